Context: an optimization exercise on an open-source flow, tuned for small area, a short achievable clock period and few clock cycles per item. The choices shown serve that exercise and are no tape-out recipe. Function was checked by simulation only, so behaviour that the tests miss may differ from the original. The runs stand in the order in which they began. Some may have run side by side, so a run need not build on the results above it, and the first need not be the original design. Not every run is shown, and edits may drop behaviour that the tests do not exercise. Power is estimated from default activity; no workload was simulated.

$ cat flow/config.mk
export PLATFORM = sky130hd
export DESIGN_NAME = two_finger_gesture_classifier_unit
export DESIGN_NICKNAME = two_finger_gesture_classifier_unit
export VERILOG_FILES = /design/flow/design.v
export SDC_FILE = /design/flow/constraint.sdc
export NUM_CORES = 4
export LEC_CHECK = 0
export CAP_MARGIN = 20
export CORE_MARGIN = 2
export CORE_UTILIZATION = 40
export SLEW_MARGIN = 20
$ cat flow/constraint.sdc
create_clock -name core_clock -period 11.0 [get_ports {clock}]
set_input_delay 2.2000 -clock core_clock [delete_from_list [all_inputs] [get_ports {clock}]]
set_output_delay 2.2000 -clock core_clock [all_outputs]
set_load 0.01 [all_outputs]
$ cat flow/run.sh
#!/bin/bash
# synth_recipe.tcl (not shown) runs the flow's synth.tcl, then flattens the netlist and writes it again
# the make line also repeats each setting of config.mk as NAME=value (left out here)
make -C /OpenROAD-flow-scripts/flow DESIGN_CONFIG=/design/flow/config.mk WORK_HOME=/design/flow/orfs CLKGATE_MAP_FILE= SYNTH_SCRIPT=/design/flow/synth_recipe.tcl finish
$ cat flow/design.v
package tfgc_pkg;
   localparam int MAX_CONTACTS_DEF = 4;
   localparam int COORD_BITS_DEF   = 12;
   localparam logic [2:0] OP_PRESS   = 3'd0;
   localparam logic [2:0] OP_MOVE    = 3'd1;
   localparam logic [2:0] OP_RELEASE = 3'd2;
   localparam logic [2:0] OP_TICK    = 3'd3;
   localparam logic [2:0] OP_QUERY   = 3'd4;
   localparam logic [1:0] GEST_NONE     = 2'd0;
   localparam logic [1:0] GEST_MOVE     = 2'd1;
   localparam logic [1:0] GEST_PINCH    = 2'd2;
   localparam logic [1:0] GEST_LONG_TAP = 2'd3;
   localparam logic [1:0] CSR_ACTIVE = 2'd0;
   localparam logic [1:0] CSR_GATE   = 2'd1;
   localparam logic [1:0] CSR_LONG   = 2'd2;
   localparam logic [2:0]  ACTIVE_RST = 3'd4;
   localparam logic [11:0] GATE_RST   = 12'd5;
   localparam logic [15:0] LONG_RST   = 16'd1500;
   localparam logic [15:0] HOLD_MAX   = 16'hFFFF;
   localparam logic signed [63:0] Q16_ONE  = 64'sd65536;
   localparam logic signed [63:0] Q16_HALF = 64'sd32768;
   localparam logic signed [31:0] SAT_MAX  = 32'sh7FFFFFFF;
   localparam logic signed [31:0] SAT_MIN  = 32'sh80000000;
   typedef enum logic [3:0] {
      ST_IDLE,
      ST_MV_WAIT,
      ST_TICK_RD,
      ST_TICK_WR,
      ST_Q_A,
      ST_Q_B,
      ST_Q_DEC,
      ST_LT_B,
      ST_MUL,
      ST_P_DEC,
      ST_SQRT,
      ST_DIV,
      ST_P_OUT,
      ST_FIN
   } state_type;
   function automatic logic signed [31:0] sat32(input logic signed [63:0] v);
      logic signed [31:0] r;
      if (v > 64'(SAT_MAX)) r = SAT_MAX;
      else if (v < 64'(SAT_MIN)) r = SAT_MIN;
      else r = v[31:0];
      sat32 = r;
   endfunction
endpackage
module two_finger_gesture_classifier_unit #(
   parameter int MAX_CONTACTS = tfgc_pkg::MAX_CONTACTS_DEF,
   parameter int COORD_BITS   = tfgc_pkg::COORD_BITS_DEF
) (
   input  logic               clock,
   input  logic               reset,
   input  logic               req_valid,
   output logic               req_stall,
   input  logic [2:0]         req_op,
   input  logic [1:0]         req_contact,
   input  logic [11:0]        req_pos_x,
   input  logic [11:0]        req_pos_y,
   output logic               rsp_valid,
   input  logic               rsp_stall,
   output logic [1:0]         rsp_gesture,
   output logic signed [31:0] rsp_value_x,
   output logic signed [31:0] rsp_value_y,
   output logic [2:0]         rsp_touch_count,
   input  logic               csr_write,
   input  logic [1:0]         csr_index,
   input  logic [15:0]        csr_wdata
);
   localparam int SW   = (MAX_CONTACTS > 1) ? $clog2(MAX_CONTACTS) : 1;
   localparam int NW   = $clog2(MAX_CONTACTS + 1);
   localparam int DW   = COORD_BITS + 1;
   localparam int EW   = COORD_BITS + 3;
   localparam int PW   = 2 * EW;
   localparam int AW   = 2 * EW + 1;
   localparam int K    = EW + 8;
   localparam int SQW  = 2 * K;
   localparam int SUMW = COORD_BITS + 2;
   localparam int NUMW = SUMW + 24;
   localparam int CW   = $clog2(NUMW + 1);
   localparam int ENTW = 2 * COORD_BITS + 2 * DW + 16;
   typedef struct packed {
      logic [COORD_BITS-1:0]  lx;
      logic [COORD_BITS-1:0]  ly;
      logic signed [DW-1:0]   dx;
      logic signed [DW-1:0]   dy;
      logic [15:0]            hold;
   } entry_type;
   tfgc_pkg::state_type state_ff, state_in;
   logic [ENTW-1:0]        mem_ff [0:MAX_CONTACTS-1];
   entry_type              rdata_ff;
   logic [SW-1:0]          raddr, waddr;
   logic                   wen;
   entry_type              wdata;
   logic [2:0]             active_ff;
   logic [11:0]            gate_ff;
   logic [15:0]            long_ff;
   logic [MAX_CONTACTS-1:0] touched_ff, touched_in;
   logic [SW-1:0]          slot_ff, slot_in, slot_b_ff, slot_b_in, idx_ff, idx_in;
   logic [COORD_BITS-1:0]  x_ff, x_in, y_ff, y_in;
   entry_type              ent_a_ff, ent_a_in, ent_b_ff, ent_b_in;
   logic [1:0]             gest_ff, gest_in;
   logic signed [31:0]     vx_ff, vx_in, vy_ff, vy_in;
   logic signed [AW-1:0]   dot_ff, dot_in, l2_ff, l2_in, d2_ff, d2_in;
   logic signed [PW-1:0]   prod_ff, prod_in;
   logic [CW-1:0]          step_ff, step_in;
   logic                   neg_ff, neg_in;
   logic [SQW-1:0]         rad_ff, rad_in;
   logic [K:0]             srem_ff, srem_in;
   logic [K-1:0]           root_ff, root_in;
   logic [K-1:0]           remx_ff, remx_in, remy_ff, remy_in;
   logic [NUMW-1:0]        numx_ff, numx_in, numy_ff, numy_in;
   logic                   rsp_valid_ff;
   logic [1:0]             rsp_gesture_ff;
   logic signed [31:0]     rsp_value_x_ff, rsp_value_y_ff;
   logic [2:0]             rsp_count_ff;
   logic                   rsp_load;
   logic [2:0]             count_now;
   logic [NW-1:0]          n_slots;
   logic [MAX_CONTACTS-1:0] inuse;
   logic                   accept;
   logic                   cfg_clear;
   assign req_stall       = (state_ff != tfgc_pkg::ST_IDLE);
   assign accept          = req_valid && !req_stall;
   assign rsp_valid       = rsp_valid_ff;
   assign rsp_gesture     = rsp_gesture_ff;
   assign rsp_value_x     = rsp_value_x_ff;
   assign rsp_value_y     = rsp_value_y_ff;
   assign rsp_touch_count = rsp_count_ff;
   assign cfg_clear       = csr_write && (csr_index == tfgc_pkg::CSR_ACTIVE) &&
                            (csr_wdata[2:0] != active_ff);
   always_comb begin
      n_slots = (int'(active_ff) > MAX_CONTACTS) ? NW'(MAX_CONTACTS) : NW'(active_ff);
      for (int i = 0; i < MAX_CONTACTS; i++) inuse[i] = (i < int'(n_slots));
   end
   always_ff @(posedge clock) begin
      if (wen) mem_ff[waddr] <= wdata;
      rdata_ff <= mem_ff[raddr];
   end
   always_ff @(posedge clock) begin
      if (reset) begin
         active_ff <= tfgc_pkg::ACTIVE_RST;
         gate_ff   <= tfgc_pkg::GATE_RST;
         long_ff   <= tfgc_pkg::LONG_RST;
      end else if (csr_write) begin
         unique case (csr_index)
            tfgc_pkg::CSR_ACTIVE: active_ff <= csr_wdata[2:0];
            tfgc_pkg::CSR_GATE:   gate_ff   <= csr_wdata[11:0];
            tfgc_pkg::CSR_LONG:   long_ff   <= csr_wdata;
            default: ;
         endcase
      end
   end
   always_ff @(posedge clock) begin
      if (reset) begin
         state_ff   <= tfgc_pkg::ST_IDLE;
         touched_ff <= '0;
      end else begin
         state_ff   <= state_in;
         touched_ff <= cfg_clear ? '0 : touched_in;
      end
   end
   always_ff @(posedge clock) begin
      slot_ff  <= slot_in;
      slot_b_ff <= slot_b_in;
      idx_ff   <= idx_in;
      x_ff     <= x_in;
      y_ff     <= y_in;
      ent_a_ff <= ent_a_in;
      ent_b_ff <= ent_b_in;
      gest_ff  <= gest_in;
      vx_ff    <= vx_in;
      vy_ff    <= vy_in;
      dot_ff   <= dot_in;
      l2_ff    <= l2_in;
      d2_ff    <= d2_in;
      prod_ff  <= prod_in;
      step_ff  <= step_in;
      neg_ff   <= neg_in;
      rad_ff   <= rad_in;
      srem_ff  <= srem_in;
      root_ff  <= root_in;
      remx_ff  <= remx_in;
      remy_ff  <= remy_in;
      numx_ff  <= numx_in;
      numy_ff  <= numy_in;
   end
   always_ff @(posedge clock) begin
      if (reset) begin
         rsp_valid_ff <= 1'b0;
      end else if (rsp_load) begin
         rsp_valid_ff <= 1'b1;
      end else if (!rsp_stall) begin
         rsp_valid_ff <= 1'b0;
      end
   end
   always_ff @(posedge clock) begin
      if (rsp_load) begin
         rsp_gesture_ff <= gest_ff;
         rsp_value_x_ff <= vx_ff;
         rsp_value_y_ff <= vy_ff;
         rsp_count_ff   <= count_now;
      end
   end
   always_comb begin
      count_now = '0;
      for (int i = 0; i < MAX_CONTACTS; i++)
         if (inuse[i] && touched_ff[i]) count_now = count_now + 3'd1;
   end
   always_comb begin
      logic [1:0]             cnt;
      logic [SW-1:0]          fa, fb;
      logic                   in_range;
      logic [SW-1:0]          cslot;
      logic [COORD_BITS-1:0]  cx, cy;
      logic signed [DW-1:0]   mdx, mdy, adx, ady;
      logic                   h0, h1;
      logic signed [EW-1:0]   pxa, pya, pxb, pyb, exp, eyp, exl, eyl, ma, mb;
      logic signed [63:0]     tx, ty;
      logic [DW-1:0]          ax0, ax1, ay0, ay1;
      logic [SUMW-1:0]        sx, sy;
      logic [K+2:0]           st;
      logic [K+1:0]           trial;
      logic [K:0]             dtx, dty;
      state_in   = state_ff;
      touched_in = touched_ff;
      slot_in    = slot_ff;
      slot_b_in  = slot_b_ff;
      idx_in     = idx_ff;
      x_in       = x_ff;
      y_in       = y_ff;
      ent_a_in   = ent_a_ff;
      ent_b_in   = ent_b_ff;
      gest_in    = gest_ff;
      vx_in      = vx_ff;
      vy_in      = vy_ff;
      dot_in     = dot_ff;
      l2_in      = l2_ff;
      d2_in      = d2_ff;
      prod_in    = prod_ff;
      step_in    = step_ff;
      neg_in     = neg_ff;
      rad_in     = rad_ff;
      srem_in    = srem_ff;
      root_in    = root_ff;
      remx_in    = remx_ff;
      remy_in    = remy_ff;
      numx_in    = numx_ff;
      numy_in    = numy_ff;
      raddr      = slot_ff;
      waddr      = slot_ff;
      wen        = 1'b0;
      wdata      = ent_a_ff;
      rsp_load   = 1'b0;
      cnt = '0;
      fa  = '0;
      fb  = '0;
      for (int i = 0; i < MAX_CONTACTS; i++) begin
         if (inuse[i] && touched_ff[i]) begin
            if (cnt == 2'd0) fa = SW'(i);
            else if (cnt == 2'd1) fb = SW'(i);
            if (cnt != 2'd2) cnt = cnt + 2'd1;
         end
      end
      in_range = int'(req_contact) < int'(n_slots);
      cslot    = SW'(req_contact);
      cx       = COORD_BITS'(req_pos_x);
      cy       = COORD_BITS'(req_pos_y);
      mdx = DW'(signed'({1'b0, x_ff})) - DW'(signed'({1'b0, rdata_ff.lx}));
      mdy = DW'(signed'({1'b0, y_ff})) - DW'(signed'({1'b0, rdata_ff.ly}));
      adx = (mdx < 0) ? -mdx : mdx;
      ady = (mdy < 0) ? -mdy : mdy;
      h0 = (ent_a_ff.dx == '0) && (ent_a_ff.dy == '0);
      h1 = (ent_b_ff.dx == '0) && (ent_b_ff.dy == '0);
      pxa = EW'(signed'({1'b0, ent_a_ff.lx})) - EW'(ent_a_ff.dx);
      pya = EW'(signed'({1'b0, ent_a_ff.ly})) - EW'(ent_a_ff.dy);
      pxb = EW'(signed'({1'b0, ent_b_ff.lx})) - EW'(ent_b_ff.dx);
      pyb = EW'(signed'({1'b0, ent_b_ff.ly})) - EW'(ent_b_ff.dy);
      exp = pxb - pxa;
      eyp = pyb - pya;
      exl = EW'(signed'({1'b0, ent_b_ff.lx})) - EW'(signed'({1'b0, ent_a_ff.lx}));
      eyl = EW'(signed'({1'b0, ent_b_ff.ly})) - EW'(signed'({1'b0, ent_a_ff.ly}));
      case (step_ff)
         CW'(0):  begin ma = EW'(ent_a_ff.dx); mb = EW'(ent_b_ff.dx); end
         CW'(1):  begin ma = EW'(ent_a_ff.dy); mb = EW'(ent_b_ff.dy); end
         CW'(2):  begin ma = exp; mb = exp; end
         CW'(3):  begin ma = eyp; mb = eyp; end
         CW'(4):  begin ma = exl; mb = exl; end
         default: begin ma = eyl; mb = eyl; end
      endcase
      ax0 = (ent_a_ff.dx < 0) ? DW'(-ent_a_ff.dx) : DW'(ent_a_ff.dx);
      ax1 = (ent_b_ff.dx < 0) ? DW'(-ent_b_ff.dx) : DW'(ent_b_ff.dx);
      ay0 = (ent_a_ff.dy < 0) ? DW'(-ent_a_ff.dy) : DW'(ent_a_ff.dy);
      ay1 = (ent_b_ff.dy < 0) ? DW'(-ent_b_ff.dy) : DW'(ent_b_ff.dy);
      sx  = SUMW'(ax0) + SUMW'(ax1);
      sy  = SUMW'(ay0) + SUMW'(ay1);
      tx = 64'sd0;
      ty = 64'sd0;
      st    = {srem_ff, rad_ff[SQW-1 -: 2]};
      trial = {root_ff, 2'b01};
      dtx   = {remx_ff, numx_ff[NUMW-1]};
      dty   = {remy_ff, numy_ff[NUMW-1]};
      unique case (state_ff)
         tfgc_pkg::ST_IDLE: begin
            if (accept) begin
               slot_in = cslot;
               x_in    = cx;
               y_in    = cy;
               gest_in = tfgc_pkg::GEST_NONE;
               vx_in   = '0;
               vy_in   = '0;
               state_in = tfgc_pkg::ST_FIN;
               if (req_op == tfgc_pkg::OP_PRESS ||
                   (req_op == tfgc_pkg::OP_MOVE && !touched_ff[cslot])) begin
                  if (in_range) begin
                     wen        = 1'b1;
                     waddr      = cslot;
                     wdata      = {cx, cy, {DW{1'b0}}, {DW{1'b0}}, 16'd0};
                     touched_in[cslot] = 1'b1;
                  end
               end else if (req_op == tfgc_pkg::OP_MOVE) begin
                  if (in_range) begin
                     raddr    = cslot;
                     state_in = tfgc_pkg::ST_MV_WAIT;
                  end
               end else if (req_op == tfgc_pkg::OP_RELEASE) begin
                  if (in_range) touched_in[cslot] = 1'b0;
               end else if (req_op == tfgc_pkg::OP_TICK) begin
                  if (n_slots != '0) begin
                     idx_in   = '0;
                     state_in = tfgc_pkg::ST_TICK_RD;
                  end
               end else if (req_op == tfgc_pkg::OP_QUERY) begin
                  if (cnt == 2'd2) begin
                     raddr     = fa;
                     slot_in   = fa;
                     slot_b_in = fb;
                     state_in  = tfgc_pkg::ST_Q_A;
                  end
               end
            end
         end
         tfgc_pkg::ST_MV_WAIT: begin
            wen   = 1'b1;
            wdata = {x_ff, y_ff, mdx, mdy, rdata_ff.hold};
            if (32'(unsigned'(adx)) > 32'(gate_ff) || 32'(unsigned'(ady)) > 32'(gate_ff))
               wdata.hold = '0;
            state_in = tfgc_pkg::ST_FIN;
         end
         tfgc_pkg::ST_TICK_RD: begin
            raddr    = idx_ff;
            state_in = tfgc_pkg::ST_TICK_WR;
         end
         tfgc_pkg::ST_TICK_WR: begin
            waddr = idx_ff;
            wdata = rdata_ff;
            wdata.hold = rdata_ff.hold + 16'd1;
            wen   = touched_ff[idx_ff] && (rdata_ff.hold != tfgc_pkg::HOLD_MAX);
            if (int'(idx_ff) + 1 >= int'(n_slots)) begin
               state_in = tfgc_pkg::ST_FIN;
            end else begin
               idx_in   = idx_ff + SW'(1);
               state_in = tfgc_pkg::ST_TICK_RD;
            end
         end
         tfgc_pkg::ST_Q_A: begin
            ent_a_in = rdata_ff;
            raddr    = slot_b_ff;
            state_in = tfgc_pkg::ST_Q_B;
         end
         tfgc_pkg::ST_Q_B: begin
            ent_b_in = rdata_ff;
            state_in = tfgc_pkg::ST_Q_DEC;
         end
         tfgc_pkg::ST_Q_DEC: begin
            if (h0 && h1) begin
               if (ent_a_ff.hold <= long_ff) begin
                  state_in = tfgc_pkg::ST_FIN;
               end else begin
                  wen   = 1'b1;
                  waddr = slot_ff;
                  wdata = ent_a_ff;
                  wdata.hold = '0;
                  if (ent_b_ff.hold <= long_ff) begin
                     state_in = tfgc_pkg::ST_FIN;
                  end else begin
                     tx = (signed'(64'(ent_a_ff.lx)) + signed'(64'(ent_b_ff.lx))) *
                          tfgc_pkg::Q16_HALF;
                     ty = (signed'(64'(ent_a_ff.ly)) + signed'(64'(ent_b_ff.ly))) *
                          tfgc_pkg::Q16_HALF;
                     gest_in  = tfgc_pkg::GEST_LONG_TAP;
                     vx_in    = tfgc_pkg::sat32(tx);
                     vy_in    = tfgc_pkg::sat32(ty);
                     state_in = tfgc_pkg::ST_LT_B;
                  end
               end
            end else begin
               step_in  = '0;
               state_in = tfgc_pkg::ST_MUL;
            end
         end
         tfgc_pkg::ST_LT_B: begin
            wen   = 1'b1;
            waddr = slot_b_ff;
            wdata = ent_b_ff;
            wdata.hold = '0;
            state_in = tfgc_pkg::ST_FIN;
         end
         tfgc_pkg::ST_MUL: begin
            prod_in = PW'(ma) * PW'(mb);
            case (step_ff)
               CW'(1):  dot_in = AW'(prod_ff);
               CW'(2):  dot_in = dot_ff + AW'(prod_ff);
               CW'(3):  l2_in  = AW'(prod_ff);
               CW'(4):  l2_in  = l2_ff + AW'(prod_ff);
               CW'(5):  d2_in  = AW'(prod_ff);
               CW'(6):  d2_in  = d2_ff + AW'(prod_ff);
               default: ;
            endcase
            step_in = step_ff + CW'(1);
            if (step_ff == CW'(6)) state_in = tfgc_pkg::ST_P_DEC;
         end
         tfgc_pkg::ST_P_DEC: begin
            if (!h0 && !h1 && dot_ff >= 0) begin
               tx = (64'(ent_a_ff.dx) + 64'(ent_b_ff.dx)) * tfgc_pkg::Q16_HALF;
               ty = (64'(ent_a_ff.dy) + 64'(ent_b_ff.dy)) * tfgc_pkg::Q16_HALF;
               gest_in  = tfgc_pkg::GEST_MOVE;
               vx_in    = tfgc_pkg::sat32(tx);
               vy_in    = tfgc_pkg::sat32(ty);
               state_in = tfgc_pkg::ST_FIN;
            end else if (l2_ff == '0) begin
               gest_in  = tfgc_pkg::GEST_PINCH;
               vx_in    = tfgc_pkg::SAT_MAX;
               vy_in    = tfgc_pkg::SAT_MAX;
               state_in = tfgc_pkg::ST_FIN;
            end else begin
               neg_in   = d2_ff < l2_ff;
               numx_in  = {sx, 24'd0};
               numy_in  = {sy, 24'd0};
               rad_in   = {l2_ff[PW-1:0], 16'd0};
               srem_in  = '0;
               root_in  = '0;
               step_in  = '0;
               state_in = tfgc_pkg::ST_SQRT;
            end
         end
         tfgc_pkg::ST_SQRT: begin
            if (st >= (K+3)'(trial)) begin
               srem_in = (K+1)'(st - (K+3)'(trial));
               root_in = {root_ff[K-2:0], 1'b1};
            end else begin
               srem_in = (K+1)'(st);
               root_in = {root_ff[K-2:0], 1'b0};
            end
            rad_in  = {rad_ff[SQW-3:0], 2'b00};
            step_in = step_ff + CW'(1);
            if (step_ff == CW'(K-1)) begin
               remx_in  = '0;
               remy_in  = '0;
               step_in  = '0;
               state_in = tfgc_pkg::ST_DIV;
            end
         end
         tfgc_pkg::ST_DIV: begin
            if (dtx >= {1'b0, root_ff}) begin
               remx_in = K'(dtx - {1'b0, root_ff});
               numx_in = {numx_ff[NUMW-2:0], 1'b1};
            end else begin
               remx_in = K'(dtx);
               numx_in = {numx_ff[NUMW-2:0], 1'b0};
            end
            if (dty >= {1'b0, root_ff}) begin
               remy_in = K'(dty - {1'b0, root_ff});
               numy_in = {numy_ff[NUMW-2:0], 1'b1};
            end else begin
               remy_in = K'(dty);
               numy_in = {numy_ff[NUMW-2:0], 1'b0};
            end
            step_in = step_ff + CW'(1);
            if (step_ff == CW'(NUMW-1)) state_in = tfgc_pkg::ST_P_OUT;
         end
         tfgc_pkg::ST_P_OUT: begin
            tx = signed'(64'(numx_ff));
            ty = signed'(64'(numy_ff));
            gest_in  = tfgc_pkg::GEST_PINCH;
            vx_in    = tfgc_pkg::sat32(neg_ff ? tfgc_pkg::Q16_ONE - tx : tfgc_pkg::Q16_ONE + tx);
            vy_in    = tfgc_pkg::sat32(neg_ff ? tfgc_pkg::Q16_ONE - ty : tfgc_pkg::Q16_ONE + ty);
            state_in = tfgc_pkg::ST_FIN;
         end
         tfgc_pkg::ST_FIN: begin
            if (!rsp_valid_ff || !rsp_stall) begin
               rsp_load = 1'b1;
               state_in = tfgc_pkg::ST_IDLE;
            end
         end
         default: state_in = tfgc_pkg::ST_IDLE;
      endcase
   end
endmodule
==> metrics.md, run 1 <==
| Metric | Value |
|---|---|
| Met3 Use GR | 3.22% |
| Vias in the first global route | 50600 |
| Worst hold path class | register to register |
| Final period utilization | 95.6% |
| Final wirelength | 208000 µm |
| Die width | 419 µm |
| Grt peak-use layer | met2 |
| CTS Root Cell | clkbuf_16 |
| # setup viols final | 0 |
| Die area | 175000 µm² |
| XOR/XNOR Fraction of Synth Area | 5.19% |
| Tightest hold margin | 0.417 ns |
| Setup repair bufs after CTS | 0 |
| Syn Inst Count | 6638 |
| Seq cells post-synth | 996 |
| Grt met2 use | 38.9% |
| Synthesis warning total | 1 |
| Total GRT Usage | 23.6% |
| Hold Startpoint | vy_ff[5] |
| Worst Skew | 0.0633 ns |
| Die height | 419 µm |
| Share of layout cells above drive strength 1 | 6.45% |
| Crit path capture type | register |
| Mapped cell area | 68800 µm² |
| Hold Fails Final Rpt | 0 |
| Total gr overflow | 0 |
| Startpoint Class | register |
| CP max stage delay | 0.71 ns |
| Post-synthesis sequential area ratio | 41.9% |
| Cts hold-fix bufs | 0 |
| Detailed-route via count | 50900 |
| Max-slew violations | 0 |
| H-tree level count | 3 |
| Slew @ Worst Pin | 1.18 ns |
| Largest net degree at the start of global routing | 130 |
| Period minus WS final | 10.51 ns |
| Unrepaired setup endpoints after global routing | no |
| First-pass GRT wire length | 314000 µm |
| Setup crit start | ent_b_ff[16] |
| Most frequent CP cell | fa_1 |
| Clock-pin slew on the worst setup and hold paths | 0.06 ns |
| Avg Cell Area, Syn | 10.4 µm² |
| Crit path kind | register to register |
| Crit path max fanout | 8 |
| # port buffers | 122 |
| Design area | 77200 µm² |
| Area Overhead vs Synth | 12.1% |
| Hpwl dp | 159000 µm |
| Critical Path RT | 11.51 ns |
| Simple-Gate Fraction of Synth Area | 12.1% |
| Crit-path slowest cell | a2111oi_0 |
| Multiplexer share of the synthesized area | 3.86% |
| CTS Buf Count | 109 |
| Final Util | 45.1% |
| Clock Path Buffers | 3 |
| GP Congestion | 0.980 |
| Initial DRC count | 4337 |
| NumNets Final | 7648 |
| Antenna violations before repair | 7 |
| Boundary Pins | 123 |
| Drt pass-1 iters | 6 |
| Later-pin clock latency in the skew report | 0.78 ns |
| WL/cell | 22.7 µm |
| Post-Syn Nets | 7493 |
| Post-route ant nets | 0 |
| Met1 Use GR | 31.3% |
| Cell variety after synth | 91 |
| Cts repair resizes | 0 |
| Max-slew headroom | 20.9% |
| Drc violations | 0 |
| Compound-cell area share of the yosys netlist | 14.2% |
| Main combinational cell family by area after synthesis | adder cells |
| Outcome | finished clean |
| Sum Neg Setup Slack | 0 ns |
| Clock Sink Count | 996 |
| Placement Rows | 152 |
| Area after DPL | 73400 µm² |
| Drt via density | 5.53 |
| Initial Util | 40.2% |
| Worst reg2reg startpoint | ent_b_ff[16] |
| CP Data Arrival Time | 11.02 ns |
| Core box area | 171000 µm² |
| Async set-reset flop share out of synthesis | 0% |
| MaxCap Viol Count | 0 |
| EDFF count, synth | 890 |
| CTS tree | done |
| Area share of fa/ha/maj cells after synthesis | 17.7% |
| F_max | 95.1 MHz |
| Synth Flop Type | edfxtp_1 |
[cells by family (layout without fill, tap and decap cells)]
group	after synthesis	in the layout
compound gates	1496	1496
mux	262	262
simple gates	1777	1777
fa+ha+maj	803	803
buf+inv	896	1146
xor+xnor	408	408
flops	996	996
other cells	0	1
[worst max-delay path: cells and delay by family, from the launching register on]
kind / cells / cell delay, ns
and+or+nand+nor: 6 / 1.64
xor gates and xnor gates: 2 / 0.18
adders and majority gates: 11 / 4.59
DFF: 1 / 0.44
buffers and inverters: 9 / 0.83
AOI/OAI and AO/OA: 11 / 2.61
[per-layer routing]
metal,vias up,part of all wire (%)
met4,10,4.1
li1,24100,-
met2,1475,47
met3,338,5.7
met5,-,0.030
met1,25000,43
[per-stage QoR]
step	cells	setup slack (ns)
global route	9199	0.0575
detailed placement	8992	0.460
floorplan	6638	1.23
global placement	8992	0.466
CTS	9198	0.449
finish	9199	0.487
[cell type report]
| type | instances | area [µm²] |
|---|---|---|
| antenna | 1 | 2.50 |
| fill | 16000 | 94200 |
| sequential | 996 | 28800 |
| clock buffer | 137 | 2860 |
| tap | 2310 | 2890 |
| clock inverter | 69 | 872 |
| timing repair buffer | 277 | 2400 |
| multi-input combinational | 4746 | 36800 |
| inverter | 663 | 2490 |
[path summary, 6_finish.rpt]
kind | to | slack, ns | cells past startpoint
min | rsp_value_y_ff[5] | 0.42 | 0
max | prod_ff[26] | 0.49 | 39
min reg2reg | rsp_value_y_ff[5] | 0.42 | 0
max reg2reg | prod_ff[26] | 0.49 | 39
[cell usage in the layout (no fill, tap or decap), types with 34 or more instances in the layout]
cell	n
xor2_1	151
a21o_1	125
fa_1	285
and2_1	63
nand2b_1	81
and3_1	38
a22oi_1	45
dfxtp_1	106
clkbuf_16	109
nor4_1	35
o211ai_1	40
inv_1	663
nor2b_1	64
ha_1	518
buf_4	154
clkdlybuf4s50_1	122
nand4_1	44
a221o_1	34
o21bai_1	38
o21a_1	62
or3_1	39
nand2_1	584
nand3_1	119
a211oi_1	48
mux2i_1	254
nor3_1	88
edfxtp_1	890
o21ai_0	389
nor2_1	481
a21oi_1	328
o31ai_1	48
xnor2_1	257
[flip-flops by register name, summed over array words and instances (netlist names), 31 cells and up, named ones only]
name and count:
dot_ff 31, numy_ff 38, vy_ff 32, ent_a_ff 66
ent_b_ff 66, rsp_value_y_ff 32, rsp_value_x_ff 32, vx_ff 32
numx_ff 38, l2_ff 31, mem_ff 264, rdata_ff 66
d2_ff 31
[synthesized netlist by cell type (all sizes together) (120+ instances only)]
master	number	share of area, %
a21o	125	1.4
a21oi	331	2.4
clkbuf	186	1.0
edfxtp	890	39
fa	285	8.3
ha	518	9.4
inv	663	3.6
mux2i	254	3.7
nand2	587	3.2
nand3	120	0.87
nor2	492	2.7
o21ai	409	3.0
xnor2	257	3.3
xor2	151	1.9
Testbench counts, summed over its fixed seeds: cycles 102,076, items 6,484.
Power of run 1 is not shown: default switching activity piles up to over one toggle a cycle in this logic, so the estimate is an artifact.
==> run 2: changes to the inputs <==
==> flow/design.v (replaced) <==
package tfgc_pkg;
   localparam int MAX_CONTACTS_DEF = 4;
   localparam int COORD_BITS_DEF   = 12;
   localparam logic [2:0] OP_PRESS   = 3'd0;
   localparam logic [2:0] OP_MOVE    = 3'd1;
   localparam logic [2:0] OP_RELEASE = 3'd2;
   localparam logic [2:0] OP_TICK    = 3'd3;
   localparam logic [2:0] OP_QUERY   = 3'd4;
   localparam logic [1:0] GEST_NONE     = 2'd0;
   localparam logic [1:0] GEST_MOVE     = 2'd1;
   localparam logic [1:0] GEST_PINCH    = 2'd2;
   localparam logic [1:0] GEST_LONG_TAP = 2'd3;
   localparam logic [1:0] CSR_ACTIVE = 2'd0;
   localparam logic [1:0] CSR_GATE   = 2'd1;
   localparam logic [1:0] CSR_LONG   = 2'd2;
   localparam logic [2:0]  ACTIVE_RST = 3'd4;
   localparam logic [11:0] GATE_RST   = 12'd5;
   localparam logic [15:0] LONG_RST   = 16'd1500;
   localparam logic [15:0] HOLD_MAX   = 16'hFFFF;
   localparam logic signed [63:0] Q16_ONE  = 64'sd65536;
   localparam logic signed [63:0] Q16_HALF = 64'sd32768;
   localparam logic signed [31:0] SAT_MAX  = 32'sh7FFFFFFF;
   localparam logic signed [31:0] SAT_MIN  = 32'sh80000000;
   typedef enum logic [3:0] {
      ST_IDLE,
      ST_MV_WAIT,
      ST_TICK_RD,
      ST_TICK_WR,
      ST_Q_A,
      ST_Q_B,
      ST_Q_DEC,
      ST_LT_B,
      ST_MUL,
      ST_P_DEC,
      ST_SQRT,
      ST_DIV,
      ST_P_OUT,
      ST_FIN
   } state_type;
   function automatic logic signed [31:0] sat32(input logic signed [63:0] v);
      logic signed [31:0] r;
      if (v > 64'(SAT_MAX)) r = SAT_MAX;
      else if (v < 64'(SAT_MIN)) r = SAT_MIN;
      else r = v[31:0];
      sat32 = r;
   endfunction
endpackage
module two_finger_gesture_classifier_unit #(
   parameter int MAX_CONTACTS = tfgc_pkg::MAX_CONTACTS_DEF,
   parameter int COORD_BITS   = tfgc_pkg::COORD_BITS_DEF
) (
   input  logic               clock,
   input  logic               reset,
   input  logic               req_valid,
   output logic               req_stall,
   input  logic [2:0]         req_op,
   input  logic [1:0]         req_contact,
   input  logic [11:0]        req_pos_x,
   input  logic [11:0]        req_pos_y,
   output logic               rsp_valid,
   input  logic               rsp_stall,
   output logic [1:0]         rsp_gesture,
   output logic signed [31:0] rsp_value_x,
   output logic signed [31:0] rsp_value_y,
   output logic [2:0]         rsp_touch_count,
   input  logic               csr_write,
   input  logic [1:0]         csr_index,
   input  logic [15:0]        csr_wdata
);
   localparam int QD  = 8;
   localparam int QAW = 3;
   localparam int QEW = 2 + 3 + 1 + 1 + 14 + 14;
   localparam int KS  = 3;
   localparam int SQC = (21 + KS - 1) / KS;
   localparam int RADW = 2 * KS * SQC;
   localparam int KD  = 3;
   localparam int XW  = 58;
   logic [2:0]        active_ff;
   logic [11:0]       gate_ff;
   logic [15:0]       long_ff;
   logic [3:0]        touched_ff;
   logic [3:0][11:0]  px_ff, py_ff;
   logic [3:0][12:0]  mx_ff, my_ff;
   logic [3:0][15:0]  hold_ff;
   logic [2:0]        n_slots;
   logic              in_range, accept;
   logic              is_press, is_move, is_rel, is_tick, is_query;
   logic              cfg_clear;
   logic [QEW-1:0]    q_mem [0:QD-1];
   logic [QAW-1:0]    q_wp, q_rp;
   logic [QAW:0]      q_cnt;
   logic [QEW-1:0]    q_new, q_head;
   logic              q_pop;
   logic              s_busy, s_prep;
   logic [3:0]        s_cnt;
   logic signed [12:0] s_exp, s_eyp, s_exl, s_eyl;
   logic [12:0]       s_sx, s_sy;
   logic              s_neg;
   logic [RADW-1:0]   s_rad;
   logic [22:0]       s_rem;
   logic [20:0]       s_root;
   logic [4:0]        s_j0;
   logic              d_busy, d_done;
   logic [3:0]        d_cnt;
   logic [20:0]       d_r;
   logic              d_neg;
   logic [XW-1:0]     d_xx, d_xy;
   logic              rsp_valid_ff;
   logic [1:0]        rsp_gesture_ff;
   logic [31:0]       rsp_value_x_ff, rsp_value_y_ff;
   logic [2:0]        rsp_count_ff;
   assign rsp_valid       = rsp_valid_ff;
   assign rsp_gesture     = rsp_gesture_ff;
   assign rsp_value_x     = rsp_value_x_ff;
   assign rsp_value_y     = rsp_value_y_ff;
   assign rsp_touch_count = rsp_count_ff;
   assign n_slots   = (active_ff > 3'd4) ? 3'd4 : active_ff;
   assign in_range  = {1'b0, req_contact} < n_slots;
   assign is_press  = (req_op == tfgc_pkg::OP_PRESS);
   assign is_move   = (req_op == tfgc_pkg::OP_MOVE);
   assign is_rel    = (req_op == tfgc_pkg::OP_RELEASE);
   assign is_tick   = (req_op == tfgc_pkg::OP_TICK);
   assign is_query  = (req_op == tfgc_pkg::OP_QUERY);
   assign req_stall = (q_cnt == (QAW+1)'(QD)) || (is_query && s_busy);
   assign accept    = req_valid && !req_stall;
   assign cfg_clear = csr_write && (csr_index == tfgc_pkg::CSR_ACTIVE) &&
                      (csr_wdata[2:0] != active_ff);
   always_ff @(posedge clock) begin
      if (reset) begin
         active_ff <= tfgc_pkg::ACTIVE_RST;
         gate_ff   <= tfgc_pkg::GATE_RST;
         long_ff   <= tfgc_pkg::LONG_RST;
      end else if (csr_write) begin
         case (csr_index)
            tfgc_pkg::CSR_ACTIVE: active_ff <= csr_wdata[2:0];
            tfgc_pkg::CSR_GATE:   gate_ff   <= csr_wdata[11:0];
            tfgc_pkg::CSR_LONG:   long_ff   <= csr_wdata;
            default: ;
         endcase
      end
   end
   logic [11:0]        c_px, c_py;
   logic signed [12:0] c_dx, c_dy;
   logic [11:0]        c_adx, c_ady;
   logic               c_big, c_touched;
   logic [1:0]         qa, qb;
   logic               have2;
   logic [11:0]        pxa, pya, pxb, pyb, ppxa, ppya, ppxb, ppyb;
   logic signed [12:0] mxa, mya, mxb, myb;
   logic [15:0]        hla, hlb;
   logic               ha, hb, lta, ltb;
   logic signed [25:0] dpx, dpy;
   logic signed [26:0] dot;
   logic [11:0]        amxa, amya, amxb, amyb;
   logic [12:0]        sx, sy;
   logic signed [12:0] exp, eyp, exl, eyl;
   logic signed [13:0] smx, smy;
   logic [12:0]        spx, spy;
   logic [3:0]         touched_in;
   logic [2:0]         cnt_next;
   logic [1:0]         g_new;
   logic               eng_new, sat_new;
   logic signed [13:0] bx_new, by_new;
   logic               clr_a, clr_b, job;
   always_comb begin
      c_px = px_ff[req_contact];
      c_py = py_ff[req_contact];
      c_touched = touched_ff[req_contact];
      c_dx = signed'({1'b0, req_pos_x}) - signed'({1'b0, c_px});
      c_dy = signed'({1'b0, req_pos_y}) - signed'({1'b0, c_py});
      c_adx = c_dx[12] ? 12'(-c_dx) : c_dx[11:0];
      c_ady = c_dy[12] ? 12'(-c_dy) : c_dy[11:0];
      c_big = (c_adx > gate_ff) || (c_ady > gate_ff);
   end
   always_comb begin
      logic [1:0] cnt;
      cnt = '0;
      qa  = '0;
      qb  = '0;
      for (int i = 0; i < 4; i++) begin
         if (touched_ff[i]) begin
            if (cnt == 2'd0) qa = 2'(i);
            else if (cnt == 2'd1) qb = 2'(i);
            if (cnt != 2'd2) cnt = cnt + 2'd1;
         end
      end
      have2 = (cnt == 2'd2);
   end
   always_comb begin
      pxa = px_ff[qa];  pya = py_ff[qa];
      pxb = px_ff[qb];  pyb = py_ff[qb];
      mxa = mx_ff[qa];  mya = my_ff[qa];
      mxb = mx_ff[qb];  myb = my_ff[qb];
      hla = hold_ff[qa];
      hlb = hold_ff[qb];
      ha  = (mxa == '0) && (mya == '0);
      hb  = (mxb == '0) && (myb == '0);
      lta = hla > long_ff;
      ltb = hlb > long_ff;
      dpx = mxa * mxb;
      dpy = mya * myb;
      dot = 27'(dpx) + 27'(dpy);
      amxa = mxa[12] ? 12'(-mxa) : mxa[11:0];
      amya = mya[12] ? 12'(-mya) : mya[11:0];
      amxb = mxb[12] ? 12'(-mxb) : mxb[11:0];
      amyb = myb[12] ? 12'(-myb) : myb[11:0];
      sx  = 13'(amxa) + 13'(amxb);
      sy  = 13'(amya) + 13'(amyb);
      ppxa = pxa - mxa[11:0];
      ppya = pya - mya[11:0];
      ppxb = pxb - mxb[11:0];
      ppyb = pyb - myb[11:0];
      exp = signed'({1'b0, ppxb}) - signed'({1'b0, ppxa});
      eyp = signed'({1'b0, ppyb}) - signed'({1'b0, ppya});
      exl = signed'({1'b0, pxb}) - signed'({1'b0, pxa});
      eyl = signed'({1'b0, pyb}) - signed'({1'b0, pya});
      smx = 14'(mxa) + 14'(mxb);
      smy = 14'(mya) + 14'(myb);
      spx = 13'(pxa) + 13'(pxb);
      spy = 13'(pya) + 13'(pyb);
   end
   always_comb begin
      touched_in = touched_ff;
      if (in_range) begin
         if (is_press || is_move) touched_in[req_contact] = 1'b1;
         if (is_rel)              touched_in[req_contact] = 1'b0;
      end
      cnt_next = 3'(touched_in[0]) + 3'(touched_in[1]) + 3'(touched_in[2]) +
                 3'(touched_in[3]);
      g_new   = tfgc_pkg::GEST_NONE;
      eng_new = 1'b0;
      sat_new = 1'b0;
      bx_new  = '0;
      by_new  = '0;
      clr_a   = 1'b0;
      clr_b   = 1'b0;
      job     = 1'b0;
      if (is_query && have2) begin
         if (ha && hb) begin
            if (lta) begin
               clr_a = 1'b1;
               if (ltb) begin
                  clr_b  = 1'b1;
                  g_new  = tfgc_pkg::GEST_LONG_TAP;
                  bx_new = 14'(spx);
                  by_new = 14'(spy);
               end
            end
         end else if (!ha && !hb && !dot[26]) begin
            g_new  = tfgc_pkg::GEST_MOVE;
            bx_new = smx;
            by_new = smy;
         end else begin
            g_new = tfgc_pkg::GEST_PINCH;
            if (exp == '0 && eyp == '0) begin
               sat_new = 1'b1;
            end else begin
               eng_new = 1'b1;
               job     = 1'b1;
            end
         end
      end
      q_new = {g_new, cnt_next, eng_new, sat_new, bx_new, by_new};
   end
   always_ff @(posedge clock) begin
      if (reset) begin
         touched_ff <= '0;
      end else begin
         if (accept) touched_ff <= touched_in;
         if (cfg_clear) touched_ff <= '0;
      end
   end
   for (genvar i = 0; i < 4; i++) begin : g_slot
      logic sel, wr_new, wr_mv, tk, clr;
      assign sel    = accept && in_range && (req_contact == 2'(i));
      assign wr_new = sel && (is_press || (is_move && !c_touched));
      assign wr_mv  = sel && is_move && c_touched;
      assign tk     = accept && is_tick && touched_ff[i] && (hold_ff[i] != 16'hFFFF);
      assign clr    = accept && ((clr_a && qa == 2'(i)) || (clr_b && qb == 2'(i)));
      always_ff @(posedge clock) begin
         if (wr_new || wr_mv) begin
            px_ff[i] <= req_pos_x;
            py_ff[i] <= req_pos_y;
         end
         if (wr_new) begin
            mx_ff[i] <= '0;
            my_ff[i] <= '0;
         end else if (wr_mv) begin
            mx_ff[i] <= c_dx;
            my_ff[i] <= c_dy;
         end
         if (wr_new || (wr_mv && c_big) || clr) hold_ff[i] <= '0;
         else if (tk) hold_ff[i] <= hold_ff[i] + 16'd1;
      end
   end
   assign q_head = q_mem[q_rp];
   always_ff @(posedge clock) begin
      if (accept) q_mem[q_wp] <= q_new;
   end
   always_ff @(posedge clock) begin
      if (reset) begin
         q_wp  <= '0;
         q_rp  <= '0;
         q_cnt <= '0;
      end else begin
         if (accept) q_wp <= q_wp + QAW'(1);
         if (q_pop)  q_rp <= q_rp + QAW'(1);
         q_cnt <= q_cnt + (QAW+1)'(accept) - (QAW+1)'(q_pop);
      end
   end
   logic [24:0]  e_len2, e_dist2;
   logic [4:0]   e_msb;
   logic         s_last, s_hand, d_free;
   logic [22:0]  s_rem_n;
   logic [20:0]  s_root_n;
   always_comb begin
      logic [11:0] a0, a1, a2, a3;
      logic [23:0] q0, q1, q2, q3;
      a0 = s_exp[12] ? 12'(-s_exp) : s_exp[11:0];
      a1 = s_eyp[12] ? 12'(-s_eyp) : s_eyp[11:0];
      a2 = s_exl[12] ? 12'(-s_exl) : s_exl[11:0];
      a3 = s_eyl[12] ? 12'(-s_eyl) : s_eyl[11:0];
      q0 = a0 * a0;
      q1 = a1 * a1;
      q2 = a2 * a2;
      q3 = a3 * a3;
      e_len2  = 25'(q0) + 25'(q1);
      e_dist2 = 25'(q2) + 25'(q3);
      e_msb = '0;
      for (int i = 0; i < 25; i++) if (e_len2[i]) e_msb = 5'(i);
   end
   always_comb begin
      logic [24:0] rem2, trial;
      logic [25:0] sdf;
      s_rem_n  = s_rem;
      s_root_n = s_root;
      for (int k = 0; k < KS; k++) begin
         rem2  = {s_rem_n[22:0], s_rad[RADW-1-2*k -: 2]};
         trial = {2'b00, s_root_n, 2'b01};
         sdf   = {1'b0, rem2} - {1'b0, trial};
         if (!sdf[25]) begin
            s_rem_n  = 23'(sdf);
            s_root_n = {s_root_n[19:0], 1'b1};
         end else begin
            s_rem_n  = 23'(rem2);
            s_root_n = {s_root_n[19:0], 1'b0};
         end
      end
   end
   assign s_last = s_busy && !s_prep && (s_cnt == 4'(SQC - 1));
   assign d_free = !d_busy || (d_done && q_pop && q_head[QEW-6]);
   assign s_hand = s_last && d_free;
   always_ff @(posedge clock) begin
      if (reset) begin
         s_busy <= 1'b0;
         s_prep <= 1'b0;
      end else begin
         if (accept && job) begin
            s_busy <= 1'b1;
            s_prep <= 1'b1;
         end else if (s_prep) begin
            s_prep <= 1'b0;
         end else if (s_hand) begin
            s_busy <= 1'b0;
         end
      end
   end
   always_ff @(posedge clock) begin
      if (accept && job) begin
         s_exp <= exp;
         s_eyp <= eyp;
         s_exl <= exl;
         s_eyl <= eyl;
         s_sx  <= sx;
         s_sy  <= sy;
      end
      if (s_prep) begin
         s_neg  <= e_dist2 < e_len2;
         s_rad  <= RADW'({e_len2, 16'd0});
         s_rem  <= '0;
         s_root <= '0;
         s_cnt  <= '0;
         s_j0   <= 5'(e_msb >> 1);
      end else if (s_busy && !s_last) begin
         s_rad  <= {s_rad[RADW-2*KS-1:0], (2*KS)'(0)};
         s_rem  <= s_rem_n;
         s_root <= s_root_n;
         s_cnt  <= s_cnt + 4'd1;
      end
   end
   logic [3:0]    h_cyc;
   logic [5:0]    h_sh;
   logic [XW-1:0] d_xx_n, d_xy_n;
   always_comb begin
      logic [4:0] ms;
      logic [5:0] js;
      ms = '0;
      for (int i = 0; i < 13; i++) if (s_sx[i] | s_sy[i]) ms = 5'(i);
      js = 6'(ms) + 6'd16 - 6'(s_j0);
      h_cyc = 4'((js + 6'(KD)) / 6'(KD));
      h_sh  = 6'(XW - 22 - 24 + 1) - 6'(KD) * 6'(h_cyc) + 6'd24;
   end
   always_comb begin
      logic [21:0] t2;
      logic [22:0] df;
      d_xx_n = d_xx;
      d_xy_n = d_xy;
      for (int k = 0; k < KD; k++) begin
         t2 = d_xx_n[XW-1:XW-22];
         df = {1'b0, t2} - {2'b00, d_r};
         if (!df[22]) d_xx_n = {df[20:0], d_xx_n[XW-23:0], 1'b1};
         else         d_xx_n = {d_xx_n[XW-2:0], 1'b0};
         t2 = d_xy_n[XW-1:XW-22];
         df = {1'b0, t2} - {2'b00, d_r};
         if (!df[22]) d_xy_n = {df[20:0], d_xy_n[XW-23:0], 1'b1};
         else         d_xy_n = {d_xy_n[XW-2:0], 1'b0};
      end
   end
   always_ff @(posedge clock) begin
      if (reset) begin
         d_busy <= 1'b0;
         d_done <= 1'b0;
      end else begin
         if (s_hand) begin
            d_busy <= 1'b1;
            d_done <= 1'b0;
         end else if (d_busy && !d_done && d_cnt == 4'd1) begin
            d_done <= 1'b1;
         end else if (d_done && q_pop && q_head[QEW-6]) begin
            d_busy <= 1'b0;
            d_done <= 1'b0;
         end
      end
   end
   always_ff @(posedge clock) begin
      if (s_hand) begin
         d_r   <= s_root_n;
         d_neg <= s_neg;
         d_cnt <= h_cyc;
         d_xx  <= XW'({s_sx, 24'd0}) << h_sh;
         d_xy  <= XW'({s_sy, 24'd0}) << h_sh;
      end else if (d_busy && !d_done) begin
         d_xx  <= d_xx_n;
         d_xy  <= d_xy_n;
         d_cnt <= d_cnt - 4'd1;
      end
   end
   logic        load_ok, head_ok;
   logic [31:0] o_vx, o_vy;
   always_comb begin
      logic signed [13:0] hx, hy;
      load_ok = !rsp_valid_ff || !rsp_stall;
      head_ok = (q_cnt != '0) && (!q_head[QEW-6] || d_done);
      q_pop   = load_ok && head_ok;
      hx = q_head[27:14];
      hy = q_head[13:0];
      if (q_head[QEW-6]) begin
         o_vx = d_neg ? 32'd65536 - 32'(d_xx[28:0]) : 32'd65536 + 32'(d_xx[28:0]);
         o_vy = d_neg ? 32'd65536 - 32'(d_xy[28:0]) : 32'd65536 + 32'(d_xy[28:0]);
      end else if (q_head[QEW-7]) begin
         o_vx = 32'h7FFFFFFF;
         o_vy = 32'h7FFFFFFF;
      end else begin
         o_vx = {{3{hx[13]}}, hx, 15'd0};
         o_vy = {{3{hy[13]}}, hy, 15'd0};
      end
   end
   always_ff @(posedge clock) begin
      if (reset) begin
         rsp_valid_ff <= 1'b0;
      end else if (load_ok) begin
         rsp_valid_ff <= head_ok;
      end
   end
   always_ff @(posedge clock) begin
      if (q_pop) begin
         rsp_gesture_ff <= q_head[QEW-1:QEW-2];
         rsp_count_ff   <= q_head[QEW-3:QEW-5];
         rsp_value_x_ff <= o_vx;
         rsp_value_y_ff <= o_vy;
      end
   end
endmodule
--- a/flow/config.mk
+++ b/flow/config.mk
@@ -7,2 +7,3 @@
 export LEC_CHECK = 0
+export ABC_AREA = 1
 export CAP_MARGIN = 20
==> run 2 against run 1 <==
Against the previous run:
- worst setup slack improved by 0.016 ns
- cell count is 60% higher
- die area up 37%
- critical path type unchanged
- highest routed layer unchanged
- first-iteration DRC count is 69% higher
==> metrics.md, run 2 <==
| Metric | Value |
|---|---|
| Area after DPL | 99700 µm² |
| Later-pin clock latency in the skew report | 0.83 ns |
| Avg Cell Area, Syn | 8.30 µm² |
| Critical Path RT | 11.38 ns |
| Most common cell after layout, fill and taps aside | inv_1 |
| Compound-cell area share of the yosys netlist | 13.3% |
| R2R depth | 36 |
| Design area | 103000 µm² |
| CTS tree | done |
| Leading area contributor after synthesis | edfxtp_1 |
| Hold Startpoint | s_root[4] |
| Most common cell in the synthesized netlist | inv_1 |
| Detailed-route via count | 78800 |
| Most frequent CP cell | fa_1 |
| Total GRT Usage | 25.9% |
| Period minus WS final | 10.50 ns |
| Antenna violations before repair | 12 |
| NumNets Final | 13100 |
| Max-slew headroom | 23.1% |
| Clock Sink Count | 965 |
| Slew @ Worst Pin | 1.14 ns |
| Vias in the first global route | 78100 |
| Setup repair bufs after CTS | 0 |
| Cell variety after synth | 71 |
| Die width | 490 µm |
| Biggest register | q_mem |
| # port buffers | 122 |
| Drt pass-1 iters | 6 |
| First-pass GRT wire length | 475000 µm |
| Core box area | 235000 µm² |
| CTS Root Cell | clkbuf_16 |
| Hpwl dp | 248000 µm |
| Drc violations | 0 |
| CTS Buf Count | 107 |
| Syn Inst Count | 11400 |
| GP Congestion | 1.03 |
| Hold EP | d_r[7] |
| CP max stage delay | 0.60 ns |
| Share of layout cells above drive strength 1 | 5.08% |
| Cts hold-fix bufs | 0 |
| Synthesis warning total | 1 |
| Startpoint Class | register |
| Worst hold path cell count | 0 |
| Largest net degree at the start of global routing | 81 |
| Crit-path slowest cell | fa_1 |
| Initial Util | 40.2% |
| Async set-reset flop share out of synthesis | 0% |
| Setup crit start | touched_ff[0] |
| Sum Neg Setup Slack | 0 ns |
| WL/cell | 21.3 µm |
| Crit path max fanout | 26 |
| Placed cell count | 14500 |
| Hold Fails Final Rpt | 0 |
| F_max | 95.3 MHz |
| Non-Filler Instances | 14700 |
| CP Data Arrival Time | 10.87 ns |
| Multiplexer share of the synthesized area | 0% |
| Crit path kind | register to register |
| Outcome | finished clean |
| XOR/XNOR Fraction of Synth Area | 4.47% |
| Worst reg2reg startpoint | touched_ff[0] |
| Post-Syn Nets | 13100 |
| Post-route ant nets | 0 |
| Clock-pin slew on the worst setup and hold paths | 0.06 ns |
| Placement Rows | 178 |
| Crit path capture type | register |
| Top flop regs | q_mem x280, hold_ff x64 |
| Worst Skew | 0.128 ns |
| Synth top area share | 22.1% |
| Main combinational cell family by area after synthesis | adder cells |
| Post-synthesis sequential area ratio | 27.9% |
| Area Overhead vs Synth | 9.67% |
| Clock Path Buffers | 3 |
| Die area | 240000 µm² |
| Top post-synthesis cells by count | inv_1, nand2_1, nor2_1 |
| Initial DRC count | 7336 |
| Commonest non-fill, non-tap cells in the layout | inv_1, nand2_1, nor2_1 |
| Mapped cell area | 94300 µm² |
| EDFF count, synth | 695 |
| Filler Cells Inserted | 23300 |
| Area share of fa/ha/maj cells after synthesis | 28.3% |
| R2r setup slk | 0.50 ns |
| Seq cells post-synth | 965 |
| Synth Flop Type | edfxtp_1 |
| Total gr overflow | 0 |
| # setup viols final | 0 |
| Largest register FFs | 280 |
| Max-slew violations | 0 |
| Final wirelength | 313000 µm |
| Unrepaired setup endpoints after global routing | no |
| Drt via density | 5.37 |
| Worst hold path class | register to register |
| Die height | 490 µm |
| Simple-Gate Fraction of Synth Area | 16.4% |
| Final period utilization | 95.4% |
| Top post-synthesis cells by area | edfxtp_1, fa_1, ha_1 |
| Boundary Pins | 123 |
| H-tree level count | 3 |
| Reg-to-reg endpoint | s_sy[7] |
| MaxCap Viol Count | 0 |
run 2: cell count changes after synthesis, moves of 122 or more:
cell	previous run	this run
mux2i_1	254	0
fa_1	285	807
dfxtp_1	106	270
a21oi_1	331	696
nor2_1	491	983
inv_1	663	1988
nand3_1	120	409
nand2_1	587	1961
o21ai_0	391	744
ha_1	518	839
o22ai_1	22	160
edfxtp_1	890	695
xnor2_1	257	135
xor2_1	151	344
run 2: cell families after synthesis:
logic type / after synthesis
adder cells (fa/ha/maj): 1646
AO/OA/AOI/OAI: 2135
XOR/XNOR: 480
buffers and inverters: 2396
flip-flops: 965
AND/OR/NAND/NOR: 3733
run 2: critical path: cells and delay by family, from the launching register on:
| family | cells | cell delay, ns |
|---|---|---|
| adders and majority gates | 11 | 4.74 |
| xor gates and xnor gates | 1 | 0.13 |
| and+or+nand+nor | 8 | 1.39 |
| buffers and inverters | 10 | 1.87 |
| AOI/OAI and AO/OA | 6 | 1.54 |
| DFF | 1 | 0.43 |
run 2: final cells by class:
type | instances | area [µm²] | share of cell area (%)
Antenna cell | 3 | 7.51 | 0.00726
Clock buffer | 141 | 2970 | 2.88
Clock inverter | 57 | 699 | 0.676
Inverter | 2057 | 7730 | 7.47
Multi-Input combinational cell | 7995 | 59000 | 57.1
Sequential cell | 965 | 26300 | 25.4
Tap cell | 3150 | 3940 | 3.81
Timing Repair Buffer | 323 | 2760 | 2.66
run 2: worst max path at each step:
stage	cells after the start	slack [ns]	endpoint
finish	36	0.50	s_sy[7]
detailed placement	35	0.34	q_mem[7][10]
CTS	38	0.34	s_sy[6]
floorplan	38	0.60	s_exl[0]
global route	36	0.0004	q_mem[5][8]
global placement	41	0.44	s_sx[8]
run 2: per-layer routing:
metal  global-route usage, %  part of all wire (%)
met4                    9.08                   4.0
met3                    4.33                   7.3
met1                    35.5                    44
met2                    41.5                    45
met5                       0                 0.011
run 2: repair_timing:
| item | CTS | global route |
|---|---|---|
| endpoints found under the hold margin | 0 | 0 |
| endpoints found under the setup margin | 0 | 246 |
| resized for setup | 0 | 4 |
run 2: through the flow:
stage | hold WS, ns | utilization (%) | setup slack (ns)
after global routing | 0.414 | 44.0 | 0.000378
after detailed placement | 0.414 | 42.5 | 0.335
after global placement | 0.412 | 42.5 | 0.436
after floorplan | 0.400 | - | 0.601
after CTS | 0.391 | 44.0 | 0.337
final | 0.394 | 44.1 | 0.503
Testbench counts for the RTL of run 2, summed over its fixed seeds: cycles 11,524, items 6,484.
Power of run 2 is not shown: the default activity estimate is doubtful for this run.
==> run 3: changes to the inputs <==
==> flow/design.v (replaced) <==
package tfgc_pkg;
   localparam int MAX_CONTACTS_DEF = 4;
   localparam int COORD_BITS_DEF   = 12;
   localparam logic [2:0] OP_PRESS   = 3'd0;
   localparam logic [2:0] OP_MOVE    = 3'd1;
   localparam logic [2:0] OP_RELEASE = 3'd2;
   localparam logic [2:0] OP_TICK    = 3'd3;
   localparam logic [2:0] OP_QUERY   = 3'd4;
   localparam logic [1:0] GEST_NONE     = 2'd0;
   localparam logic [1:0] GEST_MOVE     = 2'd1;
   localparam logic [1:0] GEST_PINCH    = 2'd2;
   localparam logic [1:0] GEST_LONG_TAP = 2'd3;
   localparam logic [1:0] CSR_ACTIVE = 2'd0;
   localparam logic [1:0] CSR_GATE   = 2'd1;
   localparam logic [1:0] CSR_LONG   = 2'd2;
   localparam logic [2:0]  ACTIVE_RST = 3'd4;
   localparam logic [11:0] GATE_RST   = 12'd5;
   localparam logic [15:0] LONG_RST   = 16'd1500;
   localparam logic [15:0] HOLD_MAX   = 16'hFFFF;
   localparam logic signed [63:0] Q16_ONE  = 64'sd65536;
   localparam logic signed [63:0] Q16_HALF = 64'sd32768;
   localparam logic signed [31:0] SAT_MAX  = 32'sh7FFFFFFF;
   localparam logic signed [31:0] SAT_MIN  = 32'sh80000000;
   typedef enum logic [3:0] {
      ST_IDLE,
      ST_MV_WAIT,
      ST_TICK_RD,
      ST_TICK_WR,
      ST_Q_A,
      ST_Q_B,
      ST_Q_DEC,
      ST_LT_B,
      ST_MUL,
      ST_P_DEC,
      ST_SQRT,
      ST_DIV,
      ST_P_OUT,
      ST_FIN
   } state_type;
   function automatic logic signed [31:0] sat32(input logic signed [63:0] v);
      logic signed [31:0] r;
      if (v > 64'(SAT_MAX)) r = SAT_MAX;
      else if (v < 64'(SAT_MIN)) r = SAT_MIN;
      else r = v[31:0];
      sat32 = r;
   endfunction
endpackage
module two_finger_gesture_classifier_unit #(
   parameter int MAX_CONTACTS = tfgc_pkg::MAX_CONTACTS_DEF,
   parameter int COORD_BITS   = tfgc_pkg::COORD_BITS_DEF
) (
   input  logic               clock,
   input  logic               reset,
   input  logic               req_valid,
   output logic               req_stall,
   input  logic [2:0]         req_op,
   input  logic [1:0]         req_contact,
   input  logic [11:0]        req_pos_x,
   input  logic [11:0]        req_pos_y,
   output logic               rsp_valid,
   input  logic               rsp_stall,
   output logic [1:0]         rsp_gesture,
   output logic signed [31:0] rsp_value_x,
   output logic signed [31:0] rsp_value_y,
   output logic [2:0]         rsp_touch_count,
   input  logic               csr_write,
   input  logic [1:0]         csr_index,
   input  logic [15:0]        csr_wdata
);
   localparam int QD  = 16;
   localparam int QAW = 4;
   localparam int QEW = 7;
   localparam int PD  = 4;
   localparam int PAW = 2;
   localparam int K1  = 3;
   localparam int C1  = 4;
   localparam int K2  = 3;
   localparam int C2  = 3;
   localparam int KD  = 2;
   logic [2:0]        active_ff;
   logic [11:0]       gate_ff;
   logic [15:0]       long_ff;
   logic [3:0]        touched_ff;
   logic [3:0][11:0]  px_ff, py_ff;
   logic [3:0][12:0]  mx_ff, my_ff;
   logic [3:0][15:0]  hold_ff;
   logic [2:0]        n_slots;
   logic              in_range, accept;
   logic              is_press, is_move, is_rel, is_tick, is_query;
   logic              cfg_clear, st_change;
   logic [1:0]        pq_a, pq_b;
   logic              pq_have2, pq_dneg, pq_valid;
   logic [QEW-1:0]    q_mem [0:QD-1];
   logic [QAW-1:0]    q_wp, q_rp;
   logic [QAW:0]      q_cnt;
   logic [QEW-1:0]    q_new, q_head;
   logic              q_full, q_pop;
   logic [27:0]       p_mem [0:PD-1];
   logic [PAW-1:0]    p_wp, p_rp;
   logic [PAW:0]      p_cnt;
   logic [27:0]       p_new, p_head;
   logic              p_full, p_push, p_pop;
   logic              j_valid;
   logic [11:0]       j_ax, j_ay, j_bx, j_by;
   logic [12:0]       j_sx, j_sy;
   logic              rsp_valid_ff;
   logic [1:0]        rsp_gesture_ff;
   logic [31:0]       rsp_value_x_ff, rsp_value_y_ff;
   logic [2:0]        rsp_count_ff;
   assign rsp_valid       = rsp_valid_ff;
   assign rsp_gesture     = rsp_gesture_ff;
   assign rsp_value_x     = rsp_value_x_ff;
   assign rsp_value_y     = rsp_value_y_ff;
   assign rsp_touch_count = rsp_count_ff;
   assign n_slots   = (active_ff > 3'd4) ? 3'd4 : active_ff;
   assign in_range  = {1'b0, req_contact} < n_slots;
   assign is_press  = (req_op == tfgc_pkg::OP_PRESS);
   assign is_move   = (req_op == tfgc_pkg::OP_MOVE);
   assign is_rel    = (req_op == tfgc_pkg::OP_RELEASE);
   assign is_tick   = (req_op == tfgc_pkg::OP_TICK);
   assign is_query  = (req_op == tfgc_pkg::OP_QUERY);
   assign q_full    = (q_cnt == (QAW+1)'(QD));
   assign p_full    = (p_cnt == (PAW+1)'(PD));
   assign req_stall = q_full || (is_query && (!pq_valid || j_valid || p_full));
   assign accept    = req_valid && !req_stall;
   assign cfg_clear = csr_write && (csr_index == tfgc_pkg::CSR_ACTIVE) &&
                      (csr_wdata[2:0] != active_ff);
   assign st_change = (accept && in_range && (is_press || is_move || is_rel)) || cfg_clear;
   always_ff @(posedge clock) begin
      if (reset) begin
         active_ff <= tfgc_pkg::ACTIVE_RST;
         gate_ff   <= tfgc_pkg::GATE_RST;
         long_ff   <= tfgc_pkg::LONG_RST;
      end else if (csr_write) begin
         case (csr_index)
            tfgc_pkg::CSR_ACTIVE: active_ff <= csr_wdata[2:0];
            tfgc_pkg::CSR_GATE:   gate_ff   <= csr_wdata[11:0];
            tfgc_pkg::CSR_LONG:   long_ff   <= csr_wdata;
            default: ;
         endcase
      end
   end
   always_ff @(posedge clock) begin
      logic [1:0]         cnt, fa, fb;
      logic signed [12:0] ax, ay, bx, by;
      logic signed [26:0] dot;
      cnt = '0;
      fa  = '0;
      fb  = '0;
      for (int i = 0; i < 4; i++) begin
         if (touched_ff[i]) begin
            if (cnt == 2'd0) fa = 2'(i);
            else if (cnt == 2'd1) fb = 2'(i);
            if (cnt != 2'd2) cnt = cnt + 2'd1;
         end
      end
      ax  = mx_ff[fa];
      ay  = my_ff[fa];
      bx  = mx_ff[fb];
      by  = my_ff[fb];
      dot = 27'(ax * bx) + 27'(ay * by);
      pq_a     <= fa;
      pq_b     <= fb;
      pq_have2 <= (cnt == 2'd2);
      pq_dneg  <= dot[26];
      pq_valid <= !reset && !st_change;
   end
   logic [3:0]         big;
   logic               c_touched;
   logic signed [12:0] c_dx, c_dy;
   always_comb begin
      for (int i = 0; i < 4; i++) begin
         logic signed [12:0] ex, ey;
         logic signed [13:0] g;
         ex = signed'({1'b0, req_pos_x}) - signed'({1'b0, px_ff[i]});
         ey = signed'({1'b0, req_pos_y}) - signed'({1'b0, py_ff[i]});
         g  = signed'({2'b00, gate_ff});
         big[i] = (14'(ex) > g) || (14'(ex) < -g) || (14'(ey) > g) || (14'(ey) < -g);
      end
      c_touched = touched_ff[req_contact];
      c_dx = signed'({1'b0, req_pos_x}) - signed'({1'b0, px_ff[req_contact]});
      c_dy = signed'({1'b0, req_pos_y}) - signed'({1'b0, py_ff[req_contact]});
   end
   logic [1:0]         qa, qb;
   logic [11:0]        pxa, pya, pxb, pyb, ppxa, ppya, ppxb, ppyb;
   logic signed [12:0] mxa, mya, mxb, myb;
   logic               ha, hb, lta, ltb;
   logic [11:0]        amxa, amya, amxb, amyb;
   logic [12:0]        sx, sy;
   logic signed [12:0] exp, eyp, exl, eyl;
   logic signed [13:0] smx, smy;
   logic [12:0]        spx, spy;
   always_comb begin
      qa  = pq_a;
      qb  = pq_b;
      pxa = px_ff[qa];  pya = py_ff[qa];
      pxb = px_ff[qb];  pyb = py_ff[qb];
      mxa = mx_ff[qa];  mya = my_ff[qa];
      mxb = mx_ff[qb];  myb = my_ff[qb];
      ha  = (mxa == '0) && (mya == '0);
      hb  = (mxb == '0) && (myb == '0);
      lta = hold_ff[qa] > long_ff;
      ltb = hold_ff[qb] > long_ff;
      amxa = mxa[12] ? 12'(-mxa) : mxa[11:0];
      amya = mya[12] ? 12'(-mya) : mya[11:0];
      amxb = mxb[12] ? 12'(-mxb) : mxb[11:0];
      amyb = myb[12] ? 12'(-myb) : myb[11:0];
      sx  = 13'(amxa) + 13'(amxb);
      sy  = 13'(amya) + 13'(amyb);
      ppxa = pxa - mxa[11:0];
      ppya = pya - mya[11:0];
      ppxb = pxb - mxb[11:0];
      ppyb = pyb - myb[11:0];
      exp = signed'({1'b0, ppxb}) - signed'({1'b0, ppxa});
      eyp = signed'({1'b0, ppyb}) - signed'({1'b0, ppya});
      exl = signed'({1'b0, pxb}) - signed'({1'b0, pxa});
      eyl = signed'({1'b0, pyb}) - signed'({1'b0, pya});
      smx = 14'(mxa) + 14'(mxb);
      smy = 14'(mya) + 14'(myb);
      spx = 13'(pxa) + 13'(pxb);
      spy = 13'(pya) + 13'(pyb);
   end
   logic [3:0]  touched_in;
   logic [2:0]  cnt_next;
   logic [1:0]  g_new, k_new;
   logic        clr_a, clr_b, job;
   always_comb begin
      touched_in = touched_ff;
      if (in_range) begin
         if (is_press || is_move) touched_in[req_contact] = 1'b1;
         if (is_rel)              touched_in[req_contact] = 1'b0;
      end
      cnt_next = 3'(touched_in[0]) + 3'(touched_in[1]) + 3'(touched_in[2]) +
                 3'(touched_in[3]);
      g_new  = tfgc_pkg::GEST_NONE;
      k_new  = 2'd0;
      p_new  = '0;
      p_push = 1'b0;
      clr_a  = 1'b0;
      clr_b  = 1'b0;
      job    = 1'b0;
      if (is_query && pq_have2) begin
         if (ha && hb) begin
            if (lta) begin
               clr_a = 1'b1;
               if (ltb) begin
                  clr_b  = 1'b1;
                  g_new  = tfgc_pkg::GEST_LONG_TAP;
                  k_new  = 2'd1;
                  p_push = 1'b1;
                  p_new  = {1'b0, spx, 1'b0, spy};
               end
            end
         end else if (!ha && !hb && !pq_dneg) begin
            g_new  = tfgc_pkg::GEST_MOVE;
            k_new  = 2'd1;
            p_push = 1'b1;
            p_new  = {smx, smy};
         end else begin
            g_new = tfgc_pkg::GEST_PINCH;
            if (exp == '0 && eyp == '0) begin
               k_new = 2'd2;
            end else begin
               k_new = 2'd3;
               job   = 1'b1;
            end
         end
      end
      q_new = {g_new, cnt_next, k_new};
   end
   always_ff @(posedge clock) begin
      if (reset) begin
         touched_ff <= '0;
      end else begin
         if (accept) touched_ff <= touched_in;
         if (cfg_clear) touched_ff <= '0;
      end
   end
   for (genvar i = 0; i < 4; i++) begin : g_slot
      logic sel, wr_new, wr_mv, tk, clr;
      assign sel    = accept && in_range && (req_contact == 2'(i));
      assign wr_new = sel && (is_press || (is_move && !touched_ff[i]));
      assign wr_mv  = sel && is_move && touched_ff[i];
      assign tk     = accept && is_tick && touched_ff[i] && (hold_ff[i] != 16'hFFFF);
      assign clr    = accept && ((clr_a && qa == 2'(i)) || (clr_b && qb == 2'(i)));
      always_ff @(posedge clock) begin
         if (wr_new || wr_mv) begin
            px_ff[i] <= req_pos_x;
            py_ff[i] <= req_pos_y;
         end
         if (wr_new) begin
            mx_ff[i] <= '0;
            my_ff[i] <= '0;
         end else if (wr_mv) begin
            mx_ff[i] <= c_dx;
            my_ff[i] <= c_dy;
         end
         if (wr_new || (wr_mv && big[i]) || clr) hold_ff[i] <= '0;
         else if (tk) hold_ff[i] <= hold_ff[i] + 16'd1;
      end
   end
   assign q_head = q_mem[q_rp];
   assign p_head = p_mem[p_rp];
   always_ff @(posedge clock) begin
      if (accept) q_mem[q_wp] <= q_new;
      if (accept && p_push) p_mem[p_wp] <= p_new;
   end
   always_ff @(posedge clock) begin
      if (reset) begin
         q_wp  <= '0;
         q_rp  <= '0;
         q_cnt <= '0;
         p_wp  <= '0;
         p_rp  <= '0;
         p_cnt <= '0;
      end else begin
         if (accept) q_wp <= q_wp + QAW'(1);
         if (q_pop)  q_rp <= q_rp + QAW'(1);
         q_cnt <= q_cnt + (QAW+1)'(accept) - (QAW+1)'(q_pop);
         if (accept && p_push) p_wp <= p_wp + PAW'(1);
         if (p_pop)            p_rp <= p_rp + PAW'(1);
         p_cnt <= p_cnt + (PAW+1)'(accept && p_push) - (PAW+1)'(p_pop);
      end
   end
   always_ff @(posedge clock) begin
      if (accept && job) begin
         j_ax <= exp[12] ? 12'(-exp) : exp[11:0];
         j_ay <= eyp[12] ? 12'(-eyp) : eyp[11:0];
         j_bx <= exl[12] ? 12'(-exl) : exl[11:0];
         j_by <= eyl[12] ? 12'(-eyl) : eyl[11:0];
         j_sx <= sx;
         j_sy <= sy;
      end
   end
   logic [24:0] e_len2, e_dist2;
   logic [25:0] e_len2n;
   logic [3:0]  e_sh;
   logic [4:0]  e_wsh;
   logic [3:0]  e_cyc;
   function automatic logic [24:0] sq12(input logic [11:0] v);
      logic [24:0] acc;
      acc = '0;
      for (int i = 0; i < 12; i++)
         acc = acc + ((25'({v >> (i + 1), 2'b01}) << (2 * i)) & {25{v[i]}});
      sq12 = acc;
   endfunction
   always_comb begin
      logic [11:0] o;
      logic [3:0]  m;
      logic [12:0] so;
      logic [3:0]  ms;
      logic [5:0]  n, nr;
      e_len2  = sq12(j_ax) + sq12(j_ay);
      e_dist2 = sq12(j_bx) + sq12(j_by);
      o = j_ax | j_ay;
      m = '0;
      for (int i = 0; i < 12; i++) if (o[i]) m = 4'(i);
      e_sh    = 4'd11 - m;
      e_len2n = 26'(e_len2) << (2 * e_sh);
      so = j_sx | j_sy;
      ms = '0;
      for (int i = 0; i < 13; i++) if (so[i]) ms = 4'(i);
      n     = 6'(ms) + 6'd6 + 6'(e_sh);
      e_cyc = 4'((n + 6'(KD - 1)) / 6'(KD));
      nr    = 6'(KD) * 6'(e_cyc);
      e_wsh = 5'(6'd18 - 6'(ms) - (nr - n));
   end
   logic              s1_valid, s1_last, s1_take;
   logic [1:0]        s1_cnt;
   logic [23:0]       s1_rad;
   logic [13:0]       s1_rem, s1_rem_n;
   logic [11:0]       s1_root, s1_root_n;
   logic [1:0]        s1_low;
   logic [12:0]       s1_sx, s1_sy;
   logic              s1_neg;
   logic [3:0]        s1_sh, s1_cyc;
   logic [4:0]        s1_wsh;
   always_comb begin
      logic [15:0] rem2, trial;
      logic [16:0] df;
      s1_rem_n  = s1_rem;
      s1_root_n = s1_root;
      for (int k = 0; k < K1; k++) begin
         rem2  = {s1_rem_n, s1_rad[23-2*k -: 2]};
         trial = {2'b00, s1_root_n, 2'b01};
         df    = {1'b0, rem2} - {1'b0, trial};
         if (!df[16]) begin
            s1_rem_n  = 14'(df);
            s1_root_n = {s1_root_n[10:0], 1'b1};
         end else begin
            s1_rem_n  = 14'(rem2);
            s1_root_n = {s1_root_n[10:0], 1'b0};
         end
      end
   end
   logic              s2_valid, s2_last, s2_take;
   logic [1:0]        s2_cnt;
   logic [1:0]        s2_rad;
   logic [22:0]       s2_rem, s2_rem_n;
   logic [20:0]       s2_root, s2_root_n;
   logic [12:0]       s2_sx, s2_sy;
   logic              s2_neg;
   logic [3:0]        s2_sh, s2_cyc;
   logic [4:0]        s2_wsh;
   always_comb begin
      logic [24:0] rem2, trial;
      logic [25:0] df;
      s2_rem_n  = s2_rem;
      s2_root_n = s2_root;
      for (int k = 0; k < K2; k++) begin
         rem2  = {s2_rem_n, (k == 0 && s2_cnt == 2'd0) ? s2_rad : 2'b00};
         trial = {2'b00, s2_root_n, 2'b01};
         df    = {1'b0, rem2} - {1'b0, trial};
         if (!df[25]) begin
            s2_rem_n  = 23'(df);
            s2_root_n = {s2_root_n[19:0], 1'b1};
         end else begin
            s2_rem_n  = 23'(rem2);
            s2_root_n = {s2_root_n[19:0], 1'b0};
         end
      end
   end
   logic [1:0]        d_busy, d_done;
   logic [1:0][20:0]  d_d;
   logic [1:0][20:0]  d_rx, d_ry;
   logic [1:0][28:0]  d_qx, d_qy;
   logic [1:0][3:0]   d_cnt;
   logic [1:0]        d_neg;
   logic              d_hturn, d_tturn;
   logic              d_take;
   logic [1:0]        d_rel;
   assign d_take  = s2_last && !d_busy[d_hturn];
   assign s2_take = !s2_valid || d_take;
   assign s1_last = s1_valid && (s1_cnt == 2'(C1 - 1));
   assign s2_last = s2_valid && (s2_cnt == 2'(C2 - 1));
   assign s1_take = !s1_valid || (s1_last && s2_take);
   always_ff @(posedge clock) begin
      if (reset) begin
         j_valid  <= 1'b0;
         s1_valid <= 1'b0;
         s2_valid <= 1'b0;
      end else begin
         if (accept && job) j_valid <= 1'b1;
         else if (s1_take)  j_valid <= 1'b0;
         if (s1_take)       s1_valid <= j_valid;
         if (s2_take)       s2_valid <= s1_last;
      end
   end
   always_ff @(posedge clock) begin
      if (s1_take) begin
         s1_cnt  <= '0;
         s1_rad  <= e_len2n[25:2];
         s1_low  <= e_len2n[1:0];
         s1_rem  <= '0;
         s1_root <= '0;
         s1_sx   <= j_sx;
         s1_sy   <= j_sy;
         s1_neg  <= e_dist2 < e_len2;
         s1_sh   <= e_sh;
         s1_cyc  <= e_cyc;
         s1_wsh  <= e_wsh;
      end else if (s1_valid && !s1_last) begin
         s1_cnt  <= s1_cnt + 2'd1;
         s1_rad  <= {s1_rad[23-2*K1:0], (2*K1)'(0)};
         s1_rem  <= s1_rem_n;
         s1_root <= s1_root_n;
      end
      if (s2_take) begin
         s2_cnt  <= '0;
         s2_rad  <= s1_low;
         s2_rem  <= 23'(s1_rem_n);
         s2_root <= 21'(s1_root_n);
         s2_sx   <= s1_sx;
         s2_sy   <= s1_sy;
         s2_neg  <= s1_neg;
         s2_sh   <= s1_sh;
         s2_cyc  <= s1_cyc;
         s2_wsh  <= s1_wsh;
      end else if (s2_valid && !s2_last) begin
         s2_cnt  <= s2_cnt + 2'd1;
         s2_rem  <= s2_rem_n;
         s2_root <= s2_root_n;
      end
   end
   for (genvar u = 0; u < 2; u++) begin : g_div
      logic        ld;
      logic [20:0] rx, ry;
      logic [28:0] qx, qy;
      assign ld = d_take && (d_hturn == 1'(u));
      always_comb begin
         logic [21:0] t;
         logic [22:0] df;
         rx = d_rx[u];
         ry = d_ry[u];
         qx = d_qx[u];
         qy = d_qy[u];
         for (int k = 0; k < KD; k++) begin
            t  = {rx, 1'b0};
            df = {1'b0, t} - {2'b00, d_d[u]};
            if (!df[22]) begin rx = df[20:0]; qx = {qx[27:0], 1'b1}; end
            else         begin rx = t[20:0];  qx = {qx[27:0], 1'b0}; end
            t  = {ry, 1'b0};
            df = {1'b0, t} - {2'b00, d_d[u]};
            if (!df[22]) begin ry = df[20:0]; qy = {qy[27:0], 1'b1}; end
            else         begin ry = t[20:0];  qy = {qy[27:0], 1'b0}; end
         end
      end
      always_ff @(posedge clock) begin
         if (reset) begin
            d_busy[u] <= 1'b0;
            d_done[u] <= 1'b0;
         end else if (ld) begin
            d_busy[u] <= 1'b1;
            d_done[u] <= 1'b0;
         end else if (d_rel[u]) begin
            d_busy[u] <= 1'b0;
            d_done[u] <= 1'b0;
         end else if (d_busy[u] && !d_done[u] && d_cnt[u] == 4'd1) begin
            d_done[u] <= 1'b1;
         end
      end
      always_ff @(posedge clock) begin
         if (ld) begin
            d_d[u]   <= s2_root_n & ~((21'd1 << s2_sh) - 21'd1);
            d_rx[u]  <= 21'(32'(s2_sx) << s2_wsh);
            d_ry[u]  <= 21'(32'(s2_sy) << s2_wsh);
            d_qx[u]  <= '0;
            d_qy[u]  <= '0;
            d_cnt[u] <= s2_cyc;
            d_neg[u] <= s2_neg;
         end else if (d_busy[u] && !d_done[u]) begin
            d_rx[u]  <= rx;
            d_ry[u]  <= ry;
            d_qx[u]  <= qx;
            d_qy[u]  <= qy;
            d_cnt[u] <= d_cnt[u] - 4'd1;
         end
      end
   end
   always_ff @(posedge clock) begin
      if (reset) begin
         d_hturn <= 1'b0;
         d_tturn <= 1'b0;
      end else begin
         if (d_take) d_hturn <= !d_hturn;
         if (q_pop && q_head[1:0] == 2'd3) d_tturn <= !d_tturn;
      end
   end
   logic        load_ok, head_ok;
   logic [31:0] o_vx, o_vy;
   always_comb begin
      logic signed [13:0] hx, hy;
      logic [28:0]        eqx, eqy;
      logic               eneg;
      load_ok = !rsp_valid_ff || !rsp_stall;
      head_ok = (q_cnt != '0) && (q_head[1:0] != 2'd3 || d_done[d_tturn]);
      q_pop   = load_ok && head_ok;
      p_pop   = q_pop && (q_head[1:0] == 2'd1);
      d_rel   = '0;
      d_rel[d_tturn] = q_pop && (q_head[1:0] == 2'd3);
      hx   = p_head[27:14];
      hy   = p_head[13:0];
      eqx  = d_qx[d_tturn];
      eqy  = d_qy[d_tturn];
      eneg = d_neg[d_tturn];
      case (q_head[1:0])
         2'd1: begin
            o_vx = {{3{hx[13]}}, hx, 15'd0};
            o_vy = {{3{hy[13]}}, hy, 15'd0};
         end
         2'd2: begin
            o_vx = 32'h7FFFFFFF;
            o_vy = 32'h7FFFFFFF;
         end
         2'd3: begin
            o_vx = eneg ? 32'd65536 - 32'(eqx) : 32'd65536 + 32'(eqx);
            o_vy = eneg ? 32'd65536 - 32'(eqy) : 32'd65536 + 32'(eqy);
         end
         default: begin
            o_vx = '0;
            o_vy = '0;
         end
      endcase
   end
   always_ff @(posedge clock) begin
      if (reset) begin
         rsp_valid_ff <= 1'b0;
      end else if (load_ok) begin
         rsp_valid_ff <= head_ok;
      end
   end
   always_ff @(posedge clock) begin
      if (q_pop) begin
         rsp_gesture_ff <= q_head[6:5];
         rsp_count_ff   <= q_head[4:2];
         rsp_value_x_ff <= o_vx;
         rsp_value_y_ff <= o_vy;
      end
   end
endmodule
==> run 3 against run 2 <==
Against the previous run:
- first-iteration DRC count increased by 7.2%
- worst setup slack improved by 0.70 ns
- non-clock buffer count decreased by 76
- sequential cell count up 178
- global-route usage decreased by 1.6 points
- synthesized cell count up 18%
- largest cell class unchanged
- count of clock-buffer cells in the layout is 35 higher
- synthesized area grew 15%
==> metrics.md, run 3 <==
| Metric | Value |
|---|---|
| CTS tree | done |
| Outcome | finished clean |
| MaxCap Viol Count | 0 |
| Period minus WS final | 9.80 ns |
| # port buffers | 122 |
| Filler Cells Inserted | 27000 |
| Drt pass-1 iters | 6 |
| Clock Sink Count | 1143 |
| Placement Rows | 190 |
| Crit path capture type | register |
| Top flop regs | p_mem x112, q_mem x112, hold_ff x64 |
| Die width | 524 µm |
| Cts hold-fix bufs | 0 |
| Most common cell in the synthesized netlist | inv_1 |
| Vias in the first global route | 87000 |
| Detailed-route via count | 91300 |
| Mapped cell area | 108000 µm² |
| Final period utilization | 89.1% |
| Post-Syn Nets | 15200 |
| Later-pin clock latency in the skew report | 0.84 ns |
| Crit-path slowest cell | clkinv_2 |
| Hpwl dp | 264000 µm |
| Avg Cell Area, Syn | 8.10 µm² |
| Cts repair resizes | 0 |
| H-tree level count | 4 |
| Post-synthesis sequential area ratio | 27.9% |
| Most frequent CP cell | fa_1 |
| WL/cell | 20.0 µm |
| First-pass GRT wire length | 517000 µm |
| Boundary Pins | 123 |
| Initial DRC count | 7862 |
| Most common cell after layout, fill and taps aside | inv_1 |
| Antenna violations before repair | 18 |
| Total GRT Usage | 24.4% |
| Synth Flop Type | edfxtp_1 |
| Initial Util | 40.3% |
| Total gr overflow | 0 |
| Syn Inst Count | 13400 |
| Final wirelength | 340000 µm |
| Worst Path Buf+Inv | 8 |
| Top post-synthesis cells by area | edfxtp_1, ha_1, fa_1 |
| Core box area | 268000 µm² |
| Hold Fails Final Rpt | 0 |
| Crit path kind | register to register |
| CTS Root Cell | clkbuf_16 |
| Setup repair bufs after CTS | 0 |
| Synthesis warning total | 1 |
| WP depth | 32 |
| Max-slew violations | 0 |
| Commonest non-fill, non-tap cells in the layout | inv_1, nand2_1, ha_1 |
| Top post-synthesis cells by count | inv_1, nand2_1, ha_1 |
| CP Data Arrival Time | 10.48 ns |
| Critical Path RT | 11.68 ns |
| Leading area contributor after synthesis | edfxtp_1 |
| Slew @ Worst Pin | 1.28 ns |
| Async set-reset flop share out of synthesis | 0% |
| Worst Skew | 0.0650 ns |
| GP Congestion | 0.973 |
| Largest net degree at the start of global routing | 90 |
| Seq cells post-synth | 1143 |
| Worst hold path class | register to register |
| Area Overhead vs Synth | 9.02% |
| Drc violations | 0 |
| F_max | 102 MHz |
| Cell variety after synth | 73 |
| Post-route ant nets | 0 |
| Max-slew headroom | 14.0% |
| NumNets Final | 15200 |
| Clock Path Buffers | 4 |
| Crit path max fanout | 75 |
| Unrepaired setup endpoints after global routing | no |
| Worst hold path cell count | 0 |
| Die area | 275000 µm² |
| Startpoint Class | register |
| Sum Neg Setup Slack | 0 ns |
| Share of layout cells above drive strength 1 | 4.12% |
| Synth top area share | 20.4% |
| Top cell family by delay on the critical path | adder cells |
| Die height | 524 µm |
| Register area | 30200 µm² |
| Clock-pin slew on the worst setup and hold paths | 0.07 ns |
| EDFF count, synth | 733 |
| R2R depth | 32 |
| # setup viols final | 0 |
| Multi-input gate area | 67400 µm² |
| CTS Buf Count | 143 |
| Drt via density | 5.37 |
| CP max stage delay | 0.80 ns |
run 3: cells by family (layout without fill, tap and decap cells):
kind of cell    after synthesis  count (layout)  synth area share, %
compound gates             2998            2998                 16.3
simple gates               3932            3932                 15.0
other cells                   0               5                    0
fa+ha+maj                  1791            1791                 25.2
buf+inv                    2786            2872                 9.81
flops                      1143            1143                 27.9
mux                          45              45                0.417
xor+xnor                    658             658                 5.33
run 3: stage by stage:
| stage | util (%) | instances | setup slack, ns | cell area (µm²) | hold WS (ns) |
|---|---|---|---|---|---|
| 2_1_floorplan | - | 13400 | 0.481 | 108000 | 0.400 |
| 3_3_place_gp | 42.2 | 16700 | 1.81 | 113000 | 0.401 |
| 3_5_place_dp | 42.2 | 16700 | 1.70 | 113000 | 0.405 |
| 4_1_cts | 43.9 | 17000 | 1.67 | 118000 | 0.382 |
| 5_1_grt | 43.9 | 17000 | 0.557 | 118000 | 0.396 |
| 6_report | 43.9 | 17000 | 1.20 | 118000 | 0.385 |
run 3: final timing paths:
path / from / endpoint / slack, ns
worst max-delay path: touched_ff[0] / pq_dneg / 1.20
worst min-delay path: s1_sx[2] / s2_sx[2] / 0.38
worst max register to register: touched_ff[0] / pq_dneg / 1.20
worst min register to register: s1_sx[2] / s2_sx[2] / 0.38
run 3: area by class of cell:
type                    instances  area share [%]
well taps                    3552            3.77
flip-flops and latches       1143            25.6
diodes                          5          0.0106
multi-input cells            9424            57.2
inverters                    2378            7.57
clock buffers                 176            3.25
repair buffers                247            1.86
clock inverters                71           0.696
run 3: worst reg2reg max path, delay by kind of cell, from the launching register on:
family | cells | cell delay, ns
simple gates | 7 | 0.64
compound gates | 7 | 2.18
flops | 1 | 0.43
fa+ha+maj | 10 | 4.36
buf+inv | 8 | 2.13
run 3: metal layers:
| metal | vias to the layer above | GRT usage [%] | part of all wire [%] |
|---|---|---|---|
| met5 | - | 0 | 0.026 |
| met4 | 12 | 8.61 | 3.9 |
| met3 | 632 | 4.07 | 7.3 |
| met2 | 2974 | 39.2 | 45 |
| met1 | 43200 | 33.0 | 44 |
| li1 | 44400 | - | - |
Testbench counts for the RTL of run 3, summed over its fixed seeds: cycles 6,669, items 6,484.
Power of run 3 is left out: the tool's default activity adds up to more than one toggle a clock period on the data nets, which glitch-free logic cannot reach.
==> run 4: changes to the inputs <==
--- a/flow/design.v
+++ b/flow/design.v
@@ -102,3 +102,4 @@
    logic              p_full, p_push, p_pop;
-   logic              j_valid;
+   logic              j_valid, j_ph;
+   logic [24:0]       j_len2;
    logic [11:0]       j_ax, j_ay, j_bx, j_by;
@@ -142,26 +143,39 @@
    end
+   logic signed [12:0] pr_ax, pr_ay, pr_bx, pr_by;
+   logic               pc_small;
+   logic signed [14:0] pc_fdot;
+   logic signed [26:0] sr_acc, sr_acc_n;
+   logic [3:0]         sr_cnt;
+   logic               sr_done;
+   always_comb begin
+      pc_small = (pr_ax[12:6] == {7{pr_ax[6]}}) && (pr_ay[12:6] == {7{pr_ay[6]}}) &&
+                 (pr_bx[12:6] == {7{pr_bx[6]}}) && (pr_by[12:6] == {7{pr_by[6]}});
+      pc_fdot = 15'(signed'(pr_ax[6:0]) * signed'(pr_bx[6:0])) +
+                15'(signed'(pr_ay[6:0]) * signed'(pr_by[6:0]));
+   end
+   always_comb begin
+      logic signed [26:0] ta, tb;
+      ta = pr_bx[sr_cnt] ? 27'(pr_ax) : 27'sd0;
+      tb = pr_by[sr_cnt] ? 27'(pr_ay) : 27'sd0;
+      if (sr_cnt == 4'd12) sr_acc_n = 27'sd0 - ta - tb;
+      else                 sr_acc_n = (sr_acc <<< 1) + ta + tb;
+   end
    always_ff @(posedge clock) begin
-      logic [1:0]         cnt, fa, fb;
-      logic signed [12:0] ax, ay, bx, by;
-      logic signed [26:0] dot;
-      cnt = '0;
-      fa  = '0;
-      fb  = '0;
-      for (int i = 0; i < 4; i++) begin
-         if (touched_ff[i]) begin
-            if (cnt == 2'd0) fa = 2'(i);
-            else if (cnt == 2'd1) fb = 2'(i);
-            if (cnt != 2'd2) cnt = cnt + 2'd1;
+      if (reset || st_change) begin
+         pq_valid <= 1'b0;
+         sr_cnt   <= 4'd12;
+         sr_done  <= 1'b0;
+      end else if (!pq_valid) begin
+         if (pc_small) begin
+            pq_valid <= 1'b1;
+            pq_dneg  <= pc_fdot[14];
+         end else if (sr_done) begin
+            pq_valid <= 1'b1;
+            pq_dneg  <= sr_acc[26];
+         end else begin
+            sr_acc <= sr_acc_n;
+            sr_cnt <= sr_cnt - 4'd1;
+            if (sr_cnt == 4'd0) sr_done <= 1'b1;
          end
       end
-      ax  = mx_ff[fa];
-      ay  = my_ff[fa];
-      bx  = mx_ff[fb];
-      by  = my_ff[fb];
-      dot = 27'(ax * bx) + 27'(ay * by);
-      pq_a     <= fa;
-      pq_b     <= fb;
-      pq_have2 <= (cnt == 2'd2);
-      pq_dneg  <= dot[26];
-      pq_valid <= !reset && !st_change;
    end
@@ -278,2 +292,32 @@
    end
+   logic [3:0]         wr_new_v, wr_mv_v;
+   logic [3:0][12:0]   nmx, nmy;
+   always_comb begin
+      for (int i = 0; i < 4; i++) begin
+         nmx[i] = wr_new_v[i] ? 13'd0 : wr_mv_v[i] ? c_dx : mx_ff[i];
+         nmy[i] = wr_new_v[i] ? 13'd0 : wr_mv_v[i] ? c_dy : my_ff[i];
+      end
+   end
+   always_ff @(posedge clock) begin
+      logic [3:0]              tn;
+      logic [1:0]              cnt, fa, fb;
+      tn = (reset || cfg_clear) ? 4'd0 : accept ? touched_in : touched_ff;
+      cnt = '0;
+      fa  = '0;
+      fb  = '0;
+      for (int i = 0; i < 4; i++) begin
+         if (tn[i]) begin
+            if (cnt == 2'd0) fa = 2'(i);
+            else if (cnt == 2'd1) fb = 2'(i);
+            if (cnt != 2'd2) cnt = cnt + 2'd1;
+         end
+      end
+      pq_a     <= fa;
+      pq_b     <= fb;
+      pq_have2 <= (cnt == 2'd2);
+      pr_ax    <= nmx[fa];
+      pr_ay    <= nmy[fa];
+      pr_bx    <= nmx[fb];
+      pr_by    <= nmy[fb];
+   end
    for (genvar i = 0; i < 4; i++) begin : g_slot
@@ -283,2 +327,4 @@
       assign wr_mv  = sel && is_move && touched_ff[i];
+      assign wr_new_v[i] = wr_new;
+      assign wr_mv_v[i]  = wr_mv;
       assign tk     = accept && is_tick && touched_ff[i] && (hold_ff[i] != 16'hFFFF);
@@ -332,5 +378,9 @@
          j_sy <= sy;
+      end else if (j_valid && !j_ph && s1_take) begin
+         j_ax   <= j_bx;
+         j_ay   <= j_by;
+         j_len2 <= e_len2;
       end
    end
-   logic [24:0] e_len2, e_dist2;
+   logic [24:0] e_len2;
    logic [25:0] e_len2n;
@@ -353,3 +403,2 @@
       e_len2  = sq12(j_ax) + sq12(j_ay);
-      e_dist2 = sq12(j_bx) + sq12(j_by);
       o = j_ax | j_ay;
@@ -439,2 +488,3 @@
          j_valid  <= 1'b0;
+         j_ph     <= 1'b0;
          s1_valid <= 1'b0;
@@ -442,5 +492,12 @@
       end else begin
-         if (accept && job) j_valid <= 1'b1;
-         else if (s1_take)  j_valid <= 1'b0;
-         if (s1_take)       s1_valid <= j_valid;
+         if (accept && job) begin
+            j_valid <= 1'b1;
+            j_ph    <= 1'b0;
+         end else if (j_ph) begin
+            j_valid <= 1'b0;
+            j_ph    <= 1'b0;
+         end else if (j_valid && s1_take) begin
+            j_ph    <= 1'b1;
+         end
+         if (s1_take)       s1_valid <= j_valid && !j_ph;
          if (s2_take)       s2_valid <= s1_last;
@@ -457,3 +514,2 @@
          s1_sy   <= j_sy;
-         s1_neg  <= e_dist2 < e_len2;
          s1_sh   <= e_sh;
@@ -467,2 +523,3 @@
       end
+      if (j_ph) s1_neg <= e_len2 < j_len2;
       if (s2_take) begin
--- a/flow/config.mk
+++ b/flow/config.mk
@@ -11,2 +11,3 @@
 export CORE_UTILIZATION = 40
+export SETUP_SLACK_MARGIN = 3
 export SLEW_MARGIN = 20
==> run 4 against run 3 <==
Against the previous run:
- critical path depth decreased by 11
- worst hold slack better by 0.032 ns
- critical path type is now input port to register
- highest routed layer unchanged
- sequential share of layout area increased by 3.8 points
- sequential cell count rose by 108
- first-iteration DRC count is 7.5% lower
- worst setup slack better by 2.3 ns
==> metrics.md, run 4 <==
| Metric | Value |
|---|---|
| Placement Rows | 185 |
| Commonest non-fill, non-tap cells in the layout | nand2_1, inv_1, ha_1 |
| Outcome | finished clean |
| Drc violations | 0 |
| Unrepaired setup endpoints after global routing | no |
| Top post-synthesis cells by area | edfxtp_1, ha_1, dfxtp_1 |
| Crit path max fanout | 73 |
| # setup viols final | 0 |
| Top flop regs | p_mem x112, q_mem x112, hold_ff x64 |
| Pre-CTS WS | 1.47 ns |
| # port buffers | 122 |
| Placed cell count | 15900 |
| Synth Flop Type | edfxtp_1 |
| Worst hold path cell count | 0 |
| Die width | 509 µm |
| Core box area | 254000 µm² |
| Async set-reset flop share out of synthesis | 0% |
| CP Data Arrival Time | 8.23 ns |
| Synthesis warning total | 1 |
| Top post-synthesis cells by count | nand2_1, inv_1, ha_1 |
| Non-Filler Instances | 16200 |
| Worst Skew | 0.0461 ns |
| Max-slew violations | 0 |
| Vias in the first global route | 82300 |
| Initial DRC count | 7276 |
| Most common cell after layout, fill and taps aside | nand2_1 |
| Period minus WS final | 7.50 ns |
| H-tree level count | 4 |
| Multi-input gate area | 59800 µm² |
| F_max | 133 MHz |
| Clock-pin slew on the worst setup and hold paths | 0.06 ns |
| Initial Util | 40.1% |
| CTS tree | done |
| Slew @ Worst Pin | 1.19 ns |
| Register area | 32900 µm² |
| Power per cell area | 273 nW/µm² |
| Die area | 259000 µm² |
| Leading area contributor after synthesis | edfxtp_1 |
| Worst Path Buf+Inv | 6 |
| Hpwl dp | 241000 µm |
| Most frequent CP cell | o21ai_0 |
| CTS Root Cell | clkbuf_16 |
| Total gr overflow | 0 |
| Post-synthesis sequential area ratio | 32.3% |
| CTS Buf Count | 149 |
| Total GRT Usage | 23.9% |
| Drt pass-1 iters | 7 |
| Crit path capture type | register |
| Worst hold path class | register to register |
| Critical Path RT | 11.73 ns |
| Tightest hold margin | 0.417 ns |
| Final wirelength | 316000 µm |
| Top cell family by delay on the critical path | buffers and inverters |
| Later-pin clock latency in the skew report | 0.84 ns |
| Final period utilization | 68.2% |
| EDFF count, synth | 784 |
| Hold Fails Final Rpt | 0 |
| MaxCap Viol Count | 0 |
| Clock Sink Count | 1251 |
| WL/cell | 19.5 µm |
| Boundary Pins | 123 |
| Crit-path slowest cell | clkinv_1 |
| Crit path cell chain | clkdlybuf4s50_1 -> ha_1 -> nand2_1 -> a21oi_1 -> inv_1 -> nand2_1 -> o21ai_0 -> o21ai_0 -> inv_1 -> nor2_1 -> nor2_1 -> ha_1 -> o21ai_0 -> ha_1 -> inv_1 -> a31oi_4 -> buf_4 -> clkinv_1 -> o21ai_0 -> a21oi_1 -> a21oi_1 |
| R2R depth | 44 |
| Clock Path Buffers | 3 |
| Post-Syn Nets | 14100 |
| CP max stage delay | 1.14 ns |
| GP Congestion | 0.970 |
| First-pass GRT wire length | 483000 µm |
| Cell variety after synth | 79 |
| Worst setup margin | 3.50 ns |
| WP depth | 21 |
| Avg Cell Area, Syn | 8.02 µm² |
| Area Overhead vs Synth | 9.85% |
| Largest net degree at the start of global routing | 85 |
| Detailed-route via count | 86900 |
| Filler Cells Inserted | 25600 |
| Sum Neg Setup Slack | 0 ns |
| Startpoint Class | input port |
| Share of layout cells above drive strength 1 | 4.56% |
| Cts hold-fix bufs | 0 |
| Max-slew headroom | 20.1% |
| Die height | 509 µm |
| Antenna violations before repair | 7 |
| NumNets Final | 14100 |
| Seq cells post-synth | 1251 |
| Static leakage | 0.0516 µW |
| VDD IR-drop max | 0.410 mV |
| Drt via density | 5.38 |
| Mapped cell area | 102000 µm² |
| Synth top area share | 23.1% |
| Most common cell in the synthesized netlist | nand2_1 |
| Crit path kind | input port to register |
| Post-route ant nets | 0 |
| Syn Inst Count | 12700 |
-- run 4: cell count changes after synthesis, moves of 35 or more --
cell,before,now
a21oi_1,1046,972
a22oi_1,100,65
dfxtp_1,410,467
edfxtp_1,733,784
fa_1,645,281
ha_1,1146,1058
inv_1,2329,1986
nand2_1,2262,2189
nand3_1,345,466
nor2_1,907,791
o21ai_0,840,902
or2_2,69,34
-- run 4: final timing paths --
kind	from	to	slack, ns
setup / recovery	req_contact[1]	pr_bx[12]	3.50
hold / removal	s1_sx[5]	s2_sx[5]	0.42
setup reg to reg	s2_root[4]	s2_rem[9]	3.54
hold reg to reg	s1_sx[5]	s2_sx[5]	0.42
-- run 4: cell families (layout without fill, tap and decap cells) --
family | after synthesis | after routing | synth area share, %
and+or+nand+nor | 3906 | 3909 | 16.1
AOI/OAI and AO/OA | 3030 | 3030 | 17.6
buffers and inverters | 2445 | 2544 | 9.22
adders and majority gates | 1339 | 1339 | 18.5
DFF | 1251 | 1251 | 32.3
xor gates and xnor gates | 678 | 678 | 5.83
muxes | 42 | 42 | 0.413
other | 0 | 5 | 0
-- run 4: metrics by stage --
step	total power (µW)	area, µm²	utilization [%]
after global routing	33200	112000	44.1
after CTS	30200	112000	44.0
final	30500	112000	44.1
after detailed placement	24900	106000	41.9
after global placement	24800	106000	41.9
after floorplan	19900	102000	-
-- run 4: where the power goes --
part,internal [µW],switching (µW)
clock network,3000,2180
logic,6780,12100
registers,5940,541
total,15700,14800
-- run 4: area by class of cell --
cell class | count | share of cell area, %
Antenna cell | 5 | 0.0112
Timing Repair Buffer | 231 | 1.84
Timing Repair inverter | 1 | 0.00671
Multi-Input combinational cell | 8998 | 53.5
Inverter | 2036 | 6.87
Sequential cell | 1251 | 29.4
Clock inverter | 75 | 0.809
Tap cell | 3366 | 3.77
Clock buffer | 201 | 3.81
-- run 4: repair_timing --
action | in CTS | in global routing
setup buffers | 1 | 9
pin swaps | 0 | 5
resized for setup | 11 | 41
cloned | 1 | 3
setup endpoints to repair | 68 | 129
-- run 4: worst register-to-register path: cells and delay by family (launching register included) --
family | cells | cell delay (ns)
buf+inv | 6 | 0.89
fa+ha+maj | 3 | 1.15
simple gates | 23 | 2.82
flops | 1 | 0.35
compound gates | 12 | 1.97
-- run 4: layer usage --
metal	vias to the layer above	global-route usage [%]	wire, µm
met3	531	3.28	19400
met1	40800	32.1	140000
li1	43000	-	-
met5	-	0	11
met4	2	8.65	12300
met2	2608	39.0	144000
Testbench counts for the RTL of run 4, summed over its fixed seeds: cycles 6,669, items 6,484.
==> run 5: changes to the inputs <==
--- a/flow/design.v
+++ b/flow/design.v
@@ -106,11 +106,9 @@
    logic [12:0]       j_sx, j_sy;
-   logic              rsp_valid_ff;
-   logic [1:0]        rsp_gesture_ff;
-   logic [31:0]       rsp_value_x_ff, rsp_value_y_ff;
-   logic [2:0]        rsp_count_ff;
-   assign rsp_valid       = rsp_valid_ff;
-   assign rsp_gesture     = rsp_gesture_ff;
-   assign rsp_value_x     = rsp_value_x_ff;
-   assign rsp_value_y     = rsp_value_y_ff;
-   assign rsp_touch_count = rsp_count_ff;
+   logic              load_ok, head_ok;
+   logic [31:0]       o_vx, o_vy;
+   assign rsp_valid       = head_ok;
+   assign rsp_gesture     = q_head[6:5];
+   assign rsp_value_x     = o_vx;
+   assign rsp_value_y     = o_vy;
+   assign rsp_touch_count = q_head[4:2];
    assign n_slots   = (active_ff > 3'd4) ? 3'd4 : active_ff;
@@ -181,3 +179,3 @@
    end
-   logic [3:0]         big;
+   logic               c_big;
    logic               c_touched;
@@ -185,10 +183,3 @@
    always_comb begin
-      for (int i = 0; i < 4; i++) begin
-         logic signed [12:0] ex, ey;
-         logic signed [13:0] g;
-         ex = signed'({1'b0, req_pos_x}) - signed'({1'b0, px_ff[i]});
-         ey = signed'({1'b0, req_pos_y}) - signed'({1'b0, py_ff[i]});
-         g  = signed'({2'b00, gate_ff});
-         big[i] = (14'(ex) > g) || (14'(ex) < -g) || (14'(ey) > g) || (14'(ey) < -g);
-      end
+      logic signed [13:0] g;
       c_touched = touched_ff[req_contact];
@@ -196,2 +187,4 @@
       c_dy = signed'({1'b0, req_pos_y}) - signed'({1'b0, py_ff[req_contact]});
+      g  = signed'({2'b00, gate_ff});
+      c_big = (14'(c_dx) > g) || (14'(c_dx) < -g) || (14'(c_dy) > g) || (14'(c_dy) < -g);
    end
@@ -227,4 +220,4 @@
       ppyb = pyb - myb[11:0];
-      exp = signed'({1'b0, ppxb}) - signed'({1'b0, ppxa});
-      eyp = signed'({1'b0, ppyb}) - signed'({1'b0, ppya});
+      exp = 13'(14'(pxb) - 14'(pxa) - 14'(mxb) + 14'(mxa));
+      eyp = 13'(14'(pyb) - 14'(pya) - 14'(myb) + 14'(mya));
       exl = signed'({1'b0, pxb}) - signed'({1'b0, pxa});
@@ -343,3 +336,3 @@
          end
-         if (wr_new || (wr_mv && big[i]) || clr) hold_ff[i] <= '0;
+         if (wr_new || (wr_mv && c_big) || clr) hold_ff[i] <= '0;
          else if (tk) hold_ff[i] <= hold_ff[i] + 16'd1;
@@ -605,4 +598,2 @@
    end
-   logic        load_ok, head_ok;
-   logic [31:0] o_vx, o_vy;
    always_comb begin
@@ -611,3 +602,3 @@
       logic               eneg;
-      load_ok = !rsp_valid_ff || !rsp_stall;
+      load_ok = !rsp_stall;
       head_ok = (q_cnt != '0) && (q_head[1:0] != 2'd3 || d_done[d_tturn]);
@@ -641,17 +632,2 @@
    end
-   always_ff @(posedge clock) begin
-      if (reset) begin
-         rsp_valid_ff <= 1'b0;
-      end else if (load_ok) begin
-         rsp_valid_ff <= head_ok;
-      end
-   end
-   always_ff @(posedge clock) begin
-      if (q_pop) begin
-         rsp_gesture_ff <= q_head[6:5];
-         rsp_count_ff   <= q_head[4:2];
-         rsp_value_x_ff <= o_vx;
-         rsp_value_y_ff <= o_vy;
-      end
-   end
 endmodule
--- a/flow/config.mk
+++ b/flow/config.mk
@@ -10,4 +10,5 @@
 export CORE_MARGIN = 2
-export CORE_UTILIZATION = 40
-export SETUP_SLACK_MARGIN = 3
+export CORE_UTILIZATION = 55
+export PLACE_DENSITY = 0.68
+export SETUP_SLACK_MARGIN = 3.5
 export SLEW_MARGIN = 20
==> run 5 against run 4 <==
Against the previous run:
- first-iteration DRC count increased by 11%
- die area decreased by 34%
- critical path depth increased by 10
- sequential power decreased by 11%
- still clean on timing, DRC and antenna
- clock power decreased by 6.6%
==> metrics.md, run 5 <==
| Metric | Value |
|---|---|
| Detailed-route via count | 82300 |
| Crit-path slowest cell | clkdlybuf4s50_1 |
| Most frequent CP cell | nor2_1 |
| Commonest non-fill, non-tap cells in the layout | nand2_1, inv_1, o21ai_0 |
| CTS Buf Count | 137 |
| Critical Path RT | 11.73 ns |
| Area Overhead vs Synth | 9.97% |
| # setup viols final | 0 |
| Final wirelength | 310000 µm |
| Cell variety after synth | 78 |
| Non-Filler Instances | 14100 |
| Most common cell after layout, fill and taps aside | nand2_1 |
| F_max | 137 MHz |
| Top post-synthesis cells by count | nand2_1, inv_1, o21ai_0 |
| CP Data Arrival Time | 8.01 ns |
| Worst Skew | 0.0534 ns |
| Worst hold path cell count | 0 |
| VDD IR-drop max | 0.319 mV |
| Syn Inst Count | 11700 |
| MaxCap Viol Count | 0 |
| Die height | 414 µm |
| Placed cell count | 13700 |
| Post-synthesis sequential area ratio | 33.4% |
| Worst Path Buf+Inv | 6 |
| Post-Syn Nets | 12800 |
| Power per cell area | 281 nW/µm² |
| NumNets Final | 12900 |
| WP depth | 31 |
| Clock Sink Count | 1181 |
| Synthesis warning total | 1 |
| Design area | 102000 µm² |
| Hold EP | s2_sy[3] |
| Hpwl dp | 236000 µm |
| Die area | 171000 µm² |
| Worst reg2reg startpoint | j_ay[4] |
| Post-route ant nets | 0 |
| Sum Neg Setup Slack | 0 ns |
| Worst hold path class | register to register |
| R2R depth | 29 |
| CTS tree | done |
| Vias in the first global route | 78700 |
| # port buffers | 122 |
| Synth top area share | 23.3% |
| Outcome | finished clean |
| Startpoint Class | input port |
| Slew @ Worst Pin | 1.18 ns |
| R2r setup slk | 3.95 ns |
| Synth Flop Type | edfxtp_1 |
| H-tree level count | 4 |
| Final period utilization | 66.1% |
| Avg Cell Area, Syn | 7.89 µm² |
| Static leakage | 0.0477 µW |
| Leading area contributor after synthesis | edfxtp_1 |
| CP max stage delay | 0.61 ns |
| Unrepaired setup endpoints after global routing | yes |
| Seq cells post-synth | 1181 |
| EDFF count, synth | 715 |
| Drt pass-1 iters | 6 |
| Total gr overflow | 0 |
| Top post-synthesis cells by area | edfxtp_1, ha_1, dfxtp_1 |
| Drt via density | 5.85 |
| Initial DRC count | 8075 |
| Placement Rows | 150 |
| Clock Path Buffers | 3 |
| Total GRT Usage | 35.6% |
| Area after DPL | 95600 µm² |
| Period minus WS final | 7.28 ns |
| Top flop regs | p_mem x112, q_mem x112, hold_ff x64 |
| GP Congestion | 1.01 |
| Hold Startpoint | s1_sy[3] |
| Crit path max fanout | 23 |
| Antenna violations before repair | 8 |
| Boundary Pins | 123 |
| WL/cell | 22.0 µm |
| Filler Cells Inserted | 15100 |
| Max-slew headroom | 21.5% |
| Top cell family by delay on the critical path | compound AO/OA/AOI/OAI gates |
| Later-pin clock latency in the skew report | 0.85 ns |
| Reg-to-reg endpoint | s1_neg |
| Crit path capture type | register |
| Mapped cell area | 92300 µm² |
| Crit path kind | input port to register |
| Clock-pin slew on the worst setup and hold paths | 0.06 ns |
| CTS Root Cell | clkbuf_16 |
| Share of layout cells above drive strength 1 | 5.32% |
| Largest net degree at the start of global routing | 87 |
| Most common cell in the synthesized netlist | nand2_1 |
| Hold Fails Final Rpt | 0 |
| Max-slew violations | 0 |
| Die width | 414 µm |
| Core box area | 167000 µm² |
| First-pass GRT wire length | 465000 µm |
| Async set-reset flop share out of synthesis | 0% |
| Drc violations | 0 |
| Initial Util | 55.3% |
-- run 5: kinds of logic after synthesis --
kind of cell             count (synthesis)  synth area share (%)
adder cells (fa/ha/maj)               1085                  17.3
AND/OR/NAND/NOR                       3632                  16.3
multiplexers                            37                 0.403
buffers and inverters                 2445                  10.1
XOR/XNOR                               555                  5.27
AO/OA/AOI/OAI                         2765                  17.3
flip-flops                            1181                  33.4
-- run 5: worst max-delay path by stage --
| stage | startpoint | end |
|---|---|---|
| 3_3_place_gp | req_op[2] | pr_by[12] |
| 4_1_cts | s2_root[0] | s2_rem[5] |
| 3_5_place_dp | req_op[2] | pr_by[12] |
| 5_1_grt | req_contact[1] | hold_ff[39] |
| 2_1_floorplan | s2_root[0] | s2_rem[7] |
| 6_report | req_contact[1] | hold_ff[39] |
-- run 5: per-stage QoR --
stage / total power (µW) / setup slack, ns / util (%) / hold WS, ns
after floorplan: 17900 / 4.77 / - / 0.400
after global placement: 22900 / 2.21 / 57.2 / 0.402
after detailed placement: 23100 / 2.28 / 57.2 / 0.405
after CTS: 28100 / 3.51 / 60.2 / 0.417
after global routing: 30800 / 3.45 / 60.8 / 0.422
final: 28600 / 3.72 / 60.8 / 0.416
-- run 5: final cells by class --
cell class              count  area [µm²]  area share (%)
repair buffers            301        2750            2.71
inverters                2053        7750            7.63
repair inverters            4        27.5          0.0271
clock inverters            76        1030            1.01
well taps                2204        2760            2.72
flip-flops and latches   1181       30800            30.3
diodes                      4        10.0         0.00986
multi-input cells        8075       52600            51.8
clock buffers             177        3770            3.72
-- run 5: power by group --
part | switching (µW) | internal (µW)
combinational | 11500 | 6430
sequential | 437 | 5360
clock | 2060 | 2790
-- run 5: what timing repair did --
action                                  CTS  global route
resized for setup                        32            89
pin swaps                                 1            10
hold buffers                              0             0
gates cloned                              3             2
endpoints found under the setup margin  233           297
setup buffers                             4            68
-- run 5: per-layer routing --
metal / part of all wire (%) / vias up / GRT usage, % / wire length, µm
met3: 7.7 / 750 / 5.91 / 23900
met4: 6.0 / 4 / 18.5 / 18600
met5: 0.0055 / - / 0 / 17
li1: - / 39000 / - / -
met2: 46 / 3490 / 58.9 / 144000
met1: 40 / 39100 / 44.6 / 124000
Testbench counts for the RTL of run 5, summed over its fixed seeds: cycles 6,661, items 6,484.
==> run 6: changes to the inputs <==
--- a/flow/design.v
+++ b/flow/design.v
@@ -69,11 +69,11 @@
 );
-   localparam int QD  = 16;
-   localparam int QAW = 4;
+   localparam int QD  = 20;
+   localparam int QAW = 5;
    localparam int QEW = 7;
-   localparam int PD  = 4;
-   localparam int PAW = 2;
+   localparam int PD  = 5;
+   localparam int PAW = 3;
    localparam int K1  = 3;
    localparam int C1  = 4;
-   localparam int K2  = 3;
-   localparam int C2  = 3;
+   localparam int K2  = 2;
+   localparam int C2  = 4;
    localparam int KD  = 2;
@@ -104,2 +104,3 @@
    logic [24:0]       j_len2;
+   logic [3:0]        j_sh;
    logic [11:0]       j_ax, j_ay, j_bx, j_by;
@@ -113,13 +114,35 @@
    assign rsp_touch_count = q_head[4:2];
+   logic              f_valid, f_stall;
+   logic [2:0]        f_op;
+   logic [1:0]        f_c;
+   logic [11:0]       f_x, f_y;
+   always_ff @(posedge clock) begin
+      if (reset) begin
+         f_valid <= 1'b0;
+      end else if (req_valid && !req_stall) begin
+         f_valid <= 1'b1;
+      end else if (accept) begin
+         f_valid <= 1'b0;
+      end
+   end
+   always_ff @(posedge clock) begin
+      if (req_valid && !req_stall) begin
+         f_op <= req_op;
+         f_c  <= req_contact;
+         f_x  <= req_pos_x;
+         f_y  <= req_pos_y;
+      end
+   end
    assign n_slots   = (active_ff > 3'd4) ? 3'd4 : active_ff;
-   assign in_range  = {1'b0, req_contact} < n_slots;
-   assign is_press  = (req_op == tfgc_pkg::OP_PRESS);
-   assign is_move   = (req_op == tfgc_pkg::OP_MOVE);
-   assign is_rel    = (req_op == tfgc_pkg::OP_RELEASE);
-   assign is_tick   = (req_op == tfgc_pkg::OP_TICK);
-   assign is_query  = (req_op == tfgc_pkg::OP_QUERY);
+   assign in_range  = {1'b0, f_c} < n_slots;
+   assign is_press  = (f_op == tfgc_pkg::OP_PRESS);
+   assign is_move   = (f_op == tfgc_pkg::OP_MOVE);
+   assign is_rel    = (f_op == tfgc_pkg::OP_RELEASE);
+   assign is_tick   = (f_op == tfgc_pkg::OP_TICK);
+   assign is_query  = (f_op == tfgc_pkg::OP_QUERY);
    assign q_full    = (q_cnt == (QAW+1)'(QD));
    assign p_full    = (p_cnt == (PAW+1)'(PD));
-   assign req_stall = q_full || (is_query && (!pq_valid || j_valid || p_full));
-   assign accept    = req_valid && !req_stall;
+   assign f_stall   = q_full || (is_query && (!pq_valid || j_valid || p_full));
+   assign req_stall = f_valid && f_stall;
+   assign accept    = f_valid && !f_stall;
    assign cfg_clear = csr_write && (csr_index == tfgc_pkg::CSR_ACTIVE) &&
@@ -142,2 +165,3 @@
    logic signed [12:0] pr_ax, pr_ay, pr_bx, pr_by;
+   logic [11:0]        pr_pxa, pr_pya, pr_pxb, pr_pyb;
    logic               pc_small;
@@ -184,5 +208,5 @@
       logic signed [13:0] g;
-      c_touched = touched_ff[req_contact];
-      c_dx = signed'({1'b0, req_pos_x}) - signed'({1'b0, px_ff[req_contact]});
-      c_dy = signed'({1'b0, req_pos_y}) - signed'({1'b0, py_ff[req_contact]});
+      c_touched = touched_ff[f_c];
+      c_dx = signed'({1'b0, f_x}) - signed'({1'b0, px_ff[f_c]});
+      c_dy = signed'({1'b0, f_y}) - signed'({1'b0, py_ff[f_c]});
       g  = signed'({2'b00, gate_ff});
@@ -202,6 +226,6 @@
       qb  = pq_b;
-      pxa = px_ff[qa];  pya = py_ff[qa];
-      pxb = px_ff[qb];  pyb = py_ff[qb];
-      mxa = mx_ff[qa];  mya = my_ff[qa];
-      mxb = mx_ff[qb];  myb = my_ff[qb];
+      pxa = pr_pxa;     pya = pr_pya;
+      pxb = pr_pxb;     pyb = pr_pyb;
+      mxa = pr_ax;      mya = pr_ay;
+      mxb = pr_bx;      myb = pr_by;
       ha  = (mxa == '0) && (mya == '0);
@@ -236,4 +260,4 @@
       if (in_range) begin
-         if (is_press || is_move) touched_in[req_contact] = 1'b1;
-         if (is_rel)              touched_in[req_contact] = 1'b0;
+         if (is_press || is_move) touched_in[f_c] = 1'b1;
+         if (is_rel)              touched_in[f_c] = 1'b0;
       end
@@ -287,4 +311,7 @@
    logic [3:0][12:0]   nmx, nmy;
+   logic [3:0][11:0]   npx, npy;
    always_comb begin
       for (int i = 0; i < 4; i++) begin
+         npx[i] = (wr_new_v[i] || wr_mv_v[i]) ? f_x : px_ff[i];
+         npy[i] = (wr_new_v[i] || wr_mv_v[i]) ? f_y : py_ff[i];
          nmx[i] = wr_new_v[i] ? 13'd0 : wr_mv_v[i] ? c_dx : mx_ff[i];
@@ -296,3 +323,3 @@
       logic [1:0]              cnt, fa, fb;
-      tn = (reset || cfg_clear) ? 4'd0 : accept ? touched_in : touched_ff;
+      tn = accept ? touched_in : touched_ff;
       cnt = '0;
@@ -309,3 +336,3 @@
       pq_b     <= fb;
-      pq_have2 <= (cnt == 2'd2);
+      pq_have2 <= (cnt == 2'd2) && !reset && !cfg_clear;
       pr_ax    <= nmx[fa];
@@ -314,2 +341,6 @@
       pr_by    <= nmy[fb];
+      pr_pxa   <= npx[fa];
+      pr_pya   <= npy[fa];
+      pr_pxb   <= npx[fb];
+      pr_pyb   <= npy[fb];
    end
@@ -317,3 +348,3 @@
       logic sel, wr_new, wr_mv, tk, clr;
-      assign sel    = accept && in_range && (req_contact == 2'(i));
+      assign sel    = accept && in_range && (f_c == 2'(i));
       assign wr_new = sel && (is_press || (is_move && !touched_ff[i]));
@@ -326,4 +357,4 @@
          if (wr_new || wr_mv) begin
-            px_ff[i] <= req_pos_x;
-            py_ff[i] <= req_pos_y;
+            px_ff[i] <= f_x;
+            py_ff[i] <= f_y;
          end
@@ -355,7 +386,7 @@
       end else begin
-         if (accept) q_wp <= q_wp + QAW'(1);
-         if (q_pop)  q_rp <= q_rp + QAW'(1);
+         if (accept) q_wp <= (q_wp == QAW'(QD - 1)) ? '0 : q_wp + QAW'(1);
+         if (q_pop)  q_rp <= (q_rp == QAW'(QD - 1)) ? '0 : q_rp + QAW'(1);
          q_cnt <= q_cnt + (QAW+1)'(accept) - (QAW+1)'(q_pop);
-         if (accept && p_push) p_wp <= p_wp + PAW'(1);
-         if (p_pop)            p_rp <= p_rp + PAW'(1);
+         if (accept && p_push) p_wp <= (p_wp == PAW'(PD - 1)) ? '0 : p_wp + PAW'(1);
+         if (p_pop)            p_rp <= (p_rp == PAW'(PD - 1)) ? '0 : p_rp + PAW'(1);
          p_cnt <= p_cnt + (PAW+1)'(accept && p_push) - (PAW+1)'(p_pop);
@@ -371,3 +402,3 @@
          j_sy <= sy;
-      end else if (j_valid && !j_ph && s1_take) begin
+      end else if (j_valid && !j_ph) begin
          j_ax   <= j_bx;
@@ -375,2 +406,3 @@
          j_len2 <= e_len2;
+         j_sh   <= e_sh;
       end
@@ -379,2 +411,3 @@
    logic [25:0] e_len2n;
+   logic        e_neg;
    logic [3:0]  e_sh;
@@ -382,9 +415,4 @@
    logic [3:0]  e_cyc;
-   function automatic logic [24:0] sq12(input logic [11:0] v);
-      logic [24:0] acc;
-      acc = '0;
-      for (int i = 0; i < 12; i++)
-         acc = acc + ((25'({v >> (i + 1), 2'b01}) << (2 * i)) & {25{v[i]}});
-      sq12 = acc;
-   endfunction
+   logic        e_root1;
+   logic [1:0]  e_rem1;
    always_comb begin
@@ -395,3 +423,11 @@
       logic [5:0]  n, nr;
-      e_len2  = sq12(j_ax) + sq12(j_ay);
+      logic [25:0] dd, nl;
+      nl = {1'b0, j_len2};
+      dd = ({26{j_ph}} & ~nl) + {25'd0, j_ph};
+      for (int i = 0; i < 12; i++) begin
+         dd = dd + ((26'({j_ax >> (i + 1), 2'b01}) << (2 * i)) & {26{j_ax[i]}});
+         dd = dd + ((26'({j_ay >> (i + 1), 2'b01}) << (2 * i)) & {26{j_ay[i]}});
+      end
+      e_len2 = dd[24:0];
+      e_neg  = dd[25];
       o = j_ax | j_ay;
@@ -400,3 +436,5 @@
       e_sh    = 4'd11 - m;
-      e_len2n = 26'(e_len2) << (2 * e_sh);
+      e_len2n = 26'(j_len2) << (2 * j_sh);
+      e_root1 = |e_len2n[25:24];
+      e_rem1  = e_len2n[25:24] - 2'(e_root1);
       so = j_sx | j_sy;
@@ -404,3 +442,3 @@
       for (int i = 0; i < 13; i++) if (so[i]) ms = 4'(i);
-      n     = 6'(ms) + 6'd6 + 6'(e_sh);
+      n     = 6'(ms) + 6'd6 + 6'(j_sh);
       e_cyc = 4'((n + 6'(KD - 1)) / 6'(KD));
@@ -413,4 +451,3 @@
    logic [13:0]       s1_rem, s1_rem_n;
-   logic [11:0]       s1_root, s1_root_n;
-   logic [1:0]        s1_low;
+   logic [12:0]       s1_root, s1_root_n;
    logic [12:0]       s1_sx, s1_sy;
@@ -426,3 +463,3 @@
          rem2  = {s1_rem_n, s1_rad[23-2*k -: 2]};
-         trial = {2'b00, s1_root_n, 2'b01};
+         trial = {1'b0, s1_root_n, 2'b01};
          df    = {1'b0, rem2} - {1'b0, trial};
@@ -430,6 +467,6 @@
             s1_rem_n  = 14'(df);
-            s1_root_n = {s1_root_n[10:0], 1'b1};
+            s1_root_n = {s1_root_n[11:0], 1'b1};
          end else begin
             s1_rem_n  = 14'(rem2);
-            s1_root_n = {s1_root_n[10:0], 1'b0};
+            s1_root_n = {s1_root_n[11:0], 1'b0};
          end
@@ -439,3 +476,2 @@
    logic [1:0]        s2_cnt;
-   logic [1:0]        s2_rad;
    logic [22:0]       s2_rem, s2_rem_n;
@@ -452,3 +488,3 @@
       for (int k = 0; k < K2; k++) begin
-         rem2  = {s2_rem_n, (k == 0 && s2_cnt == 2'd0) ? s2_rad : 2'b00};
+         rem2  = {s2_rem_n, 2'b00};
          trial = {2'b00, s2_root_n, 2'b01};
@@ -488,9 +524,9 @@
             j_ph    <= 1'b0;
-         end else if (j_ph) begin
+         end else if (j_valid && !j_ph) begin
+            j_ph    <= 1'b1;
+         end else if (j_ph && s1_take) begin
             j_valid <= 1'b0;
             j_ph    <= 1'b0;
-         end else if (j_valid && s1_take) begin
-            j_ph    <= 1'b1;
          end
-         if (s1_take)       s1_valid <= j_valid && !j_ph;
+         if (s1_take)       s1_valid <= j_ph;
          if (s2_take)       s2_valid <= s1_last;
@@ -501,9 +537,9 @@
          s1_cnt  <= '0;
-         s1_rad  <= e_len2n[25:2];
-         s1_low  <= e_len2n[1:0];
-         s1_rem  <= '0;
-         s1_root <= '0;
+         s1_rad  <= e_len2n[23:0];
+         s1_rem  <= 14'(e_rem1);
+         s1_root <= 13'(e_root1);
          s1_sx   <= j_sx;
          s1_sy   <= j_sy;
-         s1_sh   <= e_sh;
+         s1_neg  <= e_neg;
+         s1_sh   <= j_sh;
          s1_cyc  <= e_cyc;
@@ -516,6 +552,4 @@
       end
-      if (j_ph) s1_neg <= e_len2 < j_len2;
       if (s2_take) begin
          s2_cnt  <= '0;
-         s2_rad  <= s1_low;
          s2_rem  <= 23'(s1_rem_n);
--- a/flow/config.mk
+++ b/flow/config.mk
@@ -12,3 +12,3 @@
 export PLACE_DENSITY = 0.68
-export SETUP_SLACK_MARGIN = 3.5
+export SETUP_SLACK_MARGIN = 4.2
 export SLEW_MARGIN = 20
==> run 6 against run 5 <==
Against the previous run:
- still clean
- design area increased by 2.7%
- worst hold slack got worse by 0.0019 ns
- non-clock buffer count decreased by 78
- global-route usage decreased by 3.2 points
- first-iteration DRC count decreased by 5.9%
- combinational power decreased by 61%
- sequential share of layout area increased by 1.9 points
- largest cell class unchanged
- highest routed layer is now met4
==> metrics.md, run 6 <==
| Metric | Value |
|---|---|
| Slew @ Worst Pin | 1.31 ns |
| Top post-synthesis cells by area | edfxtp_1, dfxtp_1, ha_1 |
| H-tree level count | 4 |
| Area share of fa/ha/maj cells after synthesis | 16.9% |
| Clock Sink Count | 1326 |
| Hold Fails Final Rpt | 0 |
| Crit path capture type | primary output |
| Commonest non-fill, non-tap cells in the layout | nand2_1, inv_1, o21ai_0 |
| Synthesis warning total | 1 |
| R2r setup slk | 4.48 ns |
| EDFF count, synth | 710 |
| Number of diodes | 0 |
| MaxCap Viol Count | 0 |
| Later-pin clock latency in the skew report | 0.84 ns |
| Compound-cell area share of the yosys netlist | 16.3% |
| Top flop regs | p_mem x140, q_mem x140, hold_ff x64 |
| Drc violations | 0 |
| Placement Rows | 152 |
| Post-synthesis sequential area ratio | 35.3% |
| CTS Buf Count | 153 |
| Simple-Gate Fraction of Synth Area | 16.9% |
| Drt pass-1 iters | 8 |
| Die area | 177000 µm² |
| Area Overhead vs Synth | 9.32% |
| Hpwl dp | 219000 µm |
| Synth Flop Type | edfxtp_1 |
| Top post-synthesis cells by count | nand2_1, inv_1, o21ai_0 |
| First-pass GRT wire length | 445000 µm |
| Total GRT Usage | 32.4% |
| Final wirelength | 291000 µm |
| Pre-CTS WS | 3.60 ns |
| Die height | 420 µm |
| Most common cell after layout, fill and taps aside | nand2_1 |
| Vias in the first global route | 79200 |
| Final period utilization | 60.0% |
| Max-slew headroom | 12.6% |
| Non-Filler Instances | 14300 |
| Critical Path RT | 8.80 ns |
| F_max | 151 MHz |
| # port buffers | 122 |
| Antenna violations before repair | 2 |
| Period minus WS final | 6.60 ns |
| Total gr overflow | 0 |
| WL/cell | 20.3 µm |
| Max-slew violations | 0 |
| Sum Neg Setup Slack | 0 ns |
| Crit path kind | register to primary output |
| Multiplexer share of the synthesized area | 0.556% |
| Boundary Pins | 123 |
| Crit path max fanout | 16 |
| Main combinational cell family by area after synthesis | adder cells |
| Initial DRC count | 7598 |
| Power per cell area | 177 nW/µm² |
| Async set-reset flop share out of synthesis | 0% |
| Detailed-route via count | 82000 |
| Outcome | finished clean |
| NumNets Final | 13000 |
| Clock-pin slew on the worst setup and hold paths | 0.06 ns |
| Avg Cell Area, Syn | 8.00 µm² |
| Unrepaired setup endpoints after global routing | yes |
| Drt via density | 5.73 |
| Placed cell count | 14000 |
| Most common cell in the synthesized netlist | nand2_1 |
| Mapped cell area | 95400 µm² |
| Worst hold path class | register to register |
| Largest net degree at the start of global routing | 87 |
| Initial Util | 55.5% |
| Startpoint Class | register |
| CTS Root Cell | clkbuf_16 |
| Static leakage | 0.0480 µW |
| GP Congestion | 1.02 |
| Tightest hold margin | 0.414 ns |
| Design area | 104000 µm² |
| Post-Syn Nets | 13100 |
| Clock Path Buffers | 3 |
| VDD IR-drop max | 0.218 mV |
| CTS tree | done |
| Worst Skew | 0.0357 ns |
| Post-route ant nets | 0 |
| Die width | 420 µm |
| Syn Inst Count | 11900 |
| Synth top area share | 22.4% |
| Worst setup margin | 4.40 ns |
| Leading area contributor after synthesis | edfxtp_1 |
| Share of layout cells above drive strength 1 | 5.17% |
| Seq cells post-synth | 1326 |
| CP Data Arrival Time | 4.40 ns |
| Area after DPL | 98400 µm² |
| XOR/XNOR Fraction of Synth Area | 4.81% |
| Cell variety after synth | 77 |
| Core box area | 172000 µm² |
| # setup viols final | 0 |
[run 6: critical path, stage by stage (launching register included)]
cell and delay, ns:
dfxtp_4 0.38, buf_4 0.17, inv_4 0.18, o21ai_0 0.25, nor2_1 0.18, nand2_1 0.10
nor2_1 0.14, nand2_1 0.16, nor4_2 0.31, nand2_1 0.16, nand2_1 0.11, nand2_2 0.10
nor2_2 0.17, inv_2 0.06, o21ai_2 0.12, nand2_1 0.06, nand2_1 0.06, nand3_1 0.14
o211ai_1 0.14, clkdlybuf4s50_1 0.57
[run 6: cells by family (layout without fill, tap and decap cells)]
logic type	Yosys count	in the layout
buffers and inverters	2298	2384
AO/OA/AOI/OAI	2760	2760
AND/OR/NAND/NOR	3868	3868
flip-flops	1326	1326
XOR/XNOR	524	524
multiplexers	53	53
adder cells (fa/ha/maj)	1087	1087
[run 6: metrics by stage]
| stage | power [µW] | utilization, % |
|---|---|---|
| floorplan | 10700 | - |
| global placement | 12800 | 57.2 |
| detailed placement | 12900 | 57.2 |
| CTS | 18400 | 60.5 |
| global route | 19600 | 60.6 |
| finish | 18500 | 60.6 |
[run 6: layer usage]
| layer | global-route usage (%) | wire, µm | vias up | part of all wire [%] |
|---|---|---|---|---|
| li1 | - | - | 39500 | - |
| met5 | 0 | 0 | - | 0 |
| met3 | 4.31 | 19100 | 666 | 6.6 |
| met2 | 53.1 | 134000 | 2971 | 46 |
| met4 | 17.0 | 16600 | 0 | 5.7 |
| met1 | 41.6 | 121000 | 38800 | 42 |
[run 6: final timing paths]
kind,startpoint,end,depth (start not counted)
setup reg to reg,pr_ax[1],pq_dneg,18
hold reg to reg,s1_wsh[2],s2_wsh[2],0
hold / removal,s1_wsh[2],s2_wsh[2],0
setup / recovery,d_tturn,rsp_value_x[25],19
[run 6: report_power, final]
part           internal [µW]  switching, µW
combinational           2540           4450
clock                   3170           2260
sequential              5670            403
[run 6: what timing repair did]
| item | CTS | global route |
|---|---|---|
| hold buffers | 0 | 0 |
| setup buffers | 7 | 8 |
| gates resized for setup | 28 | 28 |
| setup endpoints to repair | 65 | 99 |
| gates cloned | 1 | 7 |
| pin swaps | 2 | 2 |
[run 6: area by class of cell]
type                    instances  area (µm²)
fillers                     15400       67700
flip-flops and latches       1326       33700
multi-input cells            8292       53100
repair inverters                4        27.5
clock inverters                92        1180
well taps                    2310        2890
inverters                    1871        7070
clock buffers                 194        4210
repair buffers                223        2140
Testbench counts for the RTL of run 6, summed over its fixed seeds: cycles 6,674, items 6,484.
==> run 7: changes to the inputs <==
--- a/flow/design.v
+++ b/flow/design.v
@@ -71,3 +71,3 @@
    localparam int QAW = 5;
-   localparam int QEW = 7;
+   localparam int QEW = 6;
    localparam int PD  = 5;
@@ -110,6 +110,9 @@
    assign rsp_valid       = head_ok;
-   assign rsp_gesture     = q_head[6:5];
+   assign rsp_gesture     = (q_head[2:0] == 3'd0) ? tfgc_pkg::GEST_NONE :
+                            (q_head[2:0] == 3'd1) ? tfgc_pkg::GEST_MOVE :
+                            (q_head[2:0] == 3'd2) ? tfgc_pkg::GEST_LONG_TAP :
+                                                    tfgc_pkg::GEST_PINCH;
    assign rsp_value_x     = o_vx;
    assign rsp_value_y     = o_vy;
-   assign rsp_touch_count = q_head[4:2];
+   assign rsp_touch_count = q_head[5:3];
    logic              f_valid, f_stall;
@@ -178,7 +181,9 @@
    always_comb begin
-      logic signed [26:0] ta, tb;
+      logic signed [26:0] ta, tb, base;
+      logic               first;
       ta = pr_bx[sr_cnt] ? 27'(pr_ax) : 27'sd0;
       tb = pr_by[sr_cnt] ? 27'(pr_ay) : 27'sd0;
-      if (sr_cnt == 4'd12) sr_acc_n = 27'sd0 - ta - tb;
-      else                 sr_acc_n = (sr_acc <<< 1) + ta + tb;
+      first    = (sr_cnt == 4'd12);
+      base     = first ? 27'sd0 : (sr_acc <<< 1);
+      sr_acc_n = base + (ta ^ {27{first}}) + (tb ^ {27{first}}) + 27'(signed'({1'b0, first, 1'b0}));
    end
@@ -255,3 +260,3 @@
    logic [2:0]  cnt_next;
-   logic [1:0]  g_new, k_new;
+   logic [2:0]  k_new;
    logic        clr_a, clr_b, job;
@@ -265,4 +270,3 @@
                  3'(touched_in[3]);
-      g_new  = tfgc_pkg::GEST_NONE;
-      k_new  = 2'd0;
+      k_new  = 3'd0;
       p_new  = '0;
@@ -278,4 +282,3 @@
                   clr_b  = 1'b1;
-                  g_new  = tfgc_pkg::GEST_LONG_TAP;
-                  k_new  = 2'd1;
+                  k_new  = 3'd2;
                   p_push = 1'b1;
@@ -285,4 +288,3 @@
          end else if (!ha && !hb && !pq_dneg) begin
-            g_new  = tfgc_pkg::GEST_MOVE;
-            k_new  = 2'd1;
+            k_new  = 3'd1;
             p_push = 1'b1;
@@ -290,7 +292,6 @@
          end else begin
-            g_new = tfgc_pkg::GEST_PINCH;
             if (exp == '0 && eyp == '0) begin
-               k_new = 2'd2;
+               k_new = 3'd3;
             end else begin
-               k_new = 2'd3;
+               k_new = 3'd4;
                job   = 1'b1;
@@ -299,3 +300,3 @@
       end
-      q_new = {g_new, cnt_next, k_new};
+      q_new = {cnt_next, k_new};
    end
@@ -413,4 +414,2 @@
    logic [3:0]  e_sh;
-   logic [4:0]  e_wsh;
-   logic [3:0]  e_cyc;
    logic        e_root1;
@@ -420,5 +419,2 @@
       logic [3:0]  m;
-      logic [12:0] so;
-      logic [3:0]  ms;
-      logic [5:0]  n, nr;
       logic [25:0] dd, nl;
@@ -439,9 +435,2 @@
       e_rem1  = e_len2n[25:24] - 2'(e_root1);
-      so = j_sx | j_sy;
-      ms = '0;
-      for (int i = 0; i < 13; i++) if (so[i]) ms = 4'(i);
-      n     = 6'(ms) + 6'd6 + 6'(j_sh);
-      e_cyc = 4'((n + 6'(KD - 1)) / 6'(KD));
-      nr    = 6'(KD) * 6'(e_cyc);
-      e_wsh = 5'(6'd18 - 6'(ms) - (nr - n));
    end
@@ -454,4 +443,3 @@
    logic              s1_neg;
-   logic [3:0]        s1_sh, s1_cyc;
-   logic [4:0]        s1_wsh;
+   logic [3:0]        s1_sh;
    always_comb begin
@@ -480,4 +468,17 @@
    logic              s2_neg;
-   logic [3:0]        s2_sh, s2_cyc;
-   logic [4:0]        s2_wsh;
+   logic [3:0]        s2_sh;
+   logic [4:0]        h_wsh;
+   logic [3:0]        h_cyc;
+   always_comb begin
+      logic [12:0] so;
+      logic [3:0]  ms;
+      logic [5:0]  n, nr;
+      so = s2_sx | s2_sy;
+      ms = '0;
+      for (int i = 0; i < 13; i++) if (so[i]) ms = 4'(i);
+      n     = 6'(ms) + 6'd6 + 6'(s2_sh);
+      h_cyc = 4'((n + 6'(KD - 1)) / 6'(KD));
+      nr    = 6'(KD) * 6'(h_cyc);
+      h_wsh = 5'(6'd18 - 6'(ms) - (nr - n));
+   end
    always_comb begin
@@ -544,4 +545,2 @@
          s1_sh   <= j_sh;
-         s1_cyc  <= e_cyc;
-         s1_wsh  <= e_wsh;
       end else if (s1_valid && !s1_last) begin
@@ -560,4 +559,2 @@
          s2_sh   <= s1_sh;
-         s2_cyc  <= s1_cyc;
-         s2_wsh  <= s1_wsh;
       end else if (s2_valid && !s2_last) begin
@@ -608,7 +605,7 @@
             d_d[u]   <= s2_root_n & ~((21'd1 << s2_sh) - 21'd1);
-            d_rx[u]  <= 21'(32'(s2_sx) << s2_wsh);
-            d_ry[u]  <= 21'(32'(s2_sy) << s2_wsh);
+            d_rx[u]  <= 21'(32'(s2_sx) << h_wsh);
+            d_ry[u]  <= 21'(32'(s2_sy) << h_wsh);
             d_qx[u]  <= '0;
             d_qy[u]  <= '0;
-            d_cnt[u] <= s2_cyc;
+            d_cnt[u] <= h_cyc;
             d_neg[u] <= s2_neg;
@@ -629,3 +626,3 @@
          if (d_take) d_hturn <= !d_hturn;
-         if (q_pop && q_head[1:0] == 2'd3) d_tturn <= !d_tturn;
+         if (q_pop && q_head[2:0] == 3'd4) d_tturn <= !d_tturn;
       end
@@ -637,7 +634,7 @@
       load_ok = !rsp_stall;
-      head_ok = (q_cnt != '0) && (q_head[1:0] != 2'd3 || d_done[d_tturn]);
+      head_ok = (q_cnt != '0) && (q_head[2:0] != 3'd4 || d_done[d_tturn]);
       q_pop   = load_ok && head_ok;
-      p_pop   = q_pop && (q_head[1:0] == 2'd1);
+      p_pop   = q_pop && (q_head[2:0] == 3'd1 || q_head[2:0] == 3'd2);
       d_rel   = '0;
-      d_rel[d_tturn] = q_pop && (q_head[1:0] == 2'd3);
+      d_rel[d_tturn] = q_pop && (q_head[2:0] == 3'd4);
       hx   = p_head[27:14];
@@ -647,4 +644,4 @@
       eneg = d_neg[d_tturn];
-      case (q_head[1:0])
-         2'd1: begin
+      case (q_head[2:0])
+         3'd1, 3'd2: begin
             o_vx = {{3{hx[13]}}, hx, 15'd0};
@@ -652,3 +649,3 @@
          end
-         2'd2: begin
+         3'd3: begin
             o_vx = 32'h7FFFFFFF;
@@ -656,5 +653,5 @@
          end
-         2'd3: begin
-            o_vx = eneg ? 32'd65536 - 32'(eqx) : 32'd65536 + 32'(eqx);
-            o_vy = eneg ? 32'd65536 - 32'(eqy) : 32'd65536 + 32'(eqy);
+         3'd4: begin
+            o_vx = 32'd65536 + (32'(eqx) ^ {32{eneg}}) + {31'd0, eneg};
+            o_vy = 32'd65536 + (32'(eqy) ^ {32{eneg}}) + {31'd0, eneg};
          end
--- a/flow/config.mk
+++ b/flow/config.mk
@@ -10,4 +10,4 @@
 export CORE_MARGIN = 2
-export CORE_UTILIZATION = 55
-export PLACE_DENSITY = 0.68
+export CORE_UTILIZATION = 65
+export PLACE_DENSITY = 0.75
 export SETUP_SLACK_MARGIN = 4.2
==> run 7 against run 6 <==
Against the previous run:
- global-route usage grew 6.6 points
- clock power shrank 12%
- sequential power barely moved
- die area down 17%
- non-clock buffer count up 20
- highest routed layer is now met5
==> metrics.md, run 7 <==
| Metric | Value |
|---|---|
| Worst Skew | 0.0494 ns |
| Final wirelength | 291000 µm |
| Crit path max fanout | 10 |
| Hold Fails Final Rpt | 0 |
| Worst hold path class | register to register |
| MaxCap Viol Count | 0 |
| Max-slew headroom | 19.6% |
| Unrepaired setup endpoints after global routing | no |
| Static leakage | 0.0457 µW |
| Die height | 383 µm |
| Most frequent CP cell | fa_1 |
| Sum Neg Setup Slack | 0 ns |
| Async set-reset flop share out of synthesis | 0% |
| Startpoint Class | register |
| Final Util | 70.7% |
| R2R depth | 19 |
| Top flop regs | p_mem x140, q_mem x120, hold_ff x64 |
| Biggest register | p_mem |
| Avg Cell Area, Syn | 7.96 µm² |
| Die area | 147000 µm² |
| Slew @ Worst Pin | 1.20 ns |
| Top post-synthesis cells by area | edfxtp_1, dfxtp_1, ha_1 |
| Largest net degree at the start of global routing | 90 |
| Drc violations | 0 |
| Clock Path Buffers | 3 |
| Non-Filler Instances | 13700 |
| Critical Path RT | 11.51 ns |
| Vias in the first global route | 80000 |
| Outcome | finished clean |
| Total gr overflow | 0 |
| Post-route ant nets | 0 |
| Mapped cell area | 93300 µm² |
| Period minus WS final | 6.60 ns |
| Synthesis warning total | 1 |
| Boundary Pins | 123 |
| GP Congestion | 1.04 |
| Clock-pin slew on the worst setup and hold paths | 0.07 ns |
| Worst hold path cell count | 0 |
| Cts hold-fix bufs | 0 |
| Initial DRC count | 9024 |
| Top post-synthesis cells by count | nand2_1, inv_1, o21ai_0 |
| Drt pass-1 iters | 7 |
| Post-Syn Nets | 12800 |
| Filler Cells Inserted | 11600 |
| Placed cell count | 13400 |
| Core box area | 143000 µm² |
| Most common cell in the synthesized netlist | nand2_1 |
| Post-synthesis sequential area ratio | 34.9% |
| Final period utilization | 60.0% |
| CP Data Arrival Time | 7.12 ns |
| NumNets Final | 12800 |
| # port buffers | 122 |
| Max-slew violations | 0 |
| VDD IR-drop max | 0.214 mV |
| # setup viols final | 0 |
| Hpwl dp | 217000 µm |
| Antenna violations before repair | 8 |
| WL/cell | 21.3 µm |
| H-tree level count | 4 |
| Most common cell after layout, fill and taps aside | nand2_1 |
| Area Overhead vs Synth | 8.37% |
| F_max | 151 MHz |
| Crit path capture type | register |
| Clock Sink Count | 1288 |
| EDFF count, synth | 672 |
| Die width | 383 µm |
| Syn Inst Count | 11700 |
| Crit path kind | register to register |
| CP max stage delay | 0.67 ns |
| Crit path cell chain | clkinvlp_4 -> or2_2 -> fa_1 -> inv_1 -> fa_1 -> inv_1 -> fa_1 -> inv_1 -> fa_1 -> inv_1 -> fa_1 -> inv_1 -> fa_1 -> ha_1 -> nand4_1 -> nor3_1 -> a221oi_1 -> xnor2_2 -> a21oi_1 |
| Placement Rows | 139 |
| Later-pin clock latency in the skew report | 0.81 ns |
| Leading area contributor after synthesis | edfxtp_1 |
| Total GRT Usage | 38.9% |
| Cell variety after synth | 79 |
| CTS Buf Count | 138 |
| Seq cells post-synth | 1288 |
| First-pass GRT wire length | 446000 µm |
| Power per cell area | 203 nW/µm² |
| Share of layout cells above drive strength 1 | 4.50% |
| Synth Flop Type | edfxtp_1 |
| Crit-path slowest cell | dfxtp_1 |
| Drt via density | 6.06 |
| Synth top area share | 21.6% |
| Commonest non-fill, non-tap cells in the layout | nand2_1, inv_1, o21ai_0 |
| Detailed-route via count | 83000 |
| CTS Root Cell | clkbuf_16 |
| Largest register FFs | 140 |
| CTS tree | done |
| Initial Util | 65.2% |
run 7: repair_timing:
action / CTS / global route
setup endpoints to repair: 69 / 153
gates cloned: 3 / 5
setup buffers: 9 / 10
resized for setup: 19 / 41
run 7: logic make-up after synthesis:
kind of cell	count (synthesis)	synth area share [%]
mux	14	0.150
xor+xnor	613	5.78
buf+inv	2192	9.03
fa+ha+maj	1056	16.9
compound gates	2782	16.7
simple gates	3779	16.6
flops	1288	34.9
run 7: cell type report:
| class | instances | area (µm²) | area share (%) |
|---|---|---|---|
| diodes | 1 | 2.50 | 0.00248 |
| clock buffers | 187 | 3850 | 3.81 |
| clock inverters | 68 | 797 | 0.788 |
| inverters | 1748 | 6630 | 6.56 |
| multi-input cells | 8245 | 52600 | 52.0 |
| flip-flops and latches | 1288 | 32500 | 32.2 |
| well taps | 1903 | 2380 | 2.36 |
| repair buffers | 243 | 2280 | 2.25 |
| repair inverters | 5 | 32.5 | 0.0322 |
run 7: per-stage QoR:
stage          total power [µW]  setup slack, ns  area (µm²)  hold slack [ns]
2_1_floorplan             12500             5.39       93300            0.400
3_3_place_gp              15200             3.74       95900            0.402
3_5_place_dp              15500             3.59       95900            0.405
4_1_cts                   20300             4.20      101000            0.417
5_1_grt                   21700             4.22      101000            0.415
6_report                  20500             4.40      101000            0.412
run 7: power breakdown:
| group | leakage, µW | switching, µW | internal [µW] |
|---|---|---|---|
| Sequential | 0.0113 | 432 | 5680 |
| Combinational | 0.0322 | 6270 | 3390 |
| Clock | 0.00223 | 2080 | 2690 |
| Total | 0.0457 | 8780 | 11800 |
run 7: routing by layer:
layer,GRT usage [%],share of wire (%),up-vias
met4,23.0,6.6,8
met3,5.86,8.4,884
li1,-,-,38900
met1,48.4,38,39100
met2,64.3,47,4099
met5,0,0.016,-
run 7: path summary, 6_finish.rpt:
path / startpoint / end / slack [ns]
max: pr_by[6] / pq_dneg / 4.40
min: s1_sx[5] / s2_sx[5] / 0.41
max reg2reg: pr_by[6] / pq_dneg / 4.40
min reg2reg: s1_sx[5] / s2_sx[5] / 0.41
run 7: critical path: cells and delay by family (launching register included):
kind | cells | cell delay, ns
adders and majority gates | 7 | 3.42
xor gates and xnor gates | 1 | 0.32
DFF | 1 | 0.67
buffers and inverters | 6 | 0.75
and+or+nand+nor | 3 | 0.56
AOI/OAI and AO/OA | 2 | 0.60
Testbench counts for the RTL of run 7, summed over its fixed seeds: cycles 6,674, items 6,484.
==> run 8: changes to the inputs <==
--- a/flow/design.v
+++ b/flow/design.v
@@ -72,4 +72,2 @@
    localparam int QEW = 6;
-   localparam int PD  = 5;
-   localparam int PAW = 3;
    localparam int K1  = 3;
@@ -97,7 +95,2 @@
    logic              q_full, q_pop;
-   logic [27:0]       p_mem [0:PD-1];
-   logic [PAW-1:0]    p_wp, p_rp;
-   logic [PAW:0]      p_cnt;
-   logic [27:0]       p_new, p_head;
-   logic              p_full, p_push, p_pop;
    logic              j_valid, j_ph;
@@ -106,3 +99,4 @@
    logic [11:0]       j_ax, j_ay, j_bx, j_by;
-   logic [12:0]       j_sx, j_sy;
+   logic [13:0]       j_sx, j_sy;
+   logic              j_bp;
    logic              load_ok, head_ok;
@@ -146,4 +140,3 @@
    assign q_full    = (q_cnt == (QAW+1)'(QD));
-   assign p_full    = (p_cnt == (PAW+1)'(PD));
-   assign f_stall   = q_full || (is_query && (!pq_valid || j_valid || p_full));
+   assign f_stall   = q_full || (is_query && (!pq_valid || j_valid));
    assign req_stall = f_valid && f_stall;
@@ -261,3 +254,4 @@
    logic [2:0]  k_new;
-   logic        clr_a, clr_b, job;
+   logic        clr_a, clr_b, job, bp;
+   logic [13:0] bp_x, bp_y;
    always_comb begin
@@ -271,4 +265,5 @@
       k_new  = 3'd0;
-      p_new  = '0;
-      p_push = 1'b0;
+      bp_x   = '0;
+      bp_y   = '0;
+      bp     = 1'b0;
       clr_a  = 1'b0;
@@ -283,4 +278,6 @@
                   k_new  = 3'd2;
-                  p_push = 1'b1;
-                  p_new  = {1'b0, spx, 1'b0, spy};
+                  job    = 1'b1;
+                  bp     = 1'b1;
+                  bp_x   = {1'b0, spx};
+                  bp_y   = {1'b0, spy};
                end
@@ -289,4 +286,6 @@
             k_new  = 3'd1;
-            p_push = 1'b1;
-            p_new  = {smx, smy};
+            job    = 1'b1;
+            bp     = 1'b1;
+            bp_x   = smx;
+            bp_y   = smy;
          end else begin
@@ -373,6 +372,4 @@
    assign q_head = q_mem[q_rp];
-   assign p_head = p_mem[p_rp];
    always_ff @(posedge clock) begin
       if (accept) q_mem[q_wp] <= q_new;
-      if (accept && p_push) p_mem[p_wp] <= p_new;
    end
@@ -383,5 +380,2 @@
          q_cnt <= '0;
-         p_wp  <= '0;
-         p_rp  <= '0;
-         p_cnt <= '0;
       end else begin
@@ -390,5 +384,2 @@
          q_cnt <= q_cnt + (QAW+1)'(accept) - (QAW+1)'(q_pop);
-         if (accept && p_push) p_wp <= (p_wp == PAW'(PD - 1)) ? '0 : p_wp + PAW'(1);
-         if (p_pop)            p_rp <= (p_rp == PAW'(PD - 1)) ? '0 : p_rp + PAW'(1);
-         p_cnt <= p_cnt + (PAW+1)'(accept && p_push) - (PAW+1)'(p_pop);
       end
@@ -401,4 +392,5 @@
          j_by <= eyl[12] ? 12'(-eyl) : eyl[11:0];
-         j_sx <= sx;
-         j_sy <= sy;
+         j_sx <= bp ? bp_x : 14'(sx);
+         j_sy <= bp ? bp_y : 14'(sy);
+         j_bp <= bp;
       end else if (j_valid && !j_ph) begin
@@ -441,4 +433,4 @@
    logic [12:0]       s1_root, s1_root_n;
-   logic [12:0]       s1_sx, s1_sy;
-   logic              s1_neg;
+   logic [13:0]       s1_sx, s1_sy;
+   logic              s1_neg, s1_bp;
    logic [3:0]        s1_sh;
@@ -466,4 +458,4 @@
    logic [20:0]       s2_root, s2_root_n;
-   logic [12:0]       s2_sx, s2_sy;
-   logic              s2_neg;
+   logic [13:0]       s2_sx, s2_sy;
+   logic              s2_neg, s2_bp;
    logic [3:0]        s2_sh;
@@ -475,3 +467,3 @@
       logic [5:0]  n, nr;
-      so = s2_sx | s2_sy;
+      so = s2_sx[12:0] | s2_sy[12:0];
       ms = '0;
@@ -524,3 +516,3 @@
             j_valid <= 1'b1;
-            j_ph    <= 1'b0;
+            j_ph    <= bp;
          end else if (j_valid && !j_ph) begin
@@ -537,3 +529,4 @@
       if (s1_take) begin
-         s1_cnt  <= '0;
+         s1_cnt  <= j_bp ? 2'(C1 - 1) : 2'd0;
+         s1_bp   <= j_bp;
          s1_rad  <= e_len2n[23:0];
@@ -552,3 +545,4 @@
       if (s2_take) begin
-         s2_cnt  <= '0;
+         s2_cnt  <= s1_bp ? 2'(C2 - 1) : 2'd0;
+         s2_bp   <= s1_bp;
          s2_rem  <= 23'(s1_rem_n);
@@ -594,3 +588,3 @@
             d_busy[u] <= 1'b1;
-            d_done[u] <= 1'b0;
+            d_done[u] <= s2_bp;
          end else if (d_rel[u]) begin
@@ -607,4 +601,4 @@
             d_ry[u]  <= 21'(32'(s2_sy) << h_wsh);
-            d_qx[u]  <= '0;
-            d_qy[u]  <= '0;
+            d_qx[u]  <= s2_bp ? 29'(signed'(s2_sx)) : 29'd0;
+            d_qy[u]  <= s2_bp ? 29'(signed'(s2_sy)) : 29'd0;
             d_cnt[u] <= h_cyc;
@@ -626,5 +620,6 @@
          if (d_take) d_hturn <= !d_hturn;
-         if (q_pop && q_head[2:0] == 3'd4) d_tturn <= !d_tturn;
+         if (q_pop && h_eng) d_tturn <= !d_tturn;
       end
    end
+   logic h_eng;
    always_comb begin
@@ -633,10 +628,8 @@
       logic               eneg;
+      h_eng   = (q_head[2:0] == 3'd1) || (q_head[2:0] == 3'd2) || (q_head[2:0] == 3'd4);
       load_ok = !rsp_stall;
-      head_ok = (q_cnt != '0) && (q_head[2:0] != 3'd4 || d_done[d_tturn]);
+      head_ok = (q_cnt != '0) && (!h_eng || d_done[d_tturn]);
       q_pop   = load_ok && head_ok;
-      p_pop   = q_pop && (q_head[2:0] == 3'd1 || q_head[2:0] == 3'd2);
       d_rel   = '0;
-      d_rel[d_tturn] = q_pop && (q_head[2:0] == 3'd4);
-      hx   = p_head[27:14];
-      hy   = p_head[13:0];
+      d_rel[d_tturn] = q_pop && h_eng;
       eqx  = d_qx[d_tturn];
@@ -644,2 +637,4 @@
       eneg = d_neg[d_tturn];
+      hx   = eqx[13:0];
+      hy   = eqy[13:0];
       case (q_head[2:0])
--- a/flow/config.mk
+++ b/flow/config.mk
@@ -10,5 +10,5 @@
 export CORE_MARGIN = 2
-export CORE_UTILIZATION = 65
-export PLACE_DENSITY = 0.75
-export SETUP_SLACK_MARGIN = 4.2
+export CORE_UTILIZATION = 60
+export PLACE_DENSITY = 0.72
+export SETUP_SLACK_MARGIN = 4.5
 export SLEW_MARGIN = 20
==> run 8 against run 7 <==
Against the previous run:
- sequential cell count down 144
- count of clock-buffer cells in the layout down 19
- maximum frequency up 2.7%
- largest cell class unchanged
- total power up 31%
- worst setup slack better by 0.17 ns
- combinational power up 72%
- highest routed layer unchanged
==> metrics.md, run 8 <==
| Metric | Value |
|---|---|
| Design area | 97900 µm² |
| # setup viols final | 0 |
| Area share of fa/ha/maj cells after synthesis | 17.5% |
| VDD IR-drop max | 0.452 mV |
| R2R depth | 25 |
| Largest register FFs | 120 |
| Total GRT Usage | 37.3% |
| Most common cell after layout, fill and taps aside | nand2_1 |
| Later-pin clock latency in the skew report | 0.82 ns |
| Post-route ant nets | 0 |
| GP Congestion | 0.989 |
| Post-synthesis sequential area ratio | 33.1% |
| Period minus WS final | 6.43 ns |
| Reg-to-reg endpoint | j_len2[24] |
| H-tree level count | 4 |
| MaxCap Viol Count | 0 |
| Hpwl dp | 218000 µm |
| Multiplexer share of the synthesized area | 0.236% |
| Critical Path RT | 8.80 ns |
| Leading area contributor after synthesis | edfxtp_1 |
| Total gr overflow | 0 |
| Worst Skew | 0.0551 ns |
| Clock-pin slew on the worst setup and hold paths | 0.06 ns |
| Startpoint Class | register |
| Post-Syn Nets | 12500 |
| Seq cells post-synth | 1144 |
| Drt via density | 5.96 |
| Outcome | finished clean |
| Max-slew headroom | 22.3% |
| Drc violations | 0 |
| CTS Root Cell | clkbuf_16 |
| Async set-reset flop share out of synthesis | 0% |
| # port buffers | 122 |
| CTS tree | done |
| Crit path kind | register to primary output |
| WL/cell | 21.5 µm |
| Unrepaired setup endpoints after global routing | yes |
| Placed cell count | 13100 |
| Synth top area share | 22.3% |
| Pre-CTS WS | 3.71 ns |
| Max-slew violations | 0 |
| Non-Filler Instances | 13400 |
| Area Overhead vs Synth | 9.95% |
| Static leakage | 0.0445 µW |
| Biggest register | q_mem |
| EDFF count, synth | 661 |
| Final wirelength | 289000 µm |
| Setup crit end | rsp_value_x[21] |
| First-pass GRT wire length | 439000 µm |
| Detailed-route via count | 79900 |
| Area after DPL | 91600 µm² |
| Syn Inst Count | 11400 |
| Power per cell area | 274 nW/µm² |
| Mapped cell area | 89100 µm² |
| Crit path capture type | primary output |
| Avg Cell Area, Syn | 7.84 µm² |
| Simple-Gate Fraction of Synth Area | 17.0% |
| Commonest non-fill, non-tap cells in the layout | nand2_1, inv_1, o21ai_0 |
| Drt pass-1 iters | 8 |
| Sum Neg Setup Slack | 0 ns |
| Top flop regs | q_mem x120, hold_ff x64 |
| Clock Sink Count | 1144 |
| Final Util | 66.4% |
| R2r setup slk | 4.78 ns |
| Cell variety after synth | 80 |
| Vias in the first global route | 76700 |
| Clock Path Buffers | 3 |
| Initial DRC count | 8199 |
| Synthesis warning total | 1 |
| Synth Flop Type | edfxtp_1 |
| Die height | 389 µm |
| Die area | 152000 µm² |
| Initial Util | 60.4% |
| Most common cell in the synthesized netlist | nand2_1 |
| Main combinational cell family by area after synthesis | adder cells |
| NumNets Final | 12500 |
| Core box area | 147000 µm² |
| CTS Buf Count | 131 |
| Placement Rows | 141 |
| F_max | 155 MHz |
| Antenna violations before repair | 8 |
| Die width | 389 µm |
| Largest net degree at the start of global routing | 83 |
| XOR/XNOR Fraction of Synth Area | 5.61% |
| Crit path max fanout | 15 |
| Hold Fails Final Rpt | 0 |
| Worst setup margin | 4.57 ns |
| Cts hold-fix bufs | 0 |
| Slew @ Worst Pin | 1.16 ns |
| Worst reg2reg startpoint | j_ph |
| CP Data Arrival Time | 4.23 ns |
| Top post-synthesis cells by count | nand2_1, inv_1, o21ai_0 |
| Worst hold path class | register to register |
| Share of layout cells above drive strength 1 | 6.09% |
| Compound-cell area share of the yosys netlist | 17.0% |
| Final period utilization | 58.5% |
| Top post-synthesis cells by area | edfxtp_1, dfxtp_1, ha_1 |
| Boundary Pins | 123 |
==> run 8: cell count changes after synthesis, sizes merged, moves of 27 or more <==
| cell | change |
|---|---|
| xor2 | -76 |
| o22ai | -92 |
| a32oi | -51 |
| clkbuf | -37 |
| xnor2 | +27 |
| nor2 | -269 |
| dfxtp | -133 |
| a22oi | +45 |
| nand2 | +125 |
==> run 8: area by class of cell <==
cell class | instances | area [µm²]
Multi-Input combinational cell | 8032 | 51800
Fill cell | 12500 | 49600
Sequential cell | 1144 | 29600
Inverter | 1767 | 6700
Clock buffer | 168 | 3630
Timing Repair Buffer | 295 | 2840
Tap cell | 1930 | 2410
Clock inverter | 71 | 888
Timing Repair inverter | 10 | 70.1
Antenna cell | 6 | 15.0
==> run 8: how the worst min path moves through the flow <==
stage                     startpoint        end  slack, ns  cells past startpoint
after floorplan              j_sx[0]   s1_sx[0]       0.40                      0
after global placement      j_sx[12]  s1_sx[12]       0.40                      0
after detailed placement    j_sy[11]  s1_sy[11]       0.40                      0
after CTS                   s1_sh[3]   s2_sh[3]       0.40                      0
after global routing        s1_sh[3]   s2_sh[3]       0.42                      0
final                       s1_sh[3]   s2_sh[3]       0.40                      0
==> run 8: critical path, stage by stage (launching register included) <==
cell,delay [ns]
dfxtp_4,0.41
o21ai_0,0.45
a21oi_1,0.14
a21oi_1,0.16
o21ai_0,0.11
nand3_1,0.12
o21ai_0,0.20
or2_2,0.35
nand3_1,0.12
buf_8,0.22
clkinvlp_4,0.19
a21oi_1,0.31
o21ai_1,0.13
clkdlybuf4s50_1,0.50
==> run 8: cells by family (layout without fill, tap and decap cells) <==
kind of cell | after synthesis | count (layout)
adder cells (fa/ha/maj) | 1047 | 1047
XOR/XNOR | 564 | 564
other | 0 | 6
flip-flops | 1144 | 1144
AND/OR/NAND/NOR | 3674 | 3676
AO/OA/AOI/OAI | 2724 | 2724
multiplexers | 21 | 21
buffers and inverters | 2186 | 2311
==> run 8: stage by stage <==
step	total power, µW	hold WS (ns)
3_5_place_dp	21800	0.405
5_1_grt	29300	0.420
4_1_cts	26600	0.401
2_1_floorplan	17400	0.400
6_report	26900	0.400
3_3_place_gp	21500	0.402
==> run 8: power by group <==
part	internal, µW	switching [µW]	total (µW)
clock network	2640	1940	4580
registers	5200	526	5720
logic	6440	10100	16600
total	14300	12600	26900
==> run 8: per-layer routing <==
metal  routed length (µm)  GRT usage, %
met3                23600          5.74
met2               132000          60.5
met4                17600          19.9
met1               115000          48.1
met5                   37             0
==> run 8: repair_timing <==
| action | CTS | global route |
|---|---|---|
| setup buffers | 20 | 74 |
| cloned | 12 | 5 |
| pin swaps | 1 | 14 |
| endpoints found under the setup margin | 225 | 326 |
| resized for setup | 83 | 145 |
Testbench counts for the RTL of run 8, summed over its fixed seeds: cycles 6,674, items 6,484.
==> run 9: changes to the inputs <==
--- a/flow/config.mk
+++ b/flow/config.mk
@@ -10,5 +10,5 @@
 export CORE_MARGIN = 2
-export CORE_UTILIZATION = 60
-export PLACE_DENSITY = 0.72
-export SETUP_SLACK_MARGIN = 4.5
+export CORE_UTILIZATION = 65
+export PLACE_DENSITY = 0.75
+export SETUP_SLACK_MARGIN = 5
 export SLEW_MARGIN = 20
==> run 9 against run 8 <==
Against the previous run:
- still clean
- clock power is 0.9% higher
- wire length is 2.7% higher
- global-route usage is 3.2 points higher
- non-clock buffer count is 227 higher
- sequential power hardly changed
- count of clock-buffer cells in the layout is 4 lower
- via count is 4.2% higher
- maximum frequency is 4.6% higher
- die area is 7.6% lower
- design area is 3.8% higher
- total power is 4.8% higher
- critical path type unchanged
- critical endpoint is now rsp_value_y[29]
- highest routed layer unchanged
==> metrics.md, run 9 <==
| Metric | Value |
|---|---|
| Outcome | finished clean |
| Slew @ Worst Pin | 1.20 ns |
| Multiplexer share of the synthesized area | 0.236% |
| GP Congestion | 1.01 |
| Period minus WS final | 6.15 ns |
| XOR/XNOR Fraction of Synth Area | 5.61% |
| Main combinational cell family by area after synthesis | adder cells |
| Most common cell after layout, fill and taps aside | nand2_1 |
| Cell variety after synth | 80 |
| Synthesis warning total | 1 |
| Largest net degree at the start of global routing | 83 |
| Unrepaired setup endpoints after global routing | yes |
| Top post-synthesis cells by count | nand2_1, inv_1, o21ai_0 |
| Number of diodes | 0 |
| First-pass GRT wire length | 444000 µm |
| Worst setup margin | 4.85 ns |
| Crit path capture type | primary output |
| Seq cells post-synth | 1144 |
| Initial Util | 65.6% |
| Syn Inst Count | 11400 |
| Sum Neg Setup Slack | 0 ns |
| Startpoint Class | register |
| Crit path max fanout | 14 |
| Commonest non-fill, non-tap cells in the layout | nand2_1, inv_1, o21ai_0 |
| CP Data Arrival Time | 3.95 ns |
| Synth top area share | 22.3% |
| Die height | 374 µm |
| VDD IR-drop max | 1.06 mV |
| Max-slew headroom | 19.5% |
| Die width | 374 µm |
| Top flop regs | q_mem x120, hold_ff x64 |
| Most common cell in the synthesized netlist | nand2_1 |
| Max-slew violations | 0 |
| Compound-cell area share of the yosys netlist | 17.0% |
| Worst Skew | 0.0559 ns |
| Area Overhead vs Synth | 14.1% |
| Area share of fa/ha/maj cells after synthesis | 17.5% |
| Mapped cell area | 89100 µm² |
| Worst hold path class | register to register |
| EDFF count, synth | 661 |
| CTS Root Cell | clkbuf_16 |
| Critical Path RT | 8.80 ns |
| Avg Cell Area, Syn | 7.84 µm² |
| Synth Flop Type | edfxtp_1 |
| CTS tree | done |
| Post-route ant nets | 0 |
| Largest register FFs | 120 |
| Later-pin clock latency in the skew report | 0.82 ns |
| Drt pass-1 iters | 7 |
| Final period utilization | 55.9% |
| Static leakage | 0.0462 µW |
| Clock Path Buffers | 3 |
| Total GRT Usage | 40.5% |
| H-tree level count | 4 |
| Final Util | 74.8% |
| MaxCap Viol Count | 0 |
| Initial DRC count | 9930 |
| Drt via density | 6.17 |
| WL/cell | 22.0 µm |
| Clock-pin slew on the worst setup and hold paths | 0.06 ns |
| Share of layout cells above drive strength 1 | 10.4% |
| Hpwl dp | 212000 µm |
| Power per cell area | 277 nW/µm² |
| Async set-reset flop share out of synthesis | 0% |
| Boundary Pins | 123 |
| Clock Sink Count | 1144 |
| Core box area | 136000 µm² |
| Simple-Gate Fraction of Synth Area | 17.0% |
| Die area | 140000 µm² |
| Antenna violations before repair | 1 |
| Biggest register | q_mem |
| Post-synthesis sequential area ratio | 33.1% |
| Crit path kind | register to primary output |
| Hold Fails Final Rpt | 0 |
| # setup viols final | 0 |
| Placement Rows | 135 |
| Drc violations | 0 |
| Vias in the first global route | 79500 |
| Detailed-route via count | 83300 |
| Leading area contributor after synthesis | edfxtp_1 |
| F_max | 163 MHz |
| NumNets Final | 12700 |
| Post-Syn Nets | 12500 |
| Top post-synthesis cells by area | edfxtp_1, dfxtp_1, ha_1 |
| Total gr overflow | 0 |
| Final wirelength | 296000 µm |
| # port buffers | 122 |
| CTS Buf Count | 130 |
| Pre-CTS WS | 3.49 ns |
run 9: cell counts after synthesis:
Identical to the previous run, type by type.
run 9: layout make-up:
| class | instances | area (µm²) |
|---|---|---|
| clock buffers | 164 | 3540 |
| clock inverters | 75 | 1040 |
| fillers | 10100 | 34200 |
| inverters | 1767 | 6770 |
| multi-input cells | 8035 | 53400 |
| flip-flops and latches | 1144 | 29600 |
| well taps | 1781 | 2230 |
| repair buffers | 522 | 4980 |
| repair inverters | 13 | 90.1 |
run 9: kinds of logic after synthesis:
group                      Yosys count
DFF                               1144
xor gates and xnor gates           564
muxes                               21
buffers and inverters             2186
AOI/OAI and AO/OA                 2724
adders and majority gates         1047
and+or+nand+nor                   3674
run 9: worst paths after layout:
| path | to | cells after the start | slack (ns) | start |
|---|---|---|---|---|
| setup / recovery | rsp_value_y[29] | 24 | 4.85 | d_tturn |
| hold / removal | s2_sy[5] | 0 | 0.41 | s1_sy[5] |
| setup reg to reg | d_rx[4] | 42 | 4.94 | d_d[6] |
| hold reg to reg | s2_sy[5] | 0 | 0.41 | s1_sy[5] |
run 9: stage by stage:
step	cell area, µm²	cells	power [µW]	hold slack, ns
floorplan	89100	11400	17400	0.400
global placement	91400	12900	21000	0.401
CTS	98600	13300	26700	0.407
global route	102000	13500	30500	0.420
detailed placement	91400	12900	21600	0.405
finish	102000	13500	28100	0.406
run 9: where the power goes:
| group | internal (µW) | switching, µW |
|---|---|---|
| Sequential | 5210 | 509 |
| Clock | 2630 | 1990 |
| Combinational | 7110 | 10700 |
| Total | 14900 | 13200 |
run 9: what timing repair did:
| action | in CTS | in global routing |
|---|---|---|
| setup buffers | 158 | 150 |
| pin swaps | 35 | 119 |
| setup endpoints to repair | 466 | 355 |
| gates cloned | 24 | 13 |
| hold buffers | 0 | 0 |
| gates resized for setup | 369 | 461 |
run 9: worst max-delay path: stages, from the launching register on:
cell and delay [ns]:
dfxtp_4 0.47, buf_4 0.16, buf_12 0.17, nand2_1 0.08, o21a_4 0.15, nor2_4 0.13, nand2_1 0.07, nor2_2 0.14
nand2_2 0.10, nor2_4 0.10, nand2_2 0.08, nor2_4 0.13, nand2_2 0.09, o21ai_4 0.15, inv_2 0.06, nor2_4 0.13
nand2_4 0.08, nor2_4 0.09, inv_2 0.06, nor2_4 0.10, nand2_2 0.07, o21ai_2 0.16, o21ai_2 0.08, nand3b_4 0.14
clkbuf_2 0.13
run 9: routing by layer:
metal	share of wire [%]	global-route usage, %	up-vias
met5	0.0044	0	-
met4	7.3	25.3	2
met3	10	7.85	1169
met2	45	64.1	4987
met1	37	51.1	38900
li1	-	-	38200
==> run 10: changes to the inputs <==
--- a/flow/design.v
+++ b/flow/design.v
@@ -188,3 +188,3 @@
       end else if (!pq_valid) begin
-         if (pc_small) begin
+         if (pc_small || !pq_have2) begin
             pq_valid <= 1'b1;
--- a/flow/config.mk
+++ b/flow/config.mk
@@ -11,2 +11,4 @@
 export CORE_UTILIZATION = 65
+export CTS_BUF_LIST = sky130_fd_sc_hd__clkbuf_4 sky130_fd_sc_hd__clkbuf_8
+export CTS_CLUSTER_SIZE = 30
 export PLACE_DENSITY = 0.75
==> run 10 against run 9 <==
Against the previous run:
- sequential power down 1%
- global-route usage down 1.0 points
- still clean
- sequential cell count unchanged
- total power is 4.4% lower
- worst setup slack worse by 0.33 ns
==> metrics.md, run 10 <==
| Metric | Value |
|---|---|
| Total GRT Usage | 39.5% |
| Post-route ant nets | 0 |
| Sum Neg Setup Slack | 0 ns |
| Top post-synthesis cells by count | nand2_1, inv_1, o21ai_0 |
| Placed cell count | 12900 |
| CTS Root Cell | clkbuf_8 |
| Drt via density | 6.11 |
| GP Congestion | 1.00 |
| Leading area contributor after synthesis | edfxtp_1 |
| Non-Filler Instances | 13500 |
| Initial Util | 65.6% |
| Drc violations | 0 |
| Crit path capture type | primary output |
| Simple-Gate Fraction of Synth Area | 17.7% |
| Vias in the first global route | 78400 |
| Final wirelength | 289000 µm |
| Hold Startpoint | j_sy[9] |
| MaxCap Viol Count | 0 |
| Hpwl dp | 209000 µm |
| Syn Inst Count | 11300 |
| Post-synthesis sequential area ratio | 33.1% |
| Crit path max fanout | 7 |
| Clock-pin slew on the worst setup and hold paths | 0.06 ns |
| Detailed-route via count | 82500 |
| Biggest register | q_mem |
| Top post-synthesis cells by area | edfxtp_1, dfxtp_1, ha_1 |
| Worst setup margin | 4.51 ns |
| CTS Buf Count | 191 |
| Outcome | finished clean |
| Critical Path RT | 8.80 ns |
| Die area | 140000 µm² |
| Core box area | 136000 µm² |
| Compound-cell area share of the yosys netlist | 16.4% |
| WL/cell | 21.4 µm |
| H-tree level count | 4 |
| Total gr overflow | 0 |
| Async set-reset flop share out of synthesis | 0% |
| Clock Sink Count | 1144 |
| F_max | 154 MHz |
| Post-Syn Nets | 12400 |
| Top flop regs | q_mem x120, hold_ff x64 |
| Initial DRC count | 9958 |
| Avg Cell Area, Syn | 7.86 µm² |
| XOR/XNOR Fraction of Synth Area | 5.60% |
| Pre-CTS WS | 3.78 ns |
| Most common cell after layout, fill and taps aside | nand2_1 |
| Final Total Pwr | 26900 µW |
| Startpoint Class | register |
| Crit path kind | register to primary output |
| VDD IR-drop max | 0.939 mV |
| Static leakage | 0.0460 µW |
| Synthesis warning total | 1 |
| Area Overhead vs Synth | 11.8% |
| Synth top area share | 22.3% |
| Later-pin clock latency in the skew report | 0.99 ns |
| NumNets Final | 12700 |
| Hold Fails Final Rpt | 0 |
| CP Data Arrival Time | 4.29 ns |
| Largest net degree at the start of global routing | 101 |
| Multiplexer share of the synthesized area | 0.225% |
| # setup viols final | 0 |
| First-pass GRT wire length | 434000 µm |
| Mapped cell area | 89200 µm² |
| Area share of fa/ha/maj cells after synthesis | 17.5% |
| Tightest hold margin | 0.405 ns |
| Share of layout cells above drive strength 1 | 10.0% |
| Cell variety after synth | 85 |
| Commonest non-fill, non-tap cells in the layout | nand2_1, inv_1, o21ai_0 |
| Final period utilization | 59.0% |
| Max-slew headroom | 23.9% |
| Period minus WS final | 6.49 ns |
| Worst hold path class | register to register |
| Synth Flop Type | edfxtp_1 |
| EDFF count, synth | 661 |
| Seq cells post-synth | 1144 |
| Worst Skew | 0.0718 ns |
| Die width | 374 µm |
| Clock Path Buffers | 3 |
| Cts hold-fix bufs | 0 |
| Most common cell in the synthesized netlist | nand2_1 |
| Setup crit start | d_tturn |
| Worst reg2reg startpoint | s2_sy[1] |
| Largest register FFs | 120 |
| Drt pass-1 iters | 7 |
| Slew @ Worst Pin | 1.14 ns |
| Unrepaired setup endpoints after global routing | yes |
| Main combinational cell family by area after synthesis | simple AND/OR/NAND/NOR gates |
| Power per cell area | 270 nW/µm² |
| # port buffers | 122 |
| Die height | 374 µm |
| Max-slew violations | 0 |
| Antenna violations before repair | 8 |
| Placement Rows | 135 |
| CTS tree | done |
| Boundary Pins | 123 |
-- run 10: changes by cell type after synthesis, sizes merged, moves of 13 or more --
cell	before	now
xnor2	207	154
nand3	368	419
a21oi	831	795
clkbuf	330	310
o21ai	1317	1266
xor2	357	412
o211ai	53	40
buf	89	111
-- run 10: layer usage --
metal | GRT usage [%] | part of all wire, %
met5 | 0 | 0.0087
met4 | 24.9 | 7.4
met3 | 6.68 | 9.5
met2 | 63.1 | 45
met1 | 49.8 | 38
-- run 10: cells by family (layout without fill, tap and decap cells) --
family | after synthesis | in the layout
other cells | 0 | 10
mux | 20 | 20
fa+ha+maj | 1047 | 1047
simple gates | 3776 | 3782
xor+xnor | 566 | 566
buf+inv | 2180 | 2540
compound gates | 2616 | 2616
flops | 1144 | 1144
-- run 10: layout make-up --
| class | instances | area (µm²) |
|---|---|---|
| Clock inverter | 92 | 852 |
| Timing Repair Buffer | 418 | 3890 |
| Clock buffer | 264 | 3290 |
| Antenna cell | 10 | 25.0 |
| Multi-Input combinational cell | 8031 | 53000 |
| Inverter | 1759 | 6810 |
| Tap cell | 1781 | 2230 |
| Sequential cell | 1144 | 29600 |
| Timing Repair inverter | 7 | 46.3 |
| Fill cell | 10400 | 36100 |
-- run 10: critical path: stages, from the launching register on --
cell     delay [ns]
dfxtp_4        0.36
buf_6          0.14
buf_12         0.13
buf_16         0.14
buf_4          0.14
o21ai_4        0.19
xor2_2         0.30
inv_1          0.09
nor2_1         0.13
inv_1          0.09
nor2_4         0.12
nand3_2        0.11
nor2_4         0.12
nand4_1        0.10
nand2_1        0.14
buf_4          0.12
buf_4          0.09
buf_4          0.09
buf_4          0.11
nand2_4        0.05
nor2_4         0.13
xor2_2         0.09
o21ai_1        0.19
buf_2          0.16
-- run 10: power breakdown --
group / internal, µW / total (µW) / switching, µW
clock network: 2210 / 4120 / 1910
registers: 5110 / 5630 / 520
logic: 6610 / 17200 / 10500
total: 13900 / 26900 / 13000
-- run 10: metrics by stage --
| step | instance area (µm²) | util (%) |
|---|---|---|
| CTS | 97400 | 71.7 |
| global placement | 91400 | 67.3 |
| detailed placement | 91400 | 67.3 |
| global route | 99700 | 73.4 |
| floorplan | 89200 | - |
| finish | 99700 | 73.4 |
-- run 10: path summary, 6_finish.rpt --
path,end,slack [ns],cells after the start
setup / recovery,rsp_value_x[19],4.51,23
setup reg to reg,d_ry[8],5.15,24
hold / removal,s1_sy[9],0.40,0
hold reg to reg,s1_sy[9],0.40,0
-- run 10: what timing repair did --
item                                    in CTS  in global routing
setup buffers                              115                108
cloned                                      15                  8
endpoints found under the setup margin     254                329
gates resized for setup                    306                388
pin swaps                                   31                 97
Testbench counts for the RTL of run 10, summed over its fixed seeds: cycles 6,674, items 6,484.
==> run 11: changes to the inputs <==
--- a/flow/config.mk
+++ b/flow/config.mk
@@ -10,6 +10,4 @@
 export CORE_MARGIN = 2
-export CORE_UTILIZATION = 65
-export CTS_BUF_LIST = sky130_fd_sc_hd__clkbuf_4 sky130_fd_sc_hd__clkbuf_8
-export CTS_CLUSTER_SIZE = 30
-export PLACE_DENSITY = 0.75
+export CORE_UTILIZATION = 72
+export PLACE_DENSITY = 0.82
 export SETUP_SLACK_MARGIN = 5
==> run 11 against run 10 <==
Against the previous run:
- now fails the layout checks on max-capacitance violations, max-slew violations
- synthesized area unchanged
- worst setup slack improved by 0.32 ns
- core utilization up 7.1 points
- critical path depth shrank 1
- die area shrank 9.6%
- cell count shrank 2.0%
- non-clock buffer count increased by 3
==> metrics.md, run 11 <==
| Metric | Value |
|---|---|
| # port buffers | 122 |
| Area Overhead vs Synth | 11.4% |
| Max-slew violations | 2 |
| MaxCap Viol Count | 1 |
| Placement Rows | 129 |
| Commonest non-fill, non-tap cells in the layout | nand2_1, inv_1, o21ai_0 |
| Cell variety after synth | 85 |
| Drt pass-1 iters | 17 |
| Syn Inst Count | 11300 |
| Synth top area share | 22.3% |
| Clock Sink Count | 1144 |
| Later-pin clock latency in the skew report | 0.78 ns |
| Crit-path slowest cell | o21ai_0 |
| Drt via density | 6.56 |
| Initial Util | 72.3% |
| Final wirelength | 315000 µm |
| Crit path cell chain | inv_1 -> fa_1 -> inv_1 -> fa_1 -> inv_1 -> ha_1 -> fa_1 -> a21oi_1 -> o21ai_1 -> a21oi_1 -> o21ai_1 -> nand2_1 -> inv_1 -> o21ai_1 -> nand2_1 -> or2_1 -> nand2_2 -> nor3_2 -> nand4_1 -> nand2_1 -> buf_12 -> o21ai_0 |
| Antenna violations before repair | 16 |
| Die height | 356 µm |
| CP Data Arrival Time | 6.52 ns |
| Top flop regs | q_mem x120, hold_ff x64 |
| Mapped cell area | 89200 µm² |
| Post-synthesis sequential area ratio | 33.1% |
| Vias in the first global route | 82500 |
| VDD IR-drop max | 0.940 mV |
| Share of layout cells above drive strength 1 | 8.91% |
| Sum Neg Setup Slack | 0 ns |
| Unrepaired setup endpoints after global routing | yes |
| Total gr overflow | 0 |
| Top post-synthesis cells by area | edfxtp_1, dfxtp_1, ha_1 |
| Async set-reset flop share out of synthesis | 0% |
| Clock Path Buffers | 3 |
| H-tree level count | 3 |
| # setup viols final | 0 |
| Boundary Pins | 123 |
| GP Congestion | 1.05 |
| Final Util | 80.6% |
| Outcome | finished with violations |
| F_max | 162 MHz |
| Drc violations | 0 |
| Seq cells post-synth | 1144 |
| SO Viols | max-capacitance violations, max-slew violations |
| Detailed-route via count | 86800 |
| Design area | 99300 µm² |
| Final period utilization | 56.1% |
| Tightest hold margin | 0.420 ns |
| Initial DRC count | 13400 |
| Startpoint Class | register |
| Critical Path RT | 11.36 ns |
| Core box area | 123000 µm² |
| Clock-pin slew on the worst setup and hold paths | 0.07 ns |
| CTS Root Cell | clkbuf_16 |
| Max-slew headroom | -6.52% |
| Crit path kind | register to register |
| Synthesis warning total | 1 |
| Most common cell in the synthesized netlist | nand2_1 |
| Total GRT Usage | 46.6% |
| Most frequent CP cell | inv_1 |
| Hpwl dp | 215000 µm |
| Crit path max fanout | 42 |
| Top post-synthesis cells by count | nand2_1, inv_1, o21ai_0 |
| Biggest register | q_mem |
| Crit path capture type | register |
| Avg Cell Area, Syn | 7.86 µm² |
| First-pass GRT wire length | 459000 µm |
| Largest register FFs | 120 |
| WL/cell | 23.8 µm |
| Post-route ant nets | 0 |
| CP max stage delay | 1.21 ns |
| Static leakage | 0.0456 µW |
| Most common cell after layout, fill and taps aside | nand2_1 |
| Power per cell area | 281 nW/µm² |
| Worst Skew | 0.0568 ns |
| Post-Syn Nets | 12400 |
| Slew @ Worst Pin | 1.58 ns |
| Leading area contributor after synthesis | edfxtp_1 |
| Period minus WS final | 6.17 ns |
| NumNets Final | 12600 |
| CTS Buf Count | 116 |
| Die width | 356 µm |
| Synth Flop Type | edfxtp_1 |
| EDFF count, synth | 661 |
| CTS tree | done |
| Die area | 127000 µm² |
| Placed cell count | 12800 |
| Largest net degree at the start of global routing | 90 |
| Worst hold path class | register to register |
| Hold Fails Final Rpt | 0 |
| Filler Cells Inserted | 7867 |
| Area after DPL | 91300 µm² |
| Non-Filler Instances | 13200 |
[run 11: path summary, 6_finish.rpt]
check	startpoint	to	slack, ns	cells past startpoint
max	pr_pxa[0]	j_ay[10]	4.83	22
min	s1_sx[0]	s2_sx[0]	0.42	0
max reg2reg	pr_pxa[0]	j_ay[10]	4.83	22
min reg2reg	s1_sx[0]	s2_sx[0]	0.42	0
[run 11: cells by family after synthesis]
group / count (synthesis) / share of synthesized area, %
compound gates: 2616 / 16.4
mux: 20 / 0.225
simple gates: 3776 / 17.7
flops: 1144 / 33.1
fa+ha+maj: 1047 / 17.5
buf+inv: 2180 / 9.41
xor+xnor: 566 / 5.60
[run 11: routing by layer]
layer	vias to the layer above	wire length [µm]	global-route usage (%)
li1	37900	-	-
met1	39700	106000	55.6
met2	7153	139000	73.6
met3	2057	40000	9.77
met4	10	31000	36.2
met5	-	74	0
[run 11: layout make-up]
| type | count | area [µm²] | share of cell area [%] |
|---|---|---|---|
| inverter | 1759 | 6790 | 6.84 |
| timing repair inverter | 11 | 75.1 | 0.0756 |
| sequential | 1144 | 29600 | 29.8 |
| clock inverter | 68 | 912 | 0.918 |
| timing repair buffer | 421 | 3790 | 3.81 |
| antenna | 12 | 30.0 | 0.0302 |
| clock buffer | 152 | 3170 | 3.20 |
| tap | 1637 | 2050 | 2.06 |
| multi-input combinational | 8035 | 52900 | 53.3 |
[run 11: metrics by stage]
| stage | power, µW | setup WS (ns) |
|---|---|---|
| finish | 27900 | 4.83 |
| global route | 29500 | 4.67 |
| CTS | 26200 | 4.81 |
| detailed placement | 21000 | 3.73 |
| global placement | 20200 | 3.86 |
| floorplan | 16900 | 5.15 |
[run 11: worst max-delay path: cells and delay by family (launching register included)]
| family | cells | cell delay (ns) |
|---|---|---|
| AOI/OAI and AO/OA | 6 | 2.01 |
| adders and majority gates | 4 | 1.68 |
| buffers and inverters | 5 | 0.46 |
| DFF | 1 | 0.47 |
| and+or+nand+nor | 7 | 1.15 |
[run 11: power by group]
part	switching [µW]	total (µW)	internal, µW
Sequential	547	5650	5100
Combinational	11200	17900	6690
Clock	1890	4360	2470
[run 11: repair_timing]
item	in CTS	in global routing
endpoints found under the hold margin	0	0
endpoints found under the setup margin	300	347
hold buffers	0	0
gates cloned	15	16
resized for setup	249	358
setup buffers	86	131
pin swaps	22	103
==> run 12: changes to the inputs <==
--- a/flow/config.mk
+++ b/flow/config.mk
@@ -10,4 +10,4 @@
 export CORE_MARGIN = 2
-export CORE_UTILIZATION = 72
-export PLACE_DENSITY = 0.82
+export CORE_UTILIZATION = 65
+export PLACE_DENSITY = 0.75
 export SETUP_SLACK_MARGIN = 5
==> run 12 against run 11 <==
Against the previous run:
- the run now finishes clean
- sequential power about the same
- combinational power down 4%
- critical path depth is the same
- via count shrank 5.1%
- core utilization decreased by 6.9 points
- design area up 0.77%
- first-iteration DRC count fell by 22%
- clock skew shrank 0.020 ns
- sequential cell count stayed put
- non-clock buffer count up 15
- wire length is 7.6% lower
- largest cell class unchanged
==> metrics.md, run 12 <==
| Metric | Value |
|---|---|
| Outcome | finished clean |
| Final Util | 73.7% |
| CTS Buf Count | 120 |
| Top flop regs | q_mem x120, hold_ff x64 |
| Avg Cell Area, Syn | 7.86 µm² |
| Static leakage | 0.0460 µW |
| Share of layout cells above drive strength 1 | 9.17% |
| Antenna violations before repair | 9 |
| Most common cell after layout, fill and taps aside | nand2_1 |
| Largest register FFs | 120 |
| Hold Fails Final Rpt | 0 |
| Commonest non-fill, non-tap cells in the layout | nand2_1, inv_1, o21ai_0 |
| Top post-synthesis cells by count | nand2_1, inv_1, o21ai_0 |
| Initial Util | 65.6% |
| Unrepaired setup endpoints after global routing | yes |
| Final wirelength | 291000 µm |
| Leading area contributor after synthesis | edfxtp_1 |
| Initial DRC count | 10500 |
| Post-Syn Nets | 12400 |
| R2r setup slk | 5.11 ns |
| Cell variety after synth | 85 |
| Core box area | 136000 µm² |
| Hpwl dp | 209000 µm |
| GP Congestion | 1.00 |
| Placement Rows | 135 |
| Synthesis warning total | 1 |
| Post-route ant nets | 0 |
| Later-pin clock latency in the skew report | 0.80 ns |
| Crit path capture type | primary output |
| First-pass GRT wire length | 437000 µm |
| Boundary Pins | 123 |
| Synth Flop Type | edfxtp_1 |
| Die area | 140000 µm² |
| Final period utilization | 56.8% |
| Drt pass-1 iters | 8 |
| Worst hold path cell count | 0 |
| Top post-synthesis cells by area | edfxtp_1, dfxtp_1, ha_1 |
| Worst hold path class | register to register |
| EDFF count, synth | 661 |
| Post-synthesis sequential area ratio | 33.1% |
| Biggest register | q_mem |
| Met1 Use GR | 50.1% |
| Grt peak-use layer | met2 |
| # port buffers | 122 |
| Max-slew violations | 0 |
| NumNets Final | 12600 |
| MaxCap Viol Count | 0 |
| WL/cell | 21.7 µm |
| Clock Path Buffers | 3 |
| Die height | 374 µm |
| R2R depth | 23 |
| Crit path max fanout | 8 |
| Drc violations | 0 |
| Drt via density | 6.15 |
| Power per cell area | 273 nW/µm² |
| Largest net degree at the start of global routing | 101 |
| Die width | 374 µm |
| Seq cells post-synth | 1144 |
| Pre-CTS WS | 3.78 ns |
| Area Overhead vs Synth | 12.3% |
| Async set-reset flop share out of synthesis | 0% |
| CTS Root Cell | clkbuf_16 |
| VDD IR-drop max | 1.03 mV |
| Total GRT Usage | 39.6% |
| Vias in the first global route | 78000 |
| Period minus WS final | 6.25 ns |
| Mapped cell area | 89200 µm² |
| Synth top area share | 22.3% |
| Clock Sink Count | 1144 |
| Critical Path RT | 8.80 ns |
| Startpoint Class | register |
| Cts hold-fix bufs | 0 |
| F_max | 160 MHz |
| CP Data Arrival Time | 4.05 ns |
| H-tree level count | 3 |
| Sum Neg Setup Slack | 0 ns |
| Detailed-route via count | 82400 |
| CTS tree | done |
| Final Total Pwr | 27300 µW |
| Total gr overflow | 0 |
| Grt met2 use | 64.1% |
| Syn Inst Count | 11300 |
| # setup viols final | 0 |
| Worst setup margin | 4.75 ns |
| Crit path kind | register to primary output |
| Most common cell in the synthesized netlist | nand2_1 |
| Met3 Use GR | 6.01% |
| Clock-pin slew on the worst setup and hold paths | 0.07 ns |
| Max-slew headroom | 25.5% |
| Worst Skew | 0.0371 ns |
| Slew @ Worst Pin | 1.11 ns |
-- run 12: repair_timing --
item | in CTS | in global routing
cloned | 18 | 12
resized for setup | 280 | 356
endpoints found under the setup margin | 254 | 343
pin swaps | 27 | 71
setup buffers | 127 | 110
-- run 12: final cells by class --
cell class / count / area (µm²)
Tap cell: 1781 / 2230
Inverter: 1759 / 6790
Timing Repair Buffer: 436 / 4140
Sequential cell: 1144 / 29600
Fill cell: 10200 / 35700
Antenna cell: 4 / 10.0
Timing Repair inverter: 9 / 65.1
Clock buffer: 164 / 3490
Multi-Input combinational cell: 8032 / 53000
Clock inverter: 66 / 825
-- run 12: worst paths after layout --
path              startpoint               to
setup / recovery     d_tturn  rsp_value_y[28]
hold reg to reg     s1_sx[0]         s2_sx[0]
hold / removal      s1_sx[0]         s2_sx[0]
setup reg to reg      f_c[0]      hold_ff[57]
-- run 12: through the flow --
step / instances / hold WS, ns / cell area, µm²
floorplan: 11300 / 0.400 / 89200
global placement: 12900 / 0.402 / 91400
detailed placement: 12900 / 0.405 / 91400
CTS: 13300 / 0.413 / 97900
global route: 13400 / 0.424 / 100000
finish: 13400 / 0.410 / 100000
-- run 12: critical path, stage by stage, from the launching register on --
cell and delay, ns:
dfxtp_4 0.41, buf_12 0.15, buf_16 0.13, o21ai_4 0.24
xnor2_2 0.19, ha_4 0.20, nand3_4 0.09, inv_4 0.09
nand2_4 0.05, nor2_4 0.09, nand4_1 0.14, nor2_2 0.17
nand2_2 0.10, nor2_2 0.10, nor2_2 0.05, nor2_2 0.13
inv_2 0.09, nor2_4 0.15, nand3_4 0.12, nand2_2 0.11
nand2_2 0.06, o21ai_2 0.20, buf_2 0.17
-- run 12: logic make-up (layout without fill, tap and decap cells) --
logic type,count (synthesis),count (layout),share of synthesized area [%]
AND/OR/NAND/NOR,3776,3783,17.7
flip-flops,1144,1144,33.1
XOR/XNOR,566,566,5.60
other,0,4,0
multiplexers,20,20,0.225
AO/OA/AOI/OAI,2616,2616,16.4
adder cells (fa/ha/maj),1047,1047,17.5
buffers and inverters,2180,2434,9.41
-- run 12: power by group --
part,switching (µW),internal [µW]
Combinational,10600,6670
Clock,1920,2510
Sequential,528,5110
-- run 12: layer usage --
metal | part of all wire [%] | up-vias
li1 | - | 37900
met1 | 38 | 38600
met2 | 46 | 4735
met3 | 9.3 | 1086
met4 | 7.2 | 10
met5 | 0.021 | -
==> run 13: changes to the inputs <==
--- a/flow/config.mk
+++ b/flow/config.mk
@@ -10,4 +10,4 @@
 export CORE_MARGIN = 2
-export CORE_UTILIZATION = 65
-export PLACE_DENSITY = 0.75
+export CORE_UTILIZATION = 78
+export PLACE_DENSITY = 0.88
 export SETUP_SLACK_MARGIN = 5
==> run 13 against run 12 <==
Against the previous run:
- the flow now stops in global routing (5_1_grt)
- synthesized cell count stayed put
- synthesized area stayed put
==> metrics.md, run 13 <==
| Metric | Value |
|---|---|
| Total GRT Usage | 77.7% |
| Placed cell count | 12600 |
| CTS Buf Count | 114 |
| Leading area contributor after synthesis | edfxtp_1 |
| Total gr overflow | 586 |
| Most common cell in the synthesized netlist | nand2_1 |
| Synthesis warning total | 1 |
| Syn Inst Count | 11300 |
| Placement Rows | 124 |
| Synth top area share | 22.3% |
| CTS Root Cell | clkbuf_16 |
| Clock Sink Count | 1144 |
| Boundary Pins | 123 |
| Outcome | aborted with a tool error |
| EDFF count, synth | 661 |
| Cell variety after synth | 85 |
| # port buffers | 122 |
| First Error | [ERROR GRT-0232] Routing congestion too high. Check the congestion heatmap in the GUI. |
| Seq cells post-synth | 1144 |
| Die width | 342 µm |
| Classification of the worst endpoint | primary output |
| Fail Step | global routing (5_1_grt) |
| Top post-synthesis cells by area | edfxtp_1, dfxtp_1, ha_1 |
| Avg Cell Area, Syn | 7.86 µm² |
| Cts hold-fix bufs | 0 |
| Async set-reset flop share out of synthesis | 0% |
| GP Congestion | 1.09 |
| Clock Path Buffers | 3 |
| Mapped cell area | 89200 µm² |
| Synth Flop Type | edfxtp_1 |
| Post-synthesis sequential area ratio | 33.1% |
| Initial Util | 78.3% |
| Top post-synthesis cells by count | nand2_1, inv_1, o21ai_0 |
| GRT worst endpoint | rsp_value_y[29] |
| Post-Syn Nets | 12400 |
| Largest net degree at the start of global routing | 93 |
| H-tree level count | 3 |
| Die height | 342 µm |
| Hpwl dp | 219000 µm |
run 13: cell counts after synthesis:
No cell type changed its count.
run 13: what timing repair did:
item	in CTS
gates resized for setup	320
cloned	17
setup buffers	136
setup endpoints to repair	348
pin swaps	49
run 13: cells by family after synthesis:
family          after synthesis  share of synthesized area, %
mux                          20                         0.225
xor+xnor                    566                          5.60
buf+inv                    2180                          9.41
compound gates             2616                          16.4
simple gates               3776                          17.7
flops                      1144                          33.1
fa+ha+maj                  1047                          17.5
run 13: worst min path at each step:
stage,startpoint,depth (start not counted),endpoint
floorplan,j_sx[0],0,s1_sx[0]
CTS,j_sx[8],0,s1_sx[8]
detailed placement,j_sx[2],0,s1_sx[2]
global placement,s1_sx[13],0,s2_sx[13]
run 13: per-stage QoR:
stage	hold WS, ns	area, µm²	utilization [%]	setup WS, ns
after detailed placement	0.405	91100	80.0	3.73
after floorplan	0.400	89200	-	5.15
after CTS	0.417	97400	85.5	4.87
after global placement	0.401	91100	80.0	3.89
run 13: routing by layer:
metal / track usage (%) / overflow
met4: 74.8 / 203
met5: 39.1 / 9
met1: 78.3 / 39
met3: 62.8 / 65
met2: 93.6 / 270

-- port drivers added, routing unchanged --
The flow's constraints put no driver on any port. The routed layouts listed below were extracted and timed again, unchanged, in two steps.
Step 1, drivers: a clkbuf_16 drives clock and a buf_2 each remaining input, both assumed.
Step 2 times the ports against the registers' clock, not the clock port: input delays grow and output delays shrink by t, the midpoint of the rising clock arrivals with the driver on.
Three values: ideal, step 1, step 2; two values: the first two.
run	t, ns	slack for setup (ns)	hold slack, ns	pins driven straight from the clock port
run 1	0.831	0.487 / 0.487 / 0.487	0.417 / 0.417 / 0.417	1
run 2	0.863	0.503 / 0.503 / 0.503	0.394 / 0.394 / 0.394	1
run 3	0.889	1.199 / 1.199 / 1.199	0.385 / 0.385 / 0.385	1
run 4	0.913	3.497 / 3.544 / 2.665	0.417 / 0.417 / 0.417	1
run 5	0.900	3.725 / 3.754 / 2.854	0.416 / 0.416 / 0.416	1
run 6	0.918	4.395 / 4.303 / 4.479	0.414 / 0.414 / 0.414	1
run 7	0.867	4.396 / 4.396 / 4.396	0.412 / 0.412 / 0.412	1
run 8	0.890	4.567 / 4.470 / 4.778	0.400 / 0.400 / 0.400	1
run 9	0.879	4.848 / 4.760 / 4.943	0.406 / 0.406 / 0.406	1
run 10	1.030	4.513 / 4.429 / 5.150	0.405 / 0.405 / 0.405	1
run 11	0.835	4.834 / 4.795 / 4.834	0.420 / 0.420 / 0.420	1
run 12	0.869	4.748 / 4.664 / 5.114	0.410 / 0.410 / 0.410	1
For run 5, which loses most, drivers alone change the setup slack by +0.029 ns; drivers and shift together by -0.871 ns.
